What follows belongs to an exercise in optimizing a design on an open flow for small area, a short achievable clock period and few clock cycles per item; a production flow would make more cautious choices.
At most, simulation tests tie the RTL to the original design; equivalence was not proved.
Runs are listed by start time; runs that overlapped did not see each other's results, and the first one shown may already differ from the original design.
Some runs may be left out. An edit can pass the tests and still lose a function that they never use.
No functional check of the RTL was part of runs 3 to 8.
Power is estimated from default activity; no workload was simulated.

<file path="design.v">
`default_nettype none
module sprite_attr_fetch #(
  parameter int SPRITE_COUNT = 128
) (
  input  wire         clk,
  input  wire         rst_n,
  input  wire         line_start,
  input  wire  [7:0]  line_y,
  output logic        scan_done,
  output logic [7:0]  cur_y,
  output logic        param_en,
  output logic [7:0]  param_addr,
  input  wire  [31:0] param_data,
  output logic        push,
  output logic        rec_enable,
  output logic [1:0]  rec_size,
  output logic [8:0]  rec_x,
  output logic [7:0]  rec_y,
  output logic [3:0]  rec_tile_bank,
  output logic [11:0] rec_tile_idx,
  output logic        rec_pal_mode,
  output logic [1:0]  rec_pal_bank,
  output logic [3:0]  rec_pal_no,
  input  wire         full
);
  localparam logic [2:0] FS_IDLE      = 3'd0;
  localparam logic [2:0] FS_RD0       = 3'd1;
  localparam logic [2:0] FS_RD1       = 3'd2;
  localparam logic [2:0] FS_DECIDE    = 3'd3;
  localparam logic [2:0] FS_WAIT_ROOM = 3'd4;
  logic [2:0]  state;
  logic [6:0]  idx;
  logic        w1_sent;
  logic [31:0] hold_w0;
  logic [31:0] hold_w1;
  logic [7:0]  dim;
  logic [8:0]  y_end;
  logic        covers;
  logic        last_idx;
  logic        advance;
  assign param_en   = (state == FS_RD0) || (state == FS_RD1 && !w1_sent);
  assign param_addr = {idx, 1'b0} + {7'd0, state == FS_RD1};
  assign rec_enable    = hold_w0[31];
  assign rec_size      = hold_w0[25:24];
  assign rec_x         = hold_w0[16:8];
  assign rec_y         = hold_w0[7:0];
  assign rec_tile_bank = hold_w1[31:28];
  assign rec_tile_idx  = hold_w1[27:16];
  assign rec_pal_mode  = hold_w1[6];
  assign rec_pal_bank  = hold_w1[5:4];
  assign rec_pal_no    = hold_w1[3:0];
  assign dim      = 8'd8 << rec_size;
  assign y_end    = {1'b0, rec_y} + {1'b0, dim};
  assign covers   = rec_enable && (cur_y >= rec_y) && ({1'b0, cur_y} < y_end);
  assign last_idx = (idx == 7'(SPRITE_COUNT - 1));
  assign push    = covers && !full && (state == FS_DECIDE || state == FS_WAIT_ROOM);
  assign advance = (!covers || !full) && (state == FS_DECIDE || state == FS_WAIT_ROOM);
  always_ff @(posedge clk) begin
    if (!rst_n) begin
      state     <= FS_IDLE;
      idx       <= '0;
      w1_sent   <= 1'b0;
      scan_done <= 1'b1;
      cur_y     <= '0;
    end else begin
      case (state)
        FS_IDLE: begin
          if (line_start) begin
            state     <= FS_RD0;
            idx       <= '0;
            scan_done <= 1'b0;
            cur_y     <= line_y;
          end
        end
        FS_RD0: begin
          state   <= FS_RD1;
          w1_sent <= 1'b0;
        end
        FS_RD1: begin
          w1_sent <= 1'b1;
          if (w1_sent) begin
            state <= FS_DECIDE;
          end
        end
        FS_DECIDE, FS_WAIT_ROOM: begin
          if (!advance) begin
            state <= FS_WAIT_ROOM;
          end else if (last_idx) begin
            state     <= FS_IDLE;
            scan_done <= 1'b1;
          end else begin
            state <= FS_RD0;
            idx   <= idx + 7'd1;
          end
        end
        default: state <= FS_IDLE;
      endcase
    end
  end
  always_ff @(posedge clk) begin
    if (state == FS_RD1 && !w1_sent) begin
      hold_w0 <= param_data;
    end
    if (state == FS_RD1 && w1_sent) begin
      hold_w1 <= param_data;
    end
  end
endmodule
`default_nettype wire
`default_nettype none
module sprite_attr_queue (
  input  wire         clk,
  input  wire         rst_n,
  input  wire         push,
  input  wire         rec_enable,
  input  wire  [1:0]  rec_size,
  input  wire  [8:0]  rec_x,
  input  wire  [7:0]  rec_y,
  input  wire  [3:0]  rec_tile_bank,
  input  wire  [11:0] rec_tile_idx,
  input  wire         rec_pal_mode,
  input  wire  [1:0]  rec_pal_bank,
  input  wire  [3:0]  rec_pal_no,
  output logic        full,
  output logic        q_enable,
  output logic [1:0]  q_size,
  output logic [8:0]  q_x,
  output logic [7:0]  q_y,
  output logic [3:0]  q_tile_bank,
  output logic [11:0] q_tile_idx,
  output logic        q_pal_mode,
  output logic [1:0]  q_pal_bank,
  output logic [3:0]  q_pal_no,
  output logic        q_empty,
  input  wire         q_pop
);
  localparam int REC_W = 2 + 2 + 9 + 8 + 4 + 12 + 2 + 4;
  logic [REC_W-1:0] store [2];
  logic             wr_ptr;
  logic             rd_ptr;
  logic [1:0]       count;
  logic             do_push;
  logic             do_pop;
  assign full    = (count == 2'd2);
  assign q_empty = (count == 2'd0);
  assign do_push = push && !full;
  assign do_pop  = q_pop && !q_empty;
  always_ff @(posedge clk) begin
    if (do_push) begin
      store[wr_ptr] <= {rec_enable, rec_size, rec_x, rec_y, rec_tile_bank, rec_tile_idx,
                        rec_pal_mode, rec_pal_bank, rec_pal_no};
    end
  end
  always_ff @(posedge clk) begin
    if (!rst_n) begin
      wr_ptr <= 1'b0;
      rd_ptr <= 1'b0;
      count  <= 2'd0;
    end else begin
      wr_ptr <= wr_ptr ^ do_push;
      rd_ptr <= rd_ptr ^ do_pop;
      count  <= count + 2'(do_push) - 2'(do_pop);
    end
  end
  assign {q_enable, q_size, q_x, q_y, q_tile_bank, q_tile_idx,
          q_pal_mode, q_pal_bank, q_pal_no} = store[rd_ptr];
endmodule
`default_nettype wire
`default_nettype none
module sprite_pixel_pipe (
  input  wire         clk,
  input  wire         rst_n,
  input  wire  [7:0]  cur_y,
  input  wire         q_enable,
  input  wire  [1:0]  q_size,
  input  wire  [8:0]  q_x,
  input  wire  [7:0]  q_y,
  input  wire  [3:0]  q_tile_bank,
  input  wire  [11:0] q_tile_idx,
  input  wire         q_pal_mode,
  input  wire  [1:0]  q_pal_bank,
  input  wire  [3:0]  q_pal_no,
  input  wire         q_empty,
  output logic        q_pop,
  output logic        idle,
  output logic        tile_en,
  output logic [15:0] tile_addr,
  input  wire  [7:0]  tile_data,
  output logic        pal_en,
  output logic [9:0]  pal_addr,
  input  wire  [31:0] pal_data,
  output logic        line_bank,
  output logic        line_re,
  output logic [8:0]  line_raddr,
  input  wire  [31:0] line_rdata,
  output logic        line_we,
  output logic [8:0]  line_waddr,
  output logic [31:0] line_wdata
);
  logic [7:0]  dim;
  logic [7:0]  ox;
  logic [7:0]  oy;
  logic        active;
  logic        last_col;
  logic [11:0] tile_no;
  logic [11:0] pix_off;
  logic [7:0]  pal_entry;
  logic        s2_v;
  logic        s2_last;
  logic        s2_mode;
  logic [1:0]  s2_bank;
  logic [3:0]  s2_no;
  logic [8:0]  s2_addr;
  logic        s3_v;
  logic        s3_last;
  logic [8:0]  s3_addr;
  logic        s4_v;
  logic        s4_last;
  logic [8:0]  s4_addr;
  logic [31:0] s4_src;
  logic        wr_v;
  logic        wr_last;
  function automatic logic [31:0] blend(logic [31:0] dst, logic [31:0] src);
    logic [7:0]  a;
    logic [15:0] mix;
    logic [31:0] res;
    logic [8:0]  asum;
    a   = src[31:24];
    res = dst;
    if (a == 8'hff) begin
      res = src;
    end else if (a != 8'h00) begin
      for (int c = 0; c < 3; c++) begin
        mix = dst[8*c +: 8] * (8'd255 - a) + src[8*c +: 8] * a;
        res[8*c +: 8] = mix[15:8];
      end
      asum       = {1'b0, dst[31:24]} + {1'b0, a};
      res[31:24] = asum[8:1];
    end
    blend = res;
  endfunction
  assign idle     = !(active || s2_v || s3_v || s4_v || wr_v);
  assign dim      = 8'd8 << q_size;
  assign oy       = cur_y - q_y;
  assign last_col = (ox == dim - 8'd1);
  assign tile_no = q_tile_idx + 12'(ox / 8) + 12'((oy / 8) * (dim / 8));
  assign pix_off = 12'(tile_no * 64 + (oy % 8) * 8 + ox % 8);
  assign tile_en   = active;
  assign tile_addr = {q_tile_bank, pix_off};
  assign pal_entry = s2_mode ? {s2_no, tile_data[3:0]} : tile_data;
  assign pal_en    = s2_v;
  assign pal_addr  = {s2_bank, pal_entry};
  assign line_bank  = cur_y[0];
  assign line_re    = s3_v;
  assign line_raddr = s3_addr;
  assign line_we = wr_v;
  assign q_pop   = wr_v && wr_last;
  always_ff @(posedge clk) begin
    if (!rst_n) begin
      active <= 1'b0;
      ox     <= '0;
      s2_v   <= 1'b0;
      s3_v   <= 1'b0;
      s4_v   <= 1'b0;
      wr_v   <= 1'b0;
    end else begin
      if (active) begin
        ox <= ox + 8'd1;
        if (last_col) begin
          active <= 1'b0;
        end
      end else if (idle && !q_empty) begin
        active <= 1'b1;
        ox     <= '0;
      end
      s2_v <= active;
      s3_v <= s2_v;
      s4_v <= s3_v;
      wr_v <= s4_v;
    end
  end
  always_ff @(posedge clk) begin
    s2_last <= last_col;
    s2_mode <= q_pal_mode;
    s2_bank <= q_pal_bank;
    s2_no   <= q_pal_no;
    s2_addr <= q_x + 9'(ox);
    s3_last <= s2_last;
    s3_addr <= s2_addr;
    s4_last <= s3_last;
    s4_addr <= s3_addr;
    s4_src  <= pal_data;
    wr_last    <= s4_last;
    line_waddr <= s4_addr;
    line_wdata <= blend(line_rdata, s4_src);
  end
endmodule
`default_nettype wire
`default_nettype none
module sprite_line_engine #(
  parameter int SPRITE_COUNT = 128
) (
  input  wire         clk,
  input  wire         rst_n,
  input  wire         line_start,
  input  wire  [7:0]  line_y,
  output logic        line_busy,
  output logic        param_en,
  output logic [7:0]  param_addr,
  input  wire  [31:0] param_data,
  output logic        tile_en,
  output logic [15:0] tile_addr,
  input  wire  [7:0]  tile_data,
  output logic        pal_en,
  output logic [9:0]  pal_addr,
  input  wire  [31:0] pal_data,
  output logic        line_bank,
  output logic        line_re,
  output logic [8:0]  line_raddr,
  input  wire  [31:0] line_rdata,
  output logic        line_we,
  output logic [8:0]  line_waddr,
  output logic [31:0] line_wdata
);
  logic        start_ok;
  logic        scan_done;
  logic [7:0]  cur_y;
  logic        push;
  logic        full;
  logic        pipe_idle;
  logic        rec_enable;
  logic [1:0]  rec_size;
  logic [8:0]  rec_x;
  logic [7:0]  rec_y;
  logic [3:0]  rec_tile_bank;
  logic [11:0] rec_tile_idx;
  logic        rec_pal_mode;
  logic [1:0]  rec_pal_bank;
  logic [3:0]  rec_pal_no;
  logic        q_enable;
  logic [1:0]  q_size;
  logic [8:0]  q_x;
  logic [7:0]  q_y;
  logic [3:0]  q_tile_bank;
  logic [11:0] q_tile_idx;
  logic        q_pal_mode;
  logic [1:0]  q_pal_bank;
  logic [3:0]  q_pal_no;
  logic        q_empty;
  logic        q_pop;
  assign start_ok = line_start && !line_busy;
  always_ff @(posedge clk) begin
    if (!rst_n) begin
      line_busy <= 1'b0;
    end else if (start_ok) begin
      line_busy <= 1'b1;
    end else if (line_busy && scan_done && q_empty && pipe_idle) begin
      line_busy <= 1'b0;
    end
  end
  sprite_attr_fetch #(
    .SPRITE_COUNT (SPRITE_COUNT)
  ) u_fetch (
    .clk           (clk),
    .rst_n         (rst_n),
    .line_start    (start_ok),
    .line_y        (line_y),
    .scan_done     (scan_done),
    .cur_y         (cur_y),
    .param_en      (param_en),
    .param_addr    (param_addr),
    .param_data    (param_data),
    .push          (push),
    .rec_enable    (rec_enable),
    .rec_size      (rec_size),
    .rec_x         (rec_x),
    .rec_y         (rec_y),
    .rec_tile_bank (rec_tile_bank),
    .rec_tile_idx  (rec_tile_idx),
    .rec_pal_mode  (rec_pal_mode),
    .rec_pal_bank  (rec_pal_bank),
    .rec_pal_no    (rec_pal_no),
    .full          (full)
  );
  sprite_attr_queue u_queue (
    .clk           (clk),
    .rst_n         (rst_n),
    .push          (push),
    .rec_enable    (rec_enable),
    .rec_size      (rec_size),
    .rec_x         (rec_x),
    .rec_y         (rec_y),
    .rec_tile_bank (rec_tile_bank),
    .rec_tile_idx  (rec_tile_idx),
    .rec_pal_mode  (rec_pal_mode),
    .rec_pal_bank  (rec_pal_bank),
    .rec_pal_no    (rec_pal_no),
    .full          (full),
    .q_enable      (q_enable),
    .q_size        (q_size),
    .q_x           (q_x),
    .q_y           (q_y),
    .q_tile_bank   (q_tile_bank),
    .q_tile_idx    (q_tile_idx),
    .q_pal_mode    (q_pal_mode),
    .q_pal_bank    (q_pal_bank),
    .q_pal_no      (q_pal_no),
    .q_empty       (q_empty),
    .q_pop         (q_pop)
  );
  sprite_pixel_pipe u_pipe (
    .clk         (clk),
    .rst_n       (rst_n),
    .cur_y       (cur_y),
    .q_enable    (q_enable),
    .q_size      (q_size),
    .q_x         (q_x),
    .q_y         (q_y),
    .q_tile_bank (q_tile_bank),
    .q_tile_idx  (q_tile_idx),
    .q_pal_mode  (q_pal_mode),
    .q_pal_bank  (q_pal_bank),
    .q_pal_no    (q_pal_no),
    .q_empty     (q_empty),
    .q_pop       (q_pop),
    .idle        (pipe_idle),
    .tile_en     (tile_en),
    .tile_addr   (tile_addr),
    .tile_data   (tile_data),
    .pal_en      (pal_en),
    .pal_addr    (pal_addr),
    .pal_data    (pal_data),
    .line_bank   (line_bank),
    .line_re     (line_re),
    .line_raddr  (line_raddr),
    .line_rdata  (line_rdata),
    .line_we     (line_we),
    .line_waddr  (line_waddr),
    .line_wdata  (line_wdata)
  );
endmodule
`default_nettype wire
</file>
<file path="run.sh">
#!/bin/bash
# synth_recipe.tcl (not shown) runs the flow's synth.tcl, then flattens the netlist and writes it again
# the make line also repeats each setting of config.mk as NAME=value (left out here)
make -C /OpenROAD-flow-scripts/flow DESIGN_CONFIG=/design/flow/config.mk WORK_HOME=/design/flow/orfs CLKGATE_MAP_FILE= SYNTH_SCRIPT=/design/flow/synth_recipe.tcl finish
</file>
<file path="config.mk">
export PLATFORM = sky130hd
export DESIGN_NAME = sprite_line_engine
export DESIGN_NICKNAME = sprite_line_engine
export VERILOG_FILES = /design/flow/design.v
export SDC_FILE = /design/flow/constraint.sdc
export NUM_CORES = 4
export LEC_CHECK = 0
export CAP_MARGIN = 20
export CORE_MARGIN = 2
export CORE_UTILIZATION = 40
export PLACE_DENSITY = 0.6
export SLEW_MARGIN = 20
</file>
<file path="constraint.sdc">
create_clock -name core_clock -period 10.0 [get_ports {clk}]
set_input_delay 2.0000 -clock core_clock [delete_from_list [all_inputs] [get_ports {clk}]]
set_output_delay 2.0000 -clock core_clock [all_outputs]
set_load 0.01 [all_outputs]
</file>
==> results.toml, run 1 <==
[status]
outcome = "complete, no violations"

[clock_network]
insertion_delay_ns = 0.61
hold_buffers = 0
cts_sinks = 259
post_cts_buffers = 0
cts_tree = "done"
clk_root_buffer_cell = "clkbuf_16"
clk_pin_slew_ns = 0.06
h-tree-depth = 1
clk_path_buf_depth = 3
cts_buffers = 30
ctsResizeCount = 0

[route]
drc = 0
vias_per_cell = 4.87
routed_wl_mm = 53.8
firstDrtPassIters = 4
post_drt_wl_per_cell_um = 17.0
first_iter_violations = 683
ant_nets = 0
vias = 15400

[critical_path]
required_ns = 8.00
critical_path_class = "reg2out"
end_kind = "output port"
cp_max_fo = 25
crit_path_start_kind = "flop"
arrival_ns = 6.91

[layout]
design_area_mm2 = 0.0267
fin_cells = 3168
nNetsFinal = 3041
final_cell_mix = "inv_1, fa_1, ha_1, clkdlybuf4s50_1, and2_1"
area_delta_synth_final_pct = 16.3
mostFrequentLayoutCell = "inv_1"
n_antenna_cell = 0
drive_gt1_frac = 0.0539

[floorplanning]
fp.dieH_um = 244
rows = 87
die_area_mm2 = 0.0594
core_mm2 = 0.0566
die_x_um = 244
start_util = 0.406
ios = 206

[synthesis]
synth_nets = 2874
yosysUniqueCellTypes = 70
synth-seq-area-share = 0.273
ys_ff_latch = 259
synth-edff-count = 109
ys_async_sr_fraction = 0
synthesis.area_mm2 = 0.0230
synth_ff_type = "dfxtp_1"
avgSynthCellArea_um2 = 10.3
syn_inst = 2221
yosys_warnings = 4

[power_and_ir_drop]
p_leak_uw = 0.0122
p_int_uw = 3840
p_per_area_mw_per_mm2 = 248
irDropWorstVdd_mv = 0.303
sequentialPowerShare = 0.193
p_sw_frac = 0.421
p_comb_frac = 0.633
p_switching_uw = 2800
power_frac_clock = 0.174

[placed_design]
hpwl_mm = 39.6
place_inst = 3112
gp_congestion = 0.818
placed_area_mm2 = 0.0257
port_buffers = 193
place_ws_ns = 1.69

[sta]
setup-violations-final = 0
worst_pin_slew_ns = 0.942
period_needed_ns = 8.91
fin_hold_ws_ns = 0.318
timing.final.crit_share = 0.891
layout_setup_ws_ns = 1.09
grt_setup_unrepaired = "no"
fin_skew_ns = 0.0120
finalSetupTns_ns = 0
maxSlewViolCount = 0
hold_viol = 0
fmax_ghz = 0.112
slew_headroom = 0.372

[global_routing]
first_global_vias = 16900
grtUsageTotal = 0.187
grt_max_degree = 52
antenna_found_initial = 1
gr-total-overflow = 0
grt_pass1_wl_mm = 88.6

[flow_run]
maxCapViolations = 0

[hold_path]
hold_path_class = "reg2reg"
## worst max-delay path, stage by stage, from the launching register on
cell	delay [ns]
dfxtp_2	0.63
buf_4	0.46
mux2i_1	0.33
ha_1	0.34
a21oi_1	0.18
nor2b_1	0.06
a41o_1	0.21
o41ai_1	0.31
xor2_1	0.17
and2_1	0.20
fa_1	0.51
inv_1	0.06
fa_1	0.54
inv_1	0.05
fa_1	0.49
fa_1	0.41
ha_1	0.31
a21oi_1	0.16
xnor2_1	0.15
xnor2_1	0.15
clkdlybuf4s50_1	0.56
## stage by stage
stage                     utilization  total power, µW
final                           0.472             6640
after global routing            0.472             7380
after CTS                       0.472             6700
after floorplan                     -             4430
after detailed placement        0.453             5480
after global placement          0.453             5400
## final timing paths
| kind | start | to | slack (ns) | cells after the start |
|---|---|---|---|---|
| setup / recovery | flop | tile_addr[11] | 1.09 | 20 |
| hold / removal | u_pipe.s4_addr[5] | u_pipe.line_waddr[5] | 0.32 | 0 |
| setup reg to reg | u_pipe.s4_src[31] | u_pipe.line_wdata[13] | 3.63 | 19 |
| hold reg to reg | u_pipe.s4_addr[5] | u_pipe.line_waddr[5] | 0.32 | 0 |
## synth_stat cells (31+ instances only)
library cell | count | area share
edfxtp_1 | 109 | 0.14
nor2b_1 | 133 | 0.036
a21oi_1 | 54 | 0.012
ha_1 | 238 | 0.13
nand2b_1 | 81 | 0.022
and2_1 | 148 | 0.040
xnor2_1 | 40 | 0.015
nand2_1 | 110 | 0.018
dfxtp_1 | 150 | 0.13
clkbuf_1 | 52 | 0.0085
inv_1 | 453 | 0.074
nor2_1 | 50 | 0.0082
fa_1 | 300 | 0.26
mux2_2 | 31 | 0.015
o21ai_0 | 35 | 0.0076
## power groups by stage
stage | Clock (µW) | Combinational [µW] | Sequential [µW]
2_1_floorplan | 0 | 3110 | 1320
3_3_place_gp | 0 | 4090 | 1300
3_5_place_dp | 0 | 4170 | 1310
4_1_cts | 1190 | 4220 | 1280
5_1_grt | 1230 | 4860 | 1290
6_report | 1150 | 4200 | 1280
## layout make-up
cell class                      instances  area, µm²
Multi-Input combinational cell       1436      14700
Inverter                              453       1700
Clock inverter                         14        198
Fill cell                            5324      29900
Clock buffer                           42        836
Tap cell                              756        946
Sequential cell                       259       6280
Timing Repair Buffer                  208       2040
## metal layers
| metal | vias to the layer above | routed length [µm] | track usage |
|---|---|---|---|
| li1 | 7282 | - | - |
| met1 | 7840 | 24600 | 0.250 |
| met2 | 233 | 25800 | 0.314 |
| met3 | 72 | 2170 | 0.0310 |
| met4 | 2 | 1200 | 0.0466 |
| met5 | - | 11 | 0 |
## registers in the layout, indices dropped and copies added (netlist names), 9 cells and up, named ones only
signal / flops
u_fetch.hold_w1: 17
u_pipe.s3_addr: 9
u_pipe.s4_addr: 9
u_fetch.hold_w0: 20
u_pipe.s4_src: 32
u_queue.store: 72
u_pipe.line_waddr: 9
u_pipe.s2_addr: 9
u_pipe.line_wdata: 32
## kinds of logic (layout without fill, tap and decap cells)
group | count (synthesis) | in the layout | synth area share
muxes | 45 | 45 | 0.0213
buffers and inverters | 526 | 717 | 0.0877
DFF | 259 | 259 | 0.273
xor gates and xnor gates | 60 | 60 | 0.0229
AOI/OAI and AO/OA | 192 | 192 | 0.0583
adders and majority gates | 538 | 538 | 0.391
and+or+nand+nor | 601 | 601 | 0.146
Testbench counts, summed over its fixed seeds: cycles 714,345, lines 768.
==> inputs of run 2 (changes only) <==
==> design.v (replaced) <==
`default_nettype none
module sprite_attr_fetch (
  input  wire         clk,
  input  wire         rst_n,
  input  wire         line_start,
  input  wire  [7:0]  line_y,
  output logic        scan_done,
  output logic [7:0]  cur_y,
  output logic        param_en,
  output logic [7:0]  param_addr,
  input  wire  [31:0] param_data,
  input  wire         slot_empty,
  output logic        rec_w0_we,
  output logic        rec_w1_we,
  output logic [1:0]  rec_size,
  output logic [8:0]  rec_x,
  output logic [5:0]  rec_oy
);
  logic        rd_w0;
  logic        rd_w1;
  logic [6:0]  rd_idx;
  logic        w0q_v;
  logic [6:0]  w0q_idx;
  logic        w0q_en;
  logic [1:0]  w0q_size;
  logic [8:0]  w0q_x;
  logic [7:0]  w0q_y;
  logic [8:0]  oy_full;
  logic        covers;
  logic        dec_go;
  logic        dec_block;
  logic        last_addr;
  assign oy_full = {1'b0, cur_y} - {1'b0, w0q_y};
  always_comb begin
    case (w0q_size)
      2'd0:    covers = (oy_full[8:3] == 6'd0);
      2'd1:    covers = (oy_full[8:4] == 5'd0);
      2'd2:    covers = (oy_full[8:5] == 4'd0);
      default: covers = (oy_full[8:6] == 3'd0);
    endcase
    covers = covers && w0q_en && w0q_v;
  end
  assign dec_go    = covers && slot_empty;
  assign dec_block = covers && !slot_empty;
  assign last_addr = (param_addr[7:1] == 7'd127);
  assign rec_w0_we = dec_go;
  assign rec_w1_we = rd_w1;
  assign rec_size  = w0q_size;
  assign rec_x     = w0q_x;
  assign rec_oy    = oy_full[5:0];
  assign scan_done = !(param_en || rd_w0 || rd_w1 || w0q_v);
  always_ff @(posedge clk) begin
    if (!rst_n) begin
      param_en <= 1'b0;
      rd_w0    <= 1'b0;
      rd_w1    <= 1'b0;
      w0q_v    <= 1'b0;
    end else if (line_start) begin
      param_en   <= 1'b1;
      param_addr <= 8'd0;
      rd_w0      <= 1'b0;
      rd_w1      <= 1'b0;
      w0q_v      <= 1'b0;
      cur_y      <= line_y;
    end else begin
      rd_w1 <= param_en && param_addr[0];
      if (dec_go) begin
        param_en   <= 1'b1;
        param_addr <= {w0q_idx, 1'b1};
        rd_w0      <= 1'b0;
        w0q_v      <= 1'b0;
      end else if (dec_block) begin
        param_en <= 1'b0;
        rd_w0    <= 1'b0;
      end else begin
        rd_w0 <= param_en && !param_addr[0];
        w0q_v <= rd_w0;
        if (param_en) begin
          if (last_addr) begin
            param_en <= 1'b0;
          end else begin
            param_addr <= param_addr + (param_addr[0] ? 8'd1 : 8'd2);
          end
        end
      end
    end
  end
  always_ff @(posedge clk) begin
    rd_idx <= param_addr[7:1];
    if (!dec_block) begin
      w0q_idx  <= rd_idx;
      w0q_en   <= param_data[31];
      w0q_size <= param_data[25:24];
      w0q_x    <= param_data[16:8];
      w0q_y    <= param_data[7:0];
    end
  end
endmodule
`default_nettype wire
`default_nettype none
module sprite_attr_queue (
  input  wire         clk,
  input  wire         rst_n,
  input  wire         w0_we,
  input  wire         w1_we,
  input  wire  [1:0]  rec_size,
  input  wire  [8:0]  rec_x,
  input  wire  [5:0]  rec_oy,
  input  wire  [31:0] param_data,
  output logic        slot_empty,
  output logic        q_full,
  output logic [1:0]  q_size,
  output logic [8:0]  q_x,
  output logic [5:0]  q_oy,
  output logic [3:0]  q_tile_bank,
  output logic [5:0]  q_tile_idx,
  output logic        q_pal_mode,
  output logic [1:0]  q_pal_bank,
  output logic [3:0]  q_pal_no,
  input  wire         q_pop
);
  logic filling;
  assign slot_empty = !(filling || q_full);
  always_ff @(posedge clk) begin
    if (!rst_n) begin
      filling <= 1'b0;
      q_full  <= 1'b0;
    end else begin
      if (w0_we) begin
        filling <= 1'b1;
      end else if (w1_we) begin
        filling <= 1'b0;
      end
      if (w1_we) begin
        q_full <= 1'b1;
      end else if (q_pop) begin
        q_full <= 1'b0;
      end
    end
  end
  always_ff @(posedge clk) begin
    if (w0_we) begin
      q_size <= rec_size;
      q_x    <= rec_x;
      q_oy   <= rec_oy;
    end
    if (w1_we) begin
      q_tile_bank <= param_data[31:28];
      q_tile_idx  <= param_data[21:16];
      q_pal_mode  <= param_data[6];
      q_pal_bank  <= param_data[5:4];
      q_pal_no    <= param_data[3:0];
    end
  end
endmodule
`default_nettype wire
`default_nettype none
module sprite_pixel_pipe (
  input  wire         clk,
  input  wire         rst_n,
  input  wire  [7:0]  cur_y,
  input  wire         q_full,
  input  wire  [1:0]  q_size,
  input  wire  [8:0]  q_x,
  input  wire  [5:0]  q_oy,
  input  wire  [3:0]  q_tile_bank,
  input  wire  [5:0]  q_tile_idx,
  input  wire         q_pal_mode,
  input  wire  [1:0]  q_pal_bank,
  input  wire  [3:0]  q_pal_no,
  output logic        q_pop,
  output logic        busy,
  output logic        tile_en,
  output logic [15:0] tile_addr,
  input  wire  [7:0]  tile_data,
  output logic        pal_en,
  output logic [9:0]  pal_addr,
  input  wire  [31:0] pal_data,
  output logic        line_bank,
  output logic        line_re,
  output logic [8:0]  line_raddr,
  input  wire  [31:0] line_rdata,
  output logic        line_we,
  output logic [8:0]  line_waddr,
  output logic [31:0] line_wdata
);
  logic [5:0]  rem;
  logic [8:0]  cur_x;
  logic [1:0]  cur_size;
  logic [6:0]  cur_pal;
  logic [8:0]  cur_last;
  logic [8:0]  gap;
  logic        conflict;
  logic [5:0]  tile_base;
  logic        v1, v3, v4, v5;
  logic        f0, f1, f5;
  logic        f2, f3, f4;
  logic [6:0]  p1;
  logic [31:0] src;
  logic [31:0] dst;
  logic [7:0]  lo_q [3];
  logic [11:0] hi_q [3];
  logic [7:0]  alpha_q;
  assign line_bank = cur_y[0];
  assign line_re   = pal_en;
  assign busy      = tile_en || v1 || pal_en || v3 || v4 || v5;
  assign cur_last = cur_x + {1'b0, 8'((8'd8 << cur_size) - 8'd1)};
  assign gap      = cur_last - q_x;
  assign conflict = (gap[8:2] == 7'd0) && (tile_en || v1 || pal_en || v3);
  assign q_pop    = (rem == 6'd0) && q_full && !conflict;
  assign tile_base = q_tile_idx + 6'(q_oy[5:3] << q_size);
  always_ff @(posedge clk) begin
    if (!rst_n) begin
      rem     <= '0;
      tile_en <= 1'b0;
      v1      <= 1'b0;
      pal_en  <= 1'b0;
      v3      <= 1'b0;
      v4      <= 1'b0;
      v5      <= 1'b0;
      line_we <= 1'b0;
    end else begin
      if (rem != 6'd0) begin
        rem     <= rem - 6'd1;
        tile_en <= 1'b1;
      end else if (q_pop) begin
        rem     <= 6'((8'd8 << q_size) - 8'd1);
        tile_en <= 1'b1;
      end else begin
        tile_en <= 1'b0;
      end
      v1      <= tile_en;
      pal_en  <= v1;
      v3      <= pal_en;
      v4      <= v3;
      v5      <= v4;
      line_we <= v5;
    end
  end
  always_ff @(posedge clk) begin
    if (rem != 6'd0) begin
      tile_addr[2:0]  <= tile_addr[2:0] + 3'd1;
      tile_addr[11:6] <= tile_addr[11:6] + 6'(tile_addr[2:0] == 3'd7);
    end else if (q_pop) begin
      tile_addr <= {q_tile_bank, tile_base, q_oy[2:0], 3'd0};
      cur_x     <= q_x;
      cur_size  <= q_size;
      cur_pal   <= {q_pal_mode, q_pal_bank, q_pal_no};
    end
    f0 <= (rem == 6'd0) && q_pop;
    f1 <= f0;
    f2 <= f1;
    f3 <= f2;
    f4 <= f3;
    f5 <= f4;
    p1 <= cur_pal;
    pal_addr   <= {p1[5:4], p1[6] ? {p1[3:0], tile_data[3:0]} : tile_data};
    line_raddr <= f1 ? cur_x : line_raddr + 9'd1;
    line_waddr <= f5 ? cur_x : line_waddr + 9'd1;
    src <= pal_data;
    dst <= line_rdata;
  end
  logic [7:0] a;
  logic       a_edge;
  assign a      = src[31:24];
  assign a_edge = (a == 8'h00) || (a == 8'hff);
  always_ff @(posedge clk) begin
    for (int c = 0; c < 3; c++) begin
      logic [7:0]  s;
      logic [7:0]  d;
      logic [11:0] lo;
      logic [11:0] hi;
      s  = src[8*c +: 8];
      d  = dst[8*c +: 8];
      lo = 12'(a[0] ? s : d) + 12'((a[1] ? s : d) << 1) + 12'((a[2] ? s : d) << 2)
         + 12'((a[3] ? s : d) << 3) + 12'(a_edge ? (a[0] ? s : d) : 8'd0);
      hi = 12'(a[4] ? s : d) + 12'((a[5] ? s : d) << 1) + 12'((a[6] ? s : d) << 2)
         + 12'((a[7] ? s : d) << 3);
      lo_q[c] <= lo[11:4];
      hi_q[c] <= hi;
    end
    if (a == 8'hff) begin
      alpha_q <= 8'hff;
    end else if (a == 8'h00) begin
      alpha_q <= dst[31:24];
    end else begin
      alpha_q <= 8'(({1'b0, dst[31:24]} + {1'b0, a}) >> 1);
    end
  end
  always_ff @(posedge clk) begin
    for (int c = 0; c < 3; c++) begin
      logic [11:0] sum;
      sum = 12'(lo_q[c]) + hi_q[c];
      line_wdata[8*c +: 8] <= sum[11:4];
    end
    line_wdata[31:24] <= alpha_q;
  end
endmodule
`default_nettype wire
`default_nettype none
module sprite_line_engine #(
  parameter int SPRITE_COUNT = 128
) (
  input  wire         clk,
  input  wire         rst_n,
  input  wire         line_start,
  input  wire  [7:0]  line_y,
  output logic        line_busy,
  output logic        param_en,
  output logic [7:0]  param_addr,
  input  wire  [31:0] param_data,
  output logic        tile_en,
  output logic [15:0] tile_addr,
  input  wire  [7:0]  tile_data,
  output logic        pal_en,
  output logic [9:0]  pal_addr,
  input  wire  [31:0] pal_data,
  output logic        line_bank,
  output logic        line_re,
  output logic [8:0]  line_raddr,
  input  wire  [31:0] line_rdata,
  output logic        line_we,
  output logic [8:0]  line_waddr,
  output logic [31:0] line_wdata
);
  logic        start_ok;
  logic        scan_done;
  logic        pipe_busy;
  logic [7:0]  cur_y;
  logic        slot_empty;
  logic        rec_w0_we;
  logic        rec_w1_we;
  logic [1:0]  rec_size;
  logic [8:0]  rec_x;
  logic [5:0]  rec_oy;
  logic        q_full;
  logic [1:0]  q_size;
  logic [8:0]  q_x;
  logic [5:0]  q_oy;
  logic [3:0]  q_tile_bank;
  logic [5:0]  q_tile_idx;
  logic        q_pal_mode;
  logic [1:0]  q_pal_bank;
  logic [3:0]  q_pal_no;
  logic        q_pop;
  assign start_ok = line_start && !line_busy;
  always_ff @(posedge clk) begin
    if (!rst_n) begin
      line_busy <= 1'b0;
    end else if (start_ok) begin
      line_busy <= 1'b1;
    end else if (scan_done && slot_empty && !pipe_busy) begin
      line_busy <= 1'b0;
    end
  end
  sprite_attr_fetch u_fetch (
    .clk        (clk),
    .rst_n      (rst_n),
    .line_start (start_ok),
    .line_y     (line_y),
    .scan_done  (scan_done),
    .cur_y      (cur_y),
    .param_en   (param_en),
    .param_addr (param_addr),
    .param_data (param_data),
    .slot_empty (slot_empty),
    .rec_w0_we  (rec_w0_we),
    .rec_w1_we  (rec_w1_we),
    .rec_size   (rec_size),
    .rec_x      (rec_x),
    .rec_oy     (rec_oy)
  );
  sprite_attr_queue u_queue (
    .clk         (clk),
    .rst_n       (rst_n),
    .w0_we       (rec_w0_we),
    .w1_we       (rec_w1_we),
    .rec_size    (rec_size),
    .rec_x       (rec_x),
    .rec_oy      (rec_oy),
    .param_data  (param_data),
    .slot_empty  (slot_empty),
    .q_full      (q_full),
    .q_size      (q_size),
    .q_x         (q_x),
    .q_oy        (q_oy),
    .q_tile_bank (q_tile_bank),
    .q_tile_idx  (q_tile_idx),
    .q_pal_mode  (q_pal_mode),
    .q_pal_bank  (q_pal_bank),
    .q_pal_no    (q_pal_no),
    .q_pop       (q_pop)
  );
  sprite_pixel_pipe u_pipe (
    .clk         (clk),
    .rst_n       (rst_n),
    .cur_y       (cur_y),
    .q_full      (q_full),
    .q_size      (q_size),
    .q_x         (q_x),
    .q_oy        (q_oy),
    .q_tile_bank (q_tile_bank),
    .q_tile_idx  (q_tile_idx),
    .q_pal_mode  (q_pal_mode),
    .q_pal_bank  (q_pal_bank),
    .q_pal_no    (q_pal_no),
    .q_pop       (q_pop),
    .busy        (pipe_busy),
    .tile_en     (tile_en),
    .tile_addr   (tile_addr),
    .tile_data   (tile_data),
    .pal_en      (pal_en),
    .pal_addr    (pal_addr),
    .pal_data    (pal_data),
    .line_bank   (line_bank),
    .line_re     (line_re),
    .line_raddr  (line_raddr),
    .line_rdata  (line_rdata),
    .line_we     (line_we),
    .line_waddr  (line_waddr),
    .line_wdata  (line_wdata)
  );
endmodule
`default_nettype wire
==> run 2 against run 1 <==
Effect of this change:
- still clean
- setup slack better by 3.8 ns
- largest cell class unchanged
- wire length shrank 24%
- core utilization grew 1.9 points
- sequential cell count is 84 higher
- sequential share of layout area grew 11 points
- synthesized cell count down 25%
- die area shrank 18%
- largest power group unchanged
==> results.toml, run 2 <==
[status]
outcome = "complete, no violations"

[synthesis]
synthMuxAreaShare = 0.118
synth-edff-count = 111
synth_ff_type = "dfxtp_1"
yosysUniqueCellTypes = 66
synth_nets = 2036
ys_top_cells_by_area = "dfxtp_1, edfxtp_1, ha_1"
ys_async_sr_fraction = 0
yosysMostFrequentCell = "dfxtp_1"
avgSynthCellArea_um2 = 11.2
synth_top_cell_by_area = "dfxtp_1"
synthesis.area_mm2 = 0.0188
synth-xor-area-share = 0.0563
synth_adder_area_share = 0.193
synth.top_cell.area_share = 0.247
synth_compound_area_frac = 0.0931
syn_inst = 1675
synth-seq-area-share = 0.424
synth_top_cells_by_count = "dfxtp_1, ha_1, mux2_2"
yosys_warnings = 6
synthSimpleGateAreaFrac = 0.0783
synth_comb_area_leader = "adder cells"
ys_ff_latch = 343

[critical_path]
crit_path_start_kind = "flop"
critical_path_class = "reg2reg"
end_kind = "flop"
arrival_ns = 5.54
required_ns = 10.45
cp_max_fo = 28

[floorplanning]
core_mm2 = 0.0466
ios = 206
die_area_mm2 = 0.0488
die_x_um = 221
fp.dieH_um = 221
rows = 79
start_util = 0.405

[layout]
top_register = "u_pipe.hi_q"
largest_reg_flops = 36
area_delta_synth_final_pct = 21.5
final_cell_mix = "dfxtp_1, clkdlybuf4s50_1, ha_1, mux2_2, inv_1"
nNetsFinal = 2250
fillCellCount = 4185
drive_gt1_frac = 0.125
mostFrequentLayoutCell = "dfxtp_1"

[route]
ant_nets = 0
drc = 0
routed_wl_mm = 41.0
vias = 12600
first_iter_violations = 474
vias_per_cell = 4.98
firstDrtPassIters = 4
post_drt_wl_per_cell_um = 16.2

[flow_run]
maxCapViolations = 0

[sta]
maxSlewViolCount = 0
finalSetupTns_ns = 0
period_needed_ns = 5.09
slew_headroom = 0.298
layout_setup_ws_ns = 4.91
fin_skew_ns = 0.0231
timing.final.crit_share = 0.509
hold_viol = 0
worst_pin_slew_ns = 1.05
setup-violations-final = 0
fmax_ghz = 0.196
grt_setup_unrepaired = "no"

[clock_network]
post_cts_buffers = 0
hold_buffers = 0
clk_pin_slew_ns = 0.06
insertion_delay_ns = 0.57
cts_tree = "done"
cts_buffers = 40
ctsResizeCount = 0
h-tree-depth = 2
clk_path_buf_depth = 3
clk_root_buffer_cell = "clkbuf_16"
cts_sinks = 343

[global_routing]
grt_max_degree = 29
antenna_found_initial = 1
grtUsageTotal = 0.168
gr-total-overflow = 0
grt_pass1_wl_mm = 67.0
first_global_vias = 13000

[hold_path]
hold_path_class = "reg2reg"

[placed_design]
place_ws_ns = 4.96
hpwl_mm = 30.2
port_buffers = 201
gp_congestion = 0.779

[power_and_ir_drop]
p_per_area_mw_per_mm2 = 238
irDropWorstVdd_mv = 0.209
p_leak_uw = 0.00955
[run 2: cell count changes after synthesis, moves of 30 or more]
| cell | previous run | this run |
|---|---|---|
| and2_1 | 148 | 23 |
| mux2_2 | 31 | 149 |
| nor2b_1 | 133 | 18 |
| nand2b_1 | 81 | 8 |
| ha_1 | 238 | 171 |
| clkbuf_1 | 52 | 22 |
| fa_1 | 300 | 75 |
| mux2i_1 | 14 | 54 |
| nor2_1 | 50 | 86 |
| dfxtp_1 | 150 | 232 |
| xnor2_1 | 40 | 81 |
| inv_1 | 453 | 148 |
| o21ai_0 | 35 | 69 |
| nand2_1 | 110 | 80 |
[run 2: power breakdown]
group	internal, µW	switching, µW
Combinational	1020	1030
Clock	858	608
Sequential	1760	173
Total	3640	1810
[run 2: layout make-up]
class,instances,area [µm²],area share
Multi-Input combinational cell,1145,10200,0.444
Sequential cell,343,7980,0.349
Timing Repair Buffer,211,2090,0.0912
Clock buffer,52,1090,0.0475
Tap cell,607,759,0.0332
Inverter,148,556,0.0243
Clock inverter,22,255,0.0112
Antenna cell,1,2.50,0.000109
[run 2: worst max-delay path, stage by stage (launching register included)]
cell	delay [ns]
dfxtp_1	0.30
buf_4	0.38
mux2_2	0.41
ha_1	0.23
inv_1	0.07
fa_1	0.20
nor2b_1	0.06
o21ai_0	0.23
a21boi_0	0.16
o21ai_0	0.19
nand2b_1	0.11
xor2_1	0.17
fa_1	0.51
inv_1	0.06
fa_1	0.53
inv_1	0.04
ha_1	0.30
o21a_1	0.14
o21a_1	0.17
o41a_1	0.16
or4_1	0.43
o311ai_0	0.12
[run 2: final timing paths]
path,from,to,slack [ns],cells after the start
hold reg to reg,u_pipe.alpha_q[6],u_pipe.line_wdata[30],0.32,0
setup reg to reg,u_pipe.src[24],u_pipe.lo_q[2][6],4.91,21
hold / removal,u_pipe.alpha_q[6],u_pipe.line_wdata[30],0.32,0
setup / recovery,u_pipe.src[24],u_pipe.lo_q[2][6],4.91,21
[run 2: metal layers]
| metal | wire (µm) | global-route usage |
|---|---|---|
| met5 | 0 | 0 |
| met4 | 909 | 0.0472 |
| met3 | 1670 | 0.0349 |
| met2 | 18800 | 0.272 |
| met1 | 19700 | 0.227 |
[run 2: through the flow]
stage          cell area (µm²)  total power, µW  instances  hold slack (ns)  utilization
2_1_floorplan            18800             3360       1675            0.310            -
6_report                 22900             5450       2529            0.323        0.491
5_1_grt                  22900             5880       2528            0.329        0.491
4_1_cts                  22900             5550       2528            0.325        0.491
3_5_place_dp             21500             4040       2454            0.312        0.463
3_3_place_gp             21500             3980       2454            0.310        0.463
[run 2: kinds of logic (layout without fill, tap and decap cells)]
family                   count (synthesis)  after routing
AO/OA/AOI/OAI                          269            269
XOR/XNOR                               121            121
buffers and inverters                  187            433
AND/OR/NAND/NOR                        306            306
flip-flops                             343            343
multiplexers                           203            203
adder cells (fa/ha/maj)                246            246
other                                    0              1
Testbench counts for the RTL of run 2, summed over its fixed seeds: cycles 571,793, lines 768.
==> inputs of run 3 (changes only) <==
--- a/design.v
+++ b/design.v
@@ -18,18 +18,17 @@
 );
   logic        rd_w0;
   logic        rd_w1;
-  logic [6:0]  rd_idx;
+  logic        paused;
   logic        w0q_v;
-  logic [6:0]  w0q_idx;
   logic        w0q_en;
   logic [1:0]  w0q_size;
   logic [8:0]  w0q_x;
   logic [7:0]  w0q_y;
+  logic [6:0]  w0q_idx;
   logic [8:0]  oy_full;
   logic        covers;
   logic        dec_go;
   logic        dec_block;
-  logic        last_addr;
   assign oy_full = {1'b0, cur_y} - {1'b0, w0q_y};
   always_comb begin
     case (w0q_size)
@@ -40,60 +39,62 @@
     endcase
     covers = covers && w0q_en && w0q_v;
   end
+  assign w0q_idx   = param_addr[7:1] - 7'd2;
   assign dec_go    = covers && slot_empty;
   assign dec_block = covers && !slot_empty;
-  assign last_addr = (param_addr[7:1] == 7'd127);
   assign rec_w0_we = dec_go;
   assign rec_w1_we = rd_w1;
   assign rec_size  = w0q_size;
   assign rec_x     = w0q_x;
   assign rec_oy    = oy_full[5:0];
-  assign scan_done = !(param_en || rd_w0 || rd_w1 || w0q_v);
+  assign scan_done = !(param_en || rd_w0 || rd_w1 || w0q_v || paused);
   always_ff @(posedge clk) begin
     if (!rst_n) begin
-      param_en <= 1'b0;
-      rd_w0    <= 1'b0;
-      rd_w1    <= 1'b0;
-      w0q_v    <= 1'b0;
-    end else if (line_start) begin
-      param_en   <= 1'b1;
+      param_en   <= 1'b0;
       param_addr <= 8'd0;
       rd_w0      <= 1'b0;
       rd_w1      <= 1'b0;
       w0q_v      <= 1'b0;
-      cur_y      <= line_y;
+      paused     <= 1'b0;
     end else begin
       rd_w1 <= param_en && param_addr[0];
-      if (dec_go) begin
+      if (line_start) begin
+        param_en   <= 1'b1;
+        param_addr <= 8'd0;
+      end else if (dec_go) begin
         param_en   <= 1'b1;
         param_addr <= {w0q_idx, 1'b1};
         rd_w0      <= 1'b0;
         w0q_v      <= 1'b0;
       end else if (dec_block) begin
-        param_en <= 1'b0;
-        rd_w0    <= 1'b0;
+        param_en   <= 1'b0;
+        param_addr <= {w0q_idx, 1'b0};
+        paused     <= 1'b1;
+        rd_w0      <= 1'b0;
+        w0q_v      <= 1'b0;
+      end else if (paused) begin
+        if (slot_empty) begin
+          param_en <= 1'b1;
+          paused   <= 1'b0;
+        end
       end else begin
-        rd_w0 <= param_en && !param_addr[0];
-        w0q_v <= rd_w0;
-        if (param_en) begin
-          if (last_addr) begin
-            param_en <= 1'b0;
-          end else begin
-            param_addr <= param_addr + (param_addr[0] ? 8'd1 : 8'd2);
-          end
+        rd_w0      <= param_en && !param_addr[0];
+        w0q_v      <= rd_w0;
+        param_addr <= param_addr + (param_addr[0] ? 8'd1 : 8'd2);
+        if (param_en && param_addr[7:1] == 7'd127) begin
+          param_en <= 1'b0;
         end
       end
     end
   end
   always_ff @(posedge clk) begin
-    rd_idx <= param_addr[7:1];
-    if (!dec_block) begin
-      w0q_idx  <= rd_idx;
-      w0q_en   <= param_data[31];
-      w0q_size <= param_data[25:24];
-      w0q_x    <= param_data[16:8];
-      w0q_y    <= param_data[7:0];
+    if (line_start) begin
+      cur_y <= line_y;
     end
+    w0q_en   <= param_data[31];
+    w0q_size <= param_data[25:24];
+    w0q_x    <= param_data[16:8];
+    w0q_y    <= param_data[7:0];
   end
 endmodule
 `default_nettype wire
@@ -109,6 +110,7 @@
   input  wire  [31:0] param_data,
   output logic        slot_empty,
   output logic        q_full,
+  output logic        q_conf,
   output logic [1:0]  q_size,
   output logic [8:0]  q_x,
   output logic [5:0]  q_oy,
@@ -119,8 +121,12 @@
   output logic [3:0]  q_pal_no,
   input  wire         q_pop
 );
-  logic filling;
+  logic       filling;
+  logic [8:0] prev_last;
+  logic [8:0] gap;
   assign slot_empty = !(filling || q_full);
+  assign prev_last = q_x + {1'b0, 8'((8'd8 << q_size) - 8'd1)};
+  assign gap       = prev_last - rec_x;
   always_ff @(posedge clk) begin
     if (!rst_n) begin
       filling <= 1'b0;
@@ -140,6 +146,7 @@
   end
   always_ff @(posedge clk) begin
     if (w0_we) begin
+      q_conf <= (gap[8:2] == 7'd0);
       q_size <= rec_size;
       q_x    <= rec_x;
       q_oy   <= rec_oy;
@@ -160,6 +167,7 @@
   input  wire         rst_n,
   input  wire  [7:0]  cur_y,
   input  wire         q_full,
+  input  wire         q_conf,
   input  wire  [1:0]  q_size,
   input  wire  [8:0]  q_x,
   input  wire  [5:0]  q_oy,
@@ -186,28 +194,19 @@
 );
   logic [5:0]  rem;
   logic [8:0]  cur_x;
-  logic [1:0]  cur_size;
-  logic [6:0]  cur_pal;
-  logic [8:0]  cur_last;
-  logic [8:0]  gap;
-  logic        conflict;
   logic [5:0]  tile_base;
   logic        v1, v3, v4, v5;
-  logic        f0, f1, f5;
-  logic        f2, f3, f4;
+  logic        f0, f1, f2, f3, f4, f5;
   logic [6:0]  p1;
   logic [31:0] src;
   logic [31:0] dst;
-  logic [7:0]  lo_q [3];
-  logic [11:0] hi_q [3];
+  logic [15:0] cs_s [3];
+  logic [15:0] cs_c [3];
   logic [7:0]  alpha_q;
   assign line_bank = cur_y[0];
   assign line_re   = pal_en;
   assign busy      = tile_en || v1 || pal_en || v3 || v4 || v5;
-  assign cur_last = cur_x + {1'b0, 8'((8'd8 << cur_size) - 8'd1)};
-  assign gap      = cur_last - q_x;
-  assign conflict = (gap[8:2] == 7'd0) && (tile_en || v1 || pal_en || v3);
-  assign q_pop    = (rem == 6'd0) && q_full && !conflict;
+  assign q_pop = (rem == 6'd0) && q_full && !(q_conf && (tile_en || v1 || pal_en || v3));
   assign tile_base = q_tile_idx + 6'(q_oy[5:3] << q_size);
   always_ff @(posedge clk) begin
     if (!rst_n) begin
@@ -244,8 +243,6 @@
     end else if (q_pop) begin
       tile_addr <= {q_tile_bank, tile_base, q_oy[2:0], 3'd0};
       cur_x     <= q_x;
-      cur_size  <= q_size;
-      cur_pal   <= {q_pal_mode, q_pal_bank, q_pal_no};
     end
     f0 <= (rem == 6'd0) && q_pop;
     f1 <= f0;
@@ -253,13 +250,22 @@
     f3 <= f2;
     f4 <= f3;
     f5 <= f4;
-    p1 <= cur_pal;
+    if (f0) begin
+      p1 <= {q_pal_mode, q_pal_bank, q_pal_no};
+    end
     pal_addr   <= {p1[5:4], p1[6] ? {p1[3:0], tile_data[3:0]} : tile_data};
     line_raddr <= f1 ? cur_x : line_raddr + 9'd1;
     line_waddr <= f5 ? cur_x : line_waddr + 9'd1;
     src <= pal_data;
     dst <= line_rdata;
   end
+  function automatic logic [31:0] csa(logic [15:0] x, logic [15:0] y, logic [15:0] z);
+    logic [15:0] s;
+    logic [15:0] c;
+    s   = x ^ y ^ z;
+    c   = ((x & y) | (x & z) | (y & z)) << 1;
+    csa = {c, s};
+  endfunction
   logic [7:0] a;
   logic       a_edge;
   assign a      = src[31:24];
@@ -268,16 +274,24 @@
     for (int c = 0; c < 3; c++) begin
       logic [7:0]  s;
       logic [7:0]  d;
-      logic [11:0] lo;
-      logic [11:0] hi;
-      s  = src[8*c +: 8];
-      d  = dst[8*c +: 8];
-      lo = 12'(a[0] ? s : d) + 12'((a[1] ? s : d) << 1) + 12'((a[2] ? s : d) << 2)
-         + 12'((a[3] ? s : d) << 3) + 12'(a_edge ? (a[0] ? s : d) : 8'd0);
-      hi = 12'(a[4] ? s : d) + 12'((a[5] ? s : d) << 1) + 12'((a[6] ? s : d) << 2)
-         + 12'((a[7] ? s : d) << 3);
-      lo_q[c] <= lo[11:4];
-      hi_q[c] <= hi;
+      logic [15:0] r [8];
+      logic [31:0] t0, t1, t2, t3, t4, t5;
+      s = src[8*c +: 8];
+      d = dst[8*c +: 8];
+      for (int j = 0; j < 8; j++) begin
+        r[j] = 16'(a[j] ? s : d) << j;
+      end
+      if (a_edge) begin
+        r[0] = r[0] << 1;
+      end
+      t0 = csa(r[0], r[1], r[2]);
+      t1 = csa(r[3], r[4], r[5]);
+      t2 = csa(t0[15:0], t0[31:16], t1[15:0]);
+      t3 = csa(t1[31:16], r[6], r[7]);
+      t4 = csa(t2[15:0], t2[31:16], t3[15:0]);
+      t5 = csa(t4[15:0], t4[31:16], t3[31:16]);
+      cs_s[c] <= t5[15:0];
+      cs_c[c] <= t5[31:16];
     end
     if (a == 8'hff) begin
       alpha_q <= 8'hff;
@@ -289,9 +303,9 @@
   end
   always_ff @(posedge clk) begin
     for (int c = 0; c < 3; c++) begin
-      logic [11:0] sum;
-      sum = 12'(lo_q[c]) + hi_q[c];
-      line_wdata[8*c +: 8] <= sum[11:4];
+      logic [15:0] sum;
+      sum = cs_s[c] + cs_c[c];
+      line_wdata[8*c +: 8] <= sum[15:8];
     end
     line_wdata[31:24] <= alpha_q;
   end
@@ -334,6 +348,7 @@
   logic [8:0]  rec_x;
   logic [5:0]  rec_oy;
   logic        q_full;
+  logic        q_conf;
   logic [1:0]  q_size;
   logic [8:0]  q_x;
   logic [5:0]  q_oy;
@@ -381,6 +396,7 @@
     .param_data  (param_data),
     .slot_empty  (slot_empty),
     .q_full      (q_full),
+    .q_conf      (q_conf),
     .q_size      (q_size),
     .q_x         (q_x),
     .q_oy        (q_oy),
@@ -396,6 +412,7 @@
     .rst_n       (rst_n),
     .cur_y       (cur_y),
     .q_full      (q_full),
+    .q_conf      (q_conf),
     .q_size      (q_size),
     .q_x         (q_x),
     .q_oy        (q_oy),
==> run 3 against run 2 <==
Effect of this change:
- final area decreased by 10%
- largest cell class unchanged
- clock skew down 0.0056 ns
- sequential cell count fell by 18
- global-route usage is 0.11 points higher
- still clean on timing, DRC and antenna
- sequential power shrank 9%
==> results.toml, run 3 <==
[route]
firstDrtPassIters = 5
vias_per_cell = 4.91
post_drt_wl_per_cell_um = 16.8
vias = 10500
ant_nets = 0
first_iter_violations = 378
routed_wl_mm = 35.9
drc = 0

[placed_design]
place_inst = 2067
hpwl_mm = 25.9
gp_congestion = 0.794
port_buffers = 201
placed_area_mm2 = 0.0192

[sta]
fin_skew_ns = 0.0174
setup-violations-final = 0
period_needed_ns = 4.64
worst_pin_slew_ns = 0.994
maxSlewViolCount = 0
finalSetupTns_ns = 0
grt_setup_unrepaired = "no"
hold_viol = 0
fmax_ghz = 0.215
slew_headroom = 0.336
timing.final.crit_share = 0.464

[critical_path]
critical-path-slowest-cell = "dfxtp_2"
required_ns = 10.44
cp_max_fo = 28
arrival_ns = 5.08
path_buf_inv = 3
cp_cell_sequence = "nor4_1 > nand2_1 > and2_1 > buf_4 > mux4_2 > inv_1 > fa_1 > fa_1 > fa_1 > inv_1 > fa_1"
critPathTopFamily = "adder cells"
end_kind = "flop"
cpMostUsedCell = "fa_1"
slowest_delay_ns = 0.95
critical_path_class = "reg2reg"
crit_path_start_kind = "flop"

[floorplanning]
die_area_mm2 = 0.0435
start_util = 0.408
ios = 206
rows = 74
fp.dieH_um = 209
core_mm2 = 0.0411
die_x_um = 209

[clock_network]
post_cts_buffers = 0
clk_pin_slew_ns = 0.06
cts_sinks = 325
clk_root_buffer_cell = "clkbuf_16"
hold_buffers = 0
insertion_delay_ns = 0.57
cts_tree = "done"
ctsResizeCount = 0
clk_path_buf_depth = 3
cts_buffers = 38
h-tree-depth = 2

[hold_path]
hold_path_class = "reg2reg"

[power_and_ir_drop]
sequentialPowerShare = 0.378
power_frac_clock = 0.308
p_per_area_mw_per_mm2 = 228
p_leak_uw = 0.00874
p_int_uw = 3230
p_comb_frac = 0.314
p_switching_uw = 1460
finalPower_uw = 4690
p_sw_frac = 0.311
irDropWorstVdd_mv = 0.160

[global_routing]
grtUsageTotal = 0.169
antenna_found_initial = 3
gr-total-overflow = 0
first_global_vias = 11200
grt_max_degree = 29
grt_pass1_wl_mm = 58.7

[layout]
postLayoutCoreUtil = 0.500
design_area_mm2 = 0.0205
top_register = "u_pipe.cs_c"
nNetsFinal = 1912
multi_input_area_mm2 = 0.00865
fin_cells = 2138
fillCellCount = 3715
final_cell_mix = "dfxtp_1, clkdlybuf4s50_1, inv_1, mux2i_1, fa_1"
ff_latch_area_mm2 = 0.00726
largest_reg_flops = 33
mostFrequentLayoutCell = "dfxtp_1"
area_delta_synth_final_pct = 22.6
drive_gt1_frac = 0.105

[synthesis]
yosys_warnings = 9
synth_ff_type = "dfxtp_1"
yosysUniqueCellTypes = 71
synth_top_cell_by_area = "dfxtp_1"
synth_top_cells_by_count = "dfxtp_1, inv_1, mux2i_1"
ys_async_sr_fraction = 0
synth-seq-area-share = 0.433
ys_ff_latch = 325
synth-edff-count = 75
ys_top_cells_by_area = "dfxtp_1, fa_1, edfxtp_1"
synth.top_cell.area_share = 0.299
yosysMostFrequentCell = "dfxtp_1"
avgSynthCellArea_um2 = 12.0
syn_inst = 1399
synthesis.area_mm2 = 0.0168
synth_nets = 1736

[flow_run]
maxCapViolations = 0

[status]
outcome = "complete, no violations"
-- run 3: cell count changes in the layout (fill, tap and decap cells not counted), moves of 22 or more --
cell      change
a21o_1       -22
a21oi_1      -48
edfxtp_1     -36
fa_1         +48
ha_1         -72
mux2_2       -97
mux2i_1      +80
nand2_1      -23
nor2_1       -44
o21ai_0      -27
xnor2_1      -41
xor2_1       -23
-- run 3: layout make-up --
cell class / instances / area share
Clock buffer: 49 / 0.0512
Tap cell: 532 / 0.0324
Inverter: 147 / 0.0269
Timing Repair Buffer: 210 / 0.101
Sequential cell: 325 / 0.354
Clock inverter: 20 / 0.0130
Antenna cell: 2 / 0.000244
Multi-Input combinational cell: 853 / 0.421
-- run 3: final timing paths --
| check | depth (start not counted) | to | slack, ns | from |
|---|---|---|---|---|
| worst max-delay path | 11 | u_pipe.cs_s[0][7] | 5.36 | u_pipe.src[24] |
| worst min-delay path | 0 | u_pipe.line_wdata[27] | 0.32 | u_pipe.alpha_q[3] |
| worst max register to register | 11 | u_pipe.cs_s[0][7] | 5.36 | u_pipe.src[24] |
| worst min register to register | 0 | u_pipe.line_wdata[27] | 0.32 | u_pipe.alpha_q[3] |
-- run 3: per-stage QoR --
step	worst slack (ns)	hold WS, ns
finish	5.36	0.325
global route	5.09	0.335
CTS	5.30	0.325
detailed placement	5.32	0.312
global placement	5.40	0.312
floorplan	6.03	0.310
-- run 3: metal layers --
metal / wire length [µm] / track usage
met5: 26 / 0
met2: 16800 / 0.276
met1: 16200 / 0.219
met4: 828 / 0.0544
met3: 2060 / 0.0451
-- run 3: cell families (layout without fill, tap and decap cells) --
kind of cell,count (synthesis),in the layout,share of synthesized area
buffers and inverters,221,426,0.0503
XOR/XNOR,57,57,0.0298
flip-flops,325,325,0.433
adder cells (fa/ha/maj),222,222,0.221
AND/OR/NAND/NOR,231,231,0.0723
multiplexers,204,204,0.139
AO/OA/AOI/OAI,139,139,0.0544
other,0,2,0
-- run 3: power groups by stage --
stage / clock (µW) / sequential, µW / combinational [µW]
3_5_place_dp: 0 / 1800 / 1490
4_1_cts: 1490 / 1780 / 1510
5_1_grt: 1540 / 1800 / 1710
2_1_floorplan: 0 / 1790 / 976
3_3_place_gp: 0 / 1800 / 1460
6_report: 1450 / 1770 / 1470
-- run 3: worst register-to-register path: cells and delay by family (launching register included) --
kind	cells	cell delay, ns
fa+ha+maj	4	1.81
simple gates	3	0.97
mux	1	0.33
flops	1	0.95
buf+inv	3	0.46
==> inputs of run 4 (changes only) <==
==> flow/run.sh (new file) <==
#!/bin/bash
# Standard layout, with repair_timing asked for extra setup margin and the port buffers
# made with a plain buffer; each tool's output goes to flow_standard.log here.
set -euo pipefail
export SETUP_SLACK_MARGIN=6.6
export BUFFER_PORTS_ARGS="-buffer_cell sky130_fd_sc_hd__buf_2"
bash standard.sh > flow_standard.log 2>&1
==> standard.sh (new file) <==
#!/bin/bash
# synth_recipe.tcl (not shown) runs the flow's synth.tcl, then flattens the netlist and writes it again
# the make line also repeats each setting of config.mk as NAME=value (left out here)
make -C /OpenROAD-flow-scripts/flow DESIGN_CONFIG=/design/flow/config.mk WORK_HOME=/design/flow/orfs CLKGATE_MAP_FILE= SYNTH_SCRIPT=/design/flow/synth_recipe.tcl "${@:-finish}"
removed: run.sh
==> run 4 against run 3 <==
Effect of this change:
- still clean on timing, DRC and antenna
- sequential share of layout area increased by 1.1 points
- synthesized cell count unchanged
- critical path depth unchanged
- final area decreased by 2.8%
- worst hold slack got worse by 0.00071 ns
- die area unchanged
- largest cell class unchanged
- largest power group unchanged
==> results.toml, run 4 <==
[status]
outcome = "complete, no violations"

[route]
firstDrtPassIters = 5
vias_per_cell = 4.97
first_iter_violations = 515
ant_nets = 0
routed_wl_mm = 38.1
drc = 0
vias = 10800
post_drt_wl_per_cell_um = 17.6

[synthesis]
synth_nets = 1736
synth_adder_area_share = 0.221
ys_top_cells_by_area = "dfxtp_1, fa_1, edfxtp_1"
yosysMostFrequentCell = "dfxtp_1"
synth_top_cells_by_count = "dfxtp_1, inv_1, mux2i_1"
avgSynthCellArea_um2 = 12.0
synthMuxAreaShare = 0.139
synth_ff_type = "dfxtp_1"
ys_ff_latch = 325
synth_compound_area_frac = 0.0544
syn_inst = 1399
synth.top_cell.area_share = 0.299
synth-xor-area-share = 0.0298
synthesis.area_mm2 = 0.0168
synth_comb_area_leader = "adder cells"
synth-edff-count = 75
ys_async_sr_fraction = 0
synthSimpleGateAreaFrac = 0.0723
synth_top_cell_by_area = "dfxtp_1"
yosys_warnings = 9
synth-seq-area-share = 0.433
yosysUniqueCellTypes = 71

[clock_network]
h-tree-depth = 2
clk_path_buf_depth = 3
cts_sinks = 325
cts_tree = "done"
cts_buffers = 38
clk_root_buffer_cell = "clkbuf_16"
clk_pin_slew_ns = 0.06
insertion_delay_ns = 0.55

[global_routing]
grt_max_degree = 21
gr-total-overflow = 0
grt_pass1_wl_mm = 61.0
grtUsageTotal = 0.178
first_global_vias = 11400
antenna_found_initial = 7

[layout]
largest_reg_flops = 33
area_delta_synth_final_pct = 19.2
nNetsFinal = 1945
drive_gt1_frac = 0.266
final_cell_mix = "dfxtp_1, buf_2, inv_1, mux2i_1, fa_1"
mostFrequentLayoutCell = "dfxtp_1"
fin_cells = 2166
n_antenna_cell = 0
top_register = "u_pipe.cs_c"

[critical_path]
arrival_ns = 3.87
critical_path_class = "reg2reg"
end_kind = "flop"
cp_max_fo = 6
required_ns = 10.40
crit_path_start_kind = "flop"

[hold_path]
hold_path_class = "reg2reg"

[placed_design]
gp_congestion = 0.791
port_buffers = 201
place_inst = 2062
place_ws_ns = 5.56
hpwl_mm = 25.1

[sta]
layout_setup_ws_ns = 6.53
fin_skew_ns = 0.0272
maxSlewViolCount = 0
setup-violations-final = 0
timing.final.crit_share = 0.347
fmax_ghz = 0.288
grt_setup_unrepaired = "yes"
slew_headroom = 0.491
hold_viol = 0
worst_pin_slew_ns = 0.758
period_needed_ns = 3.47
finalSetupTns_ns = 0

[floorplanning]
core_mm2 = 0.0411
rows = 74
fp.dieH_um = 209
start_util = 0.408
die_area_mm2 = 0.0435
ios = 206
die_x_um = 209

[power_and_ir_drop]
irDropWorstVdd_mv = 0.180
p_leak_uw = 0.00894
p_per_area_mw_per_mm2 = 225
finalPower_uw = 4500

[flow_run]
maxCapViolations = 0
## run 4: through the flow
stage | area [µm²] | hold slack [ns] | utilization
after floorplan | 16900 | 0.310 | -
after global placement | 18200 | 0.311 | 0.444
after detailed placement | 18200 | 0.312 | 0.444
after CTS | 19900 | 0.324 | 0.483
after global routing | 20000 | 0.326 | 0.486
final | 20000 | 0.324 | 0.486
## run 4: cell type report
cell class                      instances  area, µm²
Inverter                              147        552
Sequential cell                       325       7290
Clock buffer                           57       1090
Tap cell                              532        666
Multi-Input combinational cell        856       8790
Fill cell                            3711      21100
Timing Repair Buffer                  240       1480
Clock inverter                          9       88.8
## run 4: logic make-up (layout without fill, tap and decap cells)
family	Yosys count	in the layout
muxes	204	204
buffers and inverters	221	453
DFF	325	325
adders and majority gates	222	222
xor gates and xnor gates	57	57
and+or+nand+nor	231	234
AOI/OAI and AO/OA	139	139
## run 4: worst max-delay path, stage by stage, from the launching register on
cell and delay [ns]:
dfxtp_4 0.36, buf_12 0.11, nand4_1 0.08, or2_4 0.28
and2_4 0.22, mux4_2 0.31, inv_2 0.07, fa_1 0.45
fa_2 0.55, fa_1 0.40, inv_1 0.08, fa_2 0.42
## run 4: final timing paths
| kind | startpoint | to | slack [ns] | depth (start not counted) |
|---|---|---|---|---|
| worst max register to register | u_pipe.src[27] | u_pipe.cs_s[0][7] | 6.53 | 11 |
| worst min register to register | u_pipe.f3 | u_pipe.f4 | 0.32 | 0 |
| worst min-delay path | u_pipe.f3 | u_pipe.f4 | 0.32 | 0 |
| worst max-delay path | u_pipe.src[27] | u_pipe.cs_s[0][7] | 6.53 | 11 |
## run 4: what timing repair did
item,CTS,global route
pin swaps,13,14
setup buffers,28,5
resized for setup,20,8
setup endpoints to repair,45,23
hold buffers,0,0
gates cloned,3,1
hold endpoints to repair,0,0
## run 4: where the power goes
part / leakage (µW) / total [µW] / switching [µW] / internal [µW]
Clock: 0.000574 / 1310 / 533 / 780
Sequential: 0.00279 / 1760 / 131 / 1630
Combinational: 0.00557 / 1420 / 763 / 660
Total: 0.00894 / 4500 / 1430 / 3070
## run 4: metal layers
metal / track usage / wire [µm]
met1: 0.229 / 17000
met2: 0.297 / 18100
met3: 0.0425 / 2070
met4: 0.0581 / 884
met5: 0 / 80
==> inputs of run 5 (changes only) <==
--- a/design.v
+++ b/design.v
@@ -267,9 +267,15 @@
     csa = {c, s};
   endfunction
   logic [7:0] a;
+  logic       a_zero;
+  logic       a_full;
   logic       a_edge;
   assign a      = src[31:24];
-  assign a_edge = (a == 8'h00) || (a == 8'hff);
+  assign a_edge = a_zero || a_full;
+  always_ff @(posedge clk) begin
+    a_zero <= (pal_data[31:24] == 8'h00);
+    a_full <= (pal_data[31:24] == 8'hff);
+  end
   always_ff @(posedge clk) begin
     for (int c = 0; c < 3; c++) begin
       logic [7:0]  s;
@@ -284,18 +290,18 @@
       if (a_edge) begin
         r[0] = r[0] << 1;
       end
-      t0 = csa(r[0], r[1], r[2]);
-      t1 = csa(r[3], r[4], r[5]);
+      t0 = csa(r[1], r[2], r[3]);
+      t1 = csa(r[4], r[5], r[6]);
       t2 = csa(t0[15:0], t0[31:16], t1[15:0]);
-      t3 = csa(t1[31:16], r[6], r[7]);
+      t3 = csa(t1[31:16], r[7], r[0]);
       t4 = csa(t2[15:0], t2[31:16], t3[15:0]);
       t5 = csa(t4[15:0], t4[31:16], t3[31:16]);
       cs_s[c] <= t5[15:0];
       cs_c[c] <= t5[31:16];
     end
-    if (a == 8'hff) begin
+    if (a_full) begin
       alpha_q <= 8'hff;
-    end else if (a == 8'h00) begin
+    end else if (a_zero) begin
       alpha_q <= dst[31:24];
     end else begin
       alpha_q <= 8'(({1'b0, dst[31:24]} + {1'b0, a}) >> 1);
==> flow/run.sh (replaced) <==
#!/bin/bash
# Standard layout, with repair_timing asked for extra setup margin and the port buffers
# made with a plain buffer; each tool's output goes to flow_standard.log here.
set -euo pipefail
export SETUP_SLACK_MARGIN=6.9
export BUFFER_PORTS_ARGS="-buffer_cell sky130_fd_sc_hd__buf_1"
bash standard.sh > flow_standard.log 2>&1
--- a/config.mk
+++ b/config.mk
@@ -7,6 +7,6 @@
 export LEC_CHECK = 0
 export CAP_MARGIN = 20
 export CORE_MARGIN = 2
-export CORE_UTILIZATION = 40
-export PLACE_DENSITY = 0.6
+export CORE_UTILIZATION = 60
+export PLACE_DENSITY = 0.7
 export SLEW_MARGIN = 20
==> run 5 against run 4 <==
Effect of this change:
- clock power increased by 7%
- largest cell class unchanged
- still clean
- global-route usage increased by 6.2 points
- combinational power increased by 9%
- critical endpoint is now line_bank
- via count increased by 8.4%
==> results.toml, run 5 <==
[status]
outcome = "complete, no violations"

[layout]
nNetsFinal = 2096
reg_top3 = "u_pipe.cs_c: 39 flops, u_pipe.cs_s: 36 flops"
drive_gt1_frac = 0.211
design_area_mm2 = 0.0210
fin_cells = 2146
final_cell_mix = "dfxtp_1, buf_1, inv_1, ha_1, mux2_2"
mostFrequentLayoutCell = "dfxtp_1"
postLayoutCoreUtil = 0.731
fillCellCount = 2019
largest_reg_flops = 39
top_register = "u_pipe.cs_c"
area_delta_synth_final_pct = 19.5

[floorplanning]
start_util = 0.612
rows = 62
die_x_um = 175
ios = 206
die_area_mm2 = 0.0307
core_mm2 = 0.0288
fp.dieH_um = 175

[power_and_ir_drop]
p_per_area_mw_per_mm2 = 230
p_leak_uw = 0.00903
irDropWorstVdd_mv = 0.231

[critical_path]
slowest_delay_ns = 0.38
critical-path-slowest-cell = "edfxtp_1"
crit_path_start_kind = "flop"
arrival_ns = 1.16
r2r_start = "u_fetch.cur_y[0]"
required_ns = 8.00
cp_cell_sequence = "buf_4 > buf_1"
critical_path_class = "reg2out"
worst_r2r_path_depth = 12
end_kind = "output port"
worst_r2r_endpoint = "u_queue.q_x[1]"
ff2ff_setup_slack_ns = 6.87
cp_max_fo = 2

[synthesis]
synth-seq-area-share = 0.428
synthMuxAreaShare = 0.138
synthesis.area_mm2 = 0.0176
synth_compound_area_frac = 0.0613
ys_top_cells_by_area = "dfxtp_1, fa_1, edfxtp_1"
yosysMostFrequentCell = "dfxtp_1"
synth_ff_type = "dfxtp_1"
synth-edff-count = 75
yosys_warnings = 9
syn_inst = 1476
synth-xor-area-share = 0.0249
synth_adder_area_share = 0.227
synth.top_cell.area_share = 0.300
avgSynthCellArea_um2 = 11.9
synth_top_cells_by_count = "dfxtp_1, inv_1, ha_1"
yosysUniqueCellTypes = 67
synth_nets = 1839
ys_ff_latch = 339
ys_async_sr_fraction = 0
synth_top_cell_by_area = "dfxtp_1"
synthSimpleGateAreaFrac = 0.0732
synth_comb_area_leader = "adder cells"

[clock_network]
cts_sinks = 339
cts_tree = "done"
clk_path_buf_depth = 3
hold_buffers = 0
insertion_delay_ns = 0.53
cts_buffers = 37
clk_root_buffer_cell = "clkbuf_16"
h-tree-depth = 2
clk_pin_slew_ns = 0.06

[placed_design]
placed_area_mm2 = 0.0187
hpwl_mm = 24.2
port_buffers = 201
gp_congestion = 0.819
place_inst = 2019

[sta]
slew_headroom = 0.329
hold_viol = 0
period_needed_ns = 3.16
fmax_ghz = 0.316
timing.final.crit_share = 0.316
finalSetupTns_ns = 0
fin_skew_ns = 0.0182
setup-violations-final = 0
grt_setup_unrepaired = "yes"
maxSlewViolCount = 0
fin_hold_ws_ns = 0.326
worst_pin_slew_ns = 1.00

[route]
drc = 0
firstDrtPassIters = 5
ant_nets = 0
vias = 11700
vias_per_cell = 5.44
post_drt_wl_per_cell_um = 17.1
first_iter_violations = 582
routed_wl_mm = 36.8

[hold_path]
hold-path-cell-count = 0
holdPathEnd = "u_pipe.line_wdata[27]"
hold_path_class = "reg2reg"
hold_start = "u_pipe.alpha_q[3]"

[flow_run]
maxCapViolations = 0

[global_routing]
grt_max_degree = 29
antenna_found_initial = 3
first_global_vias = 11800
grtUsageTotal = 0.240
grt_pass1_wl_mm = 58.7
gr-total-overflow = 0
-- run 5: cells by family after synthesis --
| group | count (synthesis) |
|---|---|
| buffers and inverters | 222 |
| muxes | 206 |
| DFF | 339 |
| AOI/OAI and AO/OA | 162 |
| and+or+nand+nor | 248 |
| xor gates and xnor gates | 50 |
| adders and majority gates | 249 |
-- run 5: worst max-delay path: cells and delay by family (launching register included) --
kind,cells,cell delay (ns)
buffers and inverters,2,0.25
DFF,1,0.38
-- run 5: worst max path at each step --
stage,startpoint,end,slack (ns)
floorplan,u_fetch.cur_y[0],u_queue.q_conf,6.86
global placement,rst_n,u_fetch.w0q_v,6.37
detailed placement,rst_n,u_fetch.w0q_v,6.33
CTS,u_fetch.cur_y[0],u_queue.q_x[6],6.83
global route,u_fetch.cur_y[1],u_fetch.w0q_v,6.73
finish,u_fetch.cur_y[0],line_bank,6.84
-- run 5: cell type report --
type	instances	area (µm²)	share of cell area
Antenna cell	1	2.50	0.000119
Clock buffer	46	1000	0.0475
Inverter	173	653	0.0310
Clock inverter	21	256	0.0122
Multi-Input combinational cell	915	9470	0.450
Tap cell	384	480	0.0228
Timing Repair Buffer	267	1580	0.0750
Sequential cell	339	7600	0.361
-- run 5: power by group --
part | switching, µW | internal [µW]
Clock | 552 | 846
Sequential | 155 | 1720
Combinational | 832 | 723
-- run 5: what timing repair did --
item / 4_1_cts / 5_1_grt
cloned: 6 / 0
setup endpoints to repair: 72 / 78
setup buffers: 43 / 10
pin swaps: 6 / 26
gates resized for setup: 60 / 84
hold endpoints to repair: 0 / 0
-- run 5: per-layer routing --
layer  GRT usage  wire (µm)  up-vias
met1       0.322      16000     5673
met5           0         30        -
met4      0.0667        775        4
met3      0.0530       2410       65
li1            -          -     5610
met2       0.397      17500      321
-- run 5: stage by stage --
| step | total power [µW] | worst slack (ns) |
|---|---|---|
| 2_1_floorplan | 2960 | 6.86 |
| 3_3_place_gp | 3310 | 6.37 |
| 3_5_place_dp | 3370 | 6.33 |
| 4_1_cts | 4840 | 6.83 |
| 5_1_grt | 5180 | 6.73 |
| 6_report | 4830 | 6.84 |
==> inputs of run 6 (changes only) <==
==> flow/run.sh (replaced) <==
#!/bin/bash
# Standard layout, with repair_timing asked for extra setup margin and the port buffers
# made with a plain buffer; each tool's output goes to flow_standard.log here.
set -euo pipefail
export SETUP_SLACK_MARGIN=6.9
export BUFFER_PORTS_ARGS="-buffer_cell sky130_fd_sc_hd__buf_2"
bash standard.sh > flow_standard.log 2>&1
--- a/config.mk
+++ b/config.mk
@@ -7,6 +7,6 @@
 export LEC_CHECK = 0
 export CAP_MARGIN = 20
 export CORE_MARGIN = 2
-export CORE_UTILIZATION = 60
-export PLACE_DENSITY = 0.7
+export CORE_UTILIZATION = 40
+export PLACE_DENSITY = 0.6
 export SLEW_MARGIN = 20
==> run 6 against run 5 <==
Effect of this change:
- power is 2.2% higher
- clock power up 4%
- final cell count grew 11%
- combinational power rose by 4%
- critical endpoint is now u_queue.q_x[8]
- synthesized cell count stayed put
- sequential power hardly changed
- die area rose by 49%
- still clean
==> results.toml, run 6 <==
[sta]
fmax_ghz = 0.309
slew_headroom = 0.317
setup-violations-final = 0
timing.final.crit_share = 0.323
fin_hold_ws_ns = 0.324
grt_setup_unrepaired = "yes"
layout_setup_ws_ns = 6.77
finalSetupTns_ns = 0
maxSlewViolCount = 0
fin_skew_ns = 0.0169
hold_viol = 0
period_needed_ns = 3.23
worst_pin_slew_ns = 1.02

[clock_network]
cts_tree = "done"
insertion_delay_ns = 0.56
h-tree-depth = 2
clk_pin_slew_ns = 0.06
clk_root_buffer_cell = "clkbuf_16"
hold_buffers = 0
cts_buffers = 39
clk_path_buf_depth = 3
cts_sinks = 339

[synthesis]
synth-edff-count = 75
yosysMostFrequentCell = "dfxtp_1"
synth.top_cell.area_share = 0.300
syn_inst = 1476
ys_ff_latch = 339
synth_top_cells_by_count = "dfxtp_1, inv_1, ha_1"
synth_nets = 1839
ys_top_cells_by_area = "dfxtp_1, fa_1, edfxtp_1"
synth_ff_type = "dfxtp_1"
ys_async_sr_fraction = 0
synth-seq-area-share = 0.428
synth_top_cell_by_area = "dfxtp_1"
yosys_warnings = 9
avgSynthCellArea_um2 = 11.9
synthesis.area_mm2 = 0.0176
yosysUniqueCellTypes = 67

[power_and_ir_drop]
irDropWorstVdd_mv = 0.156
p_leak_uw = 0.00976
p_per_area_mw_per_mm2 = 225
finalPower_uw = 4940

[hold_path]
hold_path_class = "reg2reg"
hold_start = "u_pipe.f2"

[global_routing]
gr-total-overflow = 0
top_usage_layer = "met2"
grt_use_met1 = 0.242
first_global_vias = 12200
antenna_found_initial = 4
gr-usage-met3 = 0.0401
grtUsageTotal = 0.180
use_met2 = 0.289
grt_pass1_wl_mm = 63.6
grt_max_degree = 29

[layout]
drive_gt1_frac = 0.329
reg_top3 = "u_pipe.cs_c: 39 flops, u_pipe.cs_s: 36 flops"
largest_reg_flops = 39
mostFrequentLayoutCell = "dfxtp_1"
top_register = "u_pipe.cs_c"
nNetsFinal = 2120
area_delta_synth_final_pct = 24.6
final_cell_mix = "dfxtp_1, buf_2, inv_1, ha_1, fa_1"
design_area_mm2 = 0.0219

[status]
outcome = "complete, no violations"

[route]
vias_per_cell = 4.99
vias = 11800
post_drt_wl_per_cell_um = 17.3
routed_wl_mm = 41.0
first_iter_violations = 557
drc = 0
firstDrtPassIters = 5
ant_nets = 0

[critical_path]
slowest_delay_ns = 0.59
critical-path-slowest-cell = "or4_4"
required_ns = 10.25
critical_path_class = "reg2reg"
cp_cell_sequence = "inv_1 > ha_2 > inv_2 > fa_2 > a211o_1 > a2111oi_4 > a311oi_4 > or4_4 > nor3_4 > nand2_2 > clkinvlp_4 > buf_12"
worst_r2r_path_depth = 12
r2r_start = "u_fetch.cur_y[0]"
arrival_ns = 3.48
crit_path_start_kind = "flop"
cp-endpoint = "u_queue.q_x[8]"
ff2ff_setup_slack_ns = 6.77
worst_r2r_endpoint = "u_queue.q_x[8]"
crit_path_start = "u_fetch.cur_y[0]"
cp_max_fo = 18
end_kind = "flop"

[floorplanning]
core_mm2 = 0.0433
start_util = 0.407
die_x_um = 214
rows = 76
fp.dieH_um = 214
ios = 206
die_area_mm2 = 0.0457

[flow_run]
maxCapViolations = 0

[placed_design]
placed_area_mm2 = 0.0192
gp_congestion = 0.801
place_ws_ns = 6.44
port_buffers = 201
hpwl_mm = 27.7
[run 6: critical path, delay by kind of cell (launching register included)]
kind / cells / cell delay [ns]
flip-flops: 1 / 0.40
buffers and inverters: 4 / 0.38
AND/OR/NAND/NOR: 3 / 0.86
AO/OA/AOI/OAI: 3 / 0.75
adder cells (fa/ha/maj): 2 / 0.53
[run 6: timing repair]
action | in CTS | in global routing
gates resized for setup | 79 | 63
setup buffers | 47 | 27
setup endpoints to repair | 97 | 77
gates cloned | 6 | 0
pin swaps | 8 | 30
[run 6: cell type report]
type                    count  area [µm²]
diodes                      1        2.50
clock buffers              56        1150
clock inverters            16         180
fillers                  3840       21300
inverters                 173         653
multi-input cells         915        9530
flip-flops and latches    339        7630
well taps                 585         732
repair buffers            289        2070
[run 6: per-stage QoR]
step / cells / util
after detailed placement: 2221 / 0.445
after global placement: 2221 / 0.445
after floorplan: 1476 / -
after global routing: 2373 / 0.507
final: 2374 / 0.507
after CTS: 2346 / 0.496
[run 6: how the worst min path moves through the flow]
stage                end  slack (ns)  depth (start not counted)
2_1_floorplan  u_pipe.f3        0.31                          0
3_3_place_gp   u_pipe.f3        0.31                          0
3_5_place_dp   u_pipe.f3        0.31                          0
4_1_cts        u_pipe.f3        0.33                          0
5_1_grt        u_pipe.f5        0.34                          0
6_report       u_pipe.f3        0.32                          0
[run 6: where the power goes]
group | leakage, µW | total, µW | switching (µW) | internal [µW]
clock network | 0.000650 | 1450 | 566 | 882
logic | 0.00620 | 1610 | 840 | 770
registers | 0.00291 | 1880 | 150 | 1730
total | 0.00976 | 4940 | 1560 | 3380
[run 6: routing by layer]
| metal | vias to the layer above | part of all wire |
|---|---|---|
| li1 | 5654 | - |
| met1 | 5803 | 0.45 |
| met2 | 315 | 0.46 |
| met3 | 57 | 0.059 |
| met4 | 8 | 0.023 |
| met5 | - | 0.0013 |
[run 6: kinds of logic (layout without fill, tap and decap cells)]
logic type	after synthesis	in the layout	share of synthesized area
AO/OA/AOI/OAI	162	162	0.0613
XOR/XNOR	50	50	0.0249
adder cells (fa/ha/maj)	249	249	0.227
buffers and inverters	222	534	0.0478
flip-flops	339	339	0.428
multiplexers	206	206	0.138
other	0	1	0
AND/OR/NAND/NOR	248	248	0.0732
==> inputs of run 7 (changes only) <==
==> flow/run.sh (replaced) <==
#!/bin/bash
# Standard layout, with repair_timing asked for extra setup margin and the port buffers
# made with a plain buffer; each tool's output goes to flow_standard.log here.
set -euo pipefail
export SETUP_SLACK_MARGIN=6.9
export BUFFER_PORTS_ARGS="-buffer_cell sky130_fd_sc_hd__buf_1"
bash standard.sh > flow_standard.log 2>&1
--- a/config.mk
+++ b/config.mk
@@ -7,6 +7,7 @@
 export LEC_CHECK = 0
 export CAP_MARGIN = 20
 export CORE_MARGIN = 2
-export CORE_UTILIZATION = 40
-export PLACE_DENSITY = 0.6
+export CORE_UTILIZATION = 60
+export CTS_BUF_LIST = sky130_fd_sc_hd__clkbuf_4 sky130_fd_sc_hd__clkbuf_8
+export PLACE_DENSITY = 0.7
 export SLEW_MARGIN = 20
==> run 7 against run 6 <==
Effect of this change:
- sequential cell count unchanged
- largest cell class unchanged
- via count up 0.41%
- setup slack improved by 0.058 ns
==> results.toml, run 7 <==
[synthesis]
ys_async_sr_fraction = 0
avgSynthCellArea_um2 = 11.9
yosysUniqueCellTypes = 67
synth.top_cell.area_share = 0.300
syn_inst = 1476
synth_top_cells_by_count = "dfxtp_1, inv_1, ha_1"
synthesis.area_mm2 = 0.0176
synth_top_cell_by_area = "dfxtp_1"
yosysMostFrequentCell = "dfxtp_1"
synth_nets = 1839
yosys_warnings = 9
ys_ff_latch = 339
synth-seq-area-share = 0.428
synth_ff_type = "dfxtp_1"
ys_top_cells_by_area = "dfxtp_1, fa_1, edfxtp_1"
synth-edff-count = 75

[layout]
n_antenna_cell = 0
largest_reg_flops = 39
multi_input_area_mm2 = 0.00952
drive_gt1_frac = 0.270
final_cell_mix = "dfxtp_1, inv_1, buf_1, ha_1, fa_1"
postLayoutCoreUtil = 0.745
design_area_mm2 = 0.0214
ff_latch_area_mm2 = 0.00764
fin_cells = 2207
top_register = "u_pipe.cs_c"
area_delta_synth_final_pct = 21.8
mostFrequentLayoutCell = "dfxtp_1"
fillCellCount = 1994
reg_top3 = "u_pipe.cs_c: 39 flops, u_pipe.cs_s: 36 flops"
nNetsFinal = 2151

[placed_design]
place_inst = 2019
placed_area_mm2 = 0.0187
gp_congestion = 0.819
port_buffers = 201
hpwl_mm = 24.2

[clock_network]
cts_buffers = 55
insertion_delay_ns = 0.59
clk_path_buf_depth = 3
hold_buffers = 0
h-tree-depth = 2
clk_root_buffer_cell = "clkbuf_8"
clk_pin_slew_ns = 0.07
cts_sinks = 339
cts_tree = "done"

[critical_path]
cpMostUsedCell = "inv_2"
worst_r2r_endpoint = "u_queue.q_x[2]"
r2r_start = "u_fetch.cur_y[0]"
crit_path_start = "u_fetch.cur_y[0]"
end_kind = "flop"
slowest_delay_ns = 0.47
cp_max_fo = 10
worst_r2r_path_depth = 12
critical_path_class = "reg2reg"
required_ns = 10.28
critPathTopFamily = "simple AND/OR/NAND/NOR gates"
cp_cell_sequence = "inv_2 > ha_4 > inv_2 > fa_2 > a211o_1 > a2111oi_4 > a311oi_4 > or4_4 > nor3_4 > nand2_2 > clkinvlp_4 > buf_12"
critical-path-slowest-cell = "or4_4"
arrival_ns = 3.46
ff2ff_setup_slack_ns = 6.82
path_buf_inv = 4
crit_path_start_kind = "flop"

[floorplanning]
start_util = 0.612
rows = 62
ios = 206
die_x_um = 175
core_mm2 = 0.0288
fp.dieH_um = 175
die_area_mm2 = 0.0307

[power_and_ir_drop]
p_leak_uw = 0.00937
finalPower_uw = 4700
irDropWorstVdd_mv = 0.184
p_per_area_mw_per_mm2 = 219

[hold_path]
hold_start = "u_pipe.alpha_q[5]"
hold-path-cell-count = 0
hold_path_class = "reg2reg"
holdPathEnd = "u_pipe.line_wdata[29]"

[route]
firstDrtPassIters = 7
routed_wl_mm = 37.8
post_drt_wl_per_cell_um = 17.1
vias = 11900
first_iter_violations = 730
ant_nets = 0
drc = 0
vias_per_cell = 5.39

[sta]
finalSetupTns_ns = 0
fin_skew_ns = 0.0306
setup-violations-final = 0
slew_headroom = 0.326
grt_setup_unrepaired = "yes"
maxSlewViolCount = 0
hold_viol = 0
fmax_ghz = 0.315
worst_pin_slew_ns = 1.01
period_needed_ns = 3.18
timing.final.crit_share = 0.318

[global_routing]
grt_pass1_wl_mm = 59.7
grtUsageTotal = 0.245
gr-total-overflow = 0
first_global_vias = 12000
antenna_found_initial = 3
grt_max_degree = 29

[status]
outcome = "complete, no violations"

[flow_run]
maxCapViolations = 0
-- run 7: worst max path at each step --
stage | slack (ns) | endpoint | cells after the start
after detailed placement | 6.33 | u_fetch.w0q_v | 4
final | 6.82 | u_queue.q_x[2] | 12
after global placement | 6.37 | u_fetch.w0q_v | 4
after CTS | 6.81 | tile_addr[7] | 1
after floorplan | 6.86 | u_queue.q_conf | 11
after global routing | 6.74 | u_queue.q_x[1] | 12
-- run 7: area by class of cell --
type	instances	area share
inverters	173	0.0305
multi-input cells	915	0.444
well taps	384	0.0224
clock buffers	78	0.0468
clock inverters	14	0.00566
flip-flops and latches	339	0.356
repair buffers	304	0.0945
-- run 7: logic make-up after synthesis --
logic type	count (synthesis)	synth area share
mux	206	0.138
fa+ha+maj	249	0.227
compound gates	162	0.0613
simple gates	248	0.0732
buf+inv	222	0.0478
flops	339	0.428
xor+xnor	50	0.0249
-- run 7: through the flow --
| stage | hold WS [ns] | setup WS [ns] |
|---|---|---|
| final | 0.321 | 6.82 |
| after global routing | 0.330 | 6.74 |
| after CTS | 0.326 | 6.81 |
| after detailed placement | 0.313 | 6.33 |
| after global placement | 0.310 | 6.37 |
| after floorplan | 0.310 | 6.86 |
-- run 7: worst reg2reg max path, stage by stage, from the launching register on --
cell and delay (ns):
edfxtp_1 0.40, inv_2 0.09, ha_4 0.14, inv_2 0.04, fa_2 0.34, a211o_1 0.32
a2111oi_4 0.36, a311oi_4 0.06, or4_4 0.47, nor3_4 0.24, nand2_2 0.11, clkinvlp_4 0.14
buf_12 0.15
-- run 7: where the power goes --
part           total, µW  switching [µW]  internal (µW)
Sequential          1880             146           1730
Clock               1220             530            691
Combinational       1610             843            765
-- run 7: routing by layer --
| layer | share of wire | GRT usage |
|---|---|---|
| met5 | 0.0011 | 0 |
| met4 | 0.022 | 0.0722 |
| met3 | 0.072 | 0.0535 |
| met2 | 0.47 | 0.399 |
| met1 | 0.43 | 0.330 |
-- run 7: what timing repair did --
item | CTS | global route
gates resized for setup | 120 | 108
gates cloned | 7 | 1
pin swaps | 12 | 33
setup buffers | 57 | 31
endpoints found under the setup margin | 104 | 93
==> inputs of run 8 (changes only) <==
==> flow/run.sh (replaced) <==
#!/bin/bash
# Standard layout, with repair_timing asked for extra setup margin and the port buffers
# made with a plain buffer; each tool's output goes to flow_standard.log here.
set -euo pipefail
export SETUP_SLACK_MARGIN=6.7
export BUFFER_PORTS_ARGS="-buffer_cell sky130_fd_sc_hd__buf_1"
bash standard.sh > flow_standard.log 2>&1
--- a/config.mk
+++ b/config.mk
@@ -8,6 +8,5 @@
 export CAP_MARGIN = 20
 export CORE_MARGIN = 2
 export CORE_UTILIZATION = 60
-export CTS_BUF_LIST = sky130_fd_sc_hd__clkbuf_4 sky130_fd_sc_hd__clkbuf_8
 export PLACE_DENSITY = 0.7
 export SLEW_MARGIN = 20
==> run 8 against run 7 <==
Effect of this change:
- still clean on timing, DRC and antenna
- count of clock-buffer cells in the layout decreased by 26
- maximum frequency down 1.5%
- via count fell by 2.9%
- clock skew is 0.0080 ns lower
- core utilization down 3.3 points
- die area is the same
- wire length fell by 3.6%
- non-clock buffer count is 68 lower
- clock power rose by 14%
- synthesized area did not move
- critical endpoint is now param_addr[4]
==> results.toml, run 8 <==
[status]
outcome = "complete, no violations"

[layout]
fillCellCount = 2123
area_delta_synth_final_pct = 16.4
drive_gt1_frac = 0.156
mostFrequentLayoutCell = "dfxtp_1"
multi_input_area_mm2 = 0.00927
ff_latch_area_mm2 = 0.00756
final_cell_mix = "dfxtp_1, buf_1, inv_1, ha_1, mux2_2"
top_register = "u_pipe.cs_c"
fin_cells = 2108
postLayoutCoreUtil = 0.712
reg_top3 = "u_pipe.cs_c: 39 flops, u_pipe.cs_s: 36 flops"
nNetsFinal = 2064
largest_reg_flops = 39

[global_routing]
first_global_vias = 11800
gr-total-overflow = 0
grt_pass1_wl_mm = 58.1
grt_max_degree = 29
grtUsageTotal = 0.233
antenna_found_initial = 2

[critical_path]
critPathTopFamily = "flip-flops"
critical_path_class = "reg2out"
cp_max_fo = 8
arrival_ns = 1.22
required_ns = 8.00
path_buf_inv = 1
slowest_delay_ns = 0.50
end_kind = "output port"
cp_cell_sequence = "buf_1"
crit_path_start_kind = "flop"
critical-path-slowest-cell = "dfxtp_1"

[sta]
period_needed_ns = 3.22
worst_pin_slew_ns = 0.990
hold_viol = 0
fin_skew_ns = 0.0226
fmax_ghz = 0.310
grt_setup_unrepaired = "no"
timing.final.crit_share = 0.322
setup-violations-final = 0
finalSetupTns_ns = 0
slew_headroom = 0.339
maxSlewViolCount = 0

[synthesis]
yosysMostFrequentCell = "dfxtp_1"
yosys_warnings = 9
synth_top_cells_by_count = "dfxtp_1, inv_1, ha_1"
syn_inst = 1476
synth_top_cell_by_area = "dfxtp_1"
synthesis.area_mm2 = 0.0176
synth-seq-area-share = 0.428
avgSynthCellArea_um2 = 11.9
yosysUniqueCellTypes = 67
ys_top_cells_by_area = "dfxtp_1, fa_1, edfxtp_1"
synth_nets = 1839
synth-edff-count = 75
ys_ff_latch = 339
synth.top_cell.area_share = 0.300
synth_ff_type = "dfxtp_1"
ys_async_sr_fraction = 0

[route]
first_iter_violations = 499
vias_per_cell = 5.48
vias = 11500
firstDrtPassIters = 5
post_drt_wl_per_cell_um = 17.3
drc = 0
ant_nets = 0
routed_wl_mm = 36.4

[clock_network]
h-tree-depth = 2
cts_sinks = 339
cts_buffers = 36
clk_root_buffer_cell = "clkbuf_16"
insertion_delay_ns = 0.53
clk_pin_slew_ns = 0.06
cts_tree = "done"
hold_buffers = 0
clk_path_buf_depth = 3

[hold_path]
hold_path_class = "reg2reg"

[placed_design]
port_buffers = 201
place_inst = 2020
gp_congestion = 0.821
hpwl_mm = 25.0

[power_and_ir_drop]
irDropWorstVdd_mv = 0.171
p_leak_uw = 0.00876
p_per_area_mw_per_mm2 = 232

[floorplanning]
core_mm2 = 0.0288
fp.dieH_um = 175
ios = 206
start_util = 0.612
rows = 62
die_area_mm2 = 0.0307
die_x_um = 175

[flow_run]
maxCapViolations = 0
## run 8: cell counts after synthesis
Identical to the previous run, type by type.
## run 8: stage by stage
stage	cell area (µm²)	total power [µW]	setup slack, ns	hold WS, ns
global placement	18700	3310	6.39	0.310
detailed placement	18700	3370	6.33	0.314
CTS	20100	4790	6.70	0.327
floorplan	17600	2960	6.71	0.310
finish	20500	4750	6.78	0.325
global route	20500	5110	6.70	0.331
## run 8: worst paths after layout
check	startpoint	depth (start not counted)	slack (ns)	end
worst min register to register	u_pipe.f3	0	0.32	u_pipe.f4
worst min-delay path	u_pipe.f3	0	0.32	u_pipe.f4
worst max register to register	u_pipe.src[30]	8	6.79	u_pipe.cs_s[0][8]
worst max-delay path	u_fetch.param_addr[4]	1	6.78	param_addr[4]
## run 8: what timing repair did
item / CTS / global route
gates cloned: 0 / 7
resized for setup: 8 / 30
setup buffers: 3 / 17
endpoints found under the setup margin: 28 / 33
pin swaps: 2 / 4
## run 8: cell type report
class	count	share of cell area
Antenna cell	1	0.000122
Clock buffer	52	0.0564
Clock inverter	8	0.00556
Inverter	173	0.0319
Multi-Input combinational cell	915	0.453
Sequential cell	339	0.369
Tap cell	384	0.0234
Timing Repair Buffer	236	0.0611
## run 8: kinds of logic (layout without fill, tap and decap cells)
logic type / Yosys count / after routing / synth area share
xor gates and xnor gates: 50 / 50 / 0.0249
adders and majority gates: 249 / 249 / 0.227
DFF: 339 / 339 / 0.428
buffers and inverters: 222 / 469 / 0.0478
and+or+nand+nor: 248 / 248 / 0.0732
other: 0 / 1 / 0
AOI/OAI and AO/OA: 162 / 162 / 0.0613
muxes: 206 / 206 / 0.138
## run 8: report_power, final
part / switching, µW / internal [µW] / leakage [µW]
clock network: 535 / 855 / 0.000629
logic: 813 / 670 / 0.00523
registers: 161 / 1720 / 0.00290
## run 8: worst register-to-register path, cell delays in order, from the launching register on
cell     delay [ns]
dfxtp_4        0.38
buf_12         0.18
mux2_2         0.37
fa_1           0.49
inv_1          0.06
fa_1           0.53
fa_1           0.55
inv_1          0.05
fa_1           0.46
## run 8: per-layer routing
metal / share of wire / global-route usage / vias up
met4: 0.021 / 0.0622 / 2
met1: 0.45 / 0.317 / 5675
met3: 0.054 / 0.0361 / 63
met2: 0.48 / 0.392 / 278
li1: - / - / 5529
met5: 0.00036 / 0 / -
==> inputs of run 9 (changes only) <==
--- a/design.v
+++ b/design.v
@@ -20,25 +20,27 @@
   logic        rd_w1;
   logic        paused;
   logic        w0q_v;
-  logic        w0q_en;
+  logic        w0q_cov;
   logic [1:0]  w0q_size;
   logic [8:0]  w0q_x;
-  logic [7:0]  w0q_y;
+  logic [5:0]  w0q_oy;
   logic [6:0]  w0q_idx;
   logic [8:0]  oy_full;
+  logic        cov_in;
   logic        covers;
   logic        dec_go;
   logic        dec_block;
-  assign oy_full = {1'b0, cur_y} - {1'b0, w0q_y};
+  assign oy_full = {1'b0, cur_y} - {1'b0, param_data[7:0]};
   always_comb begin
-    case (w0q_size)
-      2'd0:    covers = (oy_full[8:3] == 6'd0);
-      2'd1:    covers = (oy_full[8:4] == 5'd0);
-      2'd2:    covers = (oy_full[8:5] == 4'd0);
-      default: covers = (oy_full[8:6] == 3'd0);
+    case (param_data[25:24])
+      2'd0:    cov_in = (oy_full[8:3] == 6'd0);
+      2'd1:    cov_in = (oy_full[8:4] == 5'd0);
+      2'd2:    cov_in = (oy_full[8:5] == 4'd0);
+      default: cov_in = (oy_full[8:6] == 3'd0);
     endcase
-    covers = covers && w0q_en && w0q_v;
+    cov_in = cov_in && param_data[31];
   end
+  assign covers = w0q_cov && w0q_v;
   assign w0q_idx   = param_addr[7:1] - 7'd2;
   assign dec_go    = covers && slot_empty;
   assign dec_block = covers && !slot_empty;
@@ -46,7 +48,7 @@
   assign rec_w1_we = rd_w1;
   assign rec_size  = w0q_size;
   assign rec_x     = w0q_x;
-  assign rec_oy    = oy_full[5:0];
+  assign rec_oy    = w0q_oy;
   assign scan_done = !(param_en || rd_w0 || rd_w1 || w0q_v || paused);
   always_ff @(posedge clk) begin
     if (!rst_n) begin
@@ -91,10 +93,10 @@
     if (line_start) begin
       cur_y <= line_y;
     end
-    w0q_en   <= param_data[31];
+    w0q_cov  <= cov_in;
     w0q_size <= param_data[25:24];
     w0q_x    <= param_data[16:8];
-    w0q_y    <= param_data[7:0];
+    w0q_oy   <= oy_full[5:0];
   end
 endmodule
 `default_nettype wire
@@ -237,12 +239,12 @@
     end
   end
   always_ff @(posedge clk) begin
-    if (rem != 6'd0) begin
-      tile_addr[2:0]  <= tile_addr[2:0] + 3'd1;
-      tile_addr[11:6] <= tile_addr[11:6] + 6'(tile_addr[2:0] == 3'd7);
-    end else if (q_pop) begin
+    if (rem == 6'd0 && q_pop) begin
       tile_addr <= {q_tile_bank, tile_base, q_oy[2:0], 3'd0};
       cur_x     <= q_x;
+    end else begin
+      tile_addr[2:0]  <= tile_addr[2:0] + 3'd1;
+      tile_addr[11:6] <= tile_addr[11:6] + 6'(tile_addr[2:0] == 3'd7);
     end
     f0 <= (rem == 6'd0) && q_pop;
     f1 <= f0;
@@ -290,10 +292,10 @@
       if (a_edge) begin
         r[0] = r[0] << 1;
       end
-      t0 = csa(r[1], r[2], r[3]);
-      t1 = csa(r[4], r[5], r[6]);
+      t0 = csa(r[0], r[1], r[2]);
+      t1 = csa(r[3], r[4], r[5]);
       t2 = csa(t0[15:0], t0[31:16], t1[15:0]);
-      t3 = csa(t1[31:16], r[7], r[0]);
+      t3 = csa(t1[31:16], r[6], r[7]);
       t4 = csa(t2[15:0], t2[31:16], t3[15:0]);
       t5 = csa(t4[15:0], t4[31:16], t3[31:16]);
       cs_s[c] <= t5[15:0];
==> flow/run.sh (replaced) <==
#!/bin/bash
# Standard layout, with repair_timing asked for extra setup margin and the port buffers
# made with a plain buffer; each tool's output goes to flow_standard.log here.
set -euo pipefail
export SETUP_SLACK_MARGIN=6.8
export BUFFER_PORTS_ARGS="-buffer_cell sky130_fd_sc_hd__buf_1"
bash standard.sh > flow_standard.log 2>&1
==> run 9 against run 8 <==
Effect of this change:
- still clean
- first-iteration DRC count increased by 14%
- setup slack improved by 0.040 ns
- non-clock buffer count increased by 1
- register-to-register slack improved by 0.03 ns
- sequential cell count decreased by 14
- worst hold slack improved by 0.0029 ns
- global-route usage decreased by 0.15 points
- sequential share of layout area increased by 0.25 points
- critical path type is now reg2reg
- largest power group unchanged
==> results.toml, run 9 <==
[global_routing]
antenna_found_initial = 0
grt_max_degree = 26
first_global_vias = 11000
gr-total-overflow = 0
grtUsageTotal = 0.232
grt_pass1_wl_mm = 53.8

[clock_network]
clk_root_buffer_cell = "clkbuf_16"
cts_tree = "done"
clk_pin_slew_ns = 0.06
h-tree-depth = 2
clk_path_buf_depth = 3
cts_sinks = 325
cts_buffers = 35
insertion_delay_ns = 0.52

[synthesis]
yosysUniqueCellTypes = 65
synth_ff_type = "dfxtp_1"
synth_top_cells_by_count = "dfxtp_1, inv_1, fa_1"
syn_inst = 1409
synth_top_cell_by_area = "dfxtp_1"
yosys_warnings = 9
synth.top_cell.area_share = 0.311
synth_nets = 1746
synthesis.area_mm2 = 0.0167
ys_ff_latch = 325
synth-edff-count = 66
ys_async_sr_fraction = 0
avgSynthCellArea_um2 = 11.8
yosysMostFrequentCell = "dfxtp_1"
ys_top_cells_by_area = "dfxtp_1, fa_1, edfxtp_1"
synth-seq-area-share = 0.430

[sta]
grt_setup_unrepaired = "yes"
fin_skew_ns = 0.0180
slew_headroom = 0.428
hold_viol = 0
maxSlewViolCount = 0
timing.final.crit_share = 0.318
worst_pin_slew_ns = 0.857
fmax_ghz = 0.314
period_needed_ns = 3.18
finalSetupTns_ns = 0
setup-violations-final = 0

[floorplanning]
rows = 61
start_util = 0.605
die_area_mm2 = 0.0291
core_mm2 = 0.0276
ios = 206
fp.dieH_um = 171
die_x_um = 171

[critical_path]
required_ns = 10.40
arrival_ns = 3.59
end_kind = "flop"
cp_max_fo = 7
critical_path_class = "reg2reg"
crit_path_start_kind = "flop"

[power_and_ir_drop]
p_per_area_mw_per_mm2 = 227
irDropWorstVdd_mv = 0.172
p_leak_uw = 0.00828

[layout]
top_register = "u_pipe.cs_c"
mostFrequentLayoutCell = "dfxtp_1"
drive_gt1_frac = 0.169
fin_cells = 2038
fillCellCount = 2054
final_cell_mix = "dfxtp_1, buf_1, inv_1, fa_1, mux2_2"
largest_reg_flops = 33
n_antenna_cell = 0
nNetsFinal = 1972
area_delta_synth_final_pct = 16.3

[hold_path]
hold_path_class = "reg2reg"

[route]
drc = 0
routed_wl_mm = 33.7
first_iter_violations = 570
post_drt_wl_per_cell_um = 16.5
firstDrtPassIters = 5
ant_nets = 0
vias = 10800
vias_per_cell = 5.30

[placed_design]
gp_congestion = 0.818
place_inst = 1946
hpwl_mm = 23.3
port_buffers = 201

[status]
outcome = "complete, no violations"

[flow_run]
maxCapViolations = 0
-- run 9: cell types whose count changed after synthesis, moves of 7 or more --
cell | before | now
ha_1 | 131 | 99
nor3_1 | 22 | 9
edfxtp_1 | 75 | 66
inv_1 | 173 | 181
and3_1 | 12 | 5
buf_2 | 4 | 11
nand2b_1 | 14 | 7
-- run 9: where the power goes --
part | switching [µW] | internal [µW] | total, µW
Clock | 516 | 714 | 1230
Combinational | 752 | 643 | 1400
Sequential | 146 | 1620 | 1770
Total | 1410 | 2980 | 4390
-- run 9: area by class of cell --
type | count | area [µm²] | share of cell area
clock buffers | 45 | 963 | 0.0497
clock inverters | 17 | 154 | 0.00794
inverters | 181 | 679 | 0.0351
multi-input cells | 855 | 8730 | 0.451
flip-flops and latches | 325 | 7200 | 0.371
well taps | 378 | 473 | 0.0244
repair buffers | 237 | 1180 | 0.0607
-- run 9: path summary, 6_finish.rpt --
kind | from | endpoint | slack, ns | cells past startpoint
max | u_pipe.src[24] | u_pipe.cs_s[1][5] | 6.82 | 9
min | u_pipe.f4 | u_pipe.f5 | 0.33 | 0
max reg2reg | u_pipe.src[24] | u_pipe.cs_s[1][5] | 6.82 | 9
min reg2reg | u_pipe.f4 | u_pipe.f5 | 0.33 | 0
-- run 9: logic make-up (layout without fill, tap and decap cells) --
kind of cell             after synthesis  in the layout  synth area share
AND/OR/NAND/NOR                      224            226            0.0662
buffers and inverters                231            480            0.0531
multiplexers                         199            199             0.139
adder cells (fa/ha/maj)              222            222             0.222
XOR/XNOR                              55             55            0.0289
AO/OA/AOI/OAI                        153            153            0.0604
flip-flops                           325            325             0.430
-- run 9: timing repair --
item	CTS	global route
cloned	2	3
setup endpoints to repair	45	28
gates resized for setup	16	46
hold buffers	0	0
setup buffers	9	16
pin swaps	1	10
-- run 9: worst max-delay path, cell delays in order, from the launching register on --
cell and delay [ns]:
dfxtp_4 0.43, buf_8 0.16, buf_12 0.12, mux4_2 0.51, fa_1 0.54, inv_2 0.05
fa_2 0.52, inv_2 0.04, fa_1 0.43, ha_1 0.27
-- run 9: through the flow --
stage | worst slack (ns) | total power, µW | hold WS, ns | util | cell area [µm²]
after global placement | 6.27 | 3120 | 0.310 | 0.646 | 17800
after global routing | 6.74 | 4730 | 0.331 | 0.703 | 19400
after detailed placement | 6.21 | 3170 | 0.316 | 0.646 | 17800
after CTS | 6.80 | 4430 | 0.329 | 0.691 | 19000
final | 6.82 | 4390 | 0.328 | 0.703 | 19400
after floorplan | 6.51 | 2790 | 0.310 | - | 16800
-- run 9: layer usage --
| layer | global-route usage | wire, µm |
|---|---|---|
| met1 | 0.321 | 15600 |
| met2 | 0.382 | 15900 |
| met3 | 0.0393 | 1610 |
| met4 | 0.0565 | 590 |
| met5 | 0 | 0 |
Testbench counts for the RTL of run 9, summed over its fixed seeds: cycles 572,007, lines 768.
==> inputs of run 10 (changes only) <==
==> flow/run.sh (replaced) <==
#!/bin/bash
# Standard layout, with repair_timing asked for extra setup margin and the port buffers
# made with a plain buffer; each tool's output goes to flow_standard.log here.
set -euo pipefail
export SETUP_SLACK_MARGIN=6.5
export BUFFER_PORTS_ARGS="-buffer_cell sky130_fd_sc_hd__buf_1"
bash standard.sh > flow_standard.log 2>&1
==> run 10 against run 9 <==
Effect of this change:
- register-to-register slack worse by 0.22 ns
- die area did not move
- wire length decreased by 2.6%
- non-clock buffer count shrank 27
- sequential share of layout area increased by 0.60 points
- setup slack got worse by 0.22 ns
- power is 1.5% higher
- sequential power about the same
- synthesized cell count is the same
- first-iteration DRC count shrank 9.1%
- worst hold slack lost 0.0043 ns
- count of clock-buffer cells in the layout is 7 higher
- critical endpoint is now u_pipe.cs_s[1][8]
==> results.toml, run 10 <==
[critical_path]
slowest_delay_ns = 0.66
cp_max_fo = 20
end_kind = "flop"
arrival_ns = 3.79
required_ns = 10.38
crit_path_start_kind = "flop"
cpMostUsedCell = "fa_1"
path_buf_inv = 2
cp_cell_sequence = "nor2_1 > nor2_1 > fa_1 > inv_1 > fa_1 > fa_1 > inv_1 > fa_1"
critical_path_class = "reg2reg"
critPathTopFamily = "adder cells"
critical-path-slowest-cell = "nor2_1"

[power_and_ir_drop]
power_frac_clock = 0.297
p_switching_uw = 1390
irDropWorstVdd_mv = 0.171
p_int_uw = 3070
p_per_area_mw_per_mm2 = 235
sequentialPowerShare = 0.399
p_leak_uw = 0.00811
finalPower_uw = 4460
p_comb_frac = 0.305
p_sw_frac = 0.312

[synthesis]
yosysMostFrequentCell = "dfxtp_1"
yosysUniqueCellTypes = 65
synth_top_cell_by_area = "dfxtp_1"
ys_top_cells_by_area = "dfxtp_1, fa_1, edfxtp_1"
synth.top_cell.area_share = 0.311
yosys_warnings = 9
synth-seq-area-share = 0.430
ys_ff_latch = 325
avgSynthCellArea_um2 = 11.8
syn_inst = 1409
synth_ff_type = "dfxtp_1"
ys_async_sr_fraction = 0
synth-edff-count = 66
synth_nets = 1746
synth_top_cells_by_count = "dfxtp_1, inv_1, fa_1"
synthesis.area_mm2 = 0.0167

[placed_design]
gp_congestion = 0.819
hpwl_mm = 23.6
port_buffers = 201

[floorplanning]
fp.dieH_um = 171
die_x_um = 171
start_util = 0.605
core_mm2 = 0.0276
ios = 206
die_area_mm2 = 0.0291
rows = 61

[route]
first_iter_violations = 518
firstDrtPassIters = 4
vias_per_cell = 5.29
post_drt_wl_per_cell_um = 16.3
ant_nets = 0
vias = 10600
drc = 0
routed_wl_mm = 32.8

[clock_network]
cts_tree = "done"
clk_root_buffer_cell = "clkbuf_16"
cts_buffers = 35
insertion_delay_ns = 0.51
cts_sinks = 325
h-tree-depth = 2
clk_pin_slew_ns = 0.06
clk_path_buf_depth = 3
post_cts_buffers = 0

[global_routing]
grt_pass1_wl_mm = 53.3
use_met2 = 0.374
grt_max_degree = 32
grtUsageTotal = 0.230
grt_use_met1 = 0.311
antenna_found_initial = 1
top_usage_layer = "met2"
gr-total-overflow = 0
gr-usage-met3 = 0.0409
first_global_vias = 10800

[layout]
area_delta_synth_final_pct = 14.0
top_register = "u_pipe.cs_c"
nNetsFinal = 1944
mostFrequentLayoutCell = "dfxtp_1"
largest_reg_flops = 33
fillCellCount = 2060
drive_gt1_frac = 0.137
final_cell_mix = "dfxtp_1, buf_1, inv_1, fa_1, mux2_2"
n_antenna_cell = 0
ff_latch_area_mm2 = 0.00717
multi_input_area_mm2 = 0.00865

[sta]
maxSlewViolCount = 0
grt_setup_unrepaired = "no"
slew_headroom = 0.404
hold_viol = 0
worst_pin_slew_ns = 0.893
timing.final.crit_share = 0.341
fmax_ghz = 0.294
fin_skew_ns = 0.0140
period_needed_ns = 3.41
finalSetupTns_ns = 0
setup-violations-final = 0

[hold_path]
hold_path_class = "reg2reg"

[flow_run]
maxCapViolations = 0

[status]
outcome = "complete, no violations"
-- run 10: cell counts after synthesis --
No cell type changed its count.
-- run 10: logic make-up after synthesis --
logic type	after synthesis	synth area share
flops	325	0.430
buf+inv	231	0.0531
simple gates	224	0.0662
fa+ha+maj	222	0.222
mux	199	0.139
compound gates	153	0.0604
xor+xnor	55	0.0289
-- run 10: worst paths after layout --
path | from | end | slack [ns] | cells past startpoint
max | u_pipe.a_zero | u_pipe.cs_s[1][8] | 6.59 | 8
min | u_pipe.f4 | u_pipe.f5 | 0.32 | 0
max reg2reg | u_pipe.a_zero | u_pipe.cs_s[1][8] | 6.59 | 8
min reg2reg | u_pipe.f4 | u_pipe.f5 | 0.32 | 0
-- run 10: stage by stage --
step	utilization	instance area, µm²	std cells	setup WS (ns)	hold slack (ns)
after floorplan	-	16700	1409	6.51	0.310
after global placement	0.645	17800	1947	6.16	0.311
after detailed placement	0.645	17800	1947	6.13	0.313
after CTS	0.689	19000	2009	6.52	0.326
after global routing	0.690	19000	2010	6.51	0.327
final	0.690	19000	2010	6.59	0.323
-- run 10: what timing repair did --
| action | 4_1_cts | 5_1_grt |
|---|---|---|
| pin swaps | 0 | 1 |
| endpoints found under the setup margin | 39 | 16 |
| hold buffers | 0 | 0 |
| gates resized for setup | 4 | 3 |
| cloned | 0 | 1 |
-- run 10: area by class of cell --
class | instances | share of cell area
Clock buffer | 52 | 0.0542
Clock inverter | 10 | 0.00876
Inverter | 181 | 0.0357
Multi-Input combinational cell | 854 | 0.455
Sequential cell | 325 | 0.378
Tap cell | 378 | 0.0249
Timing Repair Buffer | 210 | 0.0436
-- run 10: power by group through the flow --
stage / combinational [µW] / sequential, µW / clock (µW)
floorplan: 976 / 1810 / 0
global placement: 1320 / 1800 / 0
detailed placement: 1360 / 1800 / 0
CTS: 1380 / 1780 / 1350
global route: 1570 / 1800 / 1400
finish: 1360 / 1780 / 1320
-- run 10: layer usage --
metal,wire (µm),part of all wire
met5,13,0.00040
met3,1650,0.050
met2,15100,0.46
met1,15000,0.46
met4,1060,0.032
-- run 10: worst register-to-register path, delay by kind of cell (launching register included) --
kind | cells | cell delay, ns
flip-flops | 1 | 0.43
buffers and inverters | 2 | 0.11
adder cells (fa/ha/maj) | 4 | 1.93
AND/OR/NAND/NOR | 2 | 0.82
==> inputs of run 11 (changes only) <==
--- a/design.v
+++ b/design.v
@@ -10,6 +10,7 @@
   output logic [7:0]  param_addr,
   input  wire  [31:0] param_data,
   input  wire         slot_empty,
+  output logic        rec_w0_cap,
   output logic        rec_w0_we,
   output logic        rec_w1_we,
   output logic [1:0]  rec_size,
@@ -21,9 +22,7 @@
   logic        paused;
   logic        w0q_v;
   logic        w0q_cov;
-  logic [1:0]  w0q_size;
-  logic [8:0]  w0q_x;
-  logic [5:0]  w0q_oy;
+  logic        w0q_held;
   logic [6:0]  w0q_idx;
   logic [8:0]  oy_full;
   logic        cov_in;
@@ -42,13 +41,14 @@
   end
   assign covers = w0q_cov && w0q_v;
   assign w0q_idx   = param_addr[7:1] - 7'd2;
-  assign dec_go    = covers && slot_empty;
-  assign dec_block = covers && !slot_empty;
-  assign rec_w0_we = dec_go;
-  assign rec_w1_we = rd_w1;
-  assign rec_size  = w0q_size;
-  assign rec_x     = w0q_x;
-  assign rec_oy    = w0q_oy;
+  assign dec_go    = covers && w0q_held;
+  assign dec_block = covers && !w0q_held;
+  assign rec_w0_cap = slot_empty && !dec_go;
+  assign rec_w0_we  = dec_go;
+  assign rec_w1_we  = rd_w1;
+  assign rec_size   = param_data[25:24];
+  assign rec_x      = param_data[16:8];
+  assign rec_oy     = oy_full[5:0];
   assign scan_done = !(param_en || rd_w0 || rd_w1 || w0q_v || paused);
   always_ff @(posedge clk) begin
     if (!rst_n) begin
@@ -94,9 +94,7 @@
       cur_y <= line_y;
     end
     w0q_cov  <= cov_in;
-    w0q_size <= param_data[25:24];
-    w0q_x    <= param_data[16:8];
-    w0q_oy   <= oy_full[5:0];
+    w0q_held <= rec_w0_cap;
   end
 endmodule
 `default_nettype wire
@@ -104,12 +102,14 @@
 module sprite_attr_queue (
   input  wire         clk,
   input  wire         rst_n,
+  input  wire         w0_cap,
   input  wire         w0_we,
   input  wire         w1_we,
   input  wire  [1:0]  rec_size,
   input  wire  [8:0]  rec_x,
   input  wire  [5:0]  rec_oy,
   input  wire  [31:0] param_data,
+  input  wire  [8:0]  cur_last,
   output logic        slot_empty,
   output logic        q_full,
   output logic        q_conf,
@@ -124,11 +124,9 @@
   input  wire         q_pop
 );
   logic       filling;
-  logic [8:0] prev_last;
   logic [8:0] gap;
   assign slot_empty = !(filling || q_full);
-  assign prev_last = q_x + {1'b0, 8'((8'd8 << q_size) - 8'd1)};
-  assign gap       = prev_last - rec_x;
+  assign gap = cur_last - q_x;
   always_ff @(posedge clk) begin
     if (!rst_n) begin
       filling <= 1'b0;
@@ -147,12 +145,14 @@
     end
   end
   always_ff @(posedge clk) begin
-    if (w0_we) begin
-      q_conf <= (gap[8:2] == 7'd0);
+    if (w0_cap) begin
       q_size <= rec_size;
       q_x    <= rec_x;
       q_oy   <= rec_oy;
     end
+    if (w0_we) begin
+      q_conf <= (gap[8:2] == 7'd0);
+    end
     if (w1_we) begin
       q_tile_bank <= param_data[31:28];
       q_tile_idx  <= param_data[21:16];
@@ -179,6 +179,7 @@
   input  wire  [1:0]  q_pal_bank,
   input  wire  [3:0]  q_pal_no,
   output logic        q_pop,
+  output logic [8:0]  cur_last,
   output logic        busy,
   output logic        tile_en,
   output logic [15:0] tile_addr,
@@ -196,6 +197,7 @@
 );
   logic [5:0]  rem;
   logic [8:0]  cur_x;
+  logic [1:0]  cur_size;
   logic [5:0]  tile_base;
   logic        v1, v3, v4, v5;
   logic        f0, f1, f2, f3, f4, f5;
@@ -209,6 +211,7 @@
   assign line_re   = pal_en;
   assign busy      = tile_en || v1 || pal_en || v3 || v4 || v5;
   assign q_pop = (rem == 6'd0) && q_full && !(q_conf && (tile_en || v1 || pal_en || v3));
+  assign cur_last = cur_x + {1'b0, 8'((8'd8 << cur_size) - 8'd1)};
   assign tile_base = q_tile_idx + 6'(q_oy[5:3] << q_size);
   always_ff @(posedge clk) begin
     if (!rst_n) begin
@@ -242,6 +245,7 @@
     if (rem == 6'd0 && q_pop) begin
       tile_addr <= {q_tile_bank, tile_base, q_oy[2:0], 3'd0};
       cur_x     <= q_x;
+      cur_size  <= q_size;
     end else begin
       tile_addr[2:0]  <= tile_addr[2:0] + 3'd1;
       tile_addr[11:6] <= tile_addr[11:6] + 6'(tile_addr[2:0] == 3'd7);
@@ -350,6 +354,7 @@
   logic        pipe_busy;
   logic [7:0]  cur_y;
   logic        slot_empty;
+  logic        rec_w0_cap;
   logic        rec_w0_we;
   logic        rec_w1_we;
   logic [1:0]  rec_size;
@@ -366,6 +371,7 @@
   logic [1:0]  q_pal_bank;
   logic [3:0]  q_pal_no;
   logic        q_pop;
+  logic [8:0]  cur_last;
   assign start_ok = line_start && !line_busy;
   always_ff @(posedge clk) begin
     if (!rst_n) begin
@@ -387,6 +393,7 @@
     .param_addr (param_addr),
     .param_data (param_data),
     .slot_empty (slot_empty),
+    .rec_w0_cap (rec_w0_cap),
     .rec_w0_we  (rec_w0_we),
     .rec_w1_we  (rec_w1_we),
     .rec_size   (rec_size),
@@ -396,12 +403,14 @@
   sprite_attr_queue u_queue (
     .clk         (clk),
     .rst_n       (rst_n),
+    .w0_cap      (rec_w0_cap),
     .w0_we       (rec_w0_we),
     .w1_we       (rec_w1_we),
     .rec_size    (rec_size),
     .rec_x       (rec_x),
     .rec_oy      (rec_oy),
     .param_data  (param_data),
+    .cur_last    (cur_last),
     .slot_empty  (slot_empty),
     .q_full      (q_full),
     .q_conf      (q_conf),
@@ -430,6 +439,7 @@
     .q_pal_bank  (q_pal_bank),
     .q_pal_no    (q_pal_no),
     .q_pop       (q_pop),
+    .cur_last    (cur_last),
     .busy        (pipe_busy),
     .tile_en     (tile_en),
     .tile_addr   (tile_addr),
==> flow/run.sh (replaced) <==
#!/bin/bash
# Standard layout, with repair_timing asked for extra setup margin and the port buffers
# made with a plain buffer; each tool's output goes to flow_standard.log here.
set -euo pipefail
export SETUP_SLACK_MARGIN=6.8
export BUFFER_PORTS_ARGS="-buffer_cell sky130_fd_sc_hd__buf_1"
bash standard.sh > flow_standard.log 2>&1
--- a/config.mk
+++ b/config.mk
@@ -8,5 +8,7 @@
 export CAP_MARGIN = 20
 export CORE_MARGIN = 2
 export CORE_UTILIZATION = 60
+export CTS_CLUSTER_DIAMETER = 60
+export CTS_CLUSTER_SIZE = 30
 export PLACE_DENSITY = 0.7
 export SLEW_MARGIN = 20
==> run 11 against run 10 <==
Effect of this change:
- still clean
- synthesized cell count fell by 2.4%
- via count fell by 0.73%
- setup slack improved by 0.22 ns
- first-iteration DRC count rose by 3.5%
- register-to-register slack improved by 0.25 ns
- maximum frequency rose by 7.0%
- clock power fell by 27%
- critical path depth did not move
- sequential cell count fell by 14
- global-route usage rose by 0.19 points
- clock skew rose by 0.0039 ns
- combinational power barely moved
- critical endpoint is now u_fetch.w0q_cov
- largest cell class unchanged
==> results.toml, run 11 <==
[layout]
design_area_mm2 = 0.0186
final_cell_mix = "dfxtp_1, buf_1, inv_1, fa_1, mux2_2"
nNetsFinal = 1920
top_register = "u_pipe.cs_c"
postLayoutCoreUtil = 0.693
largest_reg_flops = 33
area_delta_synth_final_pct = 13.9
multi_input_area_mm2 = 0.00863
fillCellCount = 2028
mostFrequentLayoutCell = "dfxtp_1"
ff_latch_area_mm2 = 0.00694
drive_gt1_frac = 0.155
n_antenna_cell = 0

[global_routing]
gr-total-overflow = 0
grt_max_degree = 34
gr-usage-met3 = 0.0386
antenna_found_initial = 1
grt_use_met1 = 0.320
grtUsageTotal = 0.232
use_met2 = 0.390
first_global_vias = 10800
top_usage_layer = "met2"
grt_pass1_wl_mm = 53.3

[route]
vias = 10500
firstDrtPassIters = 5
routed_wl_mm = 32.7
ant_nets = 0
first_iter_violations = 536
drc = 0
post_drt_wl_per_cell_um = 16.9
vias_per_cell = 5.44

[critical_path]
slowest_delay_ns = 0.38
cp_max_fo = 3
critical-path-slowest-cell = "o311a_1"
arrival_ns = 3.63
r2r_start = "u_pipe.a_zero"
end_kind = "flop"
crit_path_start_kind = "input port"
required_ns = 10.45
critical_path_class = "in2reg"
crit_path_start = "param_data[1]"
cp_cell_sequence = "clkbuf_4 > inv_16 > ha_4 > nor2b_4 > o311a_1 > o41ai_4 > a32oi_1 > nor4b_2"

[placed_design]
hpwl_mm = 23.1
placed_area_mm2 = 0.0174
gp_congestion = 0.829
port_buffers = 201

[synthesis]
synth_adder_area_share = 0.228
yosys_warnings = 9
synth_ff_type = "dfxtp_1"
ys_top_cells_by_area = "dfxtp_1, fa_1, edfxtp_1"
synthSimpleGateAreaFrac = 0.0626
syn_inst = 1375
synth_nets = 1713
yosysMostFrequentCell = "dfxtp_1"
synthesis.area_mm2 = 0.0163
synth-edff-count = 68
ys_ff_latch = 311
synth-seq-area-share = 0.423
synth_top_cell_by_area = "dfxtp_1"
synthMuxAreaShare = 0.144
synth_compound_area_frac = 0.0575
avgSynthCellArea_um2 = 11.9
synth_top_cells_by_count = "dfxtp_1, inv_1, fa_1"
ys_async_sr_fraction = 0
synth.top_cell.area_share = 0.298
yosysUniqueCellTypes = 60
synth_comb_area_leader = "adder cells"
synth-xor-area-share = 0.0306

[status]
outcome = "complete, no violations"

[sta]
fmax_ghz = 0.314
finalSetupTns_ns = 0
timing.final.crit_share = 0.318
fin_skew_ns = 0.0180
slew_headroom = 0.337
worst_pin_slew_ns = 0.994
grt_setup_unrepaired = "yes"
hold_viol = 0
period_needed_ns = 3.18
setup-violations-final = 0
maxSlewViolCount = 0

[power_and_ir_drop]
p_leak_uw = 0.00788
finalPower_uw = 4010
irDropWorstVdd_mv = 0.201
p_per_area_mw_per_mm2 = 216

[floorplanning]
die_area_mm2 = 0.0285
ios = 206
core_mm2 = 0.0268
die_x_um = 169
rows = 60
fp.dieH_um = 169
start_util = 0.609

[clock_network]
cts_buffers = 22
clk_root_buffer_cell = "clkbuf_16"
clk_pin_slew_ns = 0.09
insertion_delay_ns = 0.54
h-tree-depth = 1
clk_path_buf_depth = 3
cts_sinks = 311
cts_tree = "done"

[flow_run]
maxCapViolations = 0

[hold_path]
hold_path_class = "reg2reg"
hold_start = "u_pipe.alpha_q[1]"
==> run 11: final timing paths <==
kind | to | slack, ns | cells after the start
worst min-delay path | u_pipe.line_wdata[25] | 0.32 | 0
worst max register to register | u_pipe.cs_s[2][7] | 6.84 | 8
worst max-delay path | u_fetch.w0q_cov | 6.82 | 8
worst min register to register | u_pipe.line_wdata[25] | 0.32 | 0
==> run 11: cell type report <==
cell class / instances / area share
inverter: 179 / 0.0370
tap: 341 / 0.0230
sequential: 311 / 0.373
multi-input combinational: 836 / 0.464
timing repair buffer: 232 / 0.0594
clock inverter: 15 / 0.0115
clock buffer: 25 / 0.0314
==> run 11: repair_timing <==
action | in CTS | in global routing
hold buffers | 0 | 0
endpoints found under the setup margin | 45 | 24
gates resized for setup | 18 | 20
setup buffers | 10 | 9
gates cloned | 2 | 3
pin swaps | 2 | 6
==> run 11: per-layer routing <==
metal  up-vias  part of all wire
met1      5192              0.46
met4         2             0.018
met3        39             0.055
met5         -           0.00040
li1       5080                 -
met2       236              0.47
==> run 11: logic make-up (layout without fill, tap and decap cells) <==
group / Yosys count / in the layout
adder cells (fa/ha/maj): 223 / 223
multiplexers: 202 / 202
AND/OR/NAND/NOR: 210 / 212
buffers and inverters: 230 / 451
AO/OA/AOI/OAI: 142 / 142
flip-flops: 311 / 311
XOR/XNOR: 57 / 57
==> run 11: where the power goes <==
part | leakage (µW) | switching, µW | total [µW] | internal (µW)
clock network | 0.000384 | 502 | 963 | 461
registers | 0.00268 | 139 | 1700 | 1560
logic | 0.00481 | 730 | 1350 | 623
total | 0.00788 | 1370 | 4010 | 2640
==> run 11: critical path, delay by kind of cell <==
kind / cells / cell delay [ns]
AO/OA/AOI/OAI: 3 / 0.84
AND/OR/NAND/NOR: 2 / 0.37
buffers and inverters: 2 / 0.22
adder cells (fa/ha/maj): 1 / 0.19
==> run 11: per-stage QoR <==
| step | hold WS (ns) | instances | worst slack [ns] |
|---|---|---|---|
| 2_1_floorplan | 0.310 | 1375 | 6.55 |
| 3_3_place_gp | 0.312 | 1875 | 6.05 |
| 3_5_place_dp | 0.312 | 1875 | 6.02 |
| 4_1_cts | 0.327 | 1927 | 6.78 |
| 5_1_grt | 0.337 | 1939 | 6.74 |
| 6_report | 0.324 | 1939 | 6.82 |
Testbench counts for the RTL of run 11, summed over its fixed seeds: cycles 572,034, lines 768.
==> inputs of run 12 (changes only) <==
--- a/config.mk
+++ b/config.mk
@@ -8,7 +8,7 @@
 export CAP_MARGIN = 20
 export CORE_MARGIN = 2
 export CORE_UTILIZATION = 60
-export CTS_CLUSTER_DIAMETER = 60
-export CTS_CLUSTER_SIZE = 30
+export CTS_CLUSTER_DIAMETER = 100
+export CTS_CLUSTER_SIZE = 20
 export PLACE_DENSITY = 0.7
 export SLEW_MARGIN = 20
==> run 12 against run 11 <==
Effect of this change:
- largest power group unchanged
- maximum frequency about the same
- combinational power barely moved
- wire length hardly changed
- still clean on timing, DRC and antenna
- final area down 1.1%
- core utilization is 0.73 points lower
- sequential cell count did not move
- sequential power hardly changed
- global-route usage shrank 0.22 points
- synthesized area stayed put
==> results.toml, run 12 <==
[status]
outcome = "complete, no violations"

[sta]
fin_hold_ws_ns = 0.321
period_needed_ns = 3.19
setup-violations-final = 0
timing.final.crit_share = 0.319
fmax_ghz = 0.314
worst_pin_slew_ns = 0.984
hold_viol = 0
slew_headroom = 0.343
fin_skew_ns = 0.0134
layout_setup_ws_ns = 6.81
grt_setup_unrepaired = "yes"
finalSetupTns_ns = 0
maxSlewViolCount = 0

[clock_network]
cts_tree = "done"
cts_buffers = 19
clk_root_buffer_cell = "clkbuf_16"
clk_pin_slew_ns = 0.08
clk_path_buf_depth = 3
h-tree-depth = 1
insertion_delay_ns = 0.53
cts_sinks = 311

[floorplanning]
rows = 60
fp.dieH_um = 169
core_mm2 = 0.0268
die_x_um = 169
ios = 206
start_util = 0.609
die_area_mm2 = 0.0285

[layout]
nNetsFinal = 1923
mostFrequentLayoutCell = "dfxtp_1"
fin_cells = 1933
n_antenna_cell = 0
top_register = "u_pipe.cs_c"
largest_reg_flops = 33
final_cell_mix = "dfxtp_1, buf_1, inv_1, fa_1, mux2_2"
area_delta_synth_final_pct = 12.7
drive_gt1_frac = 0.146

[placed_design]
hpwl_mm = 23.1
place_inst = 1875
gp_congestion = 0.829
place_ws_ns = 6.02
port_buffers = 201

[route]
first_iter_violations = 501
drc = 0
vias_per_cell = 5.45
wl_met3_mm = 1.83
vias = 10500
ant_nets = 0
met1_length_mm = 14.9
firstDrtPassIters = 5
routed_wl_mm = 32.7
post_drt_wl_per_cell_um = 16.9
routed.top_layer = "met5"
wl_met2_mm = 15.2

[power_and_ir_drop]
p_leak_uw = 0.00780
p_per_area_mw_per_mm2 = 207
irDropWorstVdd_mv = 0.185
finalPower_uw = 3800

[synthesis]
yosysUniqueCellTypes = 60
synth-seq-area-share = 0.423
synth_ff_type = "dfxtp_1"
yosysMostFrequentCell = "dfxtp_1"
synth-edff-count = 68
avgSynthCellArea_um2 = 11.9
synth.top_cell.area_share = 0.298
ys_async_sr_fraction = 0
syn_inst = 1375
ys_top_cells_by_area = "dfxtp_1, fa_1, edfxtp_1"
synthesis.area_mm2 = 0.0163
synth_nets = 1713
synth_top_cell_by_area = "dfxtp_1"
synth_top_cells_by_count = "dfxtp_1, inv_1, fa_1"
yosys_warnings = 9
ys_ff_latch = 311

[hold_path]
hold_path_class = "reg2reg"
hold_start = "u_pipe.alpha_q[1]"

[critical_path]
end_kind = "flop"
arrival_ns = 3.59
crit_path_start_kind = "flop"
crit_path_start = "u_pipe.a_zero"
critical_path_class = "reg2reg"
required_ns = 10.41
r2r_start = "u_pipe.a_zero"
cp_max_fo = 8

[global_routing]
grt_max_degree = 34
grt_pass1_wl_mm = 52.8
first_global_vias = 10700
grtUsageTotal = 0.230
antenna_found_initial = 1
gr-total-overflow = 0

[flow_run]
maxCapViolations = 0
[run 12: logic make-up after synthesis]
family / Yosys count / synth area share
mux: 202 / 0.144
flops: 311 / 0.423
xor+xnor: 57 / 0.0306
compound gates: 142 / 0.0575
simple gates: 210 / 0.0626
buf+inv: 230 / 0.0539
fa+ha+maj: 223 / 0.228
[run 12: where the power goes]
part           internal (µW)  total [µW]  leakage (µW)  switching, µW
registers               1560        1700       0.00268            139
logic                    624        1350       0.00486            725
clock network            352         756      0.000254            404
[run 12: cell type report]
cell class | instances | area [µm²]
sequential | 311 | 6930
fill | 2050 | 8410
clock inverter | 3 | 22.5
tap | 341 | 427
timing repair buffer | 238 | 1190
multi-input combinational | 836 | 8630
clock buffer | 25 | 498
inverter | 179 | 688
[run 12: routing by layer]
| layer | global-route usage | vias up |
|---|---|---|
| met1 | 0.316 | 5160 |
| met3 | 0.0397 | 48 |
| li1 | - | 5070 |
| met5 | 0 | - |
| met4 | 0.0581 | 2 |
| met2 | 0.381 | 255 |
[run 12: stage by stage]
| stage | util | instance area (µm²) |
|---|---|---|
| 2_1_floorplan | - | 16500 |
| 3_3_place_gp | 0.651 | 17400 |
| 3_5_place_dp | 0.651 | 17400 |
| 4_1_cts | 0.676 | 18100 |
| 5_1_grt | 0.686 | 18400 |
| 6_report | 0.686 | 18400 |
[run 12: what timing repair did]
item	in CTS	in global routing
setup buffers	10	14
hold buffers	0	0
setup endpoints to repair	45	16
endpoints found under the hold margin	0	0
gates resized for setup	19	21
pin swaps	2	8
cloned	2	4
[run 12: worst paths after layout]
| kind | depth (start not counted) | end | slack [ns] |
|---|---|---|---|
| setup / recovery | 8 | u_pipe.cs_s[2][7] | 6.81 |
| hold / removal | 0 | u_pipe.line_wdata[25] | 0.32 |
| setup reg to reg | 8 | u_pipe.cs_s[2][7] | 6.81 |
| hold reg to reg | 0 | u_pipe.line_wdata[25] | 0.32 |
[run 12: worst max-delay path, stage by stage, from the launching register on]
cell     delay (ns)
dfxtp_4        0.39
or2_4          0.32
mux4_2         0.32
fa_1           0.51
inv_1          0.06
fa_2           0.55
fa_1           0.42
inv_1          0.08
fa_2           0.42
==> inputs of run 13 (changes only) <==
--- a/config.mk
+++ b/config.mk
@@ -7,8 +7,8 @@
 export LEC_CHECK = 0
 export CAP_MARGIN = 20
 export CORE_MARGIN = 2
-export CORE_UTILIZATION = 60
+export CORE_UTILIZATION = 75
 export CTS_CLUSTER_DIAMETER = 100
 export CTS_CLUSTER_SIZE = 20
-export PLACE_DENSITY = 0.7
+export PLACE_DENSITY = 0.8
 export SLEW_MARGIN = 20
==> run 13 against run 12 <==
Effect of this change:
- still clean on timing, DRC and antenna
- clock power fell by 0.9%
- clock skew rose by 0.0071 ns
- register-to-register slack barely moved
- global-route usage rose by 6.7 points
- synthesized cell count did not move
- combinational power rose by 5%
- worst hold slack improved by 0.0096 ns
- sequential share of layout area rose by 0.23 points
- synthesized area did not move
- die area fell by 20%
- via count rose by 3.9%
- largest cell class unchanged
==> results.toml, run 13 <==
[synthesis]
syn_inst = 1375
ys_top_cells_by_area = "dfxtp_1, fa_1, edfxtp_1"
yosys_warnings = 9
synth.top_cell.area_share = 0.298
synth_top_cells_by_count = "dfxtp_1, inv_1, fa_1"
avgSynthCellArea_um2 = 11.9
synthesis.area_mm2 = 0.0163
synth_nets = 1713
synth_top_cell_by_area = "dfxtp_1"
synth-edff-count = 68
ys_ff_latch = 311
yosysUniqueCellTypes = 60
synth-seq-area-share = 0.423
yosysMostFrequentCell = "dfxtp_1"
ys_async_sr_fraction = 0
synth_ff_type = "dfxtp_1"

[power_and_ir_drop]
p_switching_uw = 1330
sequentialPowerShare = 0.440
p_per_area_mw_per_mm2 = 212
p_sw_frac = 0.342
power_frac_clock = 0.193
p_comb_frac = 0.366
irDropWorstVdd_mv = 0.182
p_int_uw = 2550
p_leak_uw = 0.00778

[sta]
slew_headroom = 0.357
worst_pin_slew_ns = 0.964
fmax_ghz = 0.313
finalSetupTns_ns = 0
period_needed_ns = 3.20
timing.final.crit_share = 0.320
setup-violations-final = 0
hold_viol = 0
layout_setup_ws_ns = 6.80
maxSlewViolCount = 0
grt_setup_unrepaired = "yes"
fin_skew_ns = 0.0205

[floorplanning]
die_x_um = 151
core_mm2 = 0.0212
fp.dieH_um = 151
rows = 53
ios = 206
die_area_mm2 = 0.0229
start_util = 0.771

[critical_path]
r2r_start = "u_pipe.src[24]"
cp_max_fo = 4
crit_path_start_kind = "flop"
critical-path-slowest-cell = "fa_2"
ff2ff_setup_slack_ns = 6.80
end_kind = "flop"
path_buf_inv = 3
required_ns = 10.39
arrival_ns = 3.58
cpMostUsedCell = "fa_1"
crit_path_start = "u_pipe.src[24]"
cp_cell_sequence = "buf_12 > mux4_2 > fa_1 > inv_1 > fa_2 > fa_1 > inv_2 > fa_1"
slowest_delay_ns = 0.55
critPathTopFamily = "adder cells"
critical_path_class = "reg2reg"

[route]
vias = 10900
ant_nets = 0
firstDrtPassIters = 6
vias_per_cell = 5.87
first_iter_violations = 663
drc = 0
routed_wl_mm = 35.6
post_drt_wl_per_cell_um = 19.1

[layout]
nNetsFinal = 1920
fin_cells = 1864
area_delta_synth_final_pct = 12.1
final_cell_mix = "dfxtp_1, buf_1, inv_1, fa_1, mux2_2"
top_register = "u_pipe.cs_c"
largest_reg_flops = 33
mostFrequentLayoutCell = "dfxtp_1"
drive_gt1_frac = 0.148

[status]
outcome = "complete, no violations"

[placed_design]
port_buffers = 201
place_inst = 1809
hpwl_mm = 23.5
place_ws_ns = 6.03
gp_congestion = 0.849

[clock_network]
cts_buffers = 19
clk_pin_slew_ns = 0.08
cts_sinks = 311
clk_path_buf_depth = 3
cts_tree = "done"
clk_root_buffer_cell = "clkbuf_16"
insertion_delay_ns = 0.52
h-tree-depth = 1

[global_routing]
antenna_found_initial = 1
grtUsageTotal = 0.297
gr-total-overflow = 0
grt_max_degree = 34
first_global_vias = 11000
grt_pass1_wl_mm = 53.5

[hold_path]
hold_start = "u_pipe.alpha_q[2]"
hold_path_class = "reg2reg"

[flow_run]
maxCapViolations = 0
[run 13: kinds of logic (layout without fill, tap and decap cells)]
family          Yosys count  in the layout  synth area share
fa+ha+maj               223            223             0.228
other cells               0              1                 0
mux                     202            202             0.144
compound gates          142            142            0.0575
xor+xnor                 57             57            0.0306
flops                   311            311             0.423
buf+inv                 230            441            0.0539
simple gates            210            212            0.0626
[run 13: area by class of cell]
type                            instances  area, µm²
Clock buffer                           25        498
Sequential cell                       311       6940
Fill cell                            1126       2870
Timing Repair Buffer                  235       1160
Clock inverter                          2       20.0
Multi-Input combinational cell        836       8630
Tap cell                              275        344
Inverter                              179        688
Antenna cell                            1       2.50
[run 13: timing repair]
action                     in CTS  in global routing
setup buffers                   9                 13
hold buffers                    0                  0
gates resized for setup        24                 22
pin swaps                       2                 12
cloned                          3                  2
setup endpoints to repair      42                 22
[run 13: final timing paths]
path | end | cells after the start
worst max-delay path | u_pipe.cs_s[0][7] | 8
worst min-delay path | u_pipe.line_wdata[26] | 0
worst max register to register | u_pipe.cs_s[0][7] | 8
worst min register to register | u_pipe.line_wdata[26] | 0
[run 13: through the flow]
step / cell area [µm²] / util / total power (µW) / hold WS [ns]
after floorplan: 16500 / - / 2700 / 0.310
after global placement: 17400 / 0.820 / 3000 / 0.310
after detailed placement: 17400 / 0.820 / 3100 / 0.313
after CTS: 18100 / 0.854 / 3870 / 0.332
after global routing: 18300 / 0.864 / 4150 / 0.340
final: 18300 / 0.864 / 3880 / 0.331
[run 13: routing by layer]
metal  wire length [µm]  global-route usage  share of wire  up-vias
li1                   -                   -              -     5071
met1              14100               0.379           0.40     5378
met2              17800               0.523           0.50      424
met3               2560              0.0515          0.072       69
met4               1070              0.0879          0.030        0
met5                  0                   0              0        -
[run 13: power groups by stage]
stage,combinational [µW],clock (µW),sequential (µW)
after floorplan,963,0,1740
after global placement,1280,0,1720
after detailed placement,1360,0,1730
after CTS,1410,757,1700
after global routing,1620,795,1730
final,1420,749,1710
[run 13: worst reg2reg max path: stages (launching register included)]
cell	delay, ns
dfxtp_4	0.41
buf_12	0.12
mux4_2	0.51
fa_1	0.49
inv_1	0.06
fa_2	0.55
fa_1	0.45
inv_2	0.08
fa_1	0.40
==> inputs of run 14 (changes only) <==
--- a/config.mk
+++ b/config.mk
@@ -7,8 +7,8 @@
 export LEC_CHECK = 0
 export CAP_MARGIN = 20
 export CORE_MARGIN = 2
-export CORE_UTILIZATION = 75
-export CTS_CLUSTER_DIAMETER = 100
-export CTS_CLUSTER_SIZE = 20
-export PLACE_DENSITY = 0.8
+export CORE_UTILIZATION = 60
+export CTS_CLUSTER_DIAMETER = 150
+export CTS_CLUSTER_SIZE = 24
+export PLACE_DENSITY = 0.7
 export SLEW_MARGIN = 20
==> run 14 against run 13 <==
Effect of this change:
- critical path depth stayed put
- sequential share of layout area about the same
- wire length decreased by 8.8%
- critical path type unchanged
==> results.toml, run 14 <==
[status]
outcome = "complete, no violations"

[sta]
timing.final.crit_share = 0.319
slew_headroom = 0.300
hold_viol = 0
fmax_ghz = 0.313
period_needed_ns = 3.19
maxSlewViolCount = 0
finalSetupTns_ns = 0
worst_pin_slew_ns = 1.05
fin_skew_ns = 0.0167
grt_setup_unrepaired = "yes"
setup-violations-final = 0

[placed_design]
gp_congestion = 0.829
hpwl_mm = 23.1
port_buffers = 201

[clock_network]
clk_path_buf_depth = 3
cts_buffers = 16
cts_sinks = 311
h-tree-depth = 1
clk_pin_slew_ns = 0.09
clk_root_buffer_cell = "clkbuf_16"
cts_tree = "done"
insertion_delay_ns = 0.52

[layout]
area_delta_synth_final_pct = 12.0
mostFrequentLayoutCell = "dfxtp_1"
drive_gt1_frac = 0.144
largest_reg_flops = 33
nNetsFinal = 1917
n_antenna_cell = 0
final_cell_mix = "dfxtp_1, buf_1, inv_1, fa_1, mux2_2"
top_register = "u_pipe.cs_c"

[floorplanning]
core_mm2 = 0.0268
ios = 206
die_area_mm2 = 0.0285
die_x_um = 169
rows = 60
start_util = 0.609
fp.dieH_um = 169

[synthesis]
synth_ff_type = "dfxtp_1"
yosysUniqueCellTypes = 60
synth_top_cells_by_count = "dfxtp_1, inv_1, fa_1"
syn_inst = 1375
synth-seq-area-share = 0.423
ys_async_sr_fraction = 0
synth-edff-count = 68
synth_top_cell_by_area = "dfxtp_1"
yosys_warnings = 9
synth.top_cell.area_share = 0.298
synth_nets = 1713
avgSynthCellArea_um2 = 11.9
synthesis.area_mm2 = 0.0163
ys_ff_latch = 311
yosysMostFrequentCell = "dfxtp_1"
ys_top_cells_by_area = "dfxtp_1, fa_1, edfxtp_1"

[critical_path]
r2r_start = "u_pipe.src[24]"
crit_path_start = "u_pipe.src[24]"
crit_path_start_kind = "flop"
arrival_ns = 3.59
critical_path_class = "reg2reg"
worst_r2r_endpoint = "u_pipe.cs_s[1][7]"
ff2ff_setup_slack_ns = 6.81
end_kind = "flop"
required_ns = 10.39
cp_max_fo = 7
worst_r2r_path_depth = 8

[global_routing]
antenna_found_initial = 1
grt_pass1_wl_mm = 52.6
grt_max_degree = 34
grtUsageTotal = 0.229
gr-total-overflow = 0
first_global_vias = 10700

[power_and_ir_drop]
p_per_area_mw_per_mm2 = 205
p_comb_frac = 0.360
p_switching_uw = 1260
p_leak_uw = 0.00773
finalPower_uw = 3750
p_int_uw = 2500
p_sw_frac = 0.335
power_frac_clock = 0.188
irDropWorstVdd_mv = 0.117
sequentialPowerShare = 0.452

[hold_path]
hold_path_class = "reg2reg"
holdPathEnd = "u_pipe.f5"
hold-path-cell-count = 0
hold_start = "u_pipe.f4"

[route]
firstDrtPassIters = 5
routed_wl_mm = 32.4
first_iter_violations = 630
vias_per_cell = 5.42
post_drt_wl_per_cell_um = 16.8
ant_nets = 0
drc = 0
vias = 10400

[flow_run]
maxCapViolations = 0
## run 14: repair_timing
| item | 4_1_cts | 5_1_grt |
|---|---|---|
| endpoints found under the hold margin | 0 | 0 |
| gates cloned | 2 | 4 |
| setup buffers | 11 | 10 |
| hold buffers | 0 | 0 |
| endpoints found under the setup margin | 43 | 16 |
| pin swaps | 2 | 7 |
| resized for setup | 18 | 17 |
## run 14: cell type report
type,instances,area [µm²]
Clock inverter,2,33.8
Timing Repair Buffer,235,1140
Multi-Input combinational cell,836,8620
Clock buffer,22,423
Inverter,179,688
Sequential cell,311,6930
Fill cell,2077,8530
Tap cell,341,427
## run 14: power groups by stage
| stage | Sequential, µW | Combinational [µW] | Clock [µW] |
|---|---|---|---|
| final | 1700 | 1350 | 705 |
| after global routing | 1730 | 1580 | 766 |
| after CTS | 1700 | 1360 | 725 |
| after detailed placement | 1730 | 1340 | 0 |
| after global placement | 1720 | 1300 | 0 |
| after floorplan | 1740 | 963 | 0 |
## run 14: cell families (layout without fill, tap and decap cells)
group	count (synthesis)	after routing	synth area share
adders and majority gates	223	223	0.228
DFF	311	311	0.423
and+or+nand+nor	210	212	0.0626
muxes	202	202	0.144
buffers and inverters	230	438	0.0539
xor gates and xnor gates	57	57	0.0306
AOI/OAI and AO/OA	142	142	0.0575
## run 14: critical path, cell delays in order (launching register included)
cell	delay, ns
dfxtp_4	0.41
buf_12	0.14
mux4_2	0.51
fa_1	0.53
inv_2	0.05
fa_2	0.54
fa_1	0.42
inv_2	0.07
fa_1	0.40
## run 14: worst max-delay path by stage
stage	end	slack, ns	depth (start not counted)
finish	u_pipe.cs_s[1][7]	6.81	8
global route	u_pipe.cs_s[1][7]	6.73	8
CTS	u_pipe.cs_s[2][7]	6.80	8
detailed placement	u_fetch.w0q_cov	6.02	8
global placement	u_fetch.w0q_cov	6.05	8
floorplan	u_fetch.w0q_cov	6.55	7
## run 14: routing by layer
layer	vias to the layer above	wire length [µm]	global-route usage
li1	5052	-	-
met4	2	519	0.0439
met5	-	13	0
met1	5132	15000	0.314
met2	219	15200	0.385
met3	37	1740	0.0421
## run 14: stage by stage
step	utilization	worst slack, ns	cell area, µm²	cells	hold WS [ns]
final	0.682	6.81	18300	1926	0.333
after global placement	0.651	6.05	17400	1875	0.312
after global routing	0.682	6.73	18300	1926	0.341
after detailed placement	0.651	6.02	17400	1875	0.312
after floorplan	-	6.55	16500	1375	0.310
after CTS	0.674	6.80	18100	1912	0.334
==> inputs of run 15 (changes only) <==
==> design.v (replaced) <==
`default_nettype none
module sprite_fa (
  input  wire  x,
  input  wire  y,
  input  wire  z,
  output logic s,
  output logic c
);
  assign s = x ^ y ^ z;
  assign c = (x & y) | (x & z) | (y & z);
endmodule
module sprite_ha (
  input  wire  x,
  input  wire  y,
  output logic s,
  output logic c
);
  assign s = x ^ y;
  assign c = x & y;
endmodule
`default_nettype wire
`default_nettype none
module sprite_line_engine #(
  parameter int SPRITE_COUNT = 128
) (
  input  wire         clk,
  input  wire         rst_n,
  input  wire         line_start,
  input  wire  [7:0]  line_y,
  output logic        line_busy,
  output logic        param_en,
  output logic [7:0]  param_addr,
  input  wire  [31:0] param_data,
  output logic        tile_en,
  output logic [15:0] tile_addr,
  input  wire  [7:0]  tile_data,
  output logic        pal_en,
  output logic [9:0]  pal_addr,
  input  wire  [31:0] pal_data,
  output logic        line_bank,
  output logic        line_re,
  output logic [8:0]  line_raddr,
  input  wire  [31:0] line_rdata,
  output logic        line_we,
  output logic [8:0]  line_waddr,
  output logic [31:0] line_wdata
);
  logic        start_ok;
  logic [7:0]  cur_y;
  logic        rd_w0;
  logic        rd_w1;
  logic        paused;
  logic        w0q_v;
  logic        w0q_cov;
  logic        w0q_held;
  logic [6:0]  w0q_idx;
  logic [8:0]  oy_full;
  logic        cov_in;
  logic        covers;
  logic        dec_go;
  logic        dec_block;
  logic        scan_done;
  logic        slot_empty;
  logic        w0_cap;
  logic        filling;
  logic        q_full;
  logic        q_conf;
  logic [1:0]  q_size;
  logic [8:0]  q_x;
  logic [5:0]  q_oy;
  logic [3:0]  q_tile_bank;
  logic [5:0]  q_tile_idx;
  logic        q_pal_mode;
  logic [1:0]  q_pal_bank;
  logic [3:0]  q_pal_no;
  logic        q_pop;
  logic [8:0]  gap;
  logic [5:0]  rem;
  logic [8:0]  cur_x;
  logic [1:0]  cur_size;
  logic [8:0]  cur_last;
  logic [5:0]  tile_base;
  logic        v1, v3, v4, v5;
  logic        f0, f1, f2, f3, f4, f5;
  logic [6:0]  p1;
  logic        pipe_busy;
  logic [31:0] src;
  logic [31:0] dst;
  logic [15:0] cs_s [3];
  logic [15:0] cs_c [3];
  logic        cs_k [3];
  logic [7:0]  alpha_q;
  assign start_ok = line_start && !line_busy;
  always_ff @(posedge clk) begin
    if (!rst_n) begin
      line_busy <= 1'b0;
    end else if (start_ok) begin
      line_busy <= 1'b1;
    end else if (scan_done && slot_empty && !pipe_busy) begin
      line_busy <= 1'b0;
    end
  end
  assign oy_full = {1'b0, cur_y} - {1'b0, param_data[7:0]};
  always_comb begin
    case (param_data[25:24])
      2'd0:    cov_in = (oy_full[8:3] == 6'd0);
      2'd1:    cov_in = (oy_full[8:4] == 5'd0);
      2'd2:    cov_in = (oy_full[8:5] == 4'd0);
      default: cov_in = (oy_full[8:6] == 3'd0);
    endcase
    cov_in = cov_in && param_data[31];
  end
  assign covers = w0q_cov && w0q_v;
  assign w0q_idx   = param_addr[7:1] - 7'd2;
  assign dec_go    = covers && w0q_held;
  assign dec_block = covers && !w0q_held;
  assign scan_done = !(param_en || rd_w0 || rd_w1 || w0q_v || paused);
  always_ff @(posedge clk) begin
    if (!rst_n) begin
      param_en   <= 1'b0;
      param_addr <= 8'd0;
      rd_w0      <= 1'b0;
      rd_w1      <= 1'b0;
      w0q_v      <= 1'b0;
      paused     <= 1'b0;
    end else begin
      rd_w1 <= param_en && param_addr[0];
      if (start_ok) begin
        param_en   <= 1'b1;
        param_addr <= 8'd0;
      end else if (dec_go) begin
        param_en   <= 1'b1;
        param_addr <= {w0q_idx, 1'b1};
        rd_w0      <= 1'b0;
        w0q_v      <= 1'b0;
      end else if (dec_block) begin
        param_en   <= 1'b0;
        param_addr <= {w0q_idx, 1'b0};
        paused     <= 1'b1;
        rd_w0      <= 1'b0;
        w0q_v      <= 1'b0;
      end else if (paused) begin
        if (slot_empty) begin
          param_en <= 1'b1;
          paused   <= 1'b0;
        end
      end else begin
        rd_w0      <= param_en && !param_addr[0];
        w0q_v      <= rd_w0;
        param_addr <= param_addr + (param_addr[0] ? 8'd1 : 8'd2);
        if (param_en && param_addr[7:1] == 7'd127) begin
          param_en <= 1'b0;
        end
      end
    end
  end
  assign w0_cap = slot_empty && !dec_go;
  always_ff @(posedge clk) begin
    if (start_ok) begin
      cur_y <= line_y;
    end
    w0q_cov  <= cov_in;
    w0q_held <= w0_cap;
  end
  assign slot_empty = !(filling || q_full);
  assign gap = cur_last - q_x;
  always_ff @(posedge clk) begin
    if (!rst_n) begin
      filling <= 1'b0;
      q_full  <= 1'b0;
    end else begin
      if (dec_go) begin
        filling <= 1'b1;
      end else if (rd_w1) begin
        filling <= 1'b0;
      end
      if (rd_w1) begin
        q_full <= 1'b1;
      end else if (q_pop) begin
        q_full <= 1'b0;
      end
    end
  end
  always_ff @(posedge clk) begin
    if (w0_cap) begin
      q_size <= param_data[25:24];
      q_x    <= param_data[16:8];
      q_oy   <= oy_full[5:0];
    end
    if (dec_go) begin
      q_conf <= (gap[8:2] == 7'd0);
    end
    if (rd_w1) begin
      q_tile_bank <= param_data[31:28];
      q_tile_idx  <= param_data[21:16];
      q_pal_mode  <= param_data[6];
      q_pal_bank  <= param_data[5:4];
      q_pal_no    <= param_data[3:0];
    end
  end
  assign line_bank = cur_y[0];
  assign line_re   = pal_en;
  assign pipe_busy = tile_en || v1 || pal_en || v3 || v4 || v5;
  assign q_pop = (rem == 6'd0) && q_full && !(q_conf && (tile_en || v1 || pal_en || v3));
  assign cur_last = cur_x + {1'b0, 8'((8'd8 << cur_size) - 8'd1)};
  assign tile_base = q_tile_idx + 6'(q_oy[5:3] << q_size);
  always_ff @(posedge clk) begin
    if (!rst_n) begin
      rem     <= '0;
      tile_en <= 1'b0;
      v1      <= 1'b0;
      pal_en  <= 1'b0;
      v3      <= 1'b0;
      v4      <= 1'b0;
      v5      <= 1'b0;
      line_we <= 1'b0;
    end else begin
      if (rem != 6'd0) begin
        rem     <= rem - 6'd1;
        tile_en <= 1'b1;
      end else if (q_pop) begin
        rem     <= 6'((8'd8 << q_size) - 8'd1);
        tile_en <= 1'b1;
      end else begin
        tile_en <= 1'b0;
      end
      v1      <= tile_en;
      pal_en  <= v1;
      v3      <= pal_en;
      v4      <= v3;
      v5      <= v4;
      line_we <= v5;
    end
  end
  always_ff @(posedge clk) begin
    if (rem == 6'd0 && q_pop) begin
      tile_addr <= {q_tile_bank, tile_base, q_oy[2:0], 3'd0};
      cur_x     <= q_x;
      cur_size  <= q_size;
    end else begin
      tile_addr[2:0]  <= tile_addr[2:0] + 3'd1;
      tile_addr[11:6] <= tile_addr[11:6] + 6'(tile_addr[2:0] == 3'd7);
    end
    f0 <= (rem == 6'd0) && q_pop;
    f1 <= f0;
    f2 <= f1;
    f3 <= f2;
    f4 <= f3;
    f5 <= f4;
    if (f0) begin
      p1 <= {q_pal_mode, q_pal_bank, q_pal_no};
    end
    pal_addr   <= {p1[5:4], p1[6] ? {p1[3:0], tile_data[3:0]} : tile_data};
    line_raddr <= f1 ? cur_x : line_raddr + 9'd1;
    line_waddr <= f5 ? cur_x : line_waddr + 9'd1;
    src <= pal_data;
    dst <= line_rdata;
  end
  logic [7:0] a;
  logic       a_zero;
  logic       a_full;
  logic       a_edge;
  assign a      = src[31:24];
  assign a_edge = a_zero || a_full;
  always_ff @(posedge clk) begin
    a_zero <= (pal_data[31:24] == 8'h00);
    a_full <= (pal_data[31:24] == 8'hff);
  end
  for (genvar c = 0; c < 3; c++) begin : g_ch
    logic [7:0] m0, m1, m2, m3, m4, m5, m6, m7;
    logic w1, w2, w3, w4, w5, w6, w7, w8, w9, w10, w11, w12, w13, w14, w15, w16, w17, w18, w19, w20, w21, w22, w23, w24, w25, w26, w27, w28, w29, w30, w31, w32, w33, w34, w35, w36, w37, w38, w39, w40, w41, w42, w43, w44, w45, w46, w47, w48, w49, w50, w51, w52, w53, w54, w55, w56, w57, w58, w59, w60, w61, w62, w63, w64, w65, w66, w67, w68, w69, w70, w71, w72, w73, w74, w75, w76, w77, w78, w79, w80, w81, w82, w83, w84;
    assign m0 = a[0] ? src[8*c +: 8] : dst[8*c +: 8];
    assign m1 = a[1] ? src[8*c +: 8] : dst[8*c +: 8];
    assign m2 = a[2] ? src[8*c +: 8] : dst[8*c +: 8];
    assign m3 = a[3] ? src[8*c +: 8] : dst[8*c +: 8];
    assign m4 = a[4] ? src[8*c +: 8] : dst[8*c +: 8];
    assign m5 = a[5] ? src[8*c +: 8] : dst[8*c +: 8];
    assign m6 = a[6] ? src[8*c +: 8] : dst[8*c +: 8];
    assign m7 = a[7] ? src[8*c +: 8] : dst[8*c +: 8];
    if (1) begin : g_tree
      sprite_ha u_w1 (.x(m1[5]), .y(m2[4]), .s(w1), .c(w2));
      sprite_fa u_w3 (.x(m1[6]), .y(m2[5]), .z(m3[4]), .s(w3), .c(w4));
      sprite_ha u_w5 (.x(m4[3]), .y(m5[2]), .s(w5), .c(w6));
      sprite_fa u_w7 (.x(m1[7]), .y(m2[6]), .z(m3[5]), .s(w7), .c(w8));
      sprite_fa u_w9 (.x(m4[4]), .y(m5[3]), .z(m6[2]), .s(w9), .c(w10));
      sprite_fa u_w11 (.x(m2[7]), .y(m3[6]), .z(m4[5]), .s(w11), .c(w12));
      sprite_ha u_w13 (.x(m1[3]), .y(m2[2]), .s(w13), .c(w14));
      sprite_fa u_w15 (.x(m1[4]), .y(m2[3]), .z(m3[2]), .s(w15), .c(w16));
      sprite_ha u_w17 (.x(m4[1]), .y(m5[0]), .s(w17), .c(w18));
      sprite_fa u_w19 (.x(m3[3]), .y(m4[2]), .z(m5[1]), .s(w19), .c(w20));
      sprite_fa u_w21 (.x(m6[0]), .y((a_edge ? m0[5] : m0[6])), .z(w1), .s(w21), .c(w22));
      sprite_fa u_w23 (.x(m6[1]), .y(m7[0]), .z(w2), .s(w23), .c(w24));
      sprite_fa u_w25 (.x((a_edge ? m0[6] : m0[7])), .y(w5), .z(w3), .s(w25), .c(w26));
      sprite_fa u_w27 (.x(m7[1]), .y(w6), .z((a_edge && m0[7])), .s(w27), .c(w28));
      sprite_fa u_w29 (.x(w4), .y(w7), .z(w9), .s(w29), .c(w30));
      sprite_fa u_w31 (.x(m5[4]), .y(m6[3]), .z(m7[2]), .s(w31), .c(w32));
      sprite_fa u_w33 (.x(w10), .y(w8), .z(w11), .s(w33), .c(w34));
      sprite_fa u_w35 (.x(m3[7]), .y(m4[6]), .z(m5[5]), .s(w35), .c(w36));
      sprite_fa u_w37 (.x(m6[4]), .y(m7[3]), .z(w12), .s(w37), .c(w38));
      sprite_fa u_w39 (.x(m4[7]), .y(m5[6]), .z(m6[5]), .s(w39), .c(w40));
      sprite_ha u_w41 (.x(m1[2]), .y(m2[1]), .s(w41), .c(w42));
      sprite_fa u_w43 (.x(m3[1]), .y(m4[0]), .z((a_edge ? m0[3] : m0[4])), .s(w43), .c(w44));
      sprite_fa u_w45 (.x(w14), .y((a_edge ? m0[4] : m0[5])), .z(w17), .s(w45), .c(w46));
      sprite_fa u_w47 (.x(w18), .y(w16), .z(w19), .s(w47), .c(w48));
      sprite_fa u_w49 (.x(w20), .y(w22), .z(w23), .s(w49), .c(w50));
      sprite_fa u_w51 (.x(w24), .y(w27), .z(w26), .s(w51), .c(w52));
      sprite_fa u_w53 (.x(w31), .y(w28), .z(w30), .s(w53), .c(w54));
      sprite_fa u_w55 (.x(w32), .y(w35), .z(w34), .s(w55), .c(w56));
      sprite_fa u_w57 (.x(m7[4]), .y(w36), .z(w39), .s(w57), .c(w58));
      sprite_fa u_w59 (.x(m5[7]), .y(m6[6]), .z(m7[5]), .s(w59), .c(w60));
      sprite_ha u_w61 (.x(m1[1]), .y(m2[0]), .s(w61), .c(w62));
      sprite_fa u_w63 (.x(m3[0]), .y((a_edge ? m0[2] : m0[3])), .z(w41), .s(w63), .c(w64));
      sprite_fa u_w65 (.x(w42), .y(w13), .z(w43), .s(w65), .c(w66));
      sprite_fa u_w67 (.x(w15), .y(w44), .z(w45), .s(w67), .c(w68));
      sprite_fa u_w69 (.x(w46), .y(w21), .z(w47), .s(w69), .c(w70));
      sprite_fa u_w71 (.x(w48), .y(w25), .z(w49), .s(w71), .c(w72));
      sprite_fa u_w73 (.x(w29), .y(w50), .z(w51), .s(w73), .c(w74));
      sprite_fa u_w75 (.x(w33), .y(w52), .z(w53), .s(w75), .c(w76));
      sprite_fa u_w77 (.x(w37), .y(w54), .z(w55), .s(w77), .c(w78));
      sprite_fa u_w79 (.x(w38), .y(w57), .z(w56), .s(w79), .c(w80));
      sprite_fa u_w81 (.x(w40), .y(w59), .z(w58), .s(w81), .c(w82));
      sprite_fa u_w83 (.x(m6[7]), .y(m7[6]), .z(w60), .s(w83), .c(w84));
    end
    logic [6:0] lo;
    assign lo = {1'b0, w66, w64, w62, w61, m1[0], (!a_edge && m0[0])} + {1'b0, w67, w65, w63, (a_edge ? m0[1] : m0[2]), (a_edge ? m0[0] : m0[1]), 1'b0};
    always_ff @(posedge clk) begin
      cs_k[c] <= lo[6];
      cs_s[c] <= {1'b0, w84, w82, w80, w78, w76, w74, w72, w70, w68, 1'b0, 1'b0, 1'b0, 1'b0, 1'b0, 1'b0};
      cs_c[c] <= {1'b0, m7[7], w83, w81, w79, w77, w75, w73, w71, w69, 1'b0, 1'b0, 1'b0, 1'b0, 1'b0, 1'b0};
    end
  end
  always_ff @(posedge clk) begin
    if (a_full) begin
      alpha_q <= 8'hff;
    end else if (a_zero) begin
      alpha_q <= dst[31:24];
    end else begin
      alpha_q <= 8'(({1'b0, dst[31:24]} + {1'b0, a}) >> 1);
    end
  end
  always_ff @(posedge clk) begin
    for (int c = 0; c < 3; c++) begin
      logic [15:0] sum;
      sum = cs_s[c] + cs_c[c] + {9'd0, cs_k[c], 6'd0};
      line_wdata[8*c +: 8] <= sum[15:8];
    end
    line_wdata[31:24] <= alpha_q;
  end
endmodule
`default_nettype wire
--- a/config.mk
+++ b/config.mk
@@ -8,7 +8,9 @@
 export CAP_MARGIN = 20
 export CORE_MARGIN = 2
 export CORE_UTILIZATION = 60
-export CTS_CLUSTER_DIAMETER = 150
-export CTS_CLUSTER_SIZE = 24
+export CTS_CLUSTER_DIAMETER = 100
+export CTS_CLUSTER_SIZE = 20
 export PLACE_DENSITY = 0.7
 export SLEW_MARGIN = 20
+export SYNTH_HIERARCHICAL = 1
+export SYNTH_MINIMUM_KEEP_SIZE = 0
==> run 15 against run 14 <==
Effect of this change:
- largest cell class unchanged
- critical path depth unchanged
- highest routed layer is now met4
- via count decreased by 3.4%
- clock skew decreased by 0.0019 ns
- final area decreased by 2.0%
- sequential share of layout area increased by 0.056 points
- setup slack got worse by 0.024 ns
- synthesized cell count decreased by 8.1%
- worst hold slack got worse by 0.011 ns
- still clean
- first-iteration DRC count decreased by 15%
- register-to-register slack improved by 0.08 ns
- final cell count decreased by 6.3%
==> results.toml, run 15 <==
[floorplanning]
die_area_mm2 = 0.0281
rows = 59
core_mm2 = 0.0261
start_util = 0.614
ios = 206
die_x_um = 168
fp.dieH_um = 168

[global_routing]
grt_pass1_wl_mm = 52.3
gr-total-overflow = 0
first_global_vias = 10400
grt_max_degree = 30
grtUsageTotal = 0.230
antenna_found_initial = 1

[synthesis]
ys_top_cells_by_area = "dfxtp_1, fa_1, edfxtp_1"
synth_nets = 1616
synth_top_cells_by_count = "dfxtp_1, mux2_2, ha_1"
synth_ff_type = "dfxtp_1"
synthesis.area_mm2 = 0.0161
yosys_warnings = 10
ys_async_sr_fraction = 0
ys_ff_latch = 305
syn_inst = 1264
synth.top_cell.area_share = 0.296
yosysMostFrequentCell = "dfxtp_1"
synth-seq-area-share = 0.423
avgSynthCellArea_um2 = 12.7
yosysUniqueCellTypes = 65
synth_top_cell_by_area = "dfxtp_1"
synth-edff-count = 68

[power_and_ir_drop]
p_comb_frac = 0.387
p_sw_frac = 0.332
irDropWorstVdd_mv = 0.163
power_frac_clock = 0.194
finalPower_uw = 4000
p_leak_uw = 0.00707
p_per_area_mw_per_mm2 = 224
sequentialPowerShare = 0.420
p_switching_uw = 1330
p_int_uw = 2670

[sta]
period_needed_ns = 3.21
fin_skew_ns = 0.0148
slew_headroom = 0.323
timing.final.crit_share = 0.321
fmax_ghz = 0.311
layout_setup_ws_ns = 6.79
finalSetupTns_ns = 0
maxSlewViolCount = 0
worst_pin_slew_ns = 1.01
hold_viol = 0
setup-violations-final = 0
fin_hold_ws_ns = 0.322
grt_setup_unrepaired = "yes"

[flow_run]
maxCapViolations = 0

[layout]
reg_top3 = "dst: 32 flops, line_wdata: 32 flops, src: 32 flops"
nNetsFinal = 1813
area_delta_synth_final_pct = 11.5
mostFrequentLayoutCell = "dfxtp_1"
design_area_mm2 = 0.0179
final_cell_mix = "dfxtp_1, buf_1, mux2_2, fa_1, ha_1"
drive_gt1_frac = 0.183

[placed_design]
port_buffers = 201
place_ws_ns = 6.10
gp_congestion = 0.818
placed_area_mm2 = 0.0172
hpwl_mm = 22.9

[route]
first_iter_violations = 535
firstDrtPassIters = 5
vias = 10100
post_drt_wl_per_cell_um = 17.6
routed_wl_mm = 31.7
vias_per_cell = 5.59
drc = 0
ant_nets = 0

[clock_network]
clk_root_buffer_cell = "clkbuf_16"
clk_pin_slew_ns = 0.09
clk_path_buf_depth = 3
insertion_delay_ns = 0.51
cts_buffers = 19
cts_tree = "done"
cts_sinks = 305
hold_buffers = 0
h-tree-depth = 1

[hold_path]
hold-path-cell-count = 0
hold_path_class = "reg2reg"

[critical_path]
slowest_delay_ns = 0.39
required_ns = 10.45
cp_max_fo = 6
cp_cell_sequence = "buf_1 > inv_1 > ha_1 > a211oi_1 > o221a_2 > o21ai_0 > nor4_2 > o2111a_1"
critical_path_class = "in2reg"
arrival_ns = 3.67
crit_path_start_kind = "input port"
end_kind = "flop"
critical-path-slowest-cell = "ha_1"
worst_r2r_path_depth = 6

[status]
outcome = "complete, no violations"
## run 15: cell count changes after synthesis, moves of 5 or more
| cell | change |
|---|---|
| o21ai_0 | +8 |
| dfxtp_1 | -6 |
| fa_1 | -6 |
| mux2_2 | +58 |
| a21o_1 | +10 |
| mux2i_1 | -61 |
| a41oi_1 | -5 |
| inv_1 | -124 |
| nor2_1 | -13 |
| buf_1 | -12 |
| ha_1 | +20 |
## run 15: cells by family (layout without fill, tap and decap cells)
group           count (synthesis)  in the layout  share of synthesized area
flops                         305            305                      0.423
compound gates                158            158                     0.0646
other cells                     0              1                          0
fa+ha+maj                     237            237                      0.239
mux                           202            202                      0.153
xor+xnor                       57             57                     0.0311
buf+inv                        97            301                     0.0244
simple gates                  208            208                     0.0642
## run 15: layout make-up
| cell class | instances | area (µm²) |
|---|---|---|
| fillers | 1990 | 8240 |
| clock inverters | 2 | 46.3 |
| well taps | 335 | 419 |
| diodes | 1 | 2.50 |
| flip-flops and latches | 305 | 6800 |
| multi-input cells | 862 | 8980 |
| repair buffers | 217 | 931 |
| clock buffers | 26 | 502 |
| inverters | 56 | 215 |
## run 15: power by group through the flow
stage / combinational [µW] / sequential [µW] / clock, µW
after floorplan: 1130 / 1730 / 0
after global placement: 1510 / 1700 / 0
after detailed placement: 1550 / 1710 / 0
after CTS: 1570 / 1680 / 800
after global routing: 1800 / 1710 / 840
final: 1550 / 1680 / 776
## run 15: layer usage
metal | vias up | global-route usage | routed length [µm]
li1 | 4876 | - | -
met4 | 0 | 0.0560 | 752
met5 | - | 0 | 0
met1 | 4944 | 0.332 | 15000
met2 | 231 | 0.373 | 14600
met3 | 37 | 0.0298 | 1290
## run 15: repair_timing
action                     4_1_cts  5_1_grt
setup endpoints to repair       22       13
resized for setup               12       10
pin swaps                        7        2
setup buffers                    4        3
cloned                           0        0
## run 15: worst paths after layout
kind                       from    endpoint  slack, ns
hold / removal               f3          f4       0.32
setup / recovery  param_data[5]     w0q_cov       6.79
setup reg to reg        src[25]  cs_c[1][9]       6.89
hold reg to reg              f3          f4       0.32
## run 15: critical path, delay by kind of cell
| family | cells | cell delay, ns |
|---|---|---|
| AO/OA/AOI/OAI | 4 | 0.85 |
| buffers and inverters | 2 | 0.12 |
| adder cells (fa/ha/maj) | 1 | 0.39 |
| AND/OR/NAND/NOR | 1 | 0.29 |
## run 15: per-module statistics from Yosys, one instance, submodules excluded
module              cells  copies in the design  area [µm²]  flops+latches
sprite_fa               1                   108        20.0              0
sprite_line_engine   1138                     1       13700            305
sprite_ha               1                    18        12.5              0
## run 15: metrics by stage
stage / utilization / std cells
finish: 0.685 / 1804
global route: 0.685 / 1804
CTS: 0.682 / 1800
detailed placement: 0.659 / 1768
global placement: 0.659 / 1768
floorplan: - / 1264
Testbench counts for the RTL of run 15, summed over its fixed seeds: cycles 572,034, lines 768.
==> inputs of run 16 (changes only) <==
==> flow/run.sh (replaced) <==
#!/bin/bash
# Standard layout, with repair_timing asked for extra setup margin and the port buffers
# made with a plain buffer; each tool's output goes to flow_standard.log here.
set -euo pipefail
export SETUP_SLACK_MARGIN=7.0
export BUFFER_PORTS_ARGS="-buffer_cell sky130_fd_sc_hd__buf_1"
bash standard.sh > flow_standard.log 2>&1
==> run 16 against run 15 <==
Effect of this change:
- highest routed layer unchanged
- global-route usage up 1.9 points
- register-to-register slack improved by 0.17 ns
- via count rose by 3.4%
- sequential cell count is the same
- still clean on timing, DRC and antenna
- worst hold slack better by 0.0096 ns
- core utilization up 3.7 points
- maximum frequency increased by 1.9%
- final area up 5.4%
- clock skew rose by 0.0063 ns
==> results.toml, run 16 <==
[status]
outcome = "complete, no violations"

[critical_path]
worst_r2r_endpoint = "cs_c[0][9]"
crit_path_start_kind = "input port"
r2r_start = "src[25]"
arrival_ns = 3.57
slowest_delay_ns = 0.38
end_kind = "flop"
required_ns = 10.42
worst_r2r_path_depth = 6
cp_max_fo = 2
crit_path_start = "param_data[0]"
critical-path-slowest-cell = "fa_2"
cp_cell_sequence = "buf_8 > ha_4 > inv_2 > fa_2 > a21o_1 > buf_4 > o41ai_1 > nor4_2 > o2111a_1"
critical_path_class = "in2reg"
ff2ff_setup_slack_ns = 7.06

[synthesis]
synth-edff-count = 68
yosysUniqueCellTypes = 65
synth-seq-area-share = 0.423
synth_ff_type = "dfxtp_1"
yosysMostFrequentCell = "dfxtp_1"
synthesis.area_mm2 = 0.0161
ys_ff_latch = 305
avgSynthCellArea_um2 = 12.7
synth_top_cell_by_area = "dfxtp_1"
synth.top_cell.area_share = 0.296
synth_nets = 1616
ys_top_cells_by_area = "dfxtp_1, fa_1, edfxtp_1"
yosys_warnings = 10
ys_async_sr_fraction = 0
synth_top_cells_by_count = "dfxtp_1, mux2_2, ha_1"
syn_inst = 1264

[sta]
fmax_ghz = 0.317
hold_viol = 0
timing.final.crit_share = 0.315
worst_pin_slew_ns = 0.941
grt_setup_unrepaired = "yes"
period_needed_ns = 3.15
finalSetupTns_ns = 0
setup-violations-final = 0
maxSlewViolCount = 0
slew_headroom = 0.372
fin_skew_ns = 0.0211

[clock_network]
clk_path_buf_depth = 3
hold_buffers = 0
cts_tree = "done"
cts_buffers = 19
clk_pin_slew_ns = 0.08
h-tree-depth = 1
cts_sinks = 305
insertion_delay_ns = 0.52
clk_root_buffer_cell = "clkbuf_16"

[floorplanning]
die_area_mm2 = 0.0281
rows = 59
core_mm2 = 0.0261
fp.dieH_um = 168
die_x_um = 168
start_util = 0.614
ios = 206

[hold_path]
hold_path_class = "reg2reg"
hold-path-cell-count = 0
holdPathEnd = "line_wdata[29]"
hold_start = "alpha_q[5]"

[global_routing]
gr-total-overflow = 0
use_met2 = 0.420
grt_pass1_wl_mm = 56.0
antenna_found_initial = 1
grtUsageTotal = 0.249
grt_max_degree = 30
first_global_vias = 10800
gr-usage-met3 = 0.0385
grt_use_met1 = 0.341
top_usage_layer = "met2"

[route]
routed_wl_mm = 34.6
drc = 0
vias = 10400
first_iter_violations = 622
vias_per_cell = 5.61
post_drt_wl_per_cell_um = 18.6
firstDrtPassIters = 5
ant_nets = 0

[placed_design]
port_buffers = 201
hpwl_mm = 23.8
placed_area_mm2 = 0.0172
gp_congestion = 0.832

[layout]
nNetsFinal = 1869
mostFrequentLayoutCell = "dfxtp_1"
area_delta_synth_final_pct = 17.5
drive_gt1_frac = 0.312
design_area_mm2 = 0.0189
final_cell_mix = "dfxtp_1, mux2_2, ha_1, buf_1, fa_1"
reg_top3 = "dst: 32 flops, line_wdata: 32 flops, src: 32 flops"
fillCellCount = 1876

[flow_run]
maxCapViolations = 0

[power_and_ir_drop]
p_leak_uw = 0.00773
finalPower_uw = 4180
irDropWorstVdd_mv = 0.230
p_per_area_mw_per_mm2 = 222
[run 16: cell count changes in the layout (fill, tap and decap cells not counted), sizes merged]
| cell | previous run | this run |
|---|---|---|
| bufbuf | 0 | 4 |
| bufinv | 1 | 0 |
| buf | 215 | 241 |
| clkbuf | 28 | 53 |
| clkinv | 2 | 1 |
| inv | 55 | 58 |
[run 16: routing by layer]
| layer | part of all wire | routed length (µm) |
|---|---|---|
| met1 | 0.45 | 15500 |
| met4 | 0.022 | 748 |
| met3 | 0.049 | 1710 |
| met2 | 0.48 | 16700 |
| met5 | 0 | 0 |
[run 16: cell families (layout without fill, tap and decap cells)]
group | Yosys count | in the layout | synth area share
DFF | 305 | 305 | 0.423
AOI/OAI and AO/OA | 158 | 158 | 0.0646
muxes | 202 | 202 | 0.153
xor gates and xnor gates | 57 | 57 | 0.0311
buffers and inverters | 97 | 357 | 0.0244
and+or+nand+nor | 208 | 208 | 0.0642
adders and majority gates | 237 | 237 | 0.239
other | 0 | 1 | 0
[run 16: repair_timing]
item                       CTS  global route
resized for setup          168            56
setup endpoints to repair  106            73
cloned                       4             1
setup buffers               38            20
pin swaps                    9             6
[run 16: Yosys stat by module, one instance, submodules excluded]
module	cell area, µm²	flip-flops and latches
sprite_line_engine	13700	305
sprite_fa	20.0	0
sprite_ha	12.5	0
[run 16: metrics by stage]
| stage | setup WS, ns | hold slack, ns | std cells | util |
|---|---|---|---|---|
| 6_report | 6.85 | 0.332 | 1860 | 0.722 |
| 5_1_grt | 6.77 | 0.336 | 1860 | 0.722 |
| 4_1_cts | 6.83 | 0.331 | 1838 | 0.710 |
| 3_5_place_dp | 6.17 | 0.312 | 1768 | 0.659 |
| 3_3_place_gp | 6.20 | 0.312 | 1768 | 0.659 |
| 2_1_floorplan | 6.50 | 0.310 | 1264 | - |
[run 16: worst max path at each step]
stage,endpoint,slack [ns],cells after the start
floorplan,w0q_cov,6.50,9
global placement,w0q_cov,6.20,10
detailed placement,w0q_cov,6.17,10
CTS,w0q_cov,6.83,10
global route,w0q_cov,6.77,9
finish,w0q_cov,6.85,9
[run 16: critical path, delay by kind of cell]
kind / cells / cell delay, ns
AO/OA/AOI/OAI: 3 / 0.70
buffers and inverters: 3 / 0.27
AND/OR/NAND/NOR: 1 / 0.09
adder cells (fa/ha/maj): 2 / 0.51
[run 16: area by class of cell]
| cell class | count | area (µm²) | area share |
|---|---|---|---|
| repair buffers | 273 | 1770 | 0.0940 |
| flip-flops and latches | 305 | 6890 | 0.365 |
| well taps | 335 | 419 | 0.0222 |
| diodes | 1 | 2.50 | 0.000133 |
| inverters | 56 | 215 | 0.0114 |
| multi-input cells | 862 | 9030 | 0.479 |
| clock inverters | 3 | 26.3 | 0.00139 |
| clock buffers | 25 | 498 | 0.0264 |
[run 16: power by group]
group	total, µW	internal, µW	switching (µW)	leakage (µW)
clock	755	354	400	0.000255
combinational	1740	897	846	0.00483
sequential	1680	1550	131	0.00264
==> inputs of run 17 (changes only) <==
==> flow/run.sh (replaced) <==
#!/bin/bash
# Standard layout, with repair_timing asked for extra setup margin and the port buffers
# made with a plain buffer; each tool's output goes to flow_standard.log here.
set -euo pipefail
export SETUP_SLACK_MARGIN=6.6
export BUFFER_PORTS_ARGS="-buffer_cell sky130_fd_sc_hd__buf_1"
bash standard.sh > flow_standard.log 2>&1
==> run 17 against run 16 <==
Effect of this change:
- largest cell class unchanged
- via count down 4.7%
- largest power group is now sequential cells
- final cell count down 3.3%
- wire length down 10%
- non-clock buffer count down 62
- combinational power down 12%
- highest routed layer unchanged
- synthesized area unchanged
- clock power down 0.8%
- sequential power about the same
==> results.toml, run 17 <==
[clock_network]
cts_buffers = 19
cts_tree = "done"
clk_root_buffer_cell = "clkbuf_16"
clk_pin_slew_ns = 0.09
cts_sinks = 305
clk_path_buf_depth = 3
insertion_delay_ns = 0.51
h-tree-depth = 1

[critical_path]
critical-path-slowest-cell = "fa_2"
required_ns = 10.46
cp_cell_sequence = "clkbuf_2 > ha_4 > inv_2 > fa_2 > a21o_1 > a21oi_2 > nor2_2 > mux2i_1 > nor4_1 > o2111a_1"
critical_path_class = "in2reg"
crit_path_start_kind = "input port"
cp_max_fo = 3
arrival_ns = 3.74
ff2ff_setup_slack_ns = 6.77
end_kind = "flop"
slowest_delay_ns = 0.36

[global_routing]
first_global_vias = 10300
antenna_found_initial = 0
grt_pass1_wl_mm = 51.9
gr-total-overflow = 0
grt_max_degree = 30
grtUsageTotal = 0.226

[power_and_ir_drop]
irDropWorstVdd_mv = 0.208
p_leak_uw = 0.00701
p_per_area_mw_per_mm2 = 223

[placed_design]
placed_area_mm2 = 0.0172
port_buffers = 201
gp_congestion = 0.811
hpwl_mm = 22.5

[sta]
finalSetupTns_ns = 0
slew_headroom = 0.306
setup-violations-final = 0
hold_viol = 0
grt_setup_unrepaired = "no"
period_needed_ns = 3.28
maxSlewViolCount = 0
fin_skew_ns = 0.0184
fin_hold_ws_ns = 0.330
timing.final.crit_share = 0.328
worst_pin_slew_ns = 1.04
fmax_ghz = 0.305

[floorplanning]
ios = 206
die_area_mm2 = 0.0281
die_x_um = 168
fp.dieH_um = 168
core_mm2 = 0.0261
start_util = 0.614
rows = 59

[synthesis]
synth_compound_area_frac = 0.0646
ys_async_sr_fraction = 0
synth_top_cell_by_area = "dfxtp_1"
synth_nets = 1616
synth_ff_type = "dfxtp_1"
ys_top_cells_by_area = "dfxtp_1, fa_1, edfxtp_1"
synth_top_cells_by_count = "dfxtp_1, mux2_2, ha_1"
ys_ff_latch = 305
yosys_warnings = 10
synth-edff-count = 68
avgSynthCellArea_um2 = 12.7
synth-xor-area-share = 0.0311
yosysMostFrequentCell = "dfxtp_1"
synth_comb_area_leader = "adder cells"
yosysUniqueCellTypes = 65
synth.top_cell.area_share = 0.296
syn_inst = 1264
synthSimpleGateAreaFrac = 0.0642
synthesis.area_mm2 = 0.0161
synthMuxAreaShare = 0.153
synth-seq-area-share = 0.423
synth_adder_area_share = 0.239

[layout]
drive_gt1_frac = 0.172
area_delta_synth_final_pct = 10.5
nNetsFinal = 1807
design_area_mm2 = 0.0177
reg_top3 = "dst: 32 flops, line_wdata: 32 flops, src: 32 flops"
postLayoutCoreUtil = 0.679
mostFrequentLayoutCell = "dfxtp_1"
fillCellCount = 2022
final_cell_mix = "dfxtp_1, buf_1, mux2_2, ha_1, fa_1"

[route]
post_drt_wl_per_cell_um = 17.3
drc = 0
first_iter_violations = 519
ant_nets = 0
vias_per_cell = 5.53
firstDrtPassIters = 4
vias = 9943
routed_wl_mm = 31.1

[hold_path]
hold_path_class = "reg2reg"

[flow_run]
maxCapViolations = 0

[status]
outcome = "complete, no violations"
==> run 17: repair_timing <==
action	in CTS	in global routing
setup endpoints to repair	0	4
resized for setup	0	3
hold buffers	0	0
setup buffers	0	1
==> run 17: cells by family after synthesis <==
family                     Yosys count
buffers and inverters               97
AOI/OAI and AO/OA                  158
muxes                              202
DFF                                305
and+or+nand+nor                    208
adders and majority gates          237
xor gates and xnor gates            57
==> run 17: Yosys stat by module (local to each module, per instance) <==
module,flops+latches,cells inside,area (µm²),copies in the design
sprite_line_engine,305,1138,13700,1
sprite_fa,0,1,20.0,108
sprite_ha,0,1,12.5,18
==> run 17: where the power goes <==
| group | switching (µW) | internal (µW) | total, µW | leakage (µW) |
|---|---|---|---|---|
| Sequential | 141 | 1540 | 1680 | 0.00263 |
| Combinational | 781 | 748 | 1530 | 0.00413 |
| Clock | 395 | 354 | 749 | 0.000253 |
| Total | 1320 | 2640 | 3960 | 0.00701 |
==> run 17: stage by stage <==
stage                     instances  worst slack [ns]  total power [µW]
after floorplan                1264              6.50              2860
after global placement         1768              6.14              3210
after detailed placement       1768              6.14              3250
after CTS                      1796              6.61              4010
after global routing           1797              6.62              4300
final                          1799              6.72              3960
==> run 17: final cells by class <==
class                      instances  area (µm²)  share of cell area
tap                              335         419              0.0236
timing repair buffer             211         831              0.0469
clock inverter                     2        21.3             0.00120
clock buffer                      26         502              0.0283
sequential                       305        6790               0.383
inverter                          56         215              0.0121
antenna                            2        5.00            0.000282
multi-input combinational        862        8950               0.505
==> run 17: worst paths after layout <==
kind / from / end / depth (start not counted)
min: f4 / f5 / 0
max: param_data[0] / w0q_cov / 10
max reg2reg: src[27] / cs_c[0][9] / 6
min reg2reg: f4 / f5 / 0
==> run 17: worst max-delay path: cells and delay by family <==
| kind | cells | cell delay (ns) |
|---|---|---|
| adder cells (fa/ha/maj) | 2 | 0.50 |
| multiplexers | 1 | 0.12 |
| AND/OR/NAND/NOR | 2 | 0.34 |
| buffers and inverters | 2 | 0.16 |
| AO/OA/AOI/OAI | 3 | 0.63 |
==> run 17: layer usage <==
layer / GRT usage / vias up / part of all wire
met2: 0.367 / 219 / 0.46
met5: 0 / - / 0
met1: 0.330 / 4830 / 0.48
met3: 0.0277 / 36 / 0.044
met4: 0.0510 / 0 / 0.019
li1: - / 4858 / -
==> inputs of run 18 (changes only) <==
--- a/design.v
+++ b/design.v
@@ -51,11 +51,12 @@
   logic        rd_w1;
   logic        paused;
   logic        w0q_v;
-  logic        w0q_cov;
+  logic        w0q_en;
+  logic [1:0]  w0q_size;
+  logic [3:0]  w0q_oyz;
   logic        w0q_held;
   logic [6:0]  w0q_idx;
   logic [8:0]  oy_full;
-  logic        cov_in;
   logic        covers;
   logic        dec_go;
   logic        dec_block;
@@ -102,15 +103,14 @@
   end
   assign oy_full = {1'b0, cur_y} - {1'b0, param_data[7:0]};
   always_comb begin
-    case (param_data[25:24])
-      2'd0:    cov_in = (oy_full[8:3] == 6'd0);
-      2'd1:    cov_in = (oy_full[8:4] == 5'd0);
-      2'd2:    cov_in = (oy_full[8:5] == 4'd0);
-      default: cov_in = (oy_full[8:6] == 3'd0);
+    case (w0q_size)
+      2'd0:    covers = (w0q_oyz == 4'b1000);
+      2'd1:    covers = (w0q_oyz[3:1] == 3'b100);
+      2'd2:    covers = (w0q_oyz[3:2] == 2'b10);
+      default: covers = w0q_oyz[3];
     endcase
-    cov_in = cov_in && param_data[31];
+    covers = covers && w0q_en && w0q_v;
   end
-  assign covers = w0q_cov && w0q_v;
   assign w0q_idx   = param_addr[7:1] - 7'd2;
   assign dec_go    = covers && w0q_held;
   assign dec_block = covers && !w0q_held;
@@ -159,7 +159,9 @@
     if (start_ok) begin
       cur_y <= line_y;
     end
-    w0q_cov  <= cov_in;
+    w0q_en   <= param_data[31];
+    w0q_size <= param_data[25:24];
+    w0q_oyz  <= {(oy_full[8:6] == 3'd0), oy_full[5:3]};
     w0q_held <= w0_cap;
   end
   assign slot_empty = !(filling || q_full);
==> flow/run.sh (replaced) <==
#!/bin/bash
# Standard layout, with repair_timing asked for extra setup margin and the port buffers
# made with a plain buffer; each tool's output goes to flow_standard.log here.
set -euo pipefail
export SETUP_SLACK_MARGIN=6.8
export BUFFER_PORTS_ARGS="-buffer_cell sky130_fd_sc_hd__buf_1"
bash standard.sh > flow_standard.log 2>&1
==> run 18 against run 17 <==
Effect of this change:
- power down 0.10%
- combinational power barely moved
- still clean
- critical endpoint is now param_addr[0]
- sequential power is essentially flat
==> results.toml, run 18 <==
[global_routing]
grt_pass1_wl_mm = 52.7
antenna_found_initial = 2
grtUsageTotal = 0.232
first_global_vias = 10300
grt_max_degree = 29
gr-total-overflow = 0

[layout]
nNetsFinal = 1817
design_area_mm2 = 0.0179
reg_top3 = "dst: 32 flops, line_wdata: 32 flops, src: 32 flops"
final_cell_mix = "dfxtp_1, buf_1, mux2_2, ha_1, fa_1"
postLayoutCoreUtil = 0.671
drive_gt1_frac = 0.172
mostFrequentLayoutCell = "dfxtp_1"
area_delta_synth_final_pct = 10.8

[floorplanning]
die_x_um = 168
fp.dieH_um = 168
ios = 206
core_mm2 = 0.0267
die_area_mm2 = 0.0282
start_util = 0.606
rows = 60

[power_and_ir_drop]
p_per_area_mw_per_mm2 = 221
p_leak_uw = 0.00708
finalPower_uw = 3950
irDropWorstVdd_mv = 0.185

[synthesis]
ys_ff_latch = 311
yosysUniqueCellTypes = 58
synth_nets = 1623
synth_ff_type = "dfxtp_1"
synth_top_cells_by_count = "dfxtp_1, mux2_2, ha_1"
ys_async_sr_fraction = 0
synth_top_cell_by_area = "dfxtp_1"
yosys_warnings = 10
avgSynthCellArea_um2 = 12.7
synth.top_cell.area_share = 0.301
synth-edff-count = 68
syn_inst = 1271
synthesis.area_mm2 = 0.0161
ys_top_cells_by_area = "dfxtp_1, fa_1, edfxtp_1"
yosysMostFrequentCell = "dfxtp_1"
synth-seq-area-share = 0.428

[clock_network]
clk_pin_slew_ns = 0.08
cts_buffers = 19
cts_sinks = 311
hold_buffers = 0
cts_tree = "done"
clk_root_buffer_cell = "clkbuf_16"
clk_path_buf_depth = 3
h-tree-depth = 1
insertion_delay_ns = 0.51

[critical_path]
required_ns = 8.00
end_kind = "output port"
cp_max_fo = 6
worst_r2r_path_depth = 6
path_buf_inv = 1
critPathTopFamily = "flip-flops"
critical_path_class = "reg2out"
critical-path-slowest-cell = "dfxtp_1"
slowest_delay_ns = 0.44
worst_r2r_endpoint = "cs_c[1][9]"
crit_cells = 1
arrival_ns = 1.14
crit_path_start_kind = "flop"
cp_cell_sequence = "buf_1"
ff2ff_setup_slack_ns = 6.93
r2r_start = "src[25]"

[route]
ant_nets = 0
drc = 0
routed_wl_mm = 31.7
vias = 10100
firstDrtPassIters = 5
post_drt_wl_per_cell_um = 17.5
vias_per_cell = 5.58
first_iter_violations = 593

[sta]
slew_headroom = 0.369
hold_viol = 0
finalSetupTns_ns = 0
fmax_ghz = 0.319
fin_skew_ns = 0.0115
timing.final.crit_share = 0.314
fin_hold_ws_ns = 0.328
grt_setup_unrepaired = "no"
period_needed_ns = 3.14
worst_pin_slew_ns = 0.946
maxSlewViolCount = 0
setup-violations-final = 0

[hold_path]
holdPathEnd = "line_wdata[27]"
hold-path-cell-count = 0
hold_path_class = "reg2reg"
hold_start = "alpha_q[3]"

[placed_design]
port_buffers = 201
placed_area_mm2 = 0.0173
hpwl_mm = 23.2
gp_congestion = 0.818

[status]
outcome = "complete, no violations"

[flow_run]
maxCapViolations = 0
[run 18: per-module statistics from Yosys (local to each module, per instance)]
| module | times used | area (µm²) | flops+latches | cells |
|---|---|---|---|---|
| sprite_ha | 18 | 12.5 | 0 | 1 |
| sprite_line_engine | 1 | 13800 | 311 | 1145 |
| sprite_fa | 108 | 20.0 | 0 | 1 |
[run 18: how the worst max path moves through the flow]
stage	from	to	slack (ns)
2_1_floorplan	param_data[0]	w0q_oyz[3]	6.66
3_3_place_gp	param_data[1]	w0q_oyz[3]	6.41
5_1_grt	src[26]	cs_c[1][9]	6.81
3_5_place_dp	param_data[1]	w0q_oyz[3]	6.34
6_report	param_addr[0]	param_addr[0]	6.86
4_1_cts	cur_size[1]	q_conf	6.82
[run 18: through the flow]
stage | worst slack (ns) | instances
floorplan | 6.66 | 1271
global placement | 6.41 | 1782
detailed placement | 6.34 | 1782
CTS | 6.82 | 1811
global route | 6.81 | 1813
finish | 6.86 | 1814
[run 18: report_power, final]
group          total [µW]  internal, µW  leakage (µW)  switching, µW
sequential           1700          1560       0.00268            140
combinational        1500           722       0.00414            773
clock                 758           360      0.000257            398
total                3950          2640       0.00708           1310
[run 18: kinds of logic (layout without fill, tap and decap cells)]
family | after synthesis | count (layout) | share of synthesized area
other | 0 | 1 | 0
adders and majority gates | 237 | 237 | 0.238
DFF | 311 | 311 | 0.428
AOI/OAI and AO/OA | 152 | 152 | 0.0581
buffers and inverters | 92 | 293 | 0.0222
muxes | 206 | 206 | 0.155
and+or+nand+nor | 213 | 213 | 0.0660
xor gates and xnor gates | 60 | 60 | 0.0326
[run 18: area by class of cell]
| cell class | count | area [µm²] |
|---|---|---|
| Antenna cell | 1 | 2.50 |
| Timing Repair Buffer | 214 | 872 |
| Inverter | 51 | 191 |
| Tap cell | 341 | 427 |
| Clock buffer | 26 | 512 |
| Multi-Input combinational cell | 868 | 8950 |
| Sequential cell | 311 | 6920 |
| Clock inverter | 2 | 17.5 |
| Fill cell | 2033 | 8760 |
[run 18: metal layers]
| metal | wire, µm | vias up | GRT usage |
|---|---|---|---|
| met5 | 13 | - | 0 |
| met4 | 556 | 2 | 0.0514 |
| met3 | 1660 | 35 | 0.0407 |
| met2 | 14800 | 222 | 0.383 |
| met1 | 14700 | 4989 | 0.324 |
| li1 | - | 4878 | - |
[run 18: timing repair]
item,CTS,global route
gates resized for setup,3,15
setup endpoints to repair,6,17
setup buffers,1,2
pin swaps,1,5
Testbench counts for the RTL of run 18, summed over its fixed seeds: cycles 572,034, lines 768.
==> inputs of run 19 (changes only) <==
--- a/config.mk
+++ b/config.mk
@@ -8,8 +8,8 @@
 export CAP_MARGIN = 20
 export CORE_MARGIN = 2
 export CORE_UTILIZATION = 60
-export CTS_CLUSTER_DIAMETER = 100
-export CTS_CLUSTER_SIZE = 20
+export CTS_CLUSTER_DIAMETER = 150
+export CTS_CLUSTER_SIZE = 24
 export PLACE_DENSITY = 0.7
 export SLEW_MARGIN = 20
 export SYNTH_HIERARCHICAL = 1
==> run 19 against run 18 <==
Effect of this change:
- maximum frequency is essentially flat
- first-iteration DRC count grew 5.7%
- combinational power is essentially flat
- clock skew shrank 0.00068 ns
- synthesized area is the same
- count of clock-buffer cells in the layout shrank 3
- core utilization shrank 0.31 points
- critical endpoint is now param_addr[4]
- sequential power is essentially flat
- synthesized cell count is the same
- final cell count shrank 0.28%
==> results.toml, run 19 <==
[clock_network]
cts_sinks = 311
cts_buffers = 16
clk_pin_slew_ns = 0.09
cts_tree = "done"
clk_path_buf_depth = 3
hold_buffers = 0
insertion_delay_ns = 0.50
clk_root_buffer_cell = "clkbuf_16"
h-tree-depth = 1

[floorplanning]
rows = 60
ios = 206
start_util = 0.606
fp.dieH_um = 168
die_x_um = 168
die_area_mm2 = 0.0282
core_mm2 = 0.0267

[route]
first_iter_violations = 627
routed_wl_mm = 31.6
met1_length_mm = 14.7
routed.top_layer = "met5"
ant_nets = 0
vias = 10100
drc = 0
wl_met2_mm = 14.8
post_drt_wl_per_cell_um = 17.5
firstDrtPassIters = 7
wl_met3_mm = 1.52
vias_per_cell = 5.58

[layout]
reg_top3 = "dst: 32 flops, line_wdata: 32 flops, src: 32 flops"
fin_cells = 1809
area_delta_synth_final_pct = 10.3
mostFrequentLayoutCell = "dfxtp_1"
fillCellCount = 2053
nNetsFinal = 1813
drive_gt1_frac = 0.167
final_cell_mix = "dfxtp_1, buf_1, mux2_2, ha_1, fa_1"

[placed_design]
gp_congestion = 0.818
hpwl_mm = 23.2
port_buffers = 201
place_inst = 1782

[critical_path]
critical-path-slowest-cell = "dfxtp_1"
slowest_delay_ns = 0.45
r2r_start = "src[26]"
required_ns = 8.00
cp_max_fo = 6
worst_r2r_path_depth = 6
worst_r2r_endpoint = "cs_c[1][9]"
cp-endpoint = "param_addr[4]"
critical_path_class = "reg2out"
critPathTopFamily = "flip-flops"
path_buf_inv = 1
crit_path_start_kind = "flop"
end_kind = "output port"
ff2ff_setup_slack_ns = 6.92
crit_path_start = "param_addr[4]"
arrival_ns = 1.14
cp_cell_sequence = "buf_1"
crit_cells = 1

[synthesis]
synth-seq-area-share = 0.428
syn_inst = 1271
synth-edff-count = 68
synth_top_cell_by_area = "dfxtp_1"
synth_nets = 1623
yosys_warnings = 10
yosysMostFrequentCell = "dfxtp_1"
ys_async_sr_fraction = 0
avgSynthCellArea_um2 = 12.7
synth.top_cell.area_share = 0.301
ys_top_cells_by_area = "dfxtp_1, fa_1, edfxtp_1"
synth_top_cells_by_count = "dfxtp_1, mux2_2, ha_1"
ys_ff_latch = 311
synth_ff_type = "dfxtp_1"
yosysUniqueCellTypes = 58
synthesis.area_mm2 = 0.0161

[global_routing]
gr-total-overflow = 0
grtUsageTotal = 0.230
antenna_found_initial = 2
grt_pass1_wl_mm = 52.4
first_global_vias = 10300
grt_max_degree = 29

[sta]
timing.final.crit_share = 0.314
slew_headroom = 0.351
maxSlewViolCount = 0
period_needed_ns = 3.14
hold_viol = 0
fmax_ghz = 0.319
setup-violations-final = 0
finalSetupTns_ns = 0
worst_pin_slew_ns = 0.973
fin_skew_ns = 0.0108
grt_setup_unrepaired = "yes"

[power_and_ir_drop]
p_per_area_mw_per_mm2 = 219
p_leak_uw = 0.00704
irDropWorstVdd_mv = 0.171

[status]
outcome = "complete, no violations"

[flow_run]
maxCapViolations = 0

[hold_path]
hold_path_class = "reg2reg"
hold_start = "f3"
run 19: cell families after synthesis:
group | after synthesis | synth area share
AO/OA/AOI/OAI | 152 | 0.0581
XOR/XNOR | 60 | 0.0326
adder cells (fa/ha/maj) | 237 | 0.238
buffers and inverters | 92 | 0.0222
flip-flops | 311 | 0.428
multiplexers | 206 | 0.155
AND/OR/NAND/NOR | 213 | 0.0660
run 19: layer usage:
metal	vias up	GRT usage
met5	-	0
met4	2	0.0533
met3	37	0.0348
met2	245	0.381
met1	4939	0.324
li1	4867	-
run 19: modules after synthesis, one instance, submodules excluded:
module	cells	cell area [µm²]	copies in the design
sprite_fa	1	20.0	108
sprite_ha	1	12.5	18
sprite_line_engine	1145	13800	1
run 19: metrics by stage:
stage	power (µW)	utilization	worst slack [ns]	hold WS [ns]	cell area (µm²)
4_1_cts	3950	0.666	6.82	0.335	17800
3_5_place_dp	3230	0.648	6.34	0.312	17300
5_1_grt	4240	0.668	6.77	0.340	17800
6_report	3900	0.668	6.86	0.332	17800
2_1_floorplan	2850	-	6.66	0.310	16200
3_3_place_gp	3190	0.648	6.41	0.310	17300
run 19: repair_timing:
item / 4_1_cts / 5_1_grt
gates resized for setup: 3 / 11
pin swaps: 1 / 3
endpoints found under the hold margin: 0 / 0
setup endpoints to repair: 4 / 16
setup buffers: 1 / 1
run 19: worst min-delay path by stage:
stage	to	slack, ns	cells after the start
floorplan	f3	0.31	0
global placement	f4	0.31	0
detailed placement	f3	0.31	0
CTS	line_wdata[30]	0.33	0
global route	f5	0.34	0
finish	f4	0.33	0
run 19: where the power goes:
group / internal (µW) / switching [µW] / leakage (µW)
sequential: 1560 / 140 / 0.00268
combinational: 721 / 773 / 0.00413
clock: 327 / 383 / 0.000229
total: 2610 / 1300 / 0.00704
run 19: layout make-up:
cell class                      count  area [µm²]  share of cell area
Multi-Input combinational cell    868        8940               0.502
Tap cell                          341         427              0.0240
Clock inverter                      1        17.5            0.000984
Clock buffer                       23         448              0.0252
Inverter                           51         191              0.0108
Sequential cell                   311        6920               0.388
Timing Repair Buffer              213         863              0.0485
Antenna cell                        1        2.50            0.000141
run 19: worst register-to-register path, cell delays in order, from the launching register on:
cell and delay (ns):
dfxtp_1 0.33, buf_6 0.27, mux2_2 0.41, fa_1 0.50, fa_1 0.47, fa_1 0.54, fa_1 0.43
==> inputs of run 20 (changes only) <==
--- a/config.mk
+++ b/config.mk
@@ -9,7 +9,7 @@
 export CORE_MARGIN = 2
 export CORE_UTILIZATION = 60
 export CTS_CLUSTER_DIAMETER = 150
-export CTS_CLUSTER_SIZE = 24
+export CTS_CLUSTER_SIZE = 30
 export PLACE_DENSITY = 0.7
 export SLEW_MARGIN = 20
 export SYNTH_HIERARCHICAL = 1
==> run 20 against run 19 <==
Effect of this change:
- global-route usage is essentially flat
- register-to-register slack hardly changed
- setup slack lost 0.0076 ns
- final cell count shrank 0.17%
- synthesized cell count is the same
- die area did not move
- critical path type unchanged
- largest power group unchanged
==> results.toml, run 20 <==
[critical_path]
ff2ff_setup_slack_ns = 6.93
slowest_delay_ns = 0.45
critical_path_class = "reg2out"
worst_r2r_endpoint = "cs_c[1][9]"
cp_max_fo = 6
r2r_start = "src[25]"
critical-path-slowest-cell = "dfxtp_1"
worst_r2r_path_depth = 6
critPathTopFamily = "flip-flops"
crit_path_start_kind = "flop"
arrival_ns = 1.15
cp_cell_sequence = "buf_1"
path_buf_inv = 1
end_kind = "output port"
required_ns = 8.00

[sta]
worst_pin_slew_ns = 0.953
setup-violations-final = 0
finalSetupTns_ns = 0
fin_hold_ws_ns = 0.329
slew_headroom = 0.364
fmax_ghz = 0.318
period_needed_ns = 3.15
hold_viol = 0
maxSlewViolCount = 0
grt_setup_unrepaired = "yes"
fin_skew_ns = 0.0217
timing.final.crit_share = 0.315

[synthesis]
yosysMostFrequentCell = "dfxtp_1"
yosysUniqueCellTypes = 58
synth_nets = 1623
synth.top_cell.area_share = 0.301
synth-edff-count = 68
syn_inst = 1271
synthesis.area_mm2 = 0.0161
yosys_warnings = 10
ys_async_sr_fraction = 0
synth_top_cell_by_area = "dfxtp_1"
synth_ff_type = "dfxtp_1"
ys_ff_latch = 311
synth-seq-area-share = 0.428
ys_top_cells_by_area = "dfxtp_1, fa_1, edfxtp_1"
avgSynthCellArea_um2 = 12.7
synth_top_cells_by_count = "dfxtp_1, mux2_2, ha_1"

[power_and_ir_drop]
p_per_area_mw_per_mm2 = 217
p_leak_uw = 0.00701
finalPower_uw = 3850
irDropWorstVdd_mv = 0.155

[route]
firstDrtPassIters = 5
ant_nets = 0
drc = 0
vias = 10100
first_iter_violations = 571
vias_per_cell = 5.58
routed_wl_mm = 31.5
post_drt_wl_per_cell_um = 17.5

[global_routing]
grt_pass1_wl_mm = 52.4
antenna_found_initial = 2
first_global_vias = 10300
grtUsageTotal = 0.230
grt_max_degree = 32
gr-total-overflow = 0

[floorplanning]
fp.dieH_um = 168
core_mm2 = 0.0267
ios = 206
die_area_mm2 = 0.0282
die_x_um = 168
start_util = 0.606
rows = 60

[layout]
drive_gt1_frac = 0.168
design_area_mm2 = 0.0178
nNetsFinal = 1811
mostFrequentLayoutCell = "dfxtp_1"
area_delta_synth_final_pct = 9.99
final_cell_mix = "dfxtp_1, buf_1, mux2_2, ha_1, fa_1"
reg_top3 = "dst: 32 flops, line_wdata: 32 flops, src: 32 flops"

[hold_path]
hold_start = "alpha_q[0]"
hold-path-cell-count = 0
holdPathEnd = "line_wdata[24]"
hold_path_class = "reg2reg"

[clock_network]
cts_buffers = 14
cts_tree = "done"
clk_pin_slew_ns = 0.12
clk_root_buffer_cell = "clkbuf_16"
h-tree-depth = 1
cts_sinks = 311
clk_path_buf_depth = 3
insertion_delay_ns = 0.51

[status]
outcome = "complete, no violations"

[placed_design]
gp_congestion = 0.818
hpwl_mm = 23.2
placed_area_mm2 = 0.0173
port_buffers = 201

[flow_run]
maxCapViolations = 0
==> run 20: cell counts after synthesis <==
No cell type changed its count.
==> run 20: cell families after synthesis <==
logic type               after synthesis  synth area share
AO/OA/AOI/OAI                        152            0.0581
multiplexers                         206             0.155
AND/OR/NAND/NOR                      213            0.0660
XOR/XNOR                              60            0.0326
adder cells (fa/ha/maj)              237             0.238
buffers and inverters                 92            0.0222
flip-flops                           311             0.428
==> run 20: timing repair <==
item | CTS | global route
setup endpoints to repair | 7 | 17
pin swaps | 1 | 3
hold buffers | 0 | 0
setup buffers | 1 | 1
resized for setup | 3 | 14
==> run 20: how the worst max path moves through the flow <==
stage | startpoint | end | slack (ns) | cells past startpoint
2_1_floorplan | param_data[0] | w0q_oyz[3] | 6.66 | 8
5_1_grt | param_data[1] | w0q_oyz[3] | 6.77 | 9
4_1_cts | cur_size[1] | q_conf | 6.81 | 7
3_5_place_dp | param_data[1] | w0q_oyz[3] | 6.34 | 9
6_report | param_addr[0] | param_addr[0] | 6.85 | 1
3_3_place_gp | param_data[1] | w0q_oyz[3] | 6.41 | 9
==> run 20: Yosys stat by module, one instance, submodules excluded <==
module | cell area (µm²) | times used | cells | flip-flops and latches
sprite_fa | 20.0 | 108 | 1 | 0
sprite_ha | 12.5 | 18 | 1 | 0
sprite_line_engine | 13800 | 1 | 1145 | 311
==> run 20: through the flow <==
step | std cells | setup WS [ns] | util
after floorplan | 1271 | 6.66 | -
after global placement | 1782 | 6.41 | 0.648
after detailed placement | 1782 | 6.34 | 0.648
after CTS | 1804 | 6.81 | 0.664
after global routing | 1805 | 6.77 | 0.666
final | 1806 | 6.85 | 0.666
==> run 20: routing by layer <==
metal  share of wire  global-route usage  vias up
met4           0.012              0.0408        2
met5         0.00035                   0        -
met3           0.055              0.0409       28
li1                -                   -     4856
met1            0.46               0.321     4959
met2            0.47               0.385      235
==> run 20: cell type report <==
class	instances	area (µm²)
Inverter	51	191
Fill cell	2056	8900
Clock inverter	2	36.3
Antenna cell	1	2.50
Timing Repair Buffer	213	863
Tap cell	341	427
Sequential cell	311	6920
Clock buffer	19	369
Multi-Input combinational cell	868	8950
==> run 20: power breakdown <==
group          total [µW]  switching (µW)  internal, µW
Sequential           1700             139          1560
Combinational        1490             773           722
Clock                 658             387           271
==> inputs of run 21 (changes only) <==
==> flow/run.sh (replaced) <==
#!/bin/bash
# Standard layout, with repair_timing asked for extra setup margin and the port buffers
# made with a plain buffer; each tool's output goes to flow_standard.log here.
set -euo pipefail
export SETUP_SLACK_MARGIN=6.7
export BUFFER_PORTS_ARGS="-buffer_cell sky130_fd_sc_hd__buf_1"
bash standard.sh > flow_standard.log 2>&1
--- a/config.mk
+++ b/config.mk
@@ -9,7 +9,7 @@
 export CORE_MARGIN = 2
 export CORE_UTILIZATION = 60
 export CTS_CLUSTER_DIAMETER = 150
-export CTS_CLUSTER_SIZE = 30
+export CTS_CLUSTER_SIZE = 24
 export PLACE_DENSITY = 0.7
 export SLEW_MARGIN = 20
 export SYNTH_HIERARCHICAL = 1
==> run 21 against run 20 <==
Effect of this change:
- final cell count about the same
- non-clock buffer count decreased by 1
- critical path depth increased by 5
- first-iteration DRC count decreased by 17%
- final area about the same
- core utilization increased by 0.061 points
- largest cell class unchanged
- synthesized area unchanged
- global-route usage decreased by 0.15 points
- count of clock-buffer cells in the layout increased by 2
==> results.toml, run 21 <==
[synthesis]
ys_top_cells_by_area = "dfxtp_1, fa_1, edfxtp_1"
synth_comb_area_leader = "adder cells"
synth-xor-area-share = 0.0326
yosysUniqueCellTypes = 58
synth_top_cells_by_count = "dfxtp_1, mux2_2, ha_1"
synth_adder_area_share = 0.238
yosys_warnings = 10
synthesis.area_mm2 = 0.0161
synth_top_cell_by_area = "dfxtp_1"
avgSynthCellArea_um2 = 12.7
synth.top_cell.area_share = 0.301
synthSimpleGateAreaFrac = 0.0660
synth-seq-area-share = 0.428
ys_async_sr_fraction = 0
yosysMostFrequentCell = "dfxtp_1"
synth_ff_type = "dfxtp_1"
ys_ff_latch = 311
synth-edff-count = 68
synthMuxAreaShare = 0.155
syn_inst = 1271
synth_nets = 1623
synth_compound_area_frac = 0.0581

[placed_design]
gp_congestion = 0.827
hpwl_mm = 23.5
place_ws_ns = 6.37
port_buffers = 201

[power_and_ir_drop]
irDropWorstVdd_mv = 0.160
p_switching_uw = 1300
p_int_uw = 2590
p_comb_frac = 0.383
p_sw_frac = 0.335
p_per_area_mw_per_mm2 = 219
p_leak_uw = 0.00703
power_frac_clock = 0.180
sequentialPowerShare = 0.437

[floorplanning]
fp.dieH_um = 168
die_x_um = 168
ios = 206
start_util = 0.606
core_mm2 = 0.0267
die_area_mm2 = 0.0282
rows = 60

[critical_path]
ff2ff_setup_slack_ns = 6.80
arrival_ns = 3.58
required_ns = 10.38
end_kind = "flop"
crit_path_start_kind = "flop"
cp_max_fo = 16
critical_path_class = "reg2reg"

[flow_run]
maxCapViolations = 0

[clock_network]
h-tree-depth = 1
hold_buffers = 0
clk_path_buf_depth = 3
cts_tree = "done"
cts_buffers = 16
clk_pin_slew_ns = 0.09
cts_sinks = 311
clk_root_buffer_cell = "clkbuf_16"
insertion_delay_ns = 0.51

[route]
vias = 10100
drc = 0
vias_per_cell = 5.59
ant_nets = 0
routed_wl_mm = 31.6
first_iter_violations = 473
post_drt_wl_per_cell_um = 17.5
firstDrtPassIters = 5

[layout]
mostFrequentLayoutCell = "dfxtp_1"
final_cell_mix = "dfxtp_1, buf_1, mux2_2, ha_1, fa_1"
postLayoutCoreUtil = 0.667
reg_top3 = "dst: 32 flops, line_wdata: 32 flops, src: 32 flops"
ff_latch_area_mm2 = 0.00692
nNetsFinal = 1812
multi_input_area_mm2 = 0.00893
drive_gt1_frac = 0.167
area_delta_synth_final_pct = 10.1
fillCellCount = 2067

[sta]
layout_setup_ws_ns = 6.80
timing.final.crit_share = 0.320
worst_pin_slew_ns = 0.914
fin_skew_ns = 0.0122
period_needed_ns = 3.20
hold_viol = 0
finalSetupTns_ns = 0
grt_setup_unrepaired = "yes"
fmax_ghz = 0.312
fin_hold_ws_ns = 0.330
setup-violations-final = 0
slew_headroom = 0.390
maxSlewViolCount = 0

[global_routing]
grt_pass1_wl_mm = 52.3
antenna_found_initial = 2
grtUsageTotal = 0.229
first_global_vias = 10400
grt_max_degree = 29
gr-total-overflow = 0

[hold_path]
hold_path_class = "reg2reg"

[status]
outcome = "complete, no violations"
## run 21: what timing repair did
item / in CTS / in global routing
pin swaps: 0 / 0
setup buffers: 0 / 1
setup endpoints to repair: 24 / 15
gates resized for setup: 6 / 7
## run 21: per-module statistics from Yosys (local to each module, per instance)
module	cells inside	flops+latches
sprite_line_engine	1145	311
sprite_fa	1	0
sprite_ha	1	0
## run 21: layout make-up
class / count / share of cell area
multi-input combinational: 868 / 0.502
tap: 341 / 0.0240
sequential: 311 / 0.389
timing repair buffer: 212 / 0.0477
antenna: 1 / 0.000141
inverter: 51 / 0.0108
clock buffer: 21 / 0.0236
clock inverter: 2 / 0.00190
## run 21: path summary, 6_finish.rpt
path / start / endpoint / cells past startpoint
max: src[29] / cs_c[2][9] / 6
min: alpha_q[4] / line_wdata[28] / 0
max reg2reg: src[29] / cs_c[2][9] / 6
min reg2reg: alpha_q[4] / line_wdata[28] / 0
## run 21: critical path, stage by stage, from the launching register on
cell and delay, ns:
dfxtp_2 0.52, buf_6 0.27, mux2_2 0.38, fa_1 0.50, fa_1 0.43, fa_1 0.55, fa_1 0.42
## run 21: layer usage
layer | global-route usage | up-vias | part of all wire
met5 | 0 | - | 0.00038
met4 | 0.0465 | 2 | 0.015
met3 | 0.0458 | 29 | 0.057
met2 | 0.380 | 209 | 0.47
met1 | 0.315 | 4996 | 0.46
li1 | - | 4862 | -
## run 21: per-stage QoR
stage | instance area [µm²] | power (µW) | cells
2_1_floorplan | 16200 | 2840 | 1271
3_3_place_gp | 17300 | 3190 | 1782
3_5_place_dp | 17300 | 3230 | 1782
4_1_cts | 17700 | 3950 | 1805
5_1_grt | 17800 | 4230 | 1806
6_report | 17800 | 3900 | 1807
## run 21: kinds of logic after synthesis
kind of cell / Yosys count
multiplexers: 206
adder cells (fa/ha/maj): 237
buffers and inverters: 92
XOR/XNOR: 60
flip-flops: 311
AND/OR/NAND/NOR: 213
AO/OA/AOI/OAI: 152
## run 21: power groups by stage
stage | combinational, µW | sequential (µW) | clock (µW)
2_1_floorplan | 1100 | 1740 | 0
3_3_place_gp | 1460 | 1730 | 0
4_1_cts | 1520 | 1700 | 728
3_5_place_dp | 1500 | 1730 | 0
5_1_grt | 1730 | 1730 | 767
6_report | 1490 | 1700 | 702
==> inputs of run 22 (changes only) <==
==> flow/run.sh (replaced) <==
#!/bin/bash
# Standard layout, with repair_timing asked for extra setup margin and the port buffers
# made with a plain buffer; each tool's output goes to flow_standard.log here.
set -euo pipefail
export SETUP_SLACK_MARGIN=6.9
export BUFFER_PORTS_ARGS="-buffer_cell sky130_fd_sc_hd__buf_1"
bash standard.sh > flow_standard.log 2>&1
==> run 22 against run 21 <==
Effect of this change:
- sequential share of layout area decreased by 0.31 points
- via count is 0.95% higher
- sequential power about the same
- synthesized area unchanged
- die area stayed put
- clock skew rose by 0.0057 ns
- critical path depth increased by 3
- setup slack improved by 0.12 ns
- worst hold slack improved by 0.0033 ns
- non-clock buffer count grew 5
- count of clock-buffer cells in the layout grew 1
==> results.toml, run 22 <==
[status]
outcome = "complete, no violations"

[critical_path]
r2r_start = "src[27]"
worst_r2r_endpoint = "cs_c[0][9]"
worst_r2r_path_depth = 6
arrival_ns = 3.48
ff2ff_setup_slack_ns = 6.97
required_ns = 10.40
cp_max_fo = 3
end_kind = "flop"
critical_path_class = "in2reg"
crit_path_start_kind = "input port"

[clock_network]
cts_tree = "done"
hold_buffers = 0
clk_path_buf_depth = 3
clk_root_buffer_cell = "clkbuf_16"
clk_pin_slew_ns = 0.09
cts_buffers = 16
cts_sinks = 311
h-tree-depth = 1
insertion_delay_ns = 0.51

[synthesis]
synth.top_cell.area_share = 0.301
ys_top_cells_by_area = "dfxtp_1, fa_1, edfxtp_1"
yosys_warnings = 10
yosysMostFrequentCell = "dfxtp_1"
synth_ff_type = "dfxtp_1"
ys_ff_latch = 311
avgSynthCellArea_um2 = 12.7
synth_nets = 1623
synth_top_cell_by_area = "dfxtp_1"
syn_inst = 1271
synth-seq-area-share = 0.428
yosysUniqueCellTypes = 58
synth-edff-count = 68
ys_async_sr_fraction = 0
synthesis.area_mm2 = 0.0161
synth_top_cells_by_count = "dfxtp_1, mux2_2, ha_1"

[power_and_ir_drop]
p_per_area_mw_per_mm2 = 218
p_leak_uw = 0.00714
irDropWorstVdd_mv = 0.148
finalPower_uw = 3920

[global_routing]
grtUsageTotal = 0.231
antenna_found_initial = 2
grt_pass1_wl_mm = 52.7
first_global_vias = 10500
gr-total-overflow = 0
grt_max_degree = 29

[layout]
final_cell_mix = "dfxtp_1, buf_1, mux2_2, ha_1, fa_1"
nNetsFinal = 1817
drive_gt1_frac = 0.195
fin_cells = 1811
postLayoutCoreUtil = 0.675
n_antenna_cell = 0
fillCellCount = 2073
area_delta_synth_final_pct = 11.4
reg_top3 = "dst: 32 flops, line_wdata: 32 flops, src: 32 flops"
mostFrequentLayoutCell = "dfxtp_1"

[route]
ant_nets = 0
vias = 10200
firstDrtPassIters = 4
vias_per_cell = 5.63
routed_wl_mm = 32.4
drc = 0
post_drt_wl_per_cell_um = 17.9
first_iter_violations = 506

[placed_design]
port_buffers = 201
place_inst = 1782
place_ws_ns = 6.36
hpwl_mm = 23.2
gp_congestion = 0.847

[sta]
layout_setup_ws_ns = 6.92
hold_viol = 0
grt_setup_unrepaired = "yes"
period_needed_ns = 3.08
finalSetupTns_ns = 0
maxSlewViolCount = 0
fin_skew_ns = 0.0179
slew_headroom = 0.372
setup-violations-final = 0
worst_pin_slew_ns = 0.941
timing.final.crit_share = 0.308
fmax_ghz = 0.325

[floorplanning]
die_area_mm2 = 0.0282
ios = 206
die_x_um = 168
rows = 60
core_mm2 = 0.0267
start_util = 0.606
fp.dieH_um = 168

[flow_run]
maxCapViolations = 0

[hold_path]
hold_path_class = "reg2reg"
hold_start = "f4"
holdPathEnd = "f5"
hold-path-cell-count = 0
## run 22: cell counts after synthesis
No cell type changed its count.
## run 22: layout make-up
| cell class | instances | area [µm²] | share of cell area |
|---|---|---|---|
| Clock inverter | 1 | 17.5 | 0.000974 |
| Sequential cell | 311 | 6950 | 0.386 |
| Tap cell | 341 | 427 | 0.0237 |
| Multi-Input combinational cell | 868 | 8960 | 0.498 |
| Timing Repair Buffer | 217 | 993 | 0.0553 |
| Clock buffer | 22 | 444 | 0.0247 |
| Inverter | 51 | 191 | 0.0106 |
## run 22: metrics by stage
step | hold WS [ns] | instance area [µm²]
3_3_place_gp | 0.311 | 17300
4_1_cts | 0.334 | 17800
2_1_floorplan | 0.310 | 16200
5_1_grt | 0.341 | 18000
3_5_place_dp | 0.313 | 17300
6_report | 0.334 | 18000
## run 22: how the worst max path moves through the flow
stage,start,end,slack (ns)
after floorplan,param_data[0],w0q_oyz[3],6.66
after global placement,param_data[0],w0q_oyz[3],6.43
after detailed placement,param_data[0],w0q_oyz[3],6.36
after CTS,line_waddr[0],line_waddr[0],6.90
after global routing,param_data[2],w0q_oyz[3],6.83
final,param_data[0],w0q_oyz[3],6.92
## run 22: logic make-up (layout without fill, tap and decap cells)
kind of cell / count (synthesis) / after routing / share of synthesized area
DFF: 311 / 311 / 0.428
adders and majority gates: 237 / 237 / 0.238
and+or+nand+nor: 213 / 213 / 0.0660
muxes: 206 / 206 / 0.155
AOI/OAI and AO/OA: 152 / 152 / 0.0581
buffers and inverters: 92 / 291 / 0.0222
xor gates and xnor gates: 60 / 60 / 0.0326
## run 22: per-module statistics from Yosys, one instance, submodules excluded
module,cells,times used
sprite_line_engine,1145,1
sprite_fa,1,108
sprite_ha,1,18
## run 22: critical path: stages
cell and delay [ns]:
buf_6 0.10, ha_4 0.16, fa_2 0.36, nor2b_2 0.16, o31a_1 0.23, o21ai_2 0.08, a31oi_1 0.16, mux2i_1 0.10
o211a_1 0.13
## run 22: layer usage
metal	GRT usage	up-vias	wire, µm	part of all wire
met5	0	-	13	0.00040
met4	0.0548	2	680	0.021
met3	0.0390	42	1530	0.047
met2	0.394	213	15600	0.48
met1	0.312	5058	14600	0.45
li1	-	4879	-	-
## run 22: power breakdown
part           internal (µW)  switching [µW]
clock                    326             380
combinational            732             776
sequential              1560             140
total                   2620            1300
## run 22: repair_timing
action | in CTS | in global routing
setup endpoints to repair | 48 | 36
gates cloned | 0 | 1
pin swaps | 2 | 9
gates resized for setup | 33 | 37
setup buffers | 1 | 4

afterwards: timing with drivers on the ports:
How much do the figures lean on ideal ports? The routed layouts below were timed once more, with nothing changed but the port constraints.
Step 1 assumes that a clkbuf_16 drives the clock port and a buf_2 every other input.
Step 2 times the ports against the registers' clock, not the clock port: input delays grow and output delays shrink by t, the midpoint of the rising clock arrivals with the driver on.
a / b / c = ideal / step 1 / step 2; a / b = the first two.
| run | t, ns | slack for setup (ns) | worst slew at a driven data input, ns | cell pins on the clock port's net |
|---|---|---|---|---|
| run 1 | 0.661 | 1.089 / 1.027 / 1.689 | 0.08 | 1 |
| run 2 | 0.621 | 4.909 / 4.909 / 4.909 | 0.06 | 1 |
| run 3 | 0.611 | 5.355 / 5.355 / 5.355 | 0.08 | 1 |
| run 4 | 0.588 | 6.530 / 6.530 / 6.530 | 0.08 | 1 |
| run 5 | 0.572 | 6.837 / 6.788 / 6.615 | 0.08 | 1 |
| run 6 | 0.606 | 6.767 / 6.729 / 6.633 | 0.08 | 1 |
| run 7 | 0.627 | 6.825 / 6.804 / 6.572 | 0.08 | 1 |
| run 8 | 0.569 | 6.777 / 6.727 / 6.308 | 0.08 | 1 |
| run 9 | 0.565 | 6.817 / 6.817 / 6.322 | 0.07 | 1 |
| run 10 | 0.554 | 6.593 / 6.593 / 6.275 | 0.06 | 1 |
| run 11 | 0.579 | 6.817 / 6.808 / 6.257 | 0.06 | 1 |
| run 12 | 0.565 | 6.814 / 6.814 / 6.303 | 0.06 | 1 |
| run 13 | 0.560 | 6.803 / 6.799 / 6.287 | 0.08 | 1 |
| run 14 | 0.557 | 6.809 / 6.809 / 6.325 | 0.06 | 1 |
| run 15 | 0.552 | 6.786 / 6.807 / 6.260 | 0.07 | 1 |
| run 16 | 0.560 | 6.845 / 6.846 / 6.286 | 0.07 | 1 |
| run 17 | 0.552 | 6.717 / 6.743 / 6.191 | 0.07 | 1 |
| run 18 | 0.558 | 6.862 / 6.814 / 6.391 | 0.07 | 1 |
| run 19 | 0.548 | 6.862 / 6.813 / 6.372 | 0.07 | 1 |
| run 20 | 0.550 | 6.854 / 6.806 / 6.374 | 0.07 | 1 |
| run 21 | 0.554 | 6.799 / 6.750 / 6.372 | 0.07 | 1 |
| run 22 | 0.548 | 6.920 / 6.876 / 6.385 | 0.07 | 1 |
After both steps every run listed still meets setup and hold. The setup slack of run 11, which loses most, moves by -0.009 ns with the drivers and by -0.560 ns with both steps.
